This is an optimization exercise on Yosys and OpenROAD, whose aim is small area, a short achievable clock period and few clock cycles, not a production implementation. Only simulation tests tie the RTL to the original design; equivalence was not proved. Runs are listed by start time; runs that overlapped did not see each other's results, and the first one shown may already differ from the original design. The series may have gaps, and a smaller design here may also do less where the tests do not look. Power and IR drop assume default switching activity.

$ cat flow/design.v
module conv2d_stream #(
  parameter int IMAGE_WIDTH  = 64,
  parameter int IMAGE_HEIGHT = 64,
  parameter int FILTER_SIZE  = 3,
  parameter int STRIDE       = 1,
  parameter int DATA_W       = 8,
  parameter int COEF_W       = 8,
  parameter int ACC_W        = 20
) (
  input  logic                                          clk,
  input  logic                                          rst,
  input  logic                                          start,
  input  logic [FILTER_SIZE*FILTER_SIZE*COEF_W-1:0]     filter,
  input  logic [DATA_W-1:0]                             pix_in,
  input  logic                                          pix_valid,
  output logic                                          pix_ready,
  output logic [ACC_W-1:0]                              res_out,
  output logic                                          res_valid,
  input  logic                                          res_ready,
  output logic                                          busy,
  output logic                                          done,
  output logic [$clog2(IMAGE_HEIGHT)-1:0]               row_count,
  output logic [$clog2(IMAGE_WIDTH)-1:0]                col_count
);
  localparam int K   = FILTER_SIZE;
  localparam int CW  = $clog2(IMAGE_WIDTH);
  localparam int RW  = $clog2(IMAGE_HEIGHT);
  localparam int PHW = (STRIDE > 1) ? $clog2(STRIDE) : 1;
  localparam logic [CW-1:0]  COL_LAST = CW'(IMAGE_WIDTH - 1);
  localparam logic [RW-1:0]  ROW_LAST = RW'(IMAGE_HEIGHT - 1);
  localparam logic [CW-1:0]  COL_K1   = CW'(K - 1);
  localparam logic [RW-1:0]  ROW_K1   = RW'(K - 1);
  localparam logic [PHW-1:0] PH_LAST  = PHW'(STRIDE - 1);
  typedef enum logic [1:0] {
    IDLE,
    RUN,
    FLUSH,
    DONE
  } state_t;
  state_t state, state_n;
  logic [K*K*COEF_W-1:0] filt_q;
  logic [DATA_W-1:0]     lb  [K-1][IMAGE_WIDTH];
  logic [DATA_W-1:0]     win [K][K-1];
  logic [DATA_W-1:0]     wf  [K][K];
  logic signed [ACC_W-1:0] sum;
  logic [PHW-1:0] row_ph, col_ph;
  logic accept, hit;
  logic col_last, row_last, last_pix;
  logic col_ge, row_ge;
  assign col_last = (col_count == COL_LAST);
  assign row_last = (row_count == ROW_LAST);
  assign last_pix = col_last && row_last;
  assign col_ge   = (col_count >= COL_K1);
  assign row_ge   = (row_count >= ROW_K1);
  assign pix_ready = (state == RUN) && (!res_valid || res_ready);
  assign accept    = pix_valid && pix_ready;
  assign hit       = accept && row_ge && col_ge &&
                     (row_ph == '0) && (col_ph == '0);
  assign busy = (state == RUN) || (state == FLUSH);
  assign done = (state == DONE);
  always_ff @(posedge clk) begin
    if (rst) state <= IDLE;
    else     state <= state_n;
  end
  always_comb begin
    state_n = state;
    unique case (state)
      IDLE:  if (start) state_n = RUN;
      RUN:   if (accept && last_pix) state_n = FLUSH;
      FLUSH: if (!res_valid || res_ready) state_n = DONE;
      DONE:  state_n = IDLE;
      default: state_n = IDLE;
    endcase
  end
  always_ff @(posedge clk) begin
    if (rst) begin
      row_count <= '0;
      col_count <= '0;
      row_ph    <= '0;
      col_ph    <= '0;
    end else if (state == IDLE && start) begin
      row_count <= '0;
      col_count <= '0;
      row_ph    <= '0;
      col_ph    <= '0;
    end else if (accept) begin
      if (col_last) begin
        col_count <= '0;
        col_ph    <= '0;
        if (row_last) begin
          row_count <= '0;
          row_ph    <= '0;
        end else begin
          row_count <= row_count + 1'b1;
          if (!row_ge || row_ph == PH_LAST) row_ph <= '0;
          else                              row_ph <= row_ph + 1'b1;
        end
      end else begin
        col_count <= col_count + 1'b1;
        if (!col_ge || col_ph == PH_LAST) col_ph <= '0;
        else                              col_ph <= col_ph + 1'b1;
      end
    end
  end
  always_ff @(posedge clk) begin
    if (state == IDLE && start) filt_q <= filter;
  end
  always_comb begin
    for (int i = 0; i < K; i++) begin
      for (int j = 0; j < K - 1; j++) begin
        wf[i][j] = win[i][j];
      end
    end
    for (int i = 0; i < K - 1; i++) begin
      wf[i][K-1] = lb[i][col_count];
    end
    wf[K-1][K-1] = pix_in;
  end
  always_comb begin
    sum = '0;
    for (int i = 0; i < K; i++) begin
      for (int j = 0; j < K; j++) begin
        sum = sum +
          ACC_W'($signed({1'b0, wf[i][j]})) *
          ACC_W'($signed(filt_q[(i*K+j)*COEF_W +: COEF_W]));
      end
    end
  end
  always_ff @(posedge clk) begin
    if (accept) begin
      for (int i = 0; i < K; i++) begin
        for (int j = 0; j < K - 2; j++) begin
          win[i][j] <= win[i][j+1];
        end
        win[i][K-2] <= wf[i][K-1];
      end
      for (int i = 0; i < K - 2; i++) begin
        lb[i][col_count] <= lb[i+1][col_count];
      end
      lb[K-2][col_count] <= pix_in;
    end
  end
  always_ff @(posedge clk) begin
    if (rst) begin
      res_valid <= 1'b0;
      res_out   <= '0;
    end else if (hit) begin
      res_valid <= 1'b1;
      res_out   <= sum;
    end else if (res_ready) begin
      res_valid <= 1'b0;
    end
  end
endmodule
$ cat flow/run.sh
#!/bin/bash
# synth_recipe.tcl (not shown) runs the flow's synth.tcl, then flattens the netlist and writes it again
# the make line also repeats each setting of config.mk as NAME=value (left out here)
make -C /OpenROAD-flow-scripts/flow DESIGN_CONFIG=/design/flow/config.mk WORK_HOME=/design/flow/orfs CLKGATE_MAP_FILE= SYNTH_SCRIPT=/design/flow/synth_recipe.tcl finish
$ cat flow/config.mk
export PLATFORM = sky130hd
export DESIGN_NAME = conv2d_stream
export DESIGN_NICKNAME = conv2d_stream
export VERILOG_FILES = /design/flow/design.v
export SDC_FILE = /design/flow/constraint.sdc
export NUM_CORES = 4
export LEC_CHECK = 0
export CAP_MARGIN = 20
export CORE_MARGIN = 2
export CORE_UTILIZATION = 40
export PLACE_DENSITY = 0.6
export SLEW_MARGIN = 20
$ cat flow/constraint.sdc
create_clock -name core_clock -period 12.0 [get_ports {clk}]
set_input_delay 2.4000 -clock core_clock [delete_from_list [all_inputs] [get_ports {clk}]]
set_output_delay 2.4000 -clock core_clock [all_outputs]
set_load 0.01 [all_outputs]
==> results of run 1 <==
==> synth_stat cells, types with 15 or more instances <==
master    instances
edfxtp_1       1144
inv_1           734
fa_1            568
nand2_1         318
ha_1            302
and2_1          277
mux4_2          195
nor2_1          173
a221oi_1         62
a21oi_1          55
mux2_2           54
buf_2            52
clkbuf_1         49
a22oi_1          46
mux2i_1          44
dfxtp_1          43
o21ai_0          36
xnor2_1          25
nand2b_1         24
nor2b_1          23
o221ai_1         15
==> flip-flops by register name, indices dropped and copies added, names as in the netlist, named ones only <==
register and cells:
row_count 6, row_ph 1, col_count 6, win 48
res_valid 1, lb 1024, state 2, filt_q 72
col_ph 1, res_out 20
==> routing by layer <==
metal,track usage,vias up,share of wire
li1,-,15900,-
met2,0.346,1673,0.46
met3,0.0548,313,0.088
met1,0.310,19700,0.42
met5,0,-,0.00016
met4,0.0712,4,0.032
==> cells in the final DEF, fill, tap and decap left out, types with 36 or more instances in the layout <==
| master | instances |
|---|---|
| a21oi_1 | 55 |
| a22oi_1 | 46 |
| fa_1 | 568 |
| mux2_2 | 54 |
| inv_1 | 733 |
| a221oi_1 | 62 |
| edfxtp_1 | 1144 |
| dfxtp_1 | 36 |
| mux4_2 | 195 |
| and2_1 | 276 |
| mux2i_1 | 43 |
| buf_4 | 130 |
| o21ai_0 | 36 |
| ha_1 | 302 |
| nand2_1 | 318 |
| clkdlybuf4s50_1 | 112 |
| clkbuf_16 | 138 |
| nor2_1 | 163 |
==> final cells by class <==
class,instances,area (um2)
sequential,1187,35200
clock inverter,58,608
timing repair buffer,253,2200
fill,14600,89700
antenna,4,10.0
multi-input combinational,2379,27500
tap,2189,2740
inverter,741,2780
clock buffer,175,3640
==> per-stage QoR <==
step                       util  hold WS (ps)  cell area, um2  setup WS [ps]  instances
final                     0.454           434           74700           1070       6986
after global routing      0.454           470           74700            622       6982
after CTS                 0.454           428           74700           1120       6982
after detailed placement  0.428           420           70500           1130       6749
after global placement    0.428           416           70400           1240       6749
after floorplan               -           409           66000           1050       4436
==> logic make-up after synthesis <==
family                   Yosys count
AO/OA/AOI/OAI                    322
XOR/XNOR                          33
adder cells (fa/ha/maj)          870
buffers and inverters            870
flip-flops                      1187
multiplexers                     293
AND/OR/NAND/NOR                  861
==> worst paths after layout <==
| check | from | to | slack (ps) | depth (start not counted) |
|---|---|---|---|---|
| worst max-delay path | col_count[0] | res_out[19] | 1070 | 26 |
| worst min-delay path | row_ph | row_ph | 430 | 2 |
| worst max register to register | col_count[0] | res_out[19] | 1070 | 26 |
| worst min register to register | row_ph | row_ph | 430 | 2 |
==> worst min-delay path: cells and delay by family, from the launching register on <==
| kind | cells | cell delay (ps) |
|---|---|---|
| buf+inv | 1 | 50 |
| flops | 1 | 310 |
| simple gates | 1 | 40 |
==> reports/qor.csv, run 1 <==
metric,value,unit
cts.sinks,1187,
grt_pass1_vias,39000,
tightestPinTransition,1140,ps
cts-root-buf,clkbuf_16,
grt_start_max_net_pins,67,
avgViaCountPerCell,5.39,
drt_pass1_iterations,6,
critPathMaxFanout,65,
muxShareOfSynthArea,0.0824,
min_period,10930,ps
postSynthCellCount,4436,
rows,149,
ctsHoldBuffers,0,
yosys.area.top_type,edfxtp_1,
cts_buffer_depth,3,
cpLargestDelayFamily,adder cells,
area_growth_syn_to_layout,13.2,%
slew_headroom,0.243,
insertion_delay,810,ps
antenna_found_initial,5,
cts_resized,0,
cp_slowest_stage_delay,800,ps
overflow,0,
critPathLaunchType,flip-flop,
grt_pass1_wl,272000,um
worst-path-buf-inv,4,
fin_skew,72.3,ps
synth_seq_cells,1187,
port_buffers,120,
vias,37600,
dieArea,168000,um2
synthXorXnorAreaFrac,0.00438,
io_pins,121,
outcome,no timing/DRC/antenna violations,
synth_edf_count,1144,
gp_congestion,0.895,
avgSynthCellArea,14.9,um2
fin_crit_sh,0.911,
die_width,410,um
first_iter_violations,4141,
grt_usage,0.224,
drc,0,
routed_wl,186000,um
max_freq,91.5,MHz
synth_area_leaders,"edfxtp_1, fa_1, mux4_2",
ant_nets,0,
synthAdderAreaFrac,0.229,
synthDistinctLibCells,77,
synth_comb_area_leader,adder cells,
cts_buffers,131,
synth_compound_area_frac,0.0361,
finalSetupViolations,0,
cpMaxStageDelayCell,dfxtp_4,
htree_num_levels,4,
yosysSeqAreaShare,0.533,
cts_tree,done,
min_path_type,reg -> reg,
cp_common_cell,fa_1,
drv_cap,0,
post_cts_buffers,0,
die_h,410,um
worstSetupPathType,reg -> reg,
crit_required,12690,ps
initial_core_util,0.402,
rsz0062_at_grt,no,
hold_viol,0,
synth.cell_area,66000,um2
drv_slew,0,
synth_top_area_share,0.520,
synthFlopType,edfxtp_1,
worstPathArrival,11610,ps
synthArstFlopShare,0,
core,164000,um2
clkTransAtPathRegs,60,ps
synth_warnings,3,
dp_hpwl,130000,um
drive_gt1_frac,0.130,
wl_per_cell,26.6,um
fin_nets,5648,
cp-end-kind,flip-flop,
tns,0,ps
yosys.area_share.simple,0.0630,
Testbench counts, summed over its fixed seeds: cycles 98,376.
Power of run 1 is not shown: default switching activity piles up to over one toggle a cycle in this logic, so the estimate is an artifact.
==> run 2: changes to the inputs <==
==> flow/design.v (replaced) <==
module conv2d_stream #(
  parameter int IMAGE_WIDTH  = 64,
  parameter int IMAGE_HEIGHT = 64,
  parameter int FILTER_SIZE  = 3,
  parameter int STRIDE       = 1,
  parameter int DATA_W       = 8,
  parameter int COEF_W       = 8,
  parameter int ACC_W        = 20
) (
  input  logic                                          clk,
  input  logic                                          rst,
  input  logic                                          start,
  input  logic [FILTER_SIZE*FILTER_SIZE*COEF_W-1:0]     filter,
  input  logic [DATA_W-1:0]                             pix_in,
  input  logic                                          pix_valid,
  output logic                                          pix_ready,
  output logic [ACC_W-1:0]                              res_out,
  output logic                                          res_valid,
  input  logic                                          res_ready,
  output logic                                          busy,
  output logic                                          done,
  output logic [$clog2(IMAGE_HEIGHT)-1:0]               row_count,
  output logic [$clog2(IMAGE_WIDTH)-1:0]                col_count
);
  localparam int W    = IMAGE_WIDTH;
  localparam int NTAP = 2 * W + 3;
  logic pr_q;           
  logic busy_q, done_q;
  logic all_in;         
  logic wfresh;         
  logic s1v;            
  logic e1v;            
  logic [ACC_W-1:0] e1;
  logic acc, start_e, hit, last_pix, pop, push, adv;
  logic all_in_n, wfresh_n, s1v_n, rv_n, e1v_n, empty_n, done_n;
  assign pix_ready = pr_q;
  assign busy      = busy_q;
  assign done      = done_q;
  assign acc      = pix_valid & pr_q;
  assign start_e  = start & ~busy_q & ~done_q;
  assign last_pix = (row_count == 6'd63) & (col_count == 6'd63);
  assign hit      = acc & (|row_count[5:1]) & (|col_count[5:1]);
  assign adv      = ~e1v;
  assign pop      = res_valid & res_ready;
  assign push     = adv & s1v;
  assign all_in_n = all_in | (acc & last_pix);
  assign wfresh_n = hit | (wfresh & ~adv);
  assign s1v_n    = adv ? wfresh : s1v;
  assign rv_n     = (res_valid & ~pop) | e1v | push;
  assign e1v_n    = (res_valid & ~pop & (e1v | push)) | (e1v & push);
  assign empty_n  = ~wfresh_n & ~s1v_n & ~rv_n;
  assign done_n   = busy_q & all_in_n & empty_n;
  always_ff @(posedge clk) begin
    if (rst) begin
      pr_q      <= 1'b0;
      busy_q    <= 1'b0;
      done_q    <= 1'b0;
      all_in    <= 1'b0;
      wfresh    <= 1'b0;
      s1v       <= 1'b0;
      res_valid <= 1'b0;
      e1v       <= 1'b0;
      row_count <= '0;
      col_count <= '0;
    end else begin
      done_q    <= done_n;
      busy_q    <= start_e | (busy_q & ~done_n);
      all_in    <= start_e ? 1'b0 : all_in_n & ~done_n;
      pr_q      <= start_e | (busy_q & ~all_in_n & ~e1v_n);
      wfresh    <= wfresh_n;
      s1v       <= s1v_n;
      res_valid <= rv_n;
      e1v       <= e1v_n;
      if (start_e) begin
        row_count <= '0;
        col_count <= '0;
      end else if (acc) begin
        col_count <= col_count + 1'b1;
        if (col_count == 6'd63) row_count <= row_count + 1'b1;
      end
    end
  end
  logic [71:0] filt_q;
  logic [7:0]  chain [NTAP];
  always_ff @(posedge clk) begin
    if (start_e) filt_q <= filter;
  end
  always_ff @(posedge clk) begin
    if (acc) begin
      chain[0] <= pix_in;
      for (int k = 1; k < NTAP; k++) chain[k] <= chain[k-1];
    end
  end
  logic signed [15:0] prod [9];
  always_ff @(posedge clk) begin
    if (adv) begin
      for (int i = 0; i < 3; i++)
        for (int j = 0; j < 3; j++)
          prod[3*i+j] <= $signed({1'b0, chain[(2-i)*W + (2-j)]}) *
                         $signed(filt_q[8*(3*i+j) +: 8]);
    end
  end
  logic signed [ACC_W-1:0] sum;
  always_comb begin
    sum = '0;
    for (int k = 0; k < 9; k++) sum = sum + ACC_W'(prod[k]);
  end
  always_ff @(posedge clk) begin
    if (pop | ~res_valid) res_out <= e1v ? e1 : sum;
    if (push) e1 <= sum;
  end
endmodule
==> run 2 against run 1 <==
Global-route usage shrank 8.3 points. Clock-buffer cell count shrank 21. Hold slack lost 35 ps. Die area shrank 4.4%. Clock skew shrank 42 ps. First-iteration DRC count shrank 48%. Maximum frequency grew 120%. Utilization grew 0.28 points. Flip-flop and latch count grew 137. Critical endpoint is now chain[76][1]. Still clean. Sequential share of layout area grew 8.2 points.
==> reports/qor.csv, run 2 <==
metric,value,unit,change
routed_wl,110000,um,-41%
dieArea,161000,um2,-4.4%
final_cell_mix,"edfxtp_1, inv_1, fa_1",,
cp-end-kind,flip-flop,,
avgSynthCellArea,15.6,um2,+4.9%
cts_tree,done,,
first_iter_violations,2158,,-48%
gp_congestion,0.812,,-9.2%
dp_hpwl,75700,um,-42%
reg2reg_slack,7200,ps,+6130 ps
ant_nets,0,,unchanged
grt_pass1_wl,177000,um,-35%
cpLargestDelayFamily,buffers and inverters,,
hold_viol,0,,unchanged
synth.cell_area,63100,um2,-4.4%
fin_nets,5219,,-7.6%
cts_buffers,137,,+4.6%
hp-start,chain[91][0],,
synth_seq_cells,1324,,+12%
htree_num_levels,4,,unchanged
slew_headroom,0.356,,+0.113
drt_pass1_iterations,5,,-1
fin_skew,30.2,ps,-42.1 ps
overflow,0,,unchanged
max_freq,203,MHz,+120%
cts.sinks,1324,,+12%
synth_edf_count,1304,,+14%
finalSetupViolations,0,,unchanged
cts-root-buf,clkbuf_16,,
n_fill_cell,13700,,-5.8%
avgViaCountPerCell,4.70,,-13%
whs_endpoint,chain[92][0],,
cp_slowest_stage_delay,850,ps,+50 ps
synthTopCellsByCount,"edfxtp_1, inv_1, fa_1, ha_1, and2_1",,
drv_slew,0,,unchanged
cp_common_cell,buf_4,,
synth_top_area_share,0.621,,+0.100
r2r-end,res_out[12],,
regMostFlops,chain,,
post_cts_buffers,0,,unchanged
synthArstFlopShare,0,,unchanged
fin_crit_sh,0.410,,-0.500
critPathMaxFanout,79,,+22%
cpMaxStageDelayCell,buf_4,,
grt_start_max_net_pins,187,,+180%
worstSetupPathType,in -> reg,,
tightestPinTransition,967,ps,-169 ps
worstPathArrival,5290,ps,-6320 ps
layout_commonest_cell,edfxtp_1,,
outcome,no timing/DRC/antenna violations,,
insertion_delay,760,ps,-50 ps
wl_per_cell,17.0,um,-36%
ctsHoldBuffers,0,,unchanged
synth_area_leaders,"edfxtp_1, fa_1, ha_1",,
holdPathStages,0,,-2
postSynthCellCount,4041,,-8.9%
critPathLaunchType,input pin,,
r2r_cells,15,,-42%
fin_util,0.457,,+0.00278
die_h,401,um,-2.2%
critical_path.cell_chain,"clkdlybuf4s50_1, and2_4, buf_4, buf_4",,
synthDistinctLibCells,69,,-10%
port_buffers,120,,unchanged
drive_gt1_frac,0.0592,,-0.0706
synthFlopType,edfxtp_1,,
synth_warnings,3,,unchanged
yosysSeqAreaShare,0.627,,+0.0936
initial_core_util,0.404,,+0.00195
cts_resized,0,,unchanged
synth_most_common_cell,edfxtp_1,,
clkTransAtPathRegs,60,ps,about the same
rows,145,,-2.7%
core,156000,um2,-4.9%
cts_buffer_depth,3,,unchanged
die_width,401,um,-2.2%
min_path_type,reg -> reg,,
area_growth_syn_to_layout,13.3,%,
antenna_found_initial,5,,unchanged
yosys.area.top_type,edfxtp_1,,
tns,0,ps,unchanged
largestRegisters,"chain: 1048 flops, prod: 144 flops, filt_q: 72 flops",,
vias,30400,,-19%
r2r_start,prod[6][2],,
crit_required,12370,ps,-320 ps
worst-path-buf-inv,3,,-1
io_pins,121,,unchanged
min_period,4920,ps,-6000 ps
rsz0062_at_grt,no,,
grt_usage,0.141,,-0.0827
grt_pass1_vias,31500,,-19%
drc,0,,unchanged
largest_reg_flops,1048,,+2.3%
drv_cap,0,,unchanged
[run 2: changes by cell type in the layout (fill, tap and decap cells not counted), moves of 68 or more]
cell / change
nand2_1: -68
inv_1: -69
edfxtp_1: +160
mux4_2: -195
xnor2_1: +74
fa_1: -120
buf_4: -121
ha_1: +80
[run 2: layout make-up]
cell class,count,area (um2),share of cell area
multi-input combinational,2042,21000,0.294
timing repair buffer,134,1360,0.0190
sequential,1324,39600,0.553
tap,2058,2570,0.0360
clock inverter,93,1020,0.0142
clock buffer,154,3490,0.0488
inverter,665,2500,0.0350
antenna,1,2.50,0.0000350
[run 2: worst register-to-register path: stages, from the launching register on]
cell and delay, ps:
edfxtp_1 400, fa_1 600, fa_1 460, fa_1 550, inv_1 50, fa_1 420
inv_1 70, ha_1 190, inv_1 70, fa_1 460, nor2b_1 170, o2111a_1 300
o31ai_2 90, a21oi_1 270, xor2_1 160, mux2_2 290
[run 2: worst max-delay path by stage]
stage / startpoint / end / cells after the start
6_report: pix_valid / chain[76][1] / 4
5_1_grt: pix_valid / chain[75][1] / 4
4_1_cts: pix_valid / chain[116][3] / 4
3_5_place_dp: pix_valid / chain[117][3] / 4
3_3_place_gp: pix_valid / chain[74][4] / 4
2_1_floorplan: start / col_count[0] / 4
[run 2: cell families (layout without fill, tap and decap cells)]
group,Yosys count,in the layout,synth area share
adder cells (fa/ha/maj),830,830,0.218
AO/OA/AOI/OAI,211,211,0.0233
flip-flops,1324,1324,0.627
AND/OR/NAND/NOR,850,850,0.0699
multiplexers,19,19,0.00325
XOR/XNOR,132,132,0.0183
other,0,1,0
buffers and inverters,675,1046,0.0405
[run 2: per-stage QoR]
step / worst slack [ps] / cell area, um2 / hold WS, ps / std cells
floorplan: 3140 / 63100 / 400 / 4041
global placement: 6250 / 67000 / 400 / 6223
detailed placement: 6130 / 67000 / 405 / 6223
CTS: 7000 / 71500 / 396 / 6470
global route: 6890 / 71500 / 403 / 6470
finish: 7080 / 71500 / 399 / 6471
[run 2: layer usage]
metal | track usage | up-vias | share of wire
met5 | 0 | - | 0
li1 | - | 14300 | -
met3 | 0.0308 | 146 | 0.046
met2 | 0.214 | 477 | 0.46
met4 | 0.0385 | 0 | 0.019
met1 | 0.204 | 15400 | 0.48
Testbench counts for the RTL of run 2, summed over its fixed seeds: cycles 98,424.
Power of run 2 is left out for the same reason.
## Run 3: large edit since run 2, in outline
flow/design.v: 112 -> 3232 lines; modules unchanged: 0
  conv2d_stream: edited, 112 -> 3222 lines, shown in part
  cv_fa: new, 10 lines
==> module conv2d_stream, changes in run 3, first 46 of 3252 lines <==
@@ -23,32 +23,37 @@
   output logic [$clog2(IMAGE_WIDTH)-1:0]                col_count
 );
-  localparam int W    = IMAGE_WIDTH;
-  localparam int NTAP = 2 * W + 3;
-  logic pr_q;           
-  logic busy_q, done_q;
-  logic all_in;         
-  logic wfresh;         
-  logic s1v;            
-  logic e1v;            
-  logic [ACC_W-1:0] e1;
-  logic acc, start_e, hit, last_pix, pop, push, adv;
-  logic all_in_n, wfresh_n, s1v_n, rv_n, e1v_n, empty_n, done_n;
+  localparam int M    = 32;    
+  localparam int AMAX = 5;     
+  logic        pr_q, busy_q, done_q, all_in, fin;
+  logic [4:0]  rot;                  
+  logic [11:0] ei, ed;               
+  logic        v1;                   
+  logic        acc, start_e, pop, ofree, deliver, drop, issue;
+  logic [2:0]  a;
+  logic        a_ok;
+  logic [12:0] pn;                   
+  logic        lag_ok;
+  logic        all_in_n, fin_n, rv_n, done_n;
+  logic [11:0] ed_nx, ei_nx;
   assign pix_ready = pr_q;
   assign busy      = busy_q;
   assign done      = done_q;
-  assign acc      = pix_valid & pr_q;
-  assign start_e  = start & ~busy_q & ~done_q;
-  assign last_pix = (row_count == 6'd63) & (col_count == 6'd63);
-  assign hit      = acc & (|row_count[5:1]) & (|col_count[5:1]);
-  assign adv      = ~e1v;
-  assign pop      = res_valid & res_ready;
-  assign push     = adv & s1v;
-  assign all_in_n = all_in | (acc & last_pix);
-  assign wfresh_n = hit | (wfresh & ~adv);
-  assign s1v_n    = adv ? wfresh : s1v;
-  assign rv_n     = (res_valid & ~pop) | e1v | push;
-  assign e1v_n    = (res_valid & ~pop & (e1v | push)) | (e1v & push);
-  assign empty_n  = ~wfresh_n & ~s1v_n & ~rv_n;
-  assign done_n   = busy_q & all_in_n & empty_n;
+  assign acc     = pix_valid & pr_q;
+  assign start_e = start & ~busy_q & ~done_q;
==> module cv_fa as of run 3 <==
module cv_fa (
  input  logic a,
  input  logic b,
  input  logic c,
  output logic s,
  output logic co
);
  assign s  = a ^ b ^ c;
  assign co = (a & b) | (a & c) | (b & c);
endmodule
--- a/flow/config.mk
+++ b/flow/config.mk
@@ -11,2 +11,3 @@
 export PLACE_DENSITY = 0.6
 export SLEW_MARGIN = 20
+export SYNTH_HIERARCHICAL = 1
==> run 3 against run 2 <==
Synthesized area shrank 28%. Sequential share of layout area fell by 3.1 points. Hold slack worse by 100 ps. Register-to-register slack better by 310 ps. Critical path depth up 9. Clock-buffer cell count rose by 8. Critical path type is now reg -> reg.
==> reports/qor.csv, run 3 <==
metric,value,unit,change
cpMaxStageDelayCell,a41oi_1,,
wl_per_cell,19.7,um,+16%
pwr-share-clk,0.367,,
layout_commonest_cell,dfxtp_1,,
timing.final.ws_setup,7510,ps,+438 ps
grt_start_max_net_pins,56,,-70%
postPlaceCellArea,48700,um2,-27%
clkTransAtPathRegs,70,ps,about the same
cts_tree,done,,
p_int,7.59,mW,
synthDistinctLibCells,73,,+5.8%
cpLargestDelayFamily,adder cells,,
synth_top_area_share,0.541,,-0.0792
post_cts_buffers,0,,unchanged
power_frac_seq,0.469,,
outcome,no timing/DRC/antenna violations,,
cts_resized,0,,unchanged
yosys.area.top_type,dfxtp_1,,
yosysSeqAreaShare,0.602,,-0.0251
drt_pass1_iterations,5,,unchanged
fin_skew,65.0,ps,+34.8 ps
postSynthCellCount,3061,,-24%
initial_core_util,0.401,,-0.00214
holdPathStages,0,,unchanged
fin_nets,3969,,-24%
cts-root-buf,clkbuf_16,,
die_h,342,um,-15%
htree_num_levels,3,,-1
die_width,342,um,-15%
final_cell_mix,"dfxtp_1, fa_1, and2_1",,
cp_slowest_stage_delay,590,ps,-260 ps
synth_most_common_cell,dfxtp_1,,
p_leak,22.1,nW,
rows,124,,-14%
core,114000,um2,-27%
synthArstFlopShare,0,,unchanged
synthFlopType,dfxtp_1,,
drive_gt1_frac,0.0629,,+0.00371
gp_congestion,0.888,,+9.4%
grt_pass1_wl,144000,um,-18%
avgSynthCellArea,14.9,um2,-4.4%
design_area,52700,um2,-26%
rsz0062_at_grt,no,,
worst-path-buf-inv,1,,-2
cp-end-kind,flip-flop,,
crit_required,12440,ps,+70 ps
avgViaCountPerCell,4.54,,-3.2%
first_iter_violations,1530,,-29%
worstSetupPathType,reg -> reg,,
fin_crit_sh,0.374,,-0.0365
synth.cell_area,45700,um2,-28%
insertion_delay,710,ps,-50 ps
finalSetupViolations,0,,unchanged
ant_nets,0,,unchanged
min_path_type,reg -> reg,,
dieArea,117000,um2,-27%
drc,0,,unchanged
synth_warnings,13,,+10
vias,22200,,-27%
critPathLaunchType,flip-flop,,
worstPathArrival,4920,ps,-370 ps
synth_edf_count,92,,-93%
r2r_cells,13,,-2
critPathMaxFanout,3,,-96%
critical_path.cell_chain,"fa_1, fa_1, fa_1, inv_1, fa_1, nor2b_1, o2111ai_1, a41oi_1, a21oi_1, nor2b_1, a21o_1, a21oi_1, xnor2_1",,
routed_wl,96400,um,-12%
overflow,0,,unchanged
irDropWorstVdd,0.000258,V,
dp_hpwl,74100,um,-2.2%
power_frac_comb,0.164,,
drv_cap,0,,unchanged
worst-path-stages,13,,+9
slew_headroom,0.337,,-0.0185
synth_area_leaders,"dfxtp_1, fa_1, and2_1",,
hold_viol,0,,unchanged
tns,0,ps,unchanged
antenna_found_initial,4,,-1
power_density,194,nW/um2,
power.switching,2.61,mW,
grt_pass1_vias,23600,,-25%
dp_slack,6970,ps,+842 ps
io_pins,121,,unchanged
area_growth_syn_to_layout,15.3,%,
switching_share,0.256,,
synthTopCellsByCount,"dfxtp_1, fa_1, and2_1, nand2_1, edfxtp_1",,
grt_usage,0.167,,+0.0265
cts_buffers,116,,-15%
cp_common_cell,fa_1,,
port_buffers,120,,unchanged
tightestPinTransition,994,ps,+27.7 ps
synth_seq_cells,1328,,+0.30%
drv_slew,0,,unchanged
cts.sinks,1328,,+0.30%
ctsHoldBuffers,0,,unchanged
min_period,4490,ps,-438 ps
max_freq,223,MHz,+9.8%
cts_buffer_depth,3,,unchanged
[run 3: path summary, 6_finish.rpt]
check | from | end | slack (ps)
setup reg to reg | q_fs793 | res_out[18] | 7510
hold / removal | r3[6][2] | r3[7][2] | 290
hold reg to reg | r3[6][2] | r3[7][2] | 290
setup / recovery | q_fs793 | res_out[18] | 7510
[run 3: kinds of logic (layout without fill, tap and decap cells)]
logic type      Yosys count  in the layout  synth area share
flops                  1328           1328             0.602
xor+xnor                 58             58            0.0111
fa+ha+maj               608            608             0.256
buf+inv                  64            373           0.00638
simple gates            873            873             0.104
compound gates          123            123            0.0189
mux                       6              6           0.00134
other cells               1             12         0.0000820
[run 3: area by class of cell]
cell class                      count  area (um2)
Fill cell                       10000       61200
Sequential cell                  1328       27500
Multi-Input combinational cell   1671       17900
Clock buffer                      162        3320
Tap cell                         1512        1890
Timing Repair Buffer              126        1250
Clock inverter                     52         653
Inverter                           33         124
Antenna cell                        9        22.5
[run 3: routing by layer]
layer	vias to the layer above	wire length, um	track usage
met1	11300	42300	0.226
met3	152	5460	0.0320
li1	10200	-	-
met4	0	2840	0.0572
met5	-	0	0
met2	615	45700	0.271
[run 3: modules after synthesis (local to each module, per instance)]
module | cells inside | times used
conv2d_stream | 2518 | 1
cv_fa | 1 | 543
[run 3: power groups by stage]
stage | clock (mW) | sequential, mW | combinational, mW
6_report | 3.74 | 4.79 | 1.67
5_1_grt | 4.04 | 4.80 | 1.90
4_1_cts | 3.85 | 4.79 | 1.70
3_3_place_gp | 0 | 4.88 | 1.65
3_5_place_dp | 0 | 4.89 | 1.70
2_1_floorplan | 0 | 4.83 | 1.26
[run 3: stage by stage]
stage               cells  utilization  power (mW)  hold slack [ps]
global route         4884        0.462        10.7              298
global placement     4670        0.428        6.53              310
detailed placement   4670        0.428        6.58              312
finish               4893        0.463        10.2              294
CTS                  4884        0.462        10.3              299
floorplan            3063            -        6.09              310
Testbench counts for the RTL of run 3, summed over its fixed seeds: cycles 98,424.
==> run 4: changes to the inputs <==
==> flow/design.v (replaced) <==
module conv2d_stream #(
  parameter int IMAGE_WIDTH  = 64,
  parameter int IMAGE_HEIGHT = 64,
  parameter int FILTER_SIZE  = 3,
  parameter int STRIDE       = 1,
  parameter int DATA_W       = 8,
  parameter int COEF_W       = 8,
  parameter int ACC_W        = 20
) (
  input  logic                                          clk,
  input  logic                                          rst,
  input  logic                                          start,
  input  logic [FILTER_SIZE*FILTER_SIZE*COEF_W-1:0]     filter,
  input  logic [DATA_W-1:0]                             pix_in,
  input  logic                                          pix_valid,
  output logic                                          pix_ready,
  output logic [ACC_W-1:0]                              res_out,
  output logic                                          res_valid,
  input  logic                                          res_ready,
  output logic                                          busy,
  output logic                                          done,
  output logic [$clog2(IMAGE_HEIGHT)-1:0]               row_count,
  output logic [$clog2(IMAGE_WIDTH)-1:0]                col_count
);
  localparam int M    = 32;    
  localparam int AMAX = 5;     
  logic        pr_q, busy_q, done_q, all_in, fin;
  logic [4:0]  rot;                  
  logic [11:0] ei, ed;               
  logic        v1;                   
  logic        acc, start_e, pop, ofree, deliver, drop, issue;
  logic [2:0]  a;
  logic        a_ok;
  logic [12:0] pn;                   
  logic        lag_ok;
  logic        all_in_n, fin_n, rv_n, done_n;
  logic [11:0] ed_nx, ei_nx;
  assign pix_ready = pr_q;
  assign busy      = busy_q;
  assign done      = done_q;
  assign acc     = pix_valid & pr_q;
  assign start_e = start & ~busy_q & ~done_q;
  assign pn      = {all_in, row_count, col_count};
  assign a    = 3'(M - rot);
  assign a_ok = (rot == 5'd0) || (rot >= 5'(M - AMAX));
  assign issue = busy_q & ~fin & a_ok & (pn == 13'(ei) + 13'(a) + 13'd1);
  assign ofree   = ~res_valid | res_ready;
  assign pop     = res_valid & res_ready;
  assign deliver = v1 & ofree;
  assign drop    = v1 & ~ofree;
  assign ed_nx  = (ed[5:0] == 6'd63) ? {ed[11:6] + 6'd1, 6'd2} : ed + 12'd1;
  assign ei_nx  = (ei[5:0] == 6'd63) ? {ei[11:6] + 6'd1, 6'd2} : ei + 12'd1;
  assign lag_ok = $signed(pn - {1'b0, ed}) <= 13'sd4;
  assign all_in_n = all_in | (acc & (row_count == 6'd63) & (col_count == 6'd63));
  assign fin_n    = fin | (deliver & (ed == 12'hfff));
  assign rv_n     = deliver | (res_valid & ~pop);
  assign done_n   = busy_q & fin_n & ~rv_n;
  always_ff @(posedge clk) begin
    if (rst) begin
      pr_q      <= 1'b0;
      busy_q    <= 1'b0;
      done_q    <= 1'b0;
      all_in    <= 1'b0;
      fin       <= 1'b0;
      rot       <= '0;
      ei        <= {6'd2, 6'd2};
      ed        <= {6'd2, 6'd2};
      v1        <= 1'b0;
      res_valid <= 1'b0;
      row_count <= '0;
      col_count <= '0;
    end else begin
      done_q    <= done_n;
      busy_q    <= start_e | (busy_q & ~done_n);
      res_valid <= rv_n;
      if (start_e) begin
        pr_q      <= 1'b1;
        all_in    <= 1'b0;
        fin       <= 1'b0;
        rot       <= '0;
        ei        <= {6'd2, 6'd2};
        ed        <= {6'd2, 6'd2};
        v1        <= 1'b0;
        row_count <= '0;
        col_count <= '0;
      end else begin
        pr_q   <= busy_q & ~done_n & ~all_in_n & lag_ok &
                  (acc | (rot == 5'(M - 1)));
        all_in <= all_in_n & ~done_n;
        fin    <= fin_n & ~done_n;
        rot    <= acc ? 5'd0 : rot + 5'd1;
        if (deliver) ed <= ed_nx;
        if (drop) begin
          v1 <= 1'b0;
          ei <= ed;
        end else begin
          v1 <= issue;
          if (issue) ei <= ei_nx;
        end
        if (acc) begin
          col_count <= col_count + 1'b1;
          if (col_count == 6'd63) row_count <= row_count + 1'b1;
        end
      end
    end
  end
  logic [71:0] filt_q;
  always_ff @(posedge clk) begin
    if (start_e) filt_q <= filter;
  end
  logic [7:0] r0 [M];
  logic [7:0] r1 [M];
  logic [7:0] r2 [M];
  logic [7:0] r3 [M];
  logic [7:0] r4 [8];
  always_ff @(posedge clk) begin
    r0[0] <= acc ? pix_in   : r0[M-1];
    r1[0] <= acc ? r0[M-1]  : r1[M-1];
    r2[0] <= acc ? r1[M-1]  : r2[M-1];
    r3[0] <= acc ? r2[M-1]  : r3[M-1];
    r4[0] <= acc ? r3[M-1]  : r4[7];
    for (int k = 1; k < M; k++) begin
      r0[k] <= r0[k-1];
      r1[k] <= r1[k-1];
      r2[k] <= r2[k-1];
      r3[k] <= r3[k-1];
    end
    for (int k = 1; k < 8; k++) r4[k] <= r4[k-1];
  end
  logic [7:0] wp [9];
  always_comb begin
    for (int j = 0; j < 3; j++) begin
      wp[0*3+j] = r4[2-j];
      wp[1*3+j] = r2[2-j];
      wp[2*3+j] = r0[2-j];
    end
  end
  logic signed [15:0] prod [9];
  always_ff @(posedge clk) begin
    for (int k = 0; k < 9; k++)
      prod[k] <= $signed({1'b0, wp[k]}) * $signed(filt_q[8*k +: 8]);
  end
  logic signed [ACC_W-1:0] sum;
  always_comb begin
    sum = '0;
    for (int k = 0; k < 9; k++) sum = sum + ACC_W'(prod[k]);
  end
  always_ff @(posedge clk) begin
    if (deliver) res_out <= sum;
  end
endmodule
--- a/flow/config.mk
+++ b/flow/config.mk
@@ -11,3 +11,2 @@
 export PLACE_DENSITY = 0.6
 export SLEW_MARGIN = 20
-export SYNTH_HIERARCHICAL = 1
==> run 4 against run 3 <==
Clock power up 15%. Largest cell class unchanged. Flip-flop and latch count up 44. Largest power group unchanged. Critical path type unchanged. Register-to-register slack got worse by 680 ps. Synthesized area is 17% higher. Non-clock buffer count down 1.
==> reports/qor.csv, run 4 <==
metric,value,unit,change
outcome,no timing/DRC/antenna violations,,
holdPathStages,0,,unchanged
avgViaCountPerCell,4.43,,-2.6%
drv_slew,0,,unchanged
port_buffers,120,,unchanged
synth_edf_count,92,,unchanged
reg2reg_slack,6830,ps,-680 ps
avgSynthCellArea,12.2,um2,-19%
wl_per_cell,15.3,um,-22%
ant_nets,0,,unchanged
dpl.cell_count,6271,,+34%
timing.final.ws_setup,6830,ps,-682 ps
postSynthCellCount,4399,,+44%
irDropWorstVdd,0.000372,V,+44%
synthArstFlopShare,0,,unchanged
finalNonFillerCells,6517,,+33%
p_leak,28.1,nW,+27%
synth.cell_area,53500,um2,+17%
grt_pass1_vias,29700,,+26%
yosys.area.top_type,dfxtp_1,,
synthTopCellsByCount,"dfxtp_1, inv_1, fa_1, ha_1, nand2_1",,
rsz0062_at_grt,no,,
tightestPinTransition,1020,ps,+29.5 ps
finalSetupViolations,0,,unchanged
dp_hpwl,73900,um,-0.24%
cts_buffer_depth,3,,unchanged
min_path_type,reg -> reg,,
post_cts_buffers,0,,unchanged
area_growth_syn_to_layout,15.0,%,
r2r-end,res_out[18],,
power_density,195,nW/um2,+0.81%
rows,134,,+8.1%
cp-end-kind,flip-flop,,
synthFlopType,dfxtp_1,,
critPathLaunchType,flip-flop,,
drive_gt1_frac,0.0520,,-0.0108
synth_most_common_cell,dfxtp_1,,
layout_commonest_cell,dfxtp_1,,
drc,0,,unchanged
slew_headroom,0.318,,-0.0197
vias,28900,,+30%
initial_core_util,0.402,,+0.000479
first_iter_violations,1407,,-8.0%
fin_crit_sh,0.431,,+0.0568
whs_endpoint,r3[2][6],,
fin_skew,29.2,ps,-35.8 ps
dp_slack,6770,ps,-208 ps
core,133000,um2,+17%
cts-root-buf,clkbuf_16,,
cts_resized,0,,unchanged
ctsHoldBuffers,0,,unchanged
n_fill_cell,12100,,+21%
synth_seq_cells,1372,,+3.3%
max_freq,194,MHz,-13%
routed_wl,100000,um,+3.8%
synth_area_leaders,"dfxtp_1, fa_1, ha_1",,
hold_viol,0,,unchanged
drv_cap,0,,unchanged
cts.sinks,1372,,+3.3%
tns,0,ps,unchanged
htree_num_levels,4,,+1
r2r_cells,19,,+6
final_cell_mix,"dfxtp_1, inv_1, fa_1",,
cts_tree,done,,
synth_top_area_share,0.479,,-0.0623
gp_congestion,0.826,,-7.0%
worstPathArrival,5660,ps,+740 ps
grt_pass1_wl,162000,um,+12%
grt_usage,0.152,,-0.0150
critPathMaxFanout,4,,+1
overflow,0,,unchanged
dieArea,137000,um2,+17%
grt_start_max_net_pins,48,,-14%
fin_nets,5578,,+41%
r2r_start,prod[0][2],,
antenna_found_initial,5,,+1
worstSetupPathType,reg -> reg,,
die_width,370,um,+8.1%
die_h,370,um,+8.1%
fin_util,0.462,,-0.000744
insertion_delay,760,ps,+50 ps
clkTransAtPathRegs,60,ps,about the same
yosysSeqAreaShare,0.531,,-0.0711
hp-start,r3[1][6],,
synthDistinctLibCells,65,,-11%
crit_required,12500,ps,+60 ps
min_period,5170,ps,+682 ps
synth_warnings,8,,-5
cts_buffers,135,,+16%
io_pins,121,,unchanged
drt_pass1_iterations,5,,unchanged
run 4: cell count changes after synthesis, sizes merged, moves of 80 or more:
cell	before	now
inv	33	718
fa	545	449
ha	63	404
nor2	55	135
and2	508	308
nand2	224	365
run 4: logic make-up after synthesis:
group | Yosys count | share of synthesized area
flops | 1372 | 0.531
simple gates | 1037 | 0.0980
fa+ha+maj | 853 | 0.263
buf+inv | 739 | 0.0521
compound gates | 235 | 0.0298
xor+xnor | 157 | 0.0257
mux | 6 | 0.00112
run 4: report_power, final:
group	internal [mW]	switching, mW	total [mW]	leakage, nW
clock	2.47	1.82	4.29	2.26
combinational	1.25	1.48	2.73	14.6
sequential	4.88	0.0996	4.98	11.2
total	8.61	3.40	12.0	28.1
run 4: layout make-up:
class / instances / area (um2) / share of cell area
repair buffers: 125 / 1240 / 0.0201
diodes: 1 / 2.50 / 0.0000407
inverters: 718 / 2700 / 0.0438
multi-input cells: 2288 / 22300 / 0.363
flip-flops and latches: 1372 / 28400 / 0.462
clock buffers: 187 / 3860 / 0.0627
well taps: 1768 / 2210 / 0.0360
clock inverters: 58 / 767 / 0.0125
run 4: worst max-delay path by stage:
stage / start / to / slack [ps] / cells after the start
after CTS: prod[0][2] / res_out[18] / 6830 / 19
final: prod[0][2] / res_out[18] / 6830 / 19
after global routing: prod[0][2] / res_out[18] / 6560 / 19
after detailed placement: res_ready / busy_q / 6770 / 10
after global placement: res_ready / busy_q / 6830 / 10
after floorplan: start / ed[0] / 2800 / 4
run 4: routing by layer:
layer  up-vias  GRT usage  wire length (um)
li1      14100          -                 -
met1     14100      0.214             48800
met2       509      0.236             44700
met3       131     0.0279              4000
met4         0     0.0544              2600
met5         -          0                 0
run 4: worst max-delay path: stages (launching register included):
cell,delay [ps]
dfxtp_1,320
inv_1,50
fa_1,530
inv_1,50
fa_1,460
fa_1,490
inv_1,50
fa_1,470
inv_1,40
ha_1,220
fa_1,480
a21o_1,190
a21oi_1,210
nor2b_1,80
o21a_1,190
o41a_1,390
a31oi_1,210
nor2b_1,80
o41ai_1,320
xnor2_1,110
run 4: per-stage QoR:
step                      hold WS, ps  total power, mW  cell area, um2
after global placement            310             7.83           56900
after floorplan                   310             7.19           53500
after CTS                         315             12.2           61500
final                             316             12.0           61500
after detailed placement          312             7.83           56900
after global routing              312             12.7           61500
Testbench counts for the RTL of run 4, summed over its fixed seeds: cycles 98,424.
## Run 5: large edit since run 4, in outline
flow/design.v: 151 -> 3240 lines; modules unchanged: 0
  conv2d_stream: edited, 151 -> 3230 lines, shown in part
  cv_fa: new, 10 lines
==> module conv2d_stream, changes in run 5, first 39 of 3173 lines <==
@@ -23,8 +23,8 @@
   output logic [$clog2(IMAGE_WIDTH)-1:0]                col_count
 );
-  localparam int M    = 32;    
-  localparam int AMAX = 5;     
+  localparam int M    = 38;    
+  localparam int AMAX = 2;     
   logic        pr_q, busy_q, done_q, all_in, fin;
-  logic [4:0]  rot;                  
+  logic [5:0]  rot;                  
   logic [11:0] ei, ed;               
   logic        v1;                   
@@ -42,6 +42,6 @@
   assign start_e = start & ~busy_q & ~done_q;
   assign pn      = {all_in, row_count, col_count};
-  assign a    = 3'(M - rot);
-  assign a_ok = (rot == 5'd0) || (rot >= 5'(M - AMAX));
+  assign a    = (rot == 6'd0) ? 3'd0 : 3'(6'(M) - rot);
+  assign a_ok = (rot == 6'd0) || (rot >= 6'(M - AMAX));
   assign issue = busy_q & ~fin & a_ok & (pn == 13'(ei) + 13'(a) + 13'd1);
   assign ofree   = ~res_valid | res_ready;
@@ -51,5 +51,14 @@
   assign ed_nx  = (ed[5:0] == 6'd63) ? {ed[11:6] + 6'd1, 6'd2} : ed + 12'd1;
   assign ei_nx  = (ei[5:0] == 6'd63) ? {ei[11:6] + 6'd1, 6'd2} : ei + 12'd1;
-  assign lag_ok = $signed(pn - {1'b0, ed}) <= 13'sd4;
+  logic signed [12:0] lag;
+  logic [1:0] step;
+  logic lag00, lag01, lag10, lag11;
+  assign lag   = $signed(pn - {1'b0, ed});
+  assign step  = (ed[5:0] == 6'd63) ? 2'd3 : 2'd1;
+  assign lag00 = lag <= $signed(13'(AMAX));
+  assign lag10 = lag <= $signed(13'(AMAX - 1));
+  assign lag01 = lag - $signed({11'd0, step}) <= $signed(13'(AMAX));
+  assign lag11 = lag - $signed({11'd0, step}) <= $signed(13'(AMAX - 1));
+  assign lag_ok = acc ? (deliver ? lag11 : lag10) : (deliver ? lag01 : lag00);
   assign all_in_n = all_in | (acc & (row_count == 6'd63) & (col_count == 6'd63));
   assign fin_n    = fin | (deliver & (ed == 12'hfff));
@@ -86,8 +95,8 @@
       end else begin
==> module cv_fa as of run 5 <==
module cv_fa (
  input  logic a,
  input  logic b,
  input  logic c,
  output logic s,
  output logic co
);
  assign s  = a ^ b ^ c;
  assign co = (a & b) | (a & c) | (b & c);
endmodule
--- a/flow/config.mk
+++ b/flow/config.mk
@@ -11,2 +11,3 @@
 export PLACE_DENSITY = 0.6
 export SLEW_MARGIN = 20
+export SYNTH_HIERARCHICAL = 1
==> run 5 against run 4 <==
Total power is 11% lower. Flip-flop and latch count is 67 lower. Critical path depth is 9 lower. Highest routed layer unchanged. Register-to-register slack better by 510 ps. Via count fell by 21%. Global-route usage up 1.9 points. Non-clock buffer count unchanged. Sequential power decreased by 4.4%.
==> reports/qor.csv, run 5 <==
metric,value,unit,change
htree_num_levels,3,,-1
synthTopCellsByCount,"dfxtp_1, nand2_1, fa_1, clkbuf_1",,
max_freq,212,MHz,+9.7%
port_buffers,120,,unchanged
ant_nets,0,,unchanged
synth_most_common_cell,dfxtp_1,,
finalSetupViolations,0,,unchanged
insertion_delay,720,ps,-40 ps
drc,0,,unchanged
largestRegisters,"r0: 304 flops, r1: 304 flops, r2: 304 flops",,
synth_warnings,12,,+4
cts_resized,0,,unchanged
cpMaxStageDelayCell,nor2b_4,,
cts_tree,done,,
worstPathArrival,5290,ps,-370 ps
tightestPinTransition,1010,ps,-13.6 ps
worst-path-buf-inv,1,,-3
tns,0,ps,unchanged
fin_nets,4038,,-28%
finalNonFillerCells,4928,,-24%
rsz0062_at_grt,no,,
postSynthCellCount,3243,,-26%
slew_headroom,0.325,,+0.00767
grt_usage,0.171,,+0.0186
synth_top_area_share,0.540,,+0.0611
antennaDiodeCount,0,,-1
io_pins,121,,unchanged
min_path_type,reg -> reg,,
initial_core_util,0.405,,+0.00273
worstSetupPathType,in -> reg,,
reg2reg_slack,7340,ps,+510 ps
hold_ws,234,ps,-81.7 ps
wl_per_cell,19.6,um,+28%
dp_hpwl,73300,um,-0.73%
avgViaCountPerCell,4.62,,+4.3%
synth_edf_count,92,,unchanged
r2r_start,q_fs793,,
synthFlopType,dfxtp_1,,
synth_seq_cells,1305,,-4.9%
timing.final.ws_setup,7290,ps,+455 ps
clkTransAtPathRegs,60,ps,about the same
r2r_cells,15,,-4
ctsHoldBuffers,0,,unchanged
cts.sinks,1305,,-4.9%
synthDistinctLibCells,58,,-11%
dieArea,115000,um2,-16%
critPathLaunchType,input pin,,
hold_viol,0,,unchanged
fin_util,0.464,,+0.00198
design_area,51600,um2,-16%
r2r-end,res_out[18],,
cpLargestDelayFamily,simple AND/OR/NAND/NOR gates,,
holdPathStages,0,,unchanged
routed_wl,96500,um,-3.5%
cp-end-kind,flip-flop,,
rows,122,,-9.0%
die_h,339,um,-8.2%
layout_commonest_cell,dfxtp_1,,
overflow,0,,unchanged
p_leak,17.8,nW,-37%
grt_start_max_net_pins,52,,+8.3%
die_width,339,um,-8.2%
cts_buffers,113,,-16%
fin_crit_sh,0.393,,-0.0379
grt_pass1_vias,23900,,-20%
dp_slack,6590,ps,-175 ps
vias,22800,,-21%
yosys.area.top_type,dfxtp_1,,
outcome,no timing/DRC/antenna violations,,
fin_skew,93.6,ps,+64.4 ps
antenna_found_initial,2,,-3
power_density,208,nW/um2,+6.4%
cp_slowest_stage_delay,800,ps,+270 ps
core,111000,um2,-17%
drv_cap,0,,unchanged
critical_path.cell_chain,"clkdlybuf4s50_1, nor2b_1, nor2b_4, nand4_1, nor3_1, a21oi_1, nor4_1, nand3_1, xnor2_1, nor2_1",,
dpl.cell_count,4713,,-25%
synth_area_leaders,"dfxtp_1, fa_1, edfxtp_1",,
cts_buffer_depth,3,,unchanged
avgSynthCellArea,13.9,um2,+14%
critPathMaxFanout,30,,+26
drive_gt1_frac,0.0622,,+0.0102
yosysSeqAreaShare,0.602,,+0.0709
grt_pass1_wl,147000,um,-9.0%
hp-start,r3[10][7],,
postPlaceCellArea,47500,um2,-16%
fin_total_pwr,10.7,mW,-11%
synthArstFlopShare,0,,unchanged
synth.cell_area,45000,um2,-16%
irDropWorstVdd,0.000375,V,+0.82%
final_cell_mix,"dfxtp_1, nand2_1, fa_1",,
drt_pass1_iterations,7,,+2
drv_slew,0,,unchanged
first_iter_violations,1755,,+25%
crit_required,12580,ps,+80 ps
whs_endpoint,r3[11][7],,
gp_congestion,0.889,,+7.6%
worst-path-stages,10,,-9
area_growth_syn_to_layout,14.7,%,
post_cts_buffers,0,,unchanged
min_period,4710,ps,-455 ps
cts-root-buf,clkbuf_16,,
## run 5: cell count changes after synthesis, moves of 18 or more
| cell | previous run | this run |
|---|---|---|
| fa_1 | 449 | 545 |
| nand2_1 | 365 | 623 |
| a21o_1 | 36 | 7 |
| xor2_1 | 47 | 29 |
| nor3_1 | 36 | 13 |
| o21ai_0 | 48 | 30 |
| inv_1 | 718 | 87 |
| nor2_1 | 135 | 75 |
| nand2b_1 | 66 | 12 |
| ha_1 | 404 | 68 |
| dfxtp_1 | 1280 | 1213 |
| clkbuf_1 | 18 | 137 |
| xnor2_1 | 110 | 35 |
| and2_1 | 308 | 92 |
## run 5: power breakdown
part	internal, mW	switching, mW
sequential	4.64	0.121
clock	2.14	1.62
combinational	1.00	1.18
total	7.79	2.92
## run 5: how the worst max path moves through the flow
stage,start,slack (ps),endpoint
2_1_floorplan,start,3000,ei[10]
3_3_place_gp,res_ready,6640,ed[11]
3_5_place_dp,res_ready,6590,ed[11]
4_1_cts,res_ready,7320,ed[11]
5_1_grt,q_fs793,7060,res_out[18]
6_report,res_ready,7290,ed[11]
## run 5: kinds of logic (layout without fill, tap and decap cells)
kind of cell               after synthesis  in the layout  share of synthesized area
AOI/OAI and AO/OA                      132            132                     0.0181
DFF                                   1305           1305                      0.602
xor gates and xnor gates                64             64                     0.0125
and+or+nand+nor                        893            893                     0.0855
buffers and inverters                  230            427                     0.0194
adders and majority gates              613            613                      0.262
muxes                                    6              6                    0.00136
## run 5: final cells by class
| class | count | area [um2] |
|---|---|---|
| Fill cell | 9910 | 59600 |
| Timing Repair Buffer | 125 | 1240 |
| Sequential cell | 1305 | 27000 |
| Inverter | 87 | 327 |
| Multi-Input combinational cell | 1708 | 17100 |
| Clock buffer | 151 | 3230 |
| Clock inverter | 64 | 803 |
| Tap cell | 1488 | 1860 |
## run 5: modules after synthesis, one instance, submodules excluded
| module | copies in the design | cells inside |
|---|---|---|
| cv_fa | 541 | 1 |
| conv2d_stream | 1 | 2702 |
## run 5: per-layer routing
metal / vias up / share of wire / GRT usage
met5: - / 0 / 0
met4: 0 / 0.028 / 0.0531
met3: 160 / 0.070 / 0.0328
met2: 827 / 0.47 / 0.274
met1: 11500 / 0.44 / 0.236
li1: 10300 / - / -
Testbench counts for the RTL of run 5, summed over its fixed seeds: cycles 98,424.
==> run 6: changes to the inputs <==
==> flow/flow/run.sh (new file) <==
#!/bin/bash
# The standard layout (standard.sh: the standard flow's synthesis and ORFS flow), with
# faster port buffers and timing repair aimed below the 12 ns clock.
set -euo pipefail
bash standard.sh \
  BUFFER_PORTS_ARGS="-buffer_cell sky130_fd_sc_hd__buf_2" \
  SETUP_SLACK_MARGIN=8.4 \
  TNS_END_PERCENT=0 \
  finish > flow_make.log 2>&1
==> flow/standard.sh (new file) <==
#!/bin/bash
# synth_recipe.tcl (not shown) runs the flow's synth.tcl, then flattens the netlist and writes it again
# the make line also repeats each setting of config.mk as NAME=value (left out here)
make -C /OpenROAD-flow-scripts/flow DESIGN_CONFIG=/design/flow/config.mk WORK_HOME=/design/flow/orfs CLKGATE_MAP_FILE= SYNTH_SCRIPT=/design/flow/synth_recipe.tcl "${@:-finish}"
removed: flow/run.sh
==> run 6 against run 5 <==
Still clean on timing, DRC and antenna. Maximum frequency increased by 9.0%. Wire length is 1.7% higher. Clock power barely moved.
==> reports/qor.csv, run 6 <==
metric,value,unit,change
drv_cap,0,,unchanged
grt_pass1_wl,148000,um,+0.52%
htree_num_levels,3,,unchanged
clkTransAtPathRegs,80,ps,+20 ps
die_h,339,um,unchanged
drt_pass1_iterations,5,,-2
grt_usage,0.173,,+0.00209
cts_buffers,116,,+2.7%
synthFlopType,dfxtp_1,,
hp-start,r3[3][5],,
die_width,339,um,unchanged
hold_ws,225,ps,-9.45 ps
worstPathArrival,4830,ps,-460 ps
tns,0,ps,unchanged
avgViaCountPerCell,4.62,,about the same
overflow,0,,unchanged
cts_buffer_depth,3,,unchanged
synth.cell_area,45000,um2,unchanged
synth_compound_area_frac,0.0181,,unchanged
synth_comb_area_leader,adder cells,,
vias,22800,,+0.20%
dp_hpwl,74000,um,+0.85%
core,111000,um2,unchanged
synthTopCellsByCount,"dfxtp_1, nand2_1, fa_1, clkbuf_1",,
critPathLaunchType,flip-flop,,
synthAdderAreaFrac,0.262,,unchanged
outcome,no timing/DRC/antenna violations,,
fin_skew,105,ps,+11.4 ps
synth_most_common_cell,dfxtp_1,,
ant_nets,0,,unchanged
synth_warnings,12,,unchanged
io_pins,121,,unchanged
synth_seq_cells,1305,,unchanged
yosys.area_share.simple,0.0855,,unchanged
layout_commonest_cell,dfxtp_1,,
gp_congestion,0.873,,-1.9%
insertion_delay,730,ps,about the same
irDropWorstVdd,0.000302,V,-20%
grt_start_max_net_pins,49,,-5.8%
muxShareOfSynthArea,0.00136,,unchanged
drive_gt1_frac,0.105,,+0.0432
first_iter_violations,1597,,-9.0%
routed_wl,98100,um,+1.7%
ctsHoldBuffers,0,,unchanged
fin_nets,4051,,+0.32%
rows,122,,unchanged
min_path_type,reg -> reg,,
dieArea,115000,um2,unchanged
wl_per_cell,19.9,um,+1.4%
area_growth_syn_to_layout,13.7,%,
synth_top_area_share,0.540,,unchanged
power_density,214,nW/um2,+3.0%
critPathMaxFanout,2,,-93%
antenna_found_initial,1,,-1
drv_slew,0,,unchanged
cts.sinks,1305,,unchanged
synthArstFlopShare,0,,unchanged
postSynthCellCount,3243,,unchanged
synthXorXnorAreaFrac,0.0125,,unchanged
synth_edf_count,92,,unchanged
yosys.area.top_type,dfxtp_1,,
cts-root-buf,clkbuf_16,,
max_freq,231,MHz,+9.0%
avgSynthCellArea,13.9,um2,unchanged
yosysSeqAreaShare,0.602,,unchanged
p_leak,17.9,nW,+0.60%
drc,0,,unchanged
worstSetupPathType,reg -> reg,,
reg2reg_slack,7680,ps,+340 ps
whs_endpoint,r3[4][5],,
synth_area_leaders,"dfxtp_1, fa_1, edfxtp_1",,
grt_pass1_vias,24000,,+0.41%
slew_headroom,0.378,,+0.0533
min_period,4320,ps,-388 ps
final_cell_mix,"dfxtp_1, nand2_1, fa_1",,
tightestPinTransition,928,ps,-82.0 ps
r2r_start,filt_q[1],,
finalSetupViolations,0,,unchanged
r2r_cells,8,,-7
holdPathStages,0,,unchanged
cp-end-kind,flip-flop,,
port_buffers,120,,unchanged
r2r-end,q_fs945,,
initial_core_util,0.405,,unchanged
cts_tree,done,,
hold_viol,0,,unchanged
antennaDiodeCount,0,,unchanged
fin_crit_sh,0.360,,-0.0324
synthDistinctLibCells,58,,unchanged
rsz0062_at_grt,yes,,
largestRegisters,"r0: 304 flops, r1: 304 flops, r2: 304 flops",,
crit_required,12510,ps,-70 ps
==> run 6: cell counts after synthesis <==
Identical to the previous run, type by type.
==> run 6: cell type report <==
class,instances,area (um2)
clock inverter,58,668
timing repair buffer,134,718
tap,1488,1860
sequential,1305,27100
fill,10000,60000
clock buffer,160,3360
multi-input combinational,1709,17100
inverter,87,327
==> run 6: kinds of logic (layout without fill, tap and decap cells) <==
family	Yosys count	in the layout
buffers and inverters	230	439
adder cells (fa/ha/maj)	613	613
flip-flops	1305	1305
AO/OA/AOI/OAI	132	132
AND/OR/NAND/NOR	893	894
XOR/XNOR	64	64
multiplexers	6	6
==> run 6: how the worst max path moves through the flow <==
| stage | from | to | slack (ps) | cells past startpoint |
|---|---|---|---|---|
| floorplan | start | ei[10] | 6920 | 5 |
| global placement | q_fs793 | res_out[18] | 6810 | 14 |
| detailed placement | q_fs793 | res_out[18] | 6840 | 14 |
| CTS | filt_q[1] | q_fs945 | 7670 | 8 |
| global route | filt_q[1] | q_fs945 | 7560 | 8 |
| finish | filt_q[1] | q_fs945 | 7680 | 8 |
==> run 6: routing by layer <==
metal	track usage	routed length (um)	vias to the layer above
met5	0	7	-
met4	0.0604	3490	2
met3	0.0353	7340	182
met2	0.277	45100	840
met1	0.234	42200	11500
li1	-	-	10300
==> run 6: per-stage QoR <==
step                      cells  setup slack [ps]  cell area (um2)  utilization  power [mW]
after floorplan            3243              6920            45000            -        6.44
after detailed placement   4712              6840            46900        0.422        7.03
after global routing       4941              7560            51100        0.460        11.5
after CTS                  4938              7670            51100        0.460        10.9
after global placement     4712              6810            46900        0.422        7.00
final                      4941              7680            51100        0.460        10.9
==> run 6: critical path, cell delays in order (launching register included) <==
cell      delay (ps)
edfxtp_1         500
nand2_2          120
fa_2             500
fa_1             590
fa_1             460
fa_1             560
fa_1             430
fa_1             530
fa_1             420
==> run 6: modules after synthesis (local to each module, per instance) <==
module | cells inside | flip-flops and latches | copies in the design | area [um2]
cv_fa | 1 | 0 | 541 | 20.0
conv2d_stream | 2702 | 1305 | 1 | 34100
==> run 6: repair_timing <==
item,4_1_cts,5_1_grt
setup buffers,8,2
pin swaps,12,5
resized for setup,20,2
cloned,0,1
endpoints found under the setup margin,116,139
==> run 6: power breakdown <==
part	switching (mW)	leakage, nW	internal, mW	total (mW)
Combinational	1.31	5.27	1.11	2.41
Sequential	0.117	10.7	4.64	4.76
Clock	1.64	1.97	2.12	3.76
==> run 7: changes to the inputs <==
--- a/flow/design.v
+++ b/flow/design.v
@@ -23,44 +23,33 @@
   output logic [$clog2(IMAGE_WIDTH)-1:0]                col_count
 );
-  localparam int M    = 38;    
-  localparam int AMAX = 2;     
-  logic        pr_q, busy_q, done_q, all_in, fin;
-  logic [5:0]  rot;                  
-  logic [11:0] ei, ed;               
-  logic        v1;                   
-  logic        acc, start_e, pop, ofree, deliver, drop, issue;
-  logic [2:0]  a;
-  logic        a_ok;
-  logic [12:0] pn;                   
-  logic        lag_ok;
-  logic        all_in_n, fin_n, rv_n, done_n;
-  logic [11:0] ed_nx, ei_nx;
+  localparam int M = 38;    
+  logic        pr_q, busy_q, done_q, all_in, fin, v1;
+  logic [5:0]  rot;
+  logic [11:0] ed;
+  logic [11:0] ed_nx, cnt_nx;
+  logic [5:0]  rot_nx;
+  logic        rot_wrap, last_pix, ed_last, issue;
+  logic        lag00, lag01, lag10, lag11;
+  cv_ctl #(.M(M)) u_ctl (
+    .row_count(row_count), .col_count(col_count), .all_in(all_in),
+    .busy(busy_q), .fin(fin), .v1(v1), .rot(rot), .ed(ed),
+    .ed_nx(ed_nx), .cnt_nx(cnt_nx), .rot_nx(rot_nx), .rot_wrap(rot_wrap),
+    .last_pix(last_pix), .ed_last(ed_last), .issue(issue),
+    .lag00(lag00), .lag01(lag01), .lag10(lag10), .lag11(lag11)
+  );
+  logic acc, start_e, pop, ofree, deliver, drop, lag_ok;
+  logic all_in_n, fin_n, rv_n, done_n;
   assign pix_ready = pr_q;
   assign busy      = busy_q;
   assign done      = done_q;
-  assign acc     = pix_valid & pr_q;
-  assign start_e = start & ~busy_q & ~done_q;
-  assign pn      = {all_in, row_count, col_count};
-  assign a    = (rot == 6'd0) ? 3'd0 : 3'(6'(M) - rot);
-  assign a_ok = (rot == 6'd0) || (rot >= 6'(M - AMAX));
-  assign issue = busy_q & ~fin & a_ok & (pn == 13'(ei) + 13'(a) + 13'd1);
-  assign ofree   = ~res_valid | res_ready;
-  assign pop     = res_valid & res_ready;
-  assign deliver = v1 & ofree;
-  assign drop    = v1 & ~ofree;
-  assign ed_nx  = (ed[5:0] == 6'd63) ? {ed[11:6] + 6'd1, 6'd2} : ed + 12'd1;
-  assign ei_nx  = (ei[5:0] == 6'd63) ? {ei[11:6] + 6'd1, 6'd2} : ei + 12'd1;
-  logic signed [12:0] lag;
-  logic [1:0] step;
-  logic lag00, lag01, lag10, lag11;
-  assign lag   = $signed(pn - {1'b0, ed});
-  assign step  = (ed[5:0] == 6'd63) ? 2'd3 : 2'd1;
-  assign lag00 = lag <= $signed(13'(AMAX));
-  assign lag10 = lag <= $signed(13'(AMAX - 1));
-  assign lag01 = lag - $signed({11'd0, step}) <= $signed(13'(AMAX));
-  assign lag11 = lag - $signed({11'd0, step}) <= $signed(13'(AMAX - 1));
-  assign lag_ok = acc ? (deliver ? lag11 : lag10) : (deliver ? lag01 : lag00);
-  assign all_in_n = all_in | (acc & (row_count == 6'd63) & (col_count == 6'd63));
-  assign fin_n    = fin | (deliver & (ed == 12'hfff));
+  assign acc      = pix_valid & pr_q;
+  assign start_e  = start & ~busy_q & ~done_q;
+  assign ofree    = ~res_valid | res_ready;
+  assign pop      = res_valid & res_ready;
+  assign deliver  = v1 & ofree;
+  assign drop     = v1 & ~ofree;
+  assign lag_ok   = acc ? (deliver ? lag11 : lag10) : (deliver ? lag01 : lag00);
+  assign all_in_n = all_in | (acc & last_pix);
+  assign fin_n    = fin | (deliver & ed_last);
   assign rv_n     = deliver | (res_valid & ~pop);
   assign done_n   = busy_q & fin_n & ~rv_n;
@@ -73,5 +62,4 @@
       fin       <= 1'b0;
       rot       <= '0;
-      ei        <= {6'd2, 6'd2};
       ed        <= {6'd2, 6'd2};
       v1        <= 1'b0;
@@ -88,5 +76,4 @@
         fin       <= 1'b0;
         rot       <= '0;
-        ei        <= {6'd2, 6'd2};
         ed        <= {6'd2, 6'd2};
         v1        <= 1'b0;
@@ -94,21 +81,11 @@
         col_count <= '0;
       end else begin
-        pr_q   <= busy_q & ~done_n & ~all_in_n & lag_ok &
-                  (acc | (rot == 6'(M - 1)));
+        pr_q   <= busy_q & ~all_in_n & lag_ok & (acc | rot_wrap);
         all_in <= all_in_n & ~done_n;
         fin    <= fin_n & ~done_n;
-        rot    <= acc ? 6'd0 : ((rot == 6'(M - 1)) ? 6'd0 : rot + 6'd1);
+        rot    <= acc ? 6'd0 : rot_nx;
+        v1     <= issue & ~drop;
         if (deliver) ed <= ed_nx;
-        if (drop) begin
-          v1 <= 1'b0;
-          ei <= ed;
-        end else begin
-          v1 <= issue;
-          if (issue) ei <= ei_nx;
-        end
-        if (acc) begin
-          col_count <= col_count + 1'b1;
-          if (col_count == 6'd63) row_count <= row_count + 1'b1;
-        end
+        if (acc) {row_count, col_count} <= cnt_nx;
       end
     end
@@ -1854,104 +1831,148 @@
   logic fs1129;
   logic fc1130;
+  logic q_pp0_0_0;
+  logic q_pp1_0_0;
+  logic q_pp2_0_0;
+  logic q_pp3_0_0;
+  logic q_pp4_0_0;
   logic q_pp5_0_0;
   logic q_pp6_0_0;
   logic q_pp7_0_0;
   logic q_pp8_0_0;
-  logic q_fs899;
-  logic q_fs901;
+  logic q_pp7_0_1;
+  logic q_pp7_1_0;
+  logic q_pp8_0_1;
+  logic q_pp8_1_0;
+  logic q_fs633;
+  logic q_fs635;
+  logic q_fs637;
+  logic q_fs791;
   logic q_fs793;
-  logic q_fs903;
-  logic q_fs905;
-  logic q_fs907;
-  logic q_fc900;
-  logic q_fc902;
-  logic q_fs909;
-  logic q_fs911;
-  logic q_fs913;
-  logic q_fc904;
-  logic q_fc906;
-  logic q_fc908;
-  logic q_fs915;
-  logic q_fs917;
-  logic q_fs919;
-  logic q_fc910;
-  logic q_fc912;
-  logic q_fc914;
-  logic q_fs921;
-  logic q_fs923;
-  logic q_fs925;
-  logic q_fc916;
-  logic q_fc918;
-  logic q_fc920;
-  logic q_fs927;
-  logic q_fs929;
-  logic q_fs931;
-  logic q_fc922;
-  logic q_fc924;
-  logic q_fc926;
-  logic q_fs933;
-  logic q_fs935;
-  logic q_fs937;
-  logic q_fc928;
-  logic q_fc930;
-  logic q_fc932;
-  logic q_fs939;
-  logic q_fs941;
-  logic q_fs943;
-  logic q_fc934;
-  logic q_fc936;
-  logic q_fc938;
-  logic q_fs945;
-  logic q_fs947;
-  logic q_fs949;
-  logic q_fc940;
-  logic q_fc942;
-  logic q_fc944;
-  logic q_fs951;
-  logic q_fs953;
-  logic q_fs955;
-  logic q_fc946;
-  logic q_fc948;
-  logic q_fc950;
-  logic q_fs957;
-  logic q_fs959;
-  logic q_fs961;
-  logic q_fc952;
-  logic q_fc954;
-  logic q_fc956;
-  logic q_fs963;
-  logic q_fs965;
-  logic q_fs967;
-  logic q_fc958;
-  logic q_fc960;
-  logic q_fc962;
-  logic q_fs969;
-  logic q_fs971;
-  logic q_fs973;
-  logic q_fc964;
-  logic q_fc966;
-  logic q_fc968;
-  logic q_fs975;
-  logic q_fs977;
-  logic q_fs979;
-  logic q_fc970;
-  logic q_fc972;
-  logic q_fc974;
-  logic q_fs981;
-  logic q_fs983;
-  logic q_fs985;
-  logic q_fc976;
-  logic q_fc978;
-  logic q_fc980;
-  logic q_fs987;
-  logic q_fs989;
-  logic q_fs991;
-  logic q_fc982;
-  logic q_fc984;
-  logic q_fc986;
+  logic q_fs647;
+  logic q_fc634;
+  logic q_fc636;
+  logic q_fc638;
+  logic q_fs795;
+  logic q_fs797;
+  logic q_fs799;
+  logic q_fc792;
+  logic q_fc794;
+  logic q_fc646;
+  logic q_fc648;
+  logic q_fs801;
+  logic q_fs803;
+  logic q_fs805;
+  logic q_fs807;
+  logic q_fc796;
+  logic q_fc798;
+  logic q_fc800;
+  logic q_fc660;
+  logic q_fs809;
+  logic q_fs811;
+  logic q_fs813;
+  logic q_fs815;
+  logic q_fc802;
+  logic q_fc804;
+  logic q_fc806;
+  logic q_fc808;
+  logic q_fc672;
+  logic q_fs817;
+  logic q_fs819;
+  logic q_fs821;
+  logic q_fs823;
+  logic q_fc810;
+  logic q_fc812;
+  logic q_fc814;
+  logic q_fc816;
+  logic q_fc684;
+  logic q_fs825;
+  logic q_fs827;
+  logic q_fs829;
+  logic q_fs831;
+  logic q_fc818;
+  logic q_fc820;
+  logic q_fc822;
+  logic q_fc824;
+  logic q_fs833;
+  logic q_fs835;
+  logic q_fs837;
+  logic q_fs839;
+  logic q_fc826;
+  logic q_fc828;
+  logic q_fc830;
+  logic q_fc832;
+  logic q_fc708;
+  logic q_fs841;
+  logic q_fs843;
+  logic q_fs845;
+  logic q_fs847;
+  logic q_fc834;
+  logic q_fc836;
+  logic q_fc838;
+  logic q_fc840;
+  logic q_fc720;
+  logic q_fs849;
+  logic q_fs851;
+  logic q_fs853;
+  logic q_fs855;
+  logic q_fc842;
+  logic q_fc844;
+  logic q_fc846;
+  logic q_fc848;
+  logic q_fc732;
+  logic q_fs857;
+  logic q_fs859;
+  logic q_fs861;
+  logic q_fs863;
+  logic q_fc850;
+  logic q_fc852;
+  logic q_fc854;
+  logic q_fc856;
+  logic q_fc744;
+  logic q_fs865;
+  logic q_fs867;
+  logic q_fs869;
+  logic q_fs871;
+  logic q_fc858;
+  logic q_fc860;
+  logic q_fc862;
+  logic q_fc864;
+  logic q_fc756;
+  logic q_fs873;
+  logic q_fs875;
+  logic q_fs877;
+  logic q_fs879;
+  logic q_fc866;
+  logic q_fc868;
+  logic q_fc870;
+  logic q_fc872;
+  logic q_fc768;
+  logic q_fs881;
+  logic q_fs883;
+  logic q_fs885;
+  logic q_fs887;
+  logic q_fc874;
+  logic q_fc876;
+  logic q_fc878;
+  logic q_fc880;
+  logic q_fc780;
+  logic q_fs889;
+  logic q_fs891;
+  logic q_fs893;
+  logic q_fs895;
+  logic q_fc882;
+  logic q_fc884;
+  logic q_fc886;
+  logic q_fc888;
+  logic q_fc784;
+  logic q_fc786;
+  logic q_fc788;
+  logic q_fc790;
+  logic q_fs897;
+  logic q_fc890;
+  logic q_fc892;
+  logic q_fc894;
+  logic q_fc896;
   logic q_fc898;
-  logic q_fc988;
-  logic q_fc990;
-  logic q_fc992;
   assign pp0_0_0 = ~(c0[0] & x0[0]);
   assign pp0_0_1 = ~(c0[0] & x0[1]);
@@ -2995,92 +3016,92 @@
   assign fs897 = ~fc782;
   assign fc898 = fc782;
-  cv_fa u_fs899 (.a(pp0_0_0), .b(pp1_0_0), .c(pp2_0_0), .s(fs899), .co(fc900));
-  assign fs901 = ~(pp3_0_0 ^ pp4_0_0);
-  assign fc902 = pp3_0_0 | pp4_0_0;
-  cv_fa u_fs903 (.a(pp7_0_1), .b(pp7_1_0), .c(pp8_0_1), .s(fs903), .co(fc904));
-  cv_fa u_fs905 (.a(pp8_1_0), .b(fs633), .c(fs635), .s(fs905), .co(fc906));
-  assign fs907 = ~(fs637 ^ fs791);
-  assign fc908 = fs637 | fs791;
-  cv_fa u_fs909 (.a(fs647), .b(fc634), .c(fc636), .s(fs909), .co(fc910));
-  cv_fa u_fs911 (.a(fc638), .b(fs795), .c(fs797), .s(fs911), .co(fc912));
-  cv_fa u_fs913 (.a(fs799), .b(fc792), .c(fc794), .s(fs913), .co(fc914));
-  cv_fa u_fs915 (.a(fc646), .b(fc648), .c(fs801), .s(fs915), .co(fc916));
-  cv_fa u_fs917 (.a(fs803), .b(fs805), .c(fs807), .s(fs917), .co(fc918));
-  cv_fa u_fs919 (.a(fc796), .b(fc798), .c(fc800), .s(fs919), .co(fc920));
-  cv_fa u_fs921 (.a(fc660), .b(fs809), .c(fs811), .s(fs921), .co(fc922));
-  cv_fa u_fs923 (.a(fs813), .b(fs815), .c(fc802), .s(fs923), .co(fc924));
-  cv_fa u_fs925 (.a(fc804), .b(fc806), .c(fc808), .s(fs925), .co(fc926));
-  cv_fa u_fs927 (.a(fc672), .b(fs817), .c(fs819), .s(fs927), .co(fc928));
-  cv_fa u_fs929 (.a(fs821), .b(fs823), .c(fc810), .s(fs929), .co(fc930));
-  cv_fa u_fs931 (.a(fc812), .b(fc814), .c(fc816), .s(fs931), .co(fc932));
-  cv_fa u_fs933 (.a(fc684), .b(fs825), .c(fs827), .s(fs933), .co(fc934));
-  cv_fa u_fs935 (.a(fs829), .b(fs831), .c(fc818), .s(fs935), .co(fc936));
-  cv_fa u_fs937 (.a(fc820), .b(fc822), .c(fc824), .s(fs937), .co(fc938));
-  cv_fa u_fs939 (.a(fs833), .b(fs835), .c(fs837), .s(fs939), .co(fc940));
-  cv_fa u_fs941 (.a(fs839), .b(fc826), .c(fc828), .s(fs941), .co(fc942));
-  assign fs943 = fc830 ^ fc832;
-  assign fc944 = fc830 & fc832;
-  cv_fa u_fs945 (.a(fc708), .b(fs841), .c(fs843), .s(fs945), .co(fc946));
-  cv_fa u_fs947 (.a(fs845), .b(fs847), .c(fc834), .s(fs947), .co(fc948));
-  cv_fa u_fs949 (.a(fc836), .b(fc838), .c(fc840), .s(fs949), .co(fc950));
-  cv_fa u_fs951 (.a(fc720), .b(fs849), .c(fs851), .s(fs951), .co(fc952));
-  cv_fa u_fs953 (.a(fs853), .b(fs855), .c(fc842), .s(fs953), .co(fc954));
-  cv_fa u_fs955 (.a(fc844), .b(fc846), .c(fc848), .s(fs955), .co(fc956));
-  cv_fa u_fs957 (.a(fc732), .b(fs857), .c(fs859), .s(fs957), .co(fc958));
-  cv_fa u_fs959 (.a(fs861), .b(fs863), .c(fc850), .s(fs959), .co(fc960));
-  cv_fa u_fs961 (.a(fc852), .b(fc854), .c(fc856), .s(fs961), .co(fc962));
-  cv_fa u_fs963 (.a(fc744), .b(fs865), .c(fs867), .s(fs963), .co(fc964));
-  cv_fa u_fs965 (.a(fs869), .b(fs871), .c(fc858), .s(fs965), .co(fc966));
-  cv_fa u_fs967 (.a(fc860), .b(fc862), .c(fc864), .s(fs967), .co(fc968));
-  cv_fa u_fs969 (.a(fc756), .b(fs873), .c(fs875), .s(fs969), .co(fc970));
-  cv_fa u_fs971 (.a(fs877), .b(fs879), .c(fc866), .s(fs971), .co(fc972));
-  cv_fa u_fs973 (.a(fc868), .b(fc870), .c(fc872), .s(fs973), .co(fc974));
-  cv_fa u_fs975 (.a(fc768), .b(fs881), .c(fs883), .s(fs975), .co(fc976));
-  cv_fa u_fs977 (.a(fs885), .b(fs887), .c(fc874), .s(fs977), .co(fc978));
-  cv_fa u_fs979 (.a(fc876), .b(fc878), .c(fc880), .s(fs979), .co(fc980));
-  cv_fa u_fs981 (.a(fc780), .b(fs889), .c(fs891), .s(fs981), .co(fc982));
-  cv_fa u_fs983 (.a(fs893), .b(fs895), .c(fc882), .s(fs983), .co(fc984));
-  cv_fa u_fs985 (.a(fc884), .b(fc886), .c(fc888), .s(fs985), .co(fc986));
-  cv_fa u_fs987 (.a(fc784), .b(fc786), .c(fc788), .s(fs987), .co(fc988));
-  cv_fa u_fs989 (.a(fc790), .b(fs897), .c(fc890), .s(fs989), .co(fc990));
-  cv_fa u_fs991 (.a(fc892), .b(fc894), .c(fc896), .s(fs991), .co(fc992));
+  cv_fa u_fs899 (.a(q_pp0_0_0), .b(q_pp1_0_0), .c(q_pp2_0_0), .s(fs899), .co(fc900));
+  assign fs901 = ~(q_pp3_0_0 ^ q_pp4_0_0);
+  assign fc902 = q_pp3_0_0 | q_pp4_0_0;
+  cv_fa u_fs903 (.a(q_pp7_0_1), .b(q_pp7_1_0), .c(q_pp8_0_1), .s(fs903), .co(fc904));
+  cv_fa u_fs905 (.a(q_pp8_1_0), .b(q_fs633), .c(q_fs635), .s(fs905), .co(fc906));
+  assign fs907 = ~(q_fs637 ^ q_fs791);
+  assign fc908 = q_fs637 | q_fs791;
+  cv_fa u_fs909 (.a(q_fs647), .b(q_fc634), .c(q_fc636), .s(fs909), .co(fc910));
+  cv_fa u_fs911 (.a(q_fc638), .b(q_fs795), .c(q_fs797), .s(fs911), .co(fc912));
+  cv_fa u_fs913 (.a(q_fs799), .b(q_fc792), .c(q_fc794), .s(fs913), .co(fc914));
+  cv_fa u_fs915 (.a(q_fc646), .b(q_fc648), .c(q_fs801), .s(fs915), .co(fc916));
+  cv_fa u_fs917 (.a(q_fs803), .b(q_fs805), .c(q_fs807), .s(fs917), .co(fc918));
+  cv_fa u_fs919 (.a(q_fc796), .b(q_fc798), .c(q_fc800), .s(fs919), .co(fc920));
+  cv_fa u_fs921 (.a(q_fc660), .b(q_fs809), .c(q_fs811), .s(fs921), .co(fc922));
+  cv_fa u_fs923 (.a(q_fs813), .b(q_fs815), .c(q_fc802), .s(fs923), .co(fc924));
+  cv_fa u_fs925 (.a(q_fc804), .b(q_fc806), .c(q_fc808), .s(fs925), .co(fc926));
+  cv_fa u_fs927 (.a(q_fc672), .b(q_fs817), .c(q_fs819), .s(fs927), .co(fc928));
+  cv_fa u_fs929 (.a(q_fs821), .b(q_fs823), .c(q_fc810), .s(fs929), .co(fc930));
+  cv_fa u_fs931 (.a(q_fc812), .b(q_fc814), .c(q_fc816), .s(fs931), .co(fc932));
+  cv_fa u_fs933 (.a(q_fc684), .b(q_fs825), .c(q_fs827), .s(fs933), .co(fc934));
+  cv_fa u_fs935 (.a(q_fs829), .b(q_fs831), .c(q_fc818), .s(fs935), .co(fc936));
+  cv_fa u_fs937 (.a(q_fc820), .b(q_fc822), .c(q_fc824), .s(fs937), .co(fc938));
+  cv_fa u_fs939 (.a(q_fs833), .b(q_fs835), .c(q_fs837), .s(fs939), .co(fc940));
+  cv_fa u_fs941 (.a(q_fs839), .b(q_fc826), .c(q_fc828), .s(fs941), .co(fc942));
+  assign fs943 = q_fc830 ^ q_fc832;
+  assign fc944 = q_fc830 & q_fc832;
+  cv_fa u_fs945 (.a(q_fc708), .b(q_fs841), .c(q_fs843), .s(fs945), .co(fc946));
+  cv_fa u_fs947 (.a(q_fs845), .b(q_fs847), .c(q_fc834), .s(fs947), .co(fc948));
+  cv_fa u_fs949 (.a(q_fc836), .b(q_fc838), .c(q_fc840), .s(fs949), .co(fc950));
+  cv_fa u_fs951 (.a(q_fc720), .b(q_fs849), .c(q_fs851), .s(fs951), .co(fc952));
+  cv_fa u_fs953 (.a(q_fs853), .b(q_fs855), .c(q_fc842), .s(fs953), .co(fc954));
+  cv_fa u_fs955 (.a(q_fc844), .b(q_fc846), .c(q_fc848), .s(fs955), .co(fc956));
+  cv_fa u_fs957 (.a(q_fc732), .b(q_fs857), .c(q_fs859), .s(fs957), .co(fc958));
+  cv_fa u_fs959 (.a(q_fs861), .b(q_fs863), .c(q_fc850), .s(fs959), .co(fc960));
+  cv_fa u_fs961 (.a(q_fc852), .b(q_fc854), .c(q_fc856), .s(fs961), .co(fc962));
+  cv_fa u_fs963 (.a(q_fc744), .b(q_fs865), .c(q_fs867), .s(fs963), .co(fc964));
+  cv_fa u_fs965 (.a(q_fs869), .b(q_fs871), .c(q_fc858), .s(fs965), .co(fc966));
+  cv_fa u_fs967 (.a(q_fc860), .b(q_fc862), .c(q_fc864), .s(fs967), .co(fc968));
+  cv_fa u_fs969 (.a(q_fc756), .b(q_fs873), .c(q_fs875), .s(fs969), .co(fc970));
+  cv_fa u_fs971 (.a(q_fs877), .b(q_fs879), .c(q_fc866), .s(fs971), .co(fc972));
+  cv_fa u_fs973 (.a(q_fc868), .b(q_fc870), .c(q_fc872), .s(fs973), .co(fc974));
+  cv_fa u_fs975 (.a(q_fc768), .b(q_fs881), .c(q_fs883), .s(fs975), .co(fc976));
+  cv_fa u_fs977 (.a(q_fs885), .b(q_fs887), .c(q_fc874), .s(fs977), .co(fc978));
+  cv_fa u_fs979 (.a(q_fc876), .b(q_fc878), .c(q_fc880), .s(fs979), .co(fc980));
+  cv_fa u_fs981 (.a(q_fc780), .b(q_fs889), .c(q_fs891), .s(fs981), .co(fc982));
+  cv_fa u_fs983 (.a(q_fs893), .b(q_fs895), .c(q_fc882), .s(fs983), .co(fc984));
+  cv_fa u_fs985 (.a(q_fc884), .b(q_fc886), .c(q_fc888), .s(fs985), .co(fc986));
+  cv_fa u_fs987 (.a(q_fc784), .b(q_fc786), .c(q_fc788), .s(fs987), .co(fc988));
+  cv_fa u_fs989 (.a(q_fc790), .b(q_fs897), .c(q_fc890), .s(fs989), .co(fc990));
+  cv_fa u_fs991 (.a(q_fc892), .b(q_fc894), .c(q_fc896), .s(fs991), .co(fc992));
   cv_fa u_fs993 (.a(q_pp5_0_0), .b(q_pp6_0_0), .c(q_pp7_0_0), .s(fs993), .co(fc994));
-  cv_fa u_fs995 (.a(q_fs793), .b(q_fs903), .c(q_fs905), .s(fs995), .co(fc996));
-  assign fs997 = ~(q_fs907 ^ q_fc900);
-  assign fc998 = q_fs907 | q_fc900;
-  cv_fa u_fs999 (.a(q_fs909), .b(q_fs911), .c(q_fs913), .s(fs999), .co(fc1000));
-  cv_fa u_fs1001 (.a(q_fc904), .b(q_fc906), .c(q_fc908), .s(fs1001), .co(fc1002));
-  cv_fa u_fs1003 (.a(q_fs915), .b(q_fs917), .c(q_fs919), .s(fs1003), .co(fc1004));
-  cv_fa u_fs1005 (.a(q_fc910), .b(q_fc912), .c(q_fc914), .s(fs1005), .co(fc1006));
-  cv_fa u_fs1007 (.a(q_fs921), .b(q_fs923), .c(q_fs925), .s(fs1007), .co(fc1008));
-  cv_fa u_fs1009 (.a(q_fc916), .b(q_fc918), .c(q_fc920), .s(fs1009), .co(fc1010));
-  cv_fa u_fs1011 (.a(q_fs927), .b(q_fs929), .c(q_fs931), .s(fs1011), .co(fc1012));
-  cv_fa u_fs1013 (.a(q_fc922), .b(q_fc924), .c(q_fc926), .s(fs1013), .co(fc1014));
-  cv_fa u_fs1015 (.a(q_fs933), .b(q_fs935), .c(q_fs937), .s(fs1015), .co(fc1016));
-  cv_fa u_fs1017 (.a(q_fc928), .b(q_fc930), .c(q_fc932), .s(fs1017), .co(fc1018));
-  cv_fa u_fs1019 (.a(q_fs939), .b(q_fs941), .c(q_fs943), .s(fs1019), .co(fc1020));
-  cv_fa u_fs1021 (.a(q_fc934), .b(q_fc936), .c(q_fc938), .s(fs1021), .co(fc1022));
-  cv_fa u_fs1023 (.a(q_fs945), .b(q_fs947), .c(q_fs949), .s(fs1023), .co(fc1024));
-  cv_fa u_fs1025 (.a(q_fc940), .b(q_fc942), .c(q_fc944), .s(fs1025), .co(fc1026));
-  cv_fa u_fs1027 (.a(q_fs951), .b(q_fs953), .c(q_fs955), .s(fs1027), .co(fc1028));
-  cv_fa u_fs1029 (.a(q_fc946), .b(q_fc948), .c(q_fc950), .s(fs1029), .co(fc1030));
-  cv_fa u_fs1031 (.a(q_fs957), .b(q_fs959), .c(q_fs961), .s(fs1031), .co(fc1032));
-  cv_fa u_fs1033 (.a(q_fc952), .b(q_fc954), .c(q_fc956), .s(fs1033), .co(fc1034));
-  cv_fa u_fs1035 (.a(q_fs963), .b(q_fs965), .c(q_fs967), .s(fs1035), .co(fc1036));
-  cv_fa u_fs1037 (.a(q_fc958), .b(q_fc960), .c(q_fc962), .s(fs1037), .co(fc1038));
-  cv_fa u_fs1039 (.a(q_fs969), .b(q_fs971), .c(q_fs973), .s(fs1039), .co(fc1040));
-  cv_fa u_fs1041 (.a(q_fc964), .b(q_fc966), .c(q_fc968), .s(fs1041), .co(fc1042));
-  cv_fa u_fs1043 (.a(q_fs975), .b(q_fs977), .c(q_fs979), .s(fs1043), .co(fc1044));
-  cv_fa u_fs1045 (.a(q_fc970), .b(q_fc972), .c(q_fc974), .s(fs1045), .co(fc1046));
-  cv_fa u_fs1047 (.a(q_fs981), .b(q_fs983), .c(q_fs985), .s(fs1047), .co(fc1048));
-  cv_fa u_fs1049 (.a(q_fc976), .b(q_fc978), .c(q_fc980), .s(fs1049), .co(fc1050));
-  cv_fa u_fs1051 (.a(q_fs987), .b(q_fs989), .c(q_fs991), .s(fs1051), .co(fc1052));
-  cv_fa u_fs1053 (.a(q_fc982), .b(q_fc984), .c(q_fc986), .s(fs1053), .co(fc1054));
-  cv_fa u_fs1055 (.a(q_fc898), .b(q_fc988), .c(q_fc990), .s(fs1055), .co(fc1056));
-  assign fs1057 = ~q_fc992;
-  assign fc1058 = q_fc992;
-  assign fs1059 = ~(q_pp8_0_0 ^ q_fs899);
-  assign fc1060 = q_pp8_0_0 | q_fs899;
-  cv_fa u_fs1061 (.a(q_fc902), .b(fs995), .c(fs997), .s(fs1061), .co(fc1062));
+  cv_fa u_fs995 (.a(q_fs793), .b(fs903), .c(fs905), .s(fs995), .co(fc996));
+  assign fs997 = ~(fs907 ^ fc900);
+  assign fc998 = fs907 | fc900;
+  cv_fa u_fs999 (.a(fs909), .b(fs911), .c(fs913), .s(fs999), .co(fc1000));
+  cv_fa u_fs1001 (.a(fc904), .b(fc906), .c(fc908), .s(fs1001), .co(fc1002));
+  cv_fa u_fs1003 (.a(fs915), .b(fs917), .c(fs919), .s(fs1003), .co(fc1004));
+  cv_fa u_fs1005 (.a(fc910), .b(fc912), .c(fc914), .s(fs1005), .co(fc1006));
+  cv_fa u_fs1007 (.a(fs921), .b(fs923), .c(fs925), .s(fs1007), .co(fc1008));
+  cv_fa u_fs1009 (.a(fc916), .b(fc918), .c(fc920), .s(fs1009), .co(fc1010));
+  cv_fa u_fs1011 (.a(fs927), .b(fs929), .c(fs931), .s(fs1011), .co(fc1012));
+  cv_fa u_fs1013 (.a(fc922), .b(fc924), .c(fc926), .s(fs1013), .co(fc1014));
+  cv_fa u_fs1015 (.a(fs933), .b(fs935), .c(fs937), .s(fs1015), .co(fc1016));
+  cv_fa u_fs1017 (.a(fc928), .b(fc930), .c(fc932), .s(fs1017), .co(fc1018));
+  cv_fa u_fs1019 (.a(fs939), .b(fs941), .c(fs943), .s(fs1019), .co(fc1020));
+  cv_fa u_fs1021 (.a(fc934), .b(fc936), .c(fc938), .s(fs1021), .co(fc1022));
+  cv_fa u_fs1023 (.a(fs945), .b(fs947), .c(fs949), .s(fs1023), .co(fc1024));
+  cv_fa u_fs1025 (.a(fc940), .b(fc942), .c(fc944), .s(fs1025), .co(fc1026));
+  cv_fa u_fs1027 (.a(fs951), .b(fs953), .c(fs955), .s(fs1027), .co(fc1028));
+  cv_fa u_fs1029 (.a(fc946), .b(fc948), .c(fc950), .s(fs1029), .co(fc1030));
+  cv_fa u_fs1031 (.a(fs957), .b(fs959), .c(fs961), .s(fs1031), .co(fc1032));
+  cv_fa u_fs1033 (.a(fc952), .b(fc954), .c(fc956), .s(fs1033), .co(fc1034));
+  cv_fa u_fs1035 (.a(fs963), .b(fs965), .c(fs967), .s(fs1035), .co(fc1036));
+  cv_fa u_fs1037 (.a(fc958), .b(fc960), .c(fc962), .s(fs1037), .co(fc1038));
+  cv_fa u_fs1039 (.a(fs969), .b(fs971), .c(fs973), .s(fs1039), .co(fc1040));
+  cv_fa u_fs1041 (.a(fc964), .b(fc966), .c(fc968), .s(fs1041), .co(fc1042));
+  cv_fa u_fs1043 (.a(fs975), .b(fs977), .c(fs979), .s(fs1043), .co(fc1044));
+  cv_fa u_fs1045 (.a(fc970), .b(fc972), .c(fc974), .s(fs1045), .co(fc1046));
+  cv_fa u_fs1047 (.a(fs981), .b(fs983), .c(fs985), .s(fs1047), .co(fc1048));
+  cv_fa u_fs1049 (.a(fc976), .b(fc978), .c(fc980), .s(fs1049), .co(fc1050));
+  cv_fa u_fs1051 (.a(fs987), .b(fs989), .c(fs991), .s(fs1051), .co(fc1052));
+  cv_fa u_fs1053 (.a(fc982), .b(fc984), .c(fc986), .s(fs1053), .co(fc1054));
+  cv_fa u_fs1055 (.a(q_fc898), .b(fc988), .c(fc990), .s(fs1055), .co(fc1056));
+  assign fs1057 = ~fc992;
+  assign fc1058 = fc992;
+  assign fs1059 = ~(q_pp8_0_0 ^ fs899);
+  assign fc1060 = q_pp8_0_0 | fs899;
+  cv_fa u_fs1061 (.a(fc902), .b(fs995), .c(fs997), .s(fs1061), .co(fc1062));
   cv_fa u_fs1063 (.a(fs999), .b(fs1001), .c(fc996), .s(fs1063), .co(fc1064));
   cv_fa u_fs1065 (.a(fs1003), .b(fs1005), .c(fc1000), .s(fs1065), .co(fc1066));
@@ -3100,6 +3121,6 @@
   assign fs1093 = ~fc1056;
   assign fc1094 = fc1056;
-  assign fs1095 = ~(q_fs901 ^ fs993);
-  assign fc1096 = q_fs901 | fs993;
+  assign fs1095 = ~(fs901 ^ fs993);
+  assign fc1096 = fs901 | fs993;
   cv_fa u_fs1097 (.a(fc994), .b(fs1061), .c(fc1060), .s(fs1097), .co(fc1098));
   cv_fa u_fs1099 (.a(fc998), .b(fs1063), .c(fc1062), .s(fs1099), .co(fc1100));
@@ -3120,104 +3141,148 @@
   cv_fa u_fs1129 (.a(fc1058), .b(fs1093), .c(fc1092), .s(fs1129), .co(fc1130));
   always_ff @(posedge clk) begin
+    q_pp0_0_0 <= pp0_0_0;
+    q_pp1_0_0 <= pp1_0_0;
+    q_pp2_0_0 <= pp2_0_0;
+    q_pp3_0_0 <= pp3_0_0;
+    q_pp4_0_0 <= pp4_0_0;
     q_pp5_0_0 <= pp5_0_0;
     q_pp6_0_0 <= pp6_0_0;
     q_pp7_0_0 <= pp7_0_0;
     q_pp8_0_0 <= pp8_0_0;
-    q_fs899 <= fs899;
-    q_fs901 <= fs901;
+    q_pp7_0_1 <= pp7_0_1;
+    q_pp7_1_0 <= pp7_1_0;
+    q_pp8_0_1 <= pp8_0_1;
+    q_pp8_1_0 <= pp8_1_0;
+    q_fs633 <= fs633;
+    q_fs635 <= fs635;
+    q_fs637 <= fs637;
+    q_fs791 <= fs791;
     q_fs793 <= fs793;
-    q_fs903 <= fs903;
-    q_fs905 <= fs905;
-    q_fs907 <= fs907;
-    q_fc900 <= fc900;
-    q_fc902 <= fc902;
-    q_fs909 <= fs909;
-    q_fs911 <= fs911;
-    q_fs913 <= fs913;
-    q_fc904 <= fc904;
-    q_fc906 <= fc906;
-    q_fc908 <= fc908;
-    q_fs915 <= fs915;
-    q_fs917 <= fs917;
-    q_fs919 <= fs919;
-    q_fc910 <= fc910;
-    q_fc912 <= fc912;
-    q_fc914 <= fc914;
-    q_fs921 <= fs921;
-    q_fs923 <= fs923;
-    q_fs925 <= fs925;
-    q_fc916 <= fc916;
-    q_fc918 <= fc918;
-    q_fc920 <= fc920;
-    q_fs927 <= fs927;
-    q_fs929 <= fs929;
-    q_fs931 <= fs931;
-    q_fc922 <= fc922;
-    q_fc924 <= fc924;
-    q_fc926 <= fc926;
-    q_fs933 <= fs933;
-    q_fs935 <= fs935;
-    q_fs937 <= fs937;
-    q_fc928 <= fc928;
-    q_fc930 <= fc930;
-    q_fc932 <= fc932;
-    q_fs939 <= fs939;
-    q_fs941 <= fs941;
-    q_fs943 <= fs943;
-    q_fc934 <= fc934;
-    q_fc936 <= fc936;
-    q_fc938 <= fc938;
-    q_fs945 <= fs945;
-    q_fs947 <= fs947;
-    q_fs949 <= fs949;
-    q_fc940 <= fc940;
-    q_fc942 <= fc942;
-    q_fc944 <= fc944;
-    q_fs951 <= fs951;
-    q_fs953 <= fs953;
-    q_fs955 <= fs955;
-    q_fc946 <= fc946;
-    q_fc948 <= fc948;
-    q_fc950 <= fc950;
-    q_fs957 <= fs957;
-    q_fs959 <= fs959;
-    q_fs961 <= fs961;
-    q_fc952 <= fc952;
-    q_fc954 <= fc954;
-    q_fc956 <= fc956;
-    q_fs963 <= fs963;
-    q_fs965 <= fs965;
-    q_fs967 <= fs967;
-    q_fc958 <= fc958;
-    q_fc960 <= fc960;
-    q_fc962 <= fc962;
-    q_fs969 <= fs969;
-    q_fs971 <= fs971;
-    q_fs973 <= fs973;
-    q_fc964 <= fc964;
-    q_fc966 <= fc966;
-    q_fc968 <= fc968;
-    q_fs975 <= fs975;
-    q_fs977 <= fs977;
-    q_fs979 <= fs979;
-    q_fc970 <= fc970;
-    q_fc972 <= fc972;
-    q_fc974 <= fc974;
-    q_fs981 <= fs981;
-    q_fs983 <= fs983;
-    q_fs985 <= fs985;
-    q_fc976 <= fc976;
-    q_fc978 <= fc978;
-    q_fc980 <= fc980;
-    q_fs987 <= fs987;
-    q_fs989 <= fs989;
-    q_fs991 <= fs991;
-    q_fc982 <= fc982;
-    q_fc984 <= fc984;
-    q_fc986 <= fc986;
+    q_fs647 <= fs647;
+    q_fc634 <= fc634;
+    q_fc636 <= fc636;
+    q_fc638 <= fc638;
+    q_fs795 <= fs795;
+    q_fs797 <= fs797;
+    q_fs799 <= fs799;
+    q_fc792 <= fc792;
+    q_fc794 <= fc794;
+    q_fc646 <= fc646;
+    q_fc648 <= fc648;
+    q_fs801 <= fs801;
+    q_fs803 <= fs803;
+    q_fs805 <= fs805;
+    q_fs807 <= fs807;
+    q_fc796 <= fc796;
+    q_fc798 <= fc798;
+    q_fc800 <= fc800;
+    q_fc660 <= fc660;
+    q_fs809 <= fs809;
+    q_fs811 <= fs811;
+    q_fs813 <= fs813;
+    q_fs815 <= fs815;
+    q_fc802 <= fc802;
+    q_fc804 <= fc804;
+    q_fc806 <= fc806;
+    q_fc808 <= fc808;
+    q_fc672 <= fc672;
+    q_fs817 <= fs817;
+    q_fs819 <= fs819;
+    q_fs821 <= fs821;
+    q_fs823 <= fs823;
+    q_fc810 <= fc810;
+    q_fc812 <= fc812;
+    q_fc814 <= fc814;
+    q_fc816 <= fc816;
+    q_fc684 <= fc684;
+    q_fs825 <= fs825;
+    q_fs827 <= fs827;
+    q_fs829 <= fs829;
+    q_fs831 <= fs831;
+    q_fc818 <= fc818;
+    q_fc820 <= fc820;
+    q_fc822 <= fc822;
+    q_fc824 <= fc824;
+    q_fs833 <= fs833;
+    q_fs835 <= fs835;
+    q_fs837 <= fs837;
+    q_fs839 <= fs839;
+    q_fc826 <= fc826;
+    q_fc828 <= fc828;
+    q_fc830 <= fc830;
+    q_fc832 <= fc832;
+    q_fc708 <= fc708;
+    q_fs841 <= fs841;
+    q_fs843 <= fs843;
+    q_fs845 <= fs845;
+    q_fs847 <= fs847;
+    q_fc834 <= fc834;
+    q_fc836 <= fc836;
+    q_fc838 <= fc838;
+    q_fc840 <= fc840;
+    q_fc720 <= fc720;
+    q_fs849 <= fs849;
+    q_fs851 <= fs851;
+    q_fs853 <= fs853;
+    q_fs855 <= fs855;
+    q_fc842 <= fc842;
+    q_fc844 <= fc844;
+    q_fc846 <= fc846;
+    q_fc848 <= fc848;
+    q_fc732 <= fc732;
+    q_fs857 <= fs857;
+    q_fs859 <= fs859;
+    q_fs861 <= fs861;
+    q_fs863 <= fs863;
+    q_fc850 <= fc850;
+    q_fc852 <= fc852;
+    q_fc854 <= fc854;
+    q_fc856 <= fc856;
+    q_fc744 <= fc744;
+    q_fs865 <= fs865;
+    q_fs867 <= fs867;
+    q_fs869 <= fs869;
+    q_fs871 <= fs871;
+    q_fc858 <= fc858;
+    q_fc860 <= fc860;
+    q_fc862 <= fc862;
+    q_fc864 <= fc864;
+    q_fc756 <= fc756;
+    q_fs873 <= fs873;
+    q_fs875 <= fs875;
+    q_fs877 <= fs877;
+    q_fs879 <= fs879;
+    q_fc866 <= fc866;
+    q_fc868 <= fc868;
+    q_fc870 <= fc870;
+    q_fc872 <= fc872;
+    q_fc768 <= fc768;
+    q_fs881 <= fs881;
+    q_fs883 <= fs883;
+    q_fs885 <= fs885;
+    q_fs887 <= fs887;
+    q_fc874 <= fc874;
+    q_fc876 <= fc876;
+    q_fc878 <= fc878;
+    q_fc880 <= fc880;
+    q_fc780 <= fc780;
+    q_fs889 <= fs889;
+    q_fs891 <= fs891;
+    q_fs893 <= fs893;
+    q_fs895 <= fs895;
+    q_fc882 <= fc882;
+    q_fc884 <= fc884;
+    q_fc886 <= fc886;
+    q_fc888 <= fc888;
+    q_fc784 <= fc784;
+    q_fc786 <= fc786;
+    q_fc788 <= fc788;
+    q_fc790 <= fc790;
+    q_fs897 <= fs897;
+    q_fc890 <= fc890;
+    q_fc892 <= fc892;
+    q_fc894 <= fc894;
+    q_fc896 <= fc896;
     q_fc898 <= fc898;
-    q_fc988 <= fc988;
-    q_fc990 <= fc990;
-    q_fc992 <= fc992;
   end
   logic [19:0] ta, tb, sum;
@@ -3229,4 +3294,51 @@
   end
 endmodule
+module cv_ctl #(
+  parameter int M = 38
+) (
+  input  logic [5:0]  row_count,
+  input  logic [5:0]  col_count,
+  input  logic        all_in,
+  input  logic        busy,
+  input  logic        fin,
+  input  logic        v1,
+  input  logic [5:0]  rot,
+  input  logic [11:0] ed,
+  output logic [11:0] ed_nx,
+  output logic [11:0] cnt_nx,
+  output logic [5:0]  rot_nx,
+  output logic        rot_wrap,
+  output logic        last_pix,
+  output logic        ed_last,
+  output logic        issue,
+  output logic        lag00,
+  output logic        lag01,
+  output logic        lag10,
+  output logic        lag11
+);
+  localparam int AMAX = 2;    
+  logic [12:0] pn;            
+  logic [1:0]  step;
+  logic signed [12:0] d, di;
+  logic [1:0]  a;
+  logic        a_ok;
+  assign pn       = {all_in, row_count, col_count};
+  assign cnt_nx   = {row_count, col_count} + 12'd1;
+  assign rot_wrap = (rot == 6'(M - 1));
+  assign rot_nx   = rot_wrap ? 6'd0 : rot + 6'd1;
+  assign last_pix = (row_count == 6'd63) & (col_count == 6'd63);
+  assign ed_last  = (ed == 12'hfff);
+  assign step     = (ed[5:0] == 6'd63) ? 2'd3 : 2'd1;
+  assign ed_nx    = ed + 12'(step);
+  assign d     = $signed(pn - 13'd1 - {1'b0, ed});
+  assign lag00 = d <= $signed(13'(AMAX - 1));
+  assign lag10 = d <= $signed(13'(AMAX - 2));
+  assign lag01 = d - $signed({11'd0, step}) <= $signed(13'(AMAX - 1));
+  assign lag11 = d - $signed({11'd0, step}) <= $signed(13'(AMAX - 2));
+  assign a_ok  = (rot == 6'd0) || (rot >= 6'(M - AMAX));
+  assign a     = (rot == 6'd0) ? 2'd0 : 2'(6'(M) - rot);
+  assign di    = v1 ? d - $signed({11'd0, step}) : d;
+  assign issue = busy & ~fin & a_ok & (di == $signed({11'd0, a}));
+endmodule
 module cv_fa (
   input  logic a,
==> run 7 against run 6 <==
Combinational power increased by 55%. Highest routed layer is now met4. Clock skew fell by 77 ps. Global-route usage increased by 0.097 points. Clock power increased by 6.9%. Setup slack gained 240 ps. Wire length is 0.49% lower. Maximum frequency is 5.9% higher. Sequential power rose by 2%. Utilization about the same. Still clean. Total power is 15% higher. Cell count up 0.16%. Design area is 1.3% higher.
==> reports/qor.csv, run 7 <==
metric,value,unit,change
critPathMaxFanout,4,,+2
cpMaxStageDelayCell,fa_1,,
critPathLaunchType,flip-flop,,
post_cts_buffers,0,,-8
hold_viol,0,,unchanged
die_width,341,um,+0.45%
crit_required,12460,ps,-50 ps
synthArstFlopShare,0,,unchanged
vias,22800,,-0.066%
synth_warnings,12,,unchanged
yosysSeqAreaShare,0.610,,+0.00868
min_period,4080,ps,-240 ps
die_h,341,um,+0.45%
wl_per_cell,19.7,um,-0.66%
worst-path-buf-inv,0,,unchanged
synth_most_common_cell,dfxtp_1,,
port_buffers,120,,unchanged
drt_pass1_iterations,5,,unchanged
finalSetupViolations,0,,unchanged
drv_cap,0,,unchanged
io_pins,121,,unchanged
cp_common_cell,fa_1,,
rows,123,,+0.82%
ant_nets,0,,unchanged
power_density,244,nW/um2,+14%
antennaDiodeCount,0,,unchanged
r2r_start,q_fs803,,
yosys.area.top_type,dfxtp_1,,
cts.sinks,1337,,+2.5%
drv_slew,0,,unchanged
whs_endpoint,r0[30][6],,
reg2reg_slack,7920,ps,+240 ps
clkTransAtPathRegs,70,ps,about the same
max_freq,245,MHz,+5.9%
cp_slowest_stage_delay,570,ps,-20 ps
holdPathStages,0,,unchanged
cpLargestDelayFamily,adder cells,,
insertion_delay,720,ps,about the same
r2r_cells,10,,+2
cts_buffers,132,,+14%
tns,0,ps,unchanged
overflow,0,,unchanged
dpl.cell_count,4715,,+0.064%
fin_skew,27.8,ps,-77.3 ps
largestRegisters,"r0: 304 flops, r1: 304 flops, r2: 304 flops",,
outcome,no timing/DRC/antenna violations,,
irDropWorstVdd,0.000559,V,+85%
design_area,51800,um2,+1.3%
synthTopCellsByCount,"dfxtp_1, nand2_1, fa_1, clkbuf_1, edfxtp_1",,
initial_core_util,0.403,,-0.00129
routed_wl,97600,um,-0.49%
hp-start,r0[29][6],,
drive_gt1_frac,0.109,,+0.00331
cts_buffer_depth,3,,unchanged
final_cell_mix,"dfxtp_1, nand2_1, fa_1",,
cp-end-kind,flip-flop,,
n_fill_cell,9866,,-1.6%
synthDistinctLibCells,69,,+19%
rsz0062_at_grt,yes,,
area_growth_syn_to_layout,14.1,%,
fin_nets,4038,,-0.32%
grt_pass1_vias,24500,,+2.4%
critical_path.cell_chain,"fa_1, fa_1, fa_1, fa_1, ha_4, and2_4, a221oi_4, a21boi_2, or4_1, and3_1",,
antenna_found_initial,1,,unchanged
worstPathArrival,4540,ps,-290 ps
avgSynthCellArea,14.0,um2,+1.3%
avgViaCountPerCell,4.61,,-0.23%
first_iter_violations,1595,,-0.13%
r2r-end,res_out[7],,
synth.cell_area,45400,um2,+0.91%
finalNonFillerCells,4949,,+0.16%
gp_congestion,0.912,,+4.6%
synth_area_leaders,"dfxtp_1, fa_1, edfxtp_1",,
drc,0,,unchanged
cts-root-buf,clkbuf_16,,
synth_top_area_share,0.549,,+0.00923
synthFlopType,dfxtp_1,,
grt_usage,0.174,,+0.000967
fin_crit_sh,0.340,,-0.0200
synth_edf_count,92,,unchanged
core,112000,um2,+1.2%
cts_tree,done,,
synth_seq_cells,1337,,+2.5%
slew_headroom,0.306,,-0.0724
worstSetupPathType,reg -> reg,,
grt_pass1_wl,150000,um,+1.1%
hold_ws,308,ps,+82.5 ps
dp_hpwl,73700,um,-0.38%
grt_start_max_net_pins,69,,+41%
min_path_type,reg -> reg,,
htree_num_levels,4,,+1
dieArea,116000,um2,+0.90%
tightestPinTransition,1040,ps,+113 ps
p_leak,18.2,nW,+1.2%
postPlaceCellArea,47400,um2,+0.94%
postSynthCellCount,3231,,-0.37%
layout_commonest_cell,dfxtp_1,,
fin_total_pwr,12.6,mW,+15%
## run 7: worst max-delay path by stage
stage | depth (start not counted) | end | start | slack (ps)
floorplan | 5 | col_count[4] | start | 6950
global placement | 10 | res_out[7] | q_fc660 | 7730
detailed placement | 10 | res_out[7] | q_fc660 | 7720
CTS | 10 | res_out[7] | q_fs811 | 7930
global route | 10 | res_out[7] | q_fs635 | 7790
finish | 10 | res_out[7] | q_fs803 | 7920
## run 7: cell families (layout without fill, tap and decap cells)
kind of cell,count (synthesis),count (layout),share of synthesized area
adder cells (fa/ha/maj),604,604,0.257
AO/OA/AOI/OAI,136,136,0.0211
XOR/XNOR,47,47,0.00907
flip-flops,1337,1337,0.610
multiplexers,6,6,0.00143
AND/OR/NAND/NOR,871,871,0.0823
buffers and inverters,230,448,0.0193
## run 7: power by group
part	internal, mW	switching, mW
clock	2.33	1.69
sequential	4.75	0.104
combinational	1.58	2.16
total	8.66	3.95
## run 7: stage by stage
stage,setup WS [ps],util
4_1_cts,7930,0.460
2_1_floorplan,6950,-
3_5_place_dp,7720,0.421
3_3_place_gp,7730,0.421
5_1_grt,7790,0.460
6_report,7920,0.460
## run 7: per-module statistics from Yosys (local to each module, per instance), a selection
module	copies in the design	area, um2	flops+latches
conv2d_stream	1	33100	1337
cv_fa	541	20.0	0
## run 7: repair_timing
| action | 4_1_cts | 5_1_grt |
|---|---|---|
| hold buffers | 0 | 0 |
| gates resized for setup | 18 | 4 |
| setup endpoints to repair | 74 | 91 |
| pin swaps | 8 | 7 |
## run 7: cell type report
class	count	area, um2	share of cell area
Clock buffer	191	3830	0.0739
Clock inverter	43	478	0.00923
Inverter	85	319	0.00616
Multi-Input combinational cell	1664	16900	0.327
Sequential cell	1337	27700	0.535
Tap cell	1500	1880	0.0362
Timing Repair Buffer	129	668	0.0129
## run 7: routing by layer
metal,GRT usage,wire (um),vias up
met5,0,0,-
met4,0.0776,4270,0
met3,0.0375,6150,190
met2,0.274,44800,798
met1,0.232,42400,11500
li1,-,-,10300
Testbench counts for the RTL of run 7, summed over its fixed seeds: cycles 98,424.
==> run 8: changes to the inputs <==
--- a/flow/config.mk
+++ b/flow/config.mk
@@ -8,6 +8,6 @@
 export CAP_MARGIN = 20
 export CORE_MARGIN = 2
-export CORE_UTILIZATION = 40
-export PLACE_DENSITY = 0.6
+export CORE_UTILIZATION = 60
+export PLACE_DENSITY = 0.75
 export SLEW_MARGIN = 20
 export SYNTH_HIERARCHICAL = 1
==> run 8 against run 7 <==
Synthesized cell count unchanged. Die area down 33%. Hold slack worse by 53 ps. Combinational power down 2%. Global-route usage up 9.3 points. Wire length up 2.8%. Register-to-register slack worse by 20 ps. Sequential power about the same. Largest power group unchanged. Highest routed layer unchanged.
==> reports/qor.csv, run 8 <==
metric,value,unit,change
outcome,no timing/DRC/antenna violations,,
synth_warnings,12,,unchanged
overflow,0,,unchanged
yosysSeqAreaShare,0.610,,unchanged
synth_top_area_share,0.549,,unchanged
pwr-share-clk,0.316,,-0.002
rows,100,,-19%
layout_commonest_cell,dfxtp_1,,
min_path_type,reg -> reg,,
whs_endpoint,r3[4][1],,
ant_nets,0,,unchanged
cts-root-buf,clkbuf_16,,
cpLargestDelayFamily,adder cells,,
wl_per_cell,22.8,um,+15%
ctsHoldBuffers,0,,unchanged
max_freq,243,MHz,-0.59%
hp-start,r3[3][1],,
cts_buffers,117,,-11%
cts_tree,done,,
hold_ws,255,ps,-52.7 ps
synthTopCellsByCount,"dfxtp_1, nand2_1, fa_1, clkbuf_1, edfxtp_1",,
slew_headroom,0.439,,+0.133
io_pins,121,,unchanged
critPathLaunchType,flip-flop,,
gp_congestion,0.935,,+2.5%
synth_most_common_cell,dfxtp_1,,
worst-path-stages,10,,unchanged
drt_pass1_iterations,8,,+3
initial_core_util,0.607,,+0.204
cp_slowest_stage_delay,570,ps,about the same
synthFlopType,dfxtp_1,,
fin_skew,86.3,ps,+58.5 ps
grt_pass1_wl,153000,um,+2.4%
tns,0,ps,unchanged
routed_wl,100000,um,+2.8%
grt_start_max_net_pins,60,,-13%
critical_path.cell_chain,"fa_1, fa_1, fa_1, fa_1, ha_4, a211o_1, a211oi_4, nor3_1, a211oi_2, xor2_1",,
worstSetupPathType,reg -> reg,,
fin_util,0.682,,+0.222
synth_area_leaders,"dfxtp_1, fa_1, edfxtp_1",,
drive_gt1_frac,0.107,,-0.00182
synth_seq_cells,1337,,unchanged
crit_required,12420,ps,-40 ps
avgSynthCellArea,14.0,um2,unchanged
power_frac_seq,0.389,,+0.004
core,74700,um2,-34%
port_buffers,120,,unchanged
htree_num_levels,3,,-1
cp_common_cell,fa_1,,
grt_usage,0.267,,+0.0934
drv_cap,0,,unchanged
drv_slew,0,,unchanged
antenna_found_initial,1,,unchanged
vias,23400,,+2.5%
p_leak,18.1,nW,-0.39%
avgViaCountPerCell,5.31,,+15%
cpMaxStageDelayCell,fa_1,,
power_density,245,nW/um2,+0.45%
clkTransAtPathRegs,70,ps,about the same
power_frac_comb,0.295,,-0.002
irDropWorstVdd,0.000515,V,-7.9%
holdPathStages,0,,unchanged
first_iter_violations,2034,,+28%
p_int,8.54,mW,-1.4%
worst-path-buf-inv,0,,unchanged
die_width,279,um,-18%
largestRegisters,"r0: 304 flops, r1: 304 flops, r2: 304 flops",,
critPathMaxFanout,6,,+2
insertion_delay,730,ps,about the same
synth.cell_area,45400,um2,unchanged
dp_hpwl,74500,um,+1.2%
cts_buffer_depth,3,,unchanged
synthDistinctLibCells,69,,unchanged
synthArstFlopShare,0,,unchanged
cp-end-kind,flip-flop,,
rsz0062_at_grt,yes,,
power.switching,3.94,mW,-0.34%
min_period,4110,ps,+24.2 ps
final_cell_mix,"dfxtp_1, nand2_1, fa_1",,
grt_pass1_vias,25500,,+4.2%
cts.sinks,1337,,unchanged
hold_viol,0,,unchanged
dieArea,77800,um2,-33%
switching_share,0.316,,+0.00241
tightestPinTransition,841,ps,-200 ps
area_growth_syn_to_layout,12.4,%,
r2r-end,res_out[16],,
synth_edf_count,92,,unchanged
fin_total_pwr,12.5,mW,-1.1%
r2r_cells,10,,unchanged
fin_nets,4021,,-0.42%
yosys.area.top_type,dfxtp_1,,
reg2reg_slack,7890,ps,-20 ps
die_h,279,um,-18%
drc,0,,unchanged
fin_crit_sh,0.342,,+0.00201
finalSetupViolations,0,,unchanged
postSynthCellCount,3231,,unchanged
worstPathArrival,4530,ps,about the same
r2r_start,q_fs647,,
## run 8: worst max-delay path by stage
stage | slack, ps | endpoint | startpoint
after floorplan | 6950 | col_count[4] | start
after global placement | 7730 | fin | res_ready
after detailed placement | 7640 | fin | res_ready
after CTS | 7930 | res_out[7] | q_fc808
after global routing | 7740 | res_out[16] | q_pp8_1_0
final | 7890 | res_out[16] | q_fs647
## run 8: metal layers
layer	global-route usage	routed length, um	vias to the layer above
met5	0	0	-
met4	0.127	5160	0
met3	0.0446	6870	245
met2	0.436	48100	1038
met1	0.353	40100	11800
li1	-	-	10300
## run 8: cell type report
cell class / count / area [um2]
inverters: 85 / 319
fillers: 5035 / 23700
flip-flops and latches: 1337 / 27700
repair buffers: 127 / 653
diodes: 1 / 2.50
clock inverters: 61 / 847
clock buffers: 159 / 3350
multi-input cells: 1664 / 16900
well taps: 969 / 1210
## run 8: logic make-up after synthesis
logic type / after synthesis / synth area share
compound gates: 136 / 0.0211
buf+inv: 230 / 0.0193
simple gates: 871 / 0.0823
flops: 1337 / 0.610
mux: 6 / 0.00143
fa+ha+maj: 604 / 0.257
xor+xnor: 47 / 0.00907
## run 8: what timing repair did
action                                  CTS  global route
resized for setup                        15             2
gates cloned                              0             0
pin swaps                                15             4
endpoints found under the setup margin   93            93
setup buffers                             2             0
## run 8: modules after synthesis (local to each module, per instance), a selection
module,cell area [um2],cells inside,flip-flops and latches,copies in the design
conv2d_stream,33100,2492,1337,1
cv_fa,20.0,1,0,541
## run 8: power groups by stage
stage | clock network (mW) | logic, mW | registers (mW)
after floorplan | 0 | 2.70 | 4.88
final | 3.94 | 3.68 | 4.85
after CTS | 4.01 | 3.61 | 4.85
after detailed placement | 0 | 3.48 | 4.95
after global placement | 0 | 3.39 | 4.94
after global routing | 4.19 | 4.04 | 4.86
## run 8: stage by stage
stage                     std cells  cell area (um2)  setup WS (ps)
after global placement         4180            46700           7730
after global routing           4402            51000           7740
final                          4403            51000           7890
after floorplan                3231            45400           6950
after detailed placement       4180            46700           7640
after CTS                      4402            51000           7930
==> run 9: changes to the inputs <==
--- a/flow/design.v
+++ b/flow/design.v
@@ -23,6 +23,7 @@
   output logic [$clog2(IMAGE_WIDTH)-1:0]                col_count
 );
-  localparam int M = 38;    
-  logic        pr_q, busy_q, done_q, all_in, fin, v1;
+  localparam int M = 45;    
+  logic        pr_q, busy_q, done_q, rv_q, all_in, fin, v1, v2;
+  logic [5:0]  rc_q, cc_q;
   logic [5:0]  rot;
   logic [11:0] ed;
@@ -32,6 +33,6 @@
   logic        lag00, lag01, lag10, lag11;
   cv_ctl #(.M(M)) u_ctl (
-    .row_count(row_count), .col_count(col_count), .all_in(all_in),
-    .busy(busy_q), .fin(fin), .v1(v1), .rot(rot), .ed(ed),
+    .row_count(rc_q), .col_count(cc_q), .all_in(all_in),
+    .busy(busy_q), .fin(fin), .v1(v1), .v2(v2), .rot(rot), .ed(ed),
     .ed_nx(ed_nx), .cnt_nx(cnt_nx), .rot_nx(rot_nx), .rot_wrap(rot_wrap),
     .last_pix(last_pix), .ed_last(ed_last), .issue(issue),
@@ -40,18 +41,20 @@
   logic acc, start_e, pop, ofree, deliver, drop, lag_ok;
   logic all_in_n, fin_n, rv_n, done_n;
-  assign pix_ready = pr_q;
-  assign busy      = busy_q;
-  assign done      = done_q;
   assign acc      = pix_valid & pr_q;
   assign start_e  = start & ~busy_q & ~done_q;
-  assign ofree    = ~res_valid | res_ready;
-  assign pop      = res_valid & res_ready;
-  assign deliver  = v1 & ofree;
-  assign drop     = v1 & ~ofree;
+  assign ofree    = ~rv_q | res_ready;
+  assign pop      = rv_q & res_ready;
+  assign deliver  = v2 & ofree;
+  assign drop     = v2 & ~ofree;
   assign lag_ok   = acc ? (deliver ? lag11 : lag10) : (deliver ? lag01 : lag00);
   assign all_in_n = all_in | (acc & last_pix);
   assign fin_n    = fin | (deliver & ed_last);
-  assign rv_n     = deliver | (res_valid & ~pop);
+  assign rv_n     = deliver | (rv_q & ~pop);
   assign done_n   = busy_q & fin_n & ~rv_n;
+  logic pr_n, busy_n;
+  logic [11:0] cnt_n;
+  assign busy_n = start_e | (busy_q & ~done_n);
+  assign pr_n   = start_e | (busy_q & ~all_in_n & lag_ok & (acc | rot_wrap));
+  assign cnt_n  = start_e ? 12'd0 : (acc ? cnt_nx : {rc_q, cc_q});
   always_ff @(posedge clk) begin
     if (rst) begin
@@ -59,4 +62,5 @@
       busy_q    <= 1'b0;
       done_q    <= 1'b0;
+      rv_q      <= 1'b0;
       all_in    <= 1'b0;
       fin       <= 1'b0;
@@ -64,13 +68,13 @@
       ed        <= {6'd2, 6'd2};
       v1        <= 1'b0;
-      res_valid <= 1'b0;
-      row_count <= '0;
-      col_count <= '0;
+      v2        <= 1'b0;
+      {rc_q, cc_q} <= '0;
     end else begin
+      pr_q      <= pr_n;
+      busy_q    <= busy_n;
       done_q    <= done_n;
-      busy_q    <= start_e | (busy_q & ~done_n);
-      res_valid <= rv_n;
+      rv_q      <= rv_n;
+      {rc_q, cc_q} <= cnt_n;
       if (start_e) begin
-        pr_q      <= 1'b1;
         all_in    <= 1'b0;
         fin       <= 1'b0;
@@ -78,17 +82,30 @@
         ed        <= {6'd2, 6'd2};
         v1        <= 1'b0;
-        row_count <= '0;
-        col_count <= '0;
+        v2        <= 1'b0;
       end else begin
-        pr_q   <= busy_q & ~all_in_n & lag_ok & (acc | rot_wrap);
         all_in <= all_in_n & ~done_n;
         fin    <= fin_n & ~done_n;
         rot    <= acc ? 6'd0 : rot_nx;
         v1     <= issue & ~drop;
+        v2     <= v1 & ~drop;
         if (deliver) ed <= ed_nx;
-        if (acc) {row_count, col_count} <= cnt_nx;
       end
     end
   end
+  always_ff @(posedge clk) begin
+    if (rst) begin
+      pix_ready <= 1'b0;
+      busy      <= 1'b0;
+      done      <= 1'b0;
+      res_valid <= 1'b0;
+      {row_count, col_count} <= '0;
+    end else begin
+      pix_ready <= pr_n;
+      busy      <= busy_n;
+      done      <= done_n;
+      res_valid <= rv_n;
+      {row_count, col_count} <= cnt_n;
+    end
+  end
   logic [71:0] filt_q;
   always_ff @(posedge clk) begin
@@ -98,10 +115,8 @@
   logic [7:0] r1 [M];
   logic [7:0] r2 [M];
-  logic [7:0] r3 [M/2];
   always_ff @(posedge clk) begin
     r0[0] <= acc ? pix_in   : r0[M-1];
     r1[0] <= acc ? r0[M-1]  : r1[M-1];
     r2[0] <= acc ? r1[M-1]  : r2[M-1];
-    r3[0] <= acc ? r2[M-1]  : r3[M/2-1];
     for (int k = 1; k < M; k++) begin
       r0[k] <= r0[k-1];
@@ -109,11 +124,10 @@
       r2[k] <= r2[k-1];
     end
-    for (int k = 1; k < M/2; k++) r3[k] <= r3[k-1];
   end
   logic [7:0] wp [9];
   always_comb begin
     for (int j = 0; j < 3; j++) begin
-      wp[0*3+j] = r3[16-j];
-      wp[1*3+j] = r1[28-j];
+      wp[0*3+j] = r2[40-j];
+      wp[1*3+j] = r1[21-j];
       wp[2*3+j] = r0[2-j];
     end
@@ -1840,4 +1854,10 @@
   logic q_pp7_0_0;
   logic q_pp8_0_0;
+  logic q_pp4_0_1;
+  logic q_pp4_1_0;
+  logic q_pp5_0_1;
+  logic q_pp5_1_0;
+  logic q_pp6_0_1;
+  logic q_pp6_1_0;
   logic q_pp7_0_1;
   logic q_pp7_1_0;
@@ -1847,132 +1867,215 @@
   logic q_fs635;
   logic q_fs637;
-  logic q_fs791;
-  logic q_fs793;
+  logic q_pp8_2_0;
+  logic q_fs435;
+  logic q_fs437;
+  logic q_fs439;
+  logic q_fs441;
+  logic q_fs639;
+  logic q_fs641;
+  logic q_fs643;
+  logic q_fs645;
   logic q_fs647;
   logic q_fc634;
   logic q_fc636;
   logic q_fc638;
-  logic q_fs795;
-  logic q_fs797;
-  logic q_fs799;
-  logic q_fc792;
-  logic q_fc794;
+  logic q_fc440;
+  logic q_fc442;
+  logic q_fs649;
+  logic q_fs651;
+  logic q_fs653;
+  logic q_fs655;
+  logic q_fs657;
+  logic q_fs659;
+  logic q_fc640;
+  logic q_fc642;
+  logic q_fc644;
   logic q_fc646;
   logic q_fc648;
-  logic q_fs801;
-  logic q_fs803;
-  logic q_fs805;
-  logic q_fs807;
-  logic q_fc796;
-  logic q_fc798;
-  logic q_fc800;
+  logic q_fc456;
+  logic q_fs661;
+  logic q_fs663;
+  logic q_fs665;
+  logic q_fs667;
+  logic q_fs669;
+  logic q_fs671;
+  logic q_fc650;
+  logic q_fc652;
+  logic q_fc654;
+  logic q_fc656;
+  logic q_fc658;
   logic q_fc660;
-  logic q_fs809;
-  logic q_fs811;
-  logic q_fs813;
-  logic q_fs815;
-  logic q_fc802;
-  logic q_fc804;
-  logic q_fc806;
-  logic q_fc808;
+  logic q_fc472;
+  logic q_fs673;
+  logic q_fs675;
+  logic q_fs677;
+  logic q_fs679;
+  logic q_fs681;
+  logic q_fs683;
+  logic q_fc662;
+  logic q_fc664;
+  logic q_fc666;
+  logic q_fc668;
+  logic q_fc670;
   logic q_fc672;
-  logic q_fs817;
-  logic q_fs819;
-  logic q_fs821;
-  logic q_fs823;
-  logic q_fc810;
-  logic q_fc812;
-  logic q_fc814;
-  logic q_fc816;
+  logic q_fc490;
+  logic q_fs685;
+  logic q_fs687;
+  logic q_fs689;
+  logic q_fs691;
+  logic q_fs693;
+  logic q_fs695;
+  logic q_fc674;
+  logic q_fc676;
+  logic q_fc678;
+  logic q_fc680;
+  logic q_fc682;
   logic q_fc684;
-  logic q_fs825;
-  logic q_fs827;
-  logic q_fs829;
-  logic q_fs831;
-  logic q_fc818;
-  logic q_fc820;
-  logic q_fc822;
-  logic q_fc824;
-  logic q_fs833;
-  logic q_fs835;
-  logic q_fs837;
-  logic q_fs839;
-  logic q_fc826;
-  logic q_fc828;
-  logic q_fc830;
-  logic q_fc832;
+  logic q_fs697;
+  logic q_fs699;
+  logic q_fs701;
+  logic q_fs703;
+  logic q_fs705;
+  logic q_fs707;
+  logic q_fc686;
+  logic q_fc688;
+  logic q_fc690;
+  logic q_fc692;
+  logic q_fc694;
+  logic q_fc696;
+  logic q_fc526;
+  logic q_fs709;
+  logic q_fs711;
+  logic q_fs713;
+  logic q_fs715;
+  logic q_fs717;
+  logic q_fs719;
+  logic q_fc698;
+  logic q_fc700;
+  logic q_fc702;
+  logic q_fc704;
+  logic q_fc706;
   logic q_fc708;
-  logic q_fs841;
-  logic q_fs843;
-  logic q_fs845;
-  logic q_fs847;
-  logic q_fc834;
-  logic q_fc836;
-  logic q_fc838;
-  logic q_fc840;
+  logic q_fc544;
+  logic q_fs721;
+  logic q_fs723;
+  logic q_fs725;
+  logic q_fs727;
+  logic q_fs729;
+  logic q_fs731;
+  logic q_fc710;
+  logic q_fc712;
+  logic q_fc714;
+  logic q_fc716;
+  logic q_fc718;
   logic q_fc720;
-  logic q_fs849;
-  logic q_fs851;
-  logic q_fs853;
-  logic q_fs855;
-  logic q_fc842;
-  logic q_fc844;
-  logic q_fc846;
-  logic q_fc848;
+  logic q_fc562;
+  logic q_fs733;
+  logic q_fs735;
+  logic q_fs737;
+  logic q_fs739;
+  logic q_fs741;
+  logic q_fs743;
+  logic q_fc722;
+  logic q_fc724;
+  logic q_fc726;
+  logic q_fc728;
+  logic q_fc730;
   logic q_fc732;
-  logic q_fs857;
-  logic q_fs859;
-  logic q_fs861;
-  logic q_fs863;
-  logic q_fc850;
-  logic q_fc852;
-  logic q_fc854;
-  logic q_fc856;
+  logic q_fc580;
+  logic q_fs745;
+  logic q_fs747;
+  logic q_fs749;
+  logic q_fs751;
+  logic q_fs753;
+  logic q_fs755;
+  logic q_fc734;
+  logic q_fc736;
+  logic q_fc738;
+  logic q_fc740;
+  logic q_fc742;
   logic q_fc744;
-  logic q_fs865;
-  logic q_fs867;
-  logic q_fs869;
-  logic q_fs871;
-  logic q_fc858;
-  logic q_fc860;
-  logic q_fc862;
-  logic q_fc864;
+  logic q_fc598;
+  logic q_fs757;
+  logic q_fs759;
+  logic q_fs761;
+  logic q_fs763;
+  logic q_fs765;
+  logic q_fs767;
+  logic q_fc746;
+  logic q_fc748;
+  logic q_fc750;
+  logic q_fc752;
+  logic q_fc754;
   logic q_fc756;
-  logic q_fs873;
-  logic q_fs875;
-  logic q_fs877;
-  logic q_fs879;
-  logic q_fc866;
-  logic q_fc868;
-  logic q_fc870;
-  logic q_fc872;
+  logic q_fc616;
+  logic q_fs769;
+  logic q_fs771;
+  logic q_fs773;
+  logic q_fs775;
+  logic q_fs777;
+  logic q_fs779;
+  logic q_fc758;
+  logic q_fc760;
+  logic q_fc762;
+  logic q_fc764;
+  logic q_fc766;
   logic q_fc768;
-  logic q_fs881;
-  logic q_fs883;
-  logic q_fs885;
-  logic q_fs887;
-  logic q_fc874;
-  logic q_fc876;
-  logic q_fc878;
-  logic q_fc880;
+  logic q_fc630;
+  logic q_fc632;
+  logic q_fs781;
+  logic q_fs783;
+  logic q_fs785;
+  logic q_fs787;
+  logic q_fs789;
+  logic q_fc770;
+  logic q_fc772;
+  logic q_fc774;
+  logic q_fc776;
+  logic q_fc778;
   logic q_fc780;
-  logic q_fs889;
-  logic q_fs891;
-  logic q_fs893;
-  logic q_fs895;
-  logic q_fc882;
-  logic q_fc884;
-  logic q_fc886;
-  logic q_fc888;
+  logic q_fc782;
   logic q_fc784;
   logic q_fc786;
   logic q_fc788;
   logic q_fc790;
-  logic q_fs897;
-  logic q_fc890;
-  logic q_fc892;
-  logic q_fc894;
-  logic q_fc896;
-  logic q_fc898;
+  logic q_fs1059;
+  logic q_fs1095;
+  logic q_fs1097;
+  logic q_fc1096;
+  logic q_fs1099;
+  logic q_fc1098;
+  logic q_fs1101;
+  logic q_fc1100;
+  logic q_fs1103;
+  logic q_fc1102;
+  logic q_fs1105;
+  logic q_fc1104;
+  logic q_fs1107;
+  logic q_fc1106;
+  logic q_fs1109;
+  logic q_fc1108;
+  logic q_fs1111;
+  logic q_fc1110;
+  logic q_fs1113;
+  logic q_fc1112;
+  logic q_fs1115;
+  logic q_fc1114;
+  logic q_fs1117;
+  logic q_fc1116;
+  logic q_fs1119;
+  logic q_fc1118;
+  logic q_fs1121;
+  logic q_fc1120;
+  logic q_fs1123;
+  logic q_fc1122;
+  logic q_fs1125;
+  logic q_fc1124;
+  logic q_fs1127;
+  logic q_fc1126;
+  logic q_fs1129;
+  logic q_fc1128;
+  logic q_fc1094;
+  logic q_fc1130;
   assign pp0_0_0 = ~(c0[0] & x0[0]);
   assign pp0_0_1 = ~(c0[0] & x0[1]);
@@ -2960,60 +3063,60 @@
   cv_fa u_fs787 (.a(fc618), .b(fc620), .c(fc622), .s(fs787), .co(fc788));
   cv_fa u_fs789 (.a(fc624), .b(fc626), .c(fc628), .s(fs789), .co(fc790));
-  cv_fa u_fs791 (.a(pp4_0_1), .b(pp4_1_0), .c(pp5_0_1), .s(fs791), .co(fc792));
-  cv_fa u_fs793 (.a(pp5_1_0), .b(pp6_0_1), .c(pp6_1_0), .s(fs793), .co(fc794));
-  cv_fa u_fs795 (.a(pp8_2_0), .b(fs435), .c(fs437), .s(fs795), .co(fc796));
-  cv_fa u_fs797 (.a(fs439), .b(fs441), .c(fs639), .s(fs797), .co(fc798));
-  cv_fa u_fs799 (.a(fs641), .b(fs643), .c(fs645), .s(fs799), .co(fc800));
-  cv_fa u_fs801 (.a(fc440), .b(fc442), .c(fs649), .s(fs801), .co(fc802));
-  cv_fa u_fs803 (.a(fs651), .b(fs653), .c(fs655), .s(fs803), .co(fc804));
-  cv_fa u_fs805 (.a(fs657), .b(fs659), .c(fc640), .s(fs805), .co(fc806));
-  assign fs807 = ~(fc642 ^ fc644);
-  assign fc808 = fc642 | fc644;
-  cv_fa u_fs809 (.a(fc456), .b(fs661), .c(fs663), .s(fs809), .co(fc810));
-  cv_fa u_fs811 (.a(fs665), .b(fs667), .c(fs669), .s(fs811), .co(fc812));
-  cv_fa u_fs813 (.a(fs671), .b(fc650), .c(fc652), .s(fs813), .co(fc814));
-  cv_fa u_fs815 (.a(fc654), .b(fc656), .c(fc658), .s(fs815), .co(fc816));
-  cv_fa u_fs817 (.a(fc472), .b(fs673), .c(fs675), .s(fs817), .co(fc818));
-  cv_fa u_fs819 (.a(fs677), .b(fs679), .c(fs681), .s(fs819), .co(fc820));
-  cv_fa u_fs821 (.a(fs683), .b(fc662), .c(fc664), .s(fs821), .co(fc822));
-  cv_fa u_fs823 (.a(fc666), .b(fc668), .c(fc670), .s(fs823), .co(fc824));
-  cv_fa u_fs825 (.a(fc490), .b(fs685), .c(fs687), .s(fs825), .co(fc826));
-  cv_fa u_fs827 (.a(fs689), .b(fs691), .c(fs693), .s(fs827), .co(fc828));
-  cv_fa u_fs829 (.a(fs695), .b(fc674), .c(fc676), .s(fs829), .co(fc830));
-  cv_fa u_fs831 (.a(fc678), .b(fc680), .c(fc682), .s(fs831), .co(fc832));
-  cv_fa u_fs833 (.a(fs697), .b(fs699), .c(fs701), .s(fs833), .co(fc834));
-  cv_fa u_fs835 (.a(fs703), .b(fs705), .c(fs707), .s(fs835), .co(fc836));
-  cv_fa u_fs837 (.a(fc686), .b(fc688), .c(fc690), .s(fs837), .co(fc838));
-  cv_fa u_fs839 (.a(fc692), .b(fc694), .c(fc696), .s(fs839), .co(fc840));
-  cv_fa u_fs841 (.a(fc526), .b(fs709), .c(fs711), .s(fs841), .co(fc842));
-  cv_fa u_fs843 (.a(fs713), .b(fs715), .c(fs717), .s(fs843), .co(fc844));
-  cv_fa u_fs845 (.a(fs719), .b(fc698), .c(fc700), .s(fs845), .co(fc846));
-  cv_fa u_fs847 (.a(fc702), .b(fc704), .c(fc706), .s(fs847), .co(fc848));
-  cv_fa u_fs849 (.a(fc544), .b(fs721), .c(fs723), .s(fs849), .co(fc850));
-  cv_fa u_fs851 (.a(fs725), .b(fs727), .c(fs729), .s(fs851), .co(fc852));
-  cv_fa u_fs853 (.a(fs731), .b(fc710), .c(fc712), .s(fs853), .co(fc854));
-  cv_fa u_fs855 (.a(fc714), .b(fc716), .c(fc718), .s(fs855), .co(fc856));
-  cv_fa u_fs857 (.a(fc562), .b(fs733), .c(fs735), .s(fs857), .co(fc858));
-  cv_fa u_fs859 (.a(fs737), .b(fs739), .c(fs741), .s(fs859), .co(fc860));
-  cv_fa u_fs861 (.a(fs743), .b(fc722), .c(fc724), .s(fs861), .co(fc862));
-  cv_fa u_fs863 (.a(fc726), .b(fc728), .c(fc730), .s(fs863), .co(fc864));
-  cv_fa u_fs865 (.a(fc580), .b(fs745), .c(fs747), .s(fs865), .co(fc866));
-  cv_fa u_fs867 (.a(fs749), .b(fs751), .c(fs753), .s(fs867), .co(fc868));
-  cv_fa u_fs869 (.a(fs755), .b(fc734), .c(fc736), .s(fs869), .co(fc870));
-  cv_fa u_fs871 (.a(fc738), .b(fc740), .c(fc742), .s(fs871), .co(fc872));
-  cv_fa u_fs873 (.a(fc598), .b(fs757), .c(fs759), .s(fs873), .co(fc874));
-  cv_fa u_fs875 (.a(fs761), .b(fs763), .c(fs765), .s(fs875), .co(fc876));
-  cv_fa u_fs877 (.a(fs767), .b(fc746), .c(fc748), .s(fs877), .co(fc878));
-  cv_fa u_fs879 (.a(fc750), .b(fc752), .c(fc754), .s(fs879), .co(fc880));
-  cv_fa u_fs881 (.a(fc616), .b(fs769), .c(fs771), .s(fs881), .co(fc882));
-  cv_fa u_fs883 (.a(fs773), .b(fs775), .c(fs777), .s(fs883), .co(fc884));
-  cv_fa u_fs885 (.a(fs779), .b(fc758), .c(fc760), .s(fs885), .co(fc886));
-  cv_fa u_fs887 (.a(fc762), .b(fc764), .c(fc766), .s(fs887), .co(fc888));
-  cv_fa u_fs889 (.a(fc630), .b(fc632), .c(fs781), .s(fs889), .co(fc890));
-  cv_fa u_fs891 (.a(fs783), .b(fs785), .c(fs787), .s(fs891), .co(fc892));
-  cv_fa u_fs893 (.a(fs789), .b(fc770), .c(fc772), .s(fs893), .co(fc894));
-  cv_fa u_fs895 (.a(fc774), .b(fc776), .c(fc778), .s(fs895), .co(fc896));
-  assign fs897 = ~fc782;
-  assign fc898 = fc782;
+  cv_fa u_fs791 (.a(q_pp4_0_1), .b(q_pp4_1_0), .c(q_pp5_0_1), .s(fs791), .co(fc792));
+  cv_fa u_fs793 (.a(q_pp5_1_0), .b(q_pp6_0_1), .c(q_pp6_1_0), .s(fs793), .co(fc794));
+  cv_fa u_fs795 (.a(q_pp8_2_0), .b(q_fs435), .c(q_fs437), .s(fs795), .co(fc796));
+  cv_fa u_fs797 (.a(q_fs439), .b(q_fs441), .c(q_fs639), .s(fs797), .co(fc798));
+  cv_fa u_fs799 (.a(q_fs641), .b(q_fs643), .c(q_fs645), .s(fs799), .co(fc800));
+  cv_fa u_fs801 (.a(q_fc440), .b(q_fc442), .c(q_fs649), .s(fs801), .co(fc802));
+  cv_fa u_fs803 (.a(q_fs651), .b(q_fs653), .c(q_fs655), .s(fs803), .co(fc804));
+  cv_fa u_fs805 (.a(q_fs657), .b(q_fs659), .c(q_fc640), .s(fs805), .co(fc806));
+  assign fs807 = ~(q_fc642 ^ q_fc644);
+  assign fc808 = q_fc642 | q_fc644;
+  cv_fa u_fs809 (.a(q_fc456), .b(q_fs661), .c(q_fs663), .s(fs809), .co(fc810));
+  cv_fa u_fs811 (.a(q_fs665), .b(q_fs667), .c(q_fs669), .s(fs811), .co(fc812));
+  cv_fa u_fs813 (.a(q_fs671), .b(q_fc650), .c(q_fc652), .s(fs813), .co(fc814));
+  cv_fa u_fs815 (.a(q_fc654), .b(q_fc656), .c(q_fc658), .s(fs815), .co(fc816));
+  cv_fa u_fs817 (.a(q_fc472), .b(q_fs673), .c(q_fs675), .s(fs817), .co(fc818));
+  cv_fa u_fs819 (.a(q_fs677), .b(q_fs679), .c(q_fs681), .s(fs819), .co(fc820));
+  cv_fa u_fs821 (.a(q_fs683), .b(q_fc662), .c(q_fc664), .s(fs821), .co(fc822));
+  cv_fa u_fs823 (.a(q_fc666), .b(q_fc668), .c(q_fc670), .s(fs823), .co(fc824));
+  cv_fa u_fs825 (.a(q_fc490), .b(q_fs685), .c(q_fs687), .s(fs825), .co(fc826));
+  cv_fa u_fs827 (.a(q_fs689), .b(q_fs691), .c(q_fs693), .s(fs827), .co(fc828));
+  cv_fa u_fs829 (.a(q_fs695), .b(q_fc674), .c(q_fc676), .s(fs829), .co(fc830));
+  cv_fa u_fs831 (.a(q_fc678), .b(q_fc680), .c(q_fc682), .s(fs831), .co(fc832));
+  cv_fa u_fs833 (.a(q_fs697), .b(q_fs699), .c(q_fs701), .s(fs833), .co(fc834));
+  cv_fa u_fs835 (.a(q_fs703), .b(q_fs705), .c(q_fs707), .s(fs835), .co(fc836));
+  cv_fa u_fs837 (.a(q_fc686), .b(q_fc688), .c(q_fc690), .s(fs837), .co(fc838));
+  cv_fa u_fs839 (.a(q_fc692), .b(q_fc694), .c(q_fc696), .s(fs839), .co(fc840));
+  cv_fa u_fs841 (.a(q_fc526), .b(q_fs709), .c(q_fs711), .s(fs841), .co(fc842));
+  cv_fa u_fs843 (.a(q_fs713), .b(q_fs715), .c(q_fs717), .s(fs843), .co(fc844));
+  cv_fa u_fs845 (.a(q_fs719), .b(q_fc698), .c(q_fc700), .s(fs845), .co(fc846));
+  cv_fa u_fs847 (.a(q_fc702), .b(q_fc704), .c(q_fc706), .s(fs847), .co(fc848));
+  cv_fa u_fs849 (.a(q_fc544), .b(q_fs721), .c(q_fs723), .s(fs849), .co(fc850));
+  cv_fa u_fs851 (.a(q_fs725), .b(q_fs727), .c(q_fs729), .s(fs851), .co(fc852));
+  cv_fa u_fs853 (.a(q_fs731), .b(q_fc710), .c(q_fc712), .s(fs853), .co(fc854));
+  cv_fa u_fs855 (.a(q_fc714), .b(q_fc716), .c(q_fc718), .s(fs855), .co(fc856));
+  cv_fa u_fs857 (.a(q_fc562), .b(q_fs733), .c(q_fs735), .s(fs857), .co(fc858));
+  cv_fa u_fs859 (.a(q_fs737), .b(q_fs739), .c(q_fs741), .s(fs859), .co(fc860));
+  cv_fa u_fs861 (.a(q_fs743), .b(q_fc722), .c(q_fc724), .s(fs861), .co(fc862));
+  cv_fa u_fs863 (.a(q_fc726), .b(q_fc728), .c(q_fc730), .s(fs863), .co(fc864));
+  cv_fa u_fs865 (.a(q_fc580), .b(q_fs745), .c(q_fs747), .s(fs865), .co(fc866));
+  cv_fa u_fs867 (.a(q_fs749), .b(q_fs751), .c(q_fs753), .s(fs867), .co(fc868));
+  cv_fa u_fs869 (.a(q_fs755), .b(q_fc734), .c(q_fc736), .s(fs869), .co(fc870));
+  cv_fa u_fs871 (.a(q_fc738), .b(q_fc740), .c(q_fc742), .s(fs871), .co(fc872));
+  cv_fa u_fs873 (.a(q_fc598), .b(q_fs757), .c(q_fs759), .s(fs873), .co(fc874));
+  cv_fa u_fs875 (.a(q_fs761), .b(q_fs763), .c(q_fs765), .s(fs875), .co(fc876));
+  cv_fa u_fs877 (.a(q_fs767), .b(q_fc746), .c(q_fc748), .s(fs877), .co(fc878));
+  cv_fa u_fs879 (.a(q_fc750), .b(q_fc752), .c(q_fc754), .s(fs879), .co(fc880));
+  cv_fa u_fs881 (.a(q_fc616), .b(q_fs769), .c(q_fs771), .s(fs881), .co(fc882));
+  cv_fa u_fs883 (.a(q_fs773), .b(q_fs775), .c(q_fs777), .s(fs883), .co(fc884));
+  cv_fa u_fs885 (.a(q_fs779), .b(q_fc758), .c(q_fc760), .s(fs885), .co(fc886));
+  cv_fa u_fs887 (.a(q_fc762), .b(q_fc764), .c(q_fc766), .s(fs887), .co(fc888));
+  cv_fa u_fs889 (.a(q_fc630), .b(q_fc632), .c(q_fs781), .s(fs889), .co(fc890));
+  cv_fa u_fs891 (.a(q_fs783), .b(q_fs785), .c(q_fs787), .s(fs891), .co(fc892));
+  cv_fa u_fs893 (.a(q_fs789), .b(q_fc770), .c(q_fc772), .s(fs893), .co(fc894));
+  cv_fa u_fs895 (.a(q_fc774), .b(q_fc776), .c(q_fc778), .s(fs895), .co(fc896));
+  assign fs897 = ~q_fc782;
+  assign fc898 = q_fc782;
   cv_fa u_fs899 (.a(q_pp0_0_0), .b(q_pp1_0_0), .c(q_pp2_0_0), .s(fs899), .co(fc900));
   assign fs901 = ~(q_pp3_0_0 ^ q_pp4_0_0);
@@ -3021,51 +3124,51 @@
   cv_fa u_fs903 (.a(q_pp7_0_1), .b(q_pp7_1_0), .c(q_pp8_0_1), .s(fs903), .co(fc904));
   cv_fa u_fs905 (.a(q_pp8_1_0), .b(q_fs633), .c(q_fs635), .s(fs905), .co(fc906));
-  assign fs907 = ~(q_fs637 ^ q_fs791);
-  assign fc908 = q_fs637 | q_fs791;
+  assign fs907 = ~(q_fs637 ^ fs791);
+  assign fc908 = q_fs637 | fs791;
   cv_fa u_fs909 (.a(q_fs647), .b(q_fc634), .c(q_fc636), .s(fs909), .co(fc910));
-  cv_fa u_fs911 (.a(q_fc638), .b(q_fs795), .c(q_fs797), .s(fs911), .co(fc912));
-  cv_fa u_fs913 (.a(q_fs799), .b(q_fc792), .c(q_fc794), .s(fs913), .co(fc914));
-  cv_fa u_fs915 (.a(q_fc646), .b(q_fc648), .c(q_fs801), .s(fs915), .co(fc916));
-  cv_fa u_fs917 (.a(q_fs803), .b(q_fs805), .c(q_fs807), .s(fs917), .co(fc918));
-  cv_fa u_fs919 (.a(q_fc796), .b(q_fc798), .c(q_fc800), .s(fs919), .co(fc920));
-  cv_fa u_fs921 (.a(q_fc660), .b(q_fs809), .c(q_fs811), .s(fs921), .co(fc922));
-  cv_fa u_fs923 (.a(q_fs813), .b(q_fs815), .c(q_fc802), .s(fs923), .co(fc924));
-  cv_fa u_fs925 (.a(q_fc804), .b(q_fc806), .c(q_fc808), .s(fs925), .co(fc926));
-  cv_fa u_fs927 (.a(q_fc672), .b(q_fs817), .c(q_fs819), .s(fs927), .co(fc928));
-  cv_fa u_fs929 (.a(q_fs821), .b(q_fs823), .c(q_fc810), .s(fs929), .co(fc930));
-  cv_fa u_fs931 (.a(q_fc812), .b(q_fc814), .c(q_fc816), .s(fs931), .co(fc932));
-  cv_fa u_fs933 (.a(q_fc684), .b(q_fs825), .c(q_fs827), .s(fs933), .co(fc934));
-  cv_fa u_fs935 (.a(q_fs829), .b(q_fs831), .c(q_fc818), .s(fs935), .co(fc936));
-  cv_fa u_fs937 (.a(q_fc820), .b(q_fc822), .c(q_fc824), .s(fs937), .co(fc938));
-  cv_fa u_fs939 (.a(q_fs833), .b(q_fs835), .c(q_fs837), .s(fs939), .co(fc940));
-  cv_fa u_fs941 (.a(q_fs839), .b(q_fc826), .c(q_fc828), .s(fs941), .co(fc942));
-  assign fs943 = q_fc830 ^ q_fc832;
-  assign fc944 = q_fc830 & q_fc832;
-  cv_fa u_fs945 (.a(q_fc708), .b(q_fs841), .c(q_fs843), .s(fs945), .co(fc946));
-  cv_fa u_fs947 (.a(q_fs845), .b(q_fs847), .c(q_fc834), .s(fs947), .co(fc948));
-  cv_fa u_fs949 (.a(q_fc836), .b(q_fc838), .c(q_fc840), .s(fs949), .co(fc950));
-  cv_fa u_fs951 (.a(q_fc720), .b(q_fs849), .c(q_fs851), .s(fs951), .co(fc952));
-  cv_fa u_fs953 (.a(q_fs853), .b(q_fs855), .c(q_fc842), .s(fs953), .co(fc954));
-  cv_fa u_fs955 (.a(q_fc844), .b(q_fc846), .c(q_fc848), .s(fs955), .co(fc956));
-  cv_fa u_fs957 (.a(q_fc732), .b(q_fs857), .c(q_fs859), .s(fs957), .co(fc958));
-  cv_fa u_fs959 (.a(q_fs861), .b(q_fs863), .c(q_fc850), .s(fs959), .co(fc960));
-  cv_fa u_fs961 (.a(q_fc852), .b(q_fc854), .c(q_fc856), .s(fs961), .co(fc962));
-  cv_fa u_fs963 (.a(q_fc744), .b(q_fs865), .c(q_fs867), .s(fs963), .co(fc964));
-  cv_fa u_fs965 (.a(q_fs869), .b(q_fs871), .c(q_fc858), .s(fs965), .co(fc966));
-  cv_fa u_fs967 (.a(q_fc860), .b(q_fc862), .c(q_fc864), .s(fs967), .co(fc968));
-  cv_fa u_fs969 (.a(q_fc756), .b(q_fs873), .c(q_fs875), .s(fs969), .co(fc970));
-  cv_fa u_fs971 (.a(q_fs877), .b(q_fs879), .c(q_fc866), .s(fs971), .co(fc972));
-  cv_fa u_fs973 (.a(q_fc868), .b(q_fc870), .c(q_fc872), .s(fs973), .co(fc974));
-  cv_fa u_fs975 (.a(q_fc768), .b(q_fs881), .c(q_fs883), .s(fs975), .co(fc976));
-  cv_fa u_fs977 (.a(q_fs885), .b(q_fs887), .c(q_fc874), .s(fs977), .co(fc978));
-  cv_fa u_fs979 (.a(q_fc876), .b(q_fc878), .c(q_fc880), .s(fs979), .co(fc980));
-  cv_fa u_fs981 (.a(q_fc780), .b(q_fs889), .c(q_fs891), .s(fs981), .co(fc982));
-  cv_fa u_fs983 (.a(q_fs893), .b(q_fs895), .c(q_fc882), .s(fs983), .co(fc984));
-  cv_fa u_fs985 (.a(q_fc884), .b(q_fc886), .c(q_fc888), .s(fs985), .co(fc986));
+  cv_fa u_fs911 (.a(q_fc638), .b(fs795), .c(fs797), .s(fs911), .co(fc912));
+  cv_fa u_fs913 (.a(fs799), .b(fc792), .c(fc794), .s(fs913), .co(fc914));
+  cv_fa u_fs915 (.a(q_fc646), .b(q_fc648), .c(fs801), .s(fs915), .co(fc916));
+  cv_fa u_fs917 (.a(fs803), .b(fs805), .c(fs807), .s(fs917), .co(fc918));
+  cv_fa u_fs919 (.a(fc796), .b(fc798), .c(fc800), .s(fs919), .co(fc920));
+  cv_fa u_fs921 (.a(q_fc660), .b(fs809), .c(fs811), .s(fs921), .co(fc922));
+  cv_fa u_fs923 (.a(fs813), .b(fs815), .c(fc802), .s(fs923), .co(fc924));
+  cv_fa u_fs925 (.a(fc804), .b(fc806), .c(fc808), .s(fs925), .co(fc926));
+  cv_fa u_fs927 (.a(q_fc672), .b(fs817), .c(fs819), .s(fs927), .co(fc928));
+  cv_fa u_fs929 (.a(fs821), .b(fs823), .c(fc810), .s(fs929), .co(fc930));
+  cv_fa u_fs931 (.a(fc812), .b(fc814), .c(fc816), .s(fs931), .co(fc932));
+  cv_fa u_fs933 (.a(q_fc684), .b(fs825), .c(fs827), .s(fs933), .co(fc934));
+  cv_fa u_fs935 (.a(fs829), .b(fs831), .c(fc818), .s(fs935), .co(fc936));
+  cv_fa u_fs937 (.a(fc820), .b(fc822), .c(fc824), .s(fs937), .co(fc938));
+  cv_fa u_fs939 (.a(fs833), .b(fs835), .c(fs837), .s(fs939), .co(fc940));
+  cv_fa u_fs941 (.a(fs839), .b(fc826), .c(fc828), .s(fs941), .co(fc942));
+  assign fs943 = fc830 ^ fc832;
+  assign fc944 = fc830 & fc832;
+  cv_fa u_fs945 (.a(q_fc708), .b(fs841), .c(fs843), .s(fs945), .co(fc946));
+  cv_fa u_fs947 (.a(fs845), .b(fs847), .c(fc834), .s(fs947), .co(fc948));
+  cv_fa u_fs949 (.a(fc836), .b(fc838), .c(fc840), .s(fs949), .co(fc950));
+  cv_fa u_fs951 (.a(q_fc720), .b(fs849), .c(fs851), .s(fs951), .co(fc952));
+  cv_fa u_fs953 (.a(fs853), .b(fs855), .c(fc842), .s(fs953), .co(fc954));
+  cv_fa u_fs955 (.a(fc844), .b(fc846), .c(fc848), .s(fs955), .co(fc956));
+  cv_fa u_fs957 (.a(q_fc732), .b(fs857), .c(fs859), .s(fs957), .co(fc958));
+  cv_fa u_fs959 (.a(fs861), .b(fs863), .c(fc850), .s(fs959), .co(fc960));
+  cv_fa u_fs961 (.a(fc852), .b(fc854), .c(fc856), .s(fs961), .co(fc962));
+  cv_fa u_fs963 (.a(q_fc744), .b(fs865), .c(fs867), .s(fs963), .co(fc964));
+  cv_fa u_fs965 (.a(fs869), .b(fs871), .c(fc858), .s(fs965), .co(fc966));
+  cv_fa u_fs967 (.a(fc860), .b(fc862), .c(fc864), .s(fs967), .co(fc968));
+  cv_fa u_fs969 (.a(q_fc756), .b(fs873), .c(fs875), .s(fs969), .co(fc970));
+  cv_fa u_fs971 (.a(fs877), .b(fs879), .c(fc866), .s(fs971), .co(fc972));
+  cv_fa u_fs973 (.a(fc868), .b(fc870), .c(fc872), .s(fs973), .co(fc974));
+  cv_fa u_fs975 (.a(q_fc768), .b(fs881), .c(fs883), .s(fs975), .co(fc976));
+  cv_fa u_fs977 (.a(fs885), .b(fs887), .c(fc874), .s(fs977), .co(fc978));
+  cv_fa u_fs979 (.a(fc876), .b(fc878), .c(fc880), .s(fs979), .co(fc980));
+  cv_fa u_fs981 (.a(q_fc780), .b(fs889), .c(fs891), .s(fs981), .co(fc982));
+  cv_fa u_fs983 (.a(fs893), .b(fs895), .c(fc882), .s(fs983), .co(fc984));
+  cv_fa u_fs985 (.a(fc884), .b(fc886), .c(fc888), .s(fs985), .co(fc986));
   cv_fa u_fs987 (.a(q_fc784), .b(q_fc786), .c(q_fc788), .s(fs987), .co(fc988));
-  cv_fa u_fs989 (.a(q_fc790), .b(q_fs897), .c(q_fc890), .s(fs989), .co(fc990));
-  cv_fa u_fs991 (.a(q_fc892), .b(q_fc894), .c(q_fc896), .s(fs991), .co(fc992));
+  cv_fa u_fs989 (.a(q_fc790), .b(fs897), .c(fc890), .s(fs989), .co(fc990));
+  cv_fa u_fs991 (.a(fc892), .b(fc894), .c(fc896), .s(fs991), .co(fc992));
   cv_fa u_fs993 (.a(q_pp5_0_0), .b(q_pp6_0_0), .c(q_pp7_0_0), .s(fs993), .co(fc994));
-  cv_fa u_fs995 (.a(q_fs793), .b(fs903), .c(fs905), .s(fs995), .co(fc996));
+  cv_fa u_fs995 (.a(fs793), .b(fs903), .c(fs905), .s(fs995), .co(fc996));
   assign fs997 = ~(fs907 ^ fc900);
   assign fc998 = fs907 | fc900;
@@ -3098,5 +3201,5 @@
   cv_fa u_fs1051 (.a(fs987), .b(fs989), .c(fs991), .s(fs1051), .co(fc1052));
   cv_fa u_fs1053 (.a(fc982), .b(fc984), .c(fc986), .s(fs1053), .co(fc1054));
-  cv_fa u_fs1055 (.a(q_fc898), .b(fc988), .c(fc990), .s(fs1055), .co(fc1056));
+  cv_fa u_fs1055 (.a(fc898), .b(fc988), .c(fc990), .s(fs1055), .co(fc1056));
   assign fs1057 = ~fc992;
   assign fc1058 = fc992;
@@ -3150,4 +3253,10 @@
     q_pp7_0_0 <= pp7_0_0;
     q_pp8_0_0 <= pp8_0_0;
+    q_pp4_0_1 <= pp4_0_1;
+    q_pp4_1_0 <= pp4_1_0;
+    q_pp5_0_1 <= pp5_0_1;
+    q_pp5_1_0 <= pp5_1_0;
+    q_pp6_0_1 <= pp6_0_1;
+    q_pp6_1_0 <= pp6_1_0;
     q_pp7_0_1 <= pp7_0_1;
     q_pp7_1_0 <= pp7_1_0;
@@ -3157,136 +3266,219 @@
     q_fs635 <= fs635;
     q_fs637 <= fs637;
-    q_fs791 <= fs791;
-    q_fs793 <= fs793;
+    q_pp8_2_0 <= pp8_2_0;
+    q_fs435 <= fs435;
+    q_fs437 <= fs437;
+    q_fs439 <= fs439;
+    q_fs441 <= fs441;
+    q_fs639 <= fs639;
+    q_fs641 <= fs641;
+    q_fs643 <= fs643;
+    q_fs645 <= fs645;
     q_fs647 <= fs647;
     q_fc634 <= fc634;
     q_fc636 <= fc636;
     q_fc638 <= fc638;
-    q_fs795 <= fs795;
-    q_fs797 <= fs797;
-    q_fs799 <= fs799;
-    q_fc792 <= fc792;
-    q_fc794 <= fc794;
+    q_fc440 <= fc440;
+    q_fc442 <= fc442;
+    q_fs649 <= fs649;
+    q_fs651 <= fs651;
+    q_fs653 <= fs653;
+    q_fs655 <= fs655;
+    q_fs657 <= fs657;
+    q_fs659 <= fs659;
+    q_fc640 <= fc640;
+    q_fc642 <= fc642;
+    q_fc644 <= fc644;
     q_fc646 <= fc646;
     q_fc648 <= fc648;
-    q_fs801 <= fs801;
-    q_fs803 <= fs803;
-    q_fs805 <= fs805;
-    q_fs807 <= fs807;
-    q_fc796 <= fc796;
-    q_fc798 <= fc798;
-    q_fc800 <= fc800;
+    q_fc456 <= fc456;
+    q_fs661 <= fs661;
+    q_fs663 <= fs663;
+    q_fs665 <= fs665;
+    q_fs667 <= fs667;
+    q_fs669 <= fs669;
+    q_fs671 <= fs671;
+    q_fc650 <= fc650;
+    q_fc652 <= fc652;
+    q_fc654 <= fc654;
+    q_fc656 <= fc656;
+    q_fc658 <= fc658;
     q_fc660 <= fc660;
-    q_fs809 <= fs809;
-    q_fs811 <= fs811;
-    q_fs813 <= fs813;
-    q_fs815 <= fs815;
-    q_fc802 <= fc802;
-    q_fc804 <= fc804;
-    q_fc806 <= fc806;
-    q_fc808 <= fc808;
+    q_fc472 <= fc472;
+    q_fs673 <= fs673;
+    q_fs675 <= fs675;
+    q_fs677 <= fs677;
+    q_fs679 <= fs679;
+    q_fs681 <= fs681;
+    q_fs683 <= fs683;
+    q_fc662 <= fc662;
+    q_fc664 <= fc664;
+    q_fc666 <= fc666;
+    q_fc668 <= fc668;
+    q_fc670 <= fc670;
     q_fc672 <= fc672;
-    q_fs817 <= fs817;
-    q_fs819 <= fs819;
-    q_fs821 <= fs821;
-    q_fs823 <= fs823;
-    q_fc810 <= fc810;
-    q_fc812 <= fc812;
-    q_fc814 <= fc814;
-    q_fc816 <= fc816;
+    q_fc490 <= fc490;
+    q_fs685 <= fs685;
+    q_fs687 <= fs687;
+    q_fs689 <= fs689;
+    q_fs691 <= fs691;
+    q_fs693 <= fs693;
+    q_fs695 <= fs695;
+    q_fc674 <= fc674;
+    q_fc676 <= fc676;
+    q_fc678 <= fc678;
+    q_fc680 <= fc680;
+    q_fc682 <= fc682;
     q_fc684 <= fc684;
-    q_fs825 <= fs825;
-    q_fs827 <= fs827;
-    q_fs829 <= fs829;
-    q_fs831 <= fs831;
-    q_fc818 <= fc818;
-    q_fc820 <= fc820;
-    q_fc822 <= fc822;
-    q_fc824 <= fc824;
-    q_fs833 <= fs833;
-    q_fs835 <= fs835;
-    q_fs837 <= fs837;
-    q_fs839 <= fs839;
-    q_fc826 <= fc826;
-    q_fc828 <= fc828;
-    q_fc830 <= fc830;
-    q_fc832 <= fc832;
+    q_fs697 <= fs697;
+    q_fs699 <= fs699;
+    q_fs701 <= fs701;
+    q_fs703 <= fs703;
+    q_fs705 <= fs705;
+    q_fs707 <= fs707;
+    q_fc686 <= fc686;
+    q_fc688 <= fc688;
+    q_fc690 <= fc690;
+    q_fc692 <= fc692;
+    q_fc694 <= fc694;
+    q_fc696 <= fc696;
+    q_fc526 <= fc526;
+    q_fs709 <= fs709;
+    q_fs711 <= fs711;
+    q_fs713 <= fs713;
+    q_fs715 <= fs715;
+    q_fs717 <= fs717;
+    q_fs719 <= fs719;
+    q_fc698 <= fc698;
+    q_fc700 <= fc700;
+    q_fc702 <= fc702;
+    q_fc704 <= fc704;
+    q_fc706 <= fc706;
     q_fc708 <= fc708;
-    q_fs841 <= fs841;
-    q_fs843 <= fs843;
-    q_fs845 <= fs845;
-    q_fs847 <= fs847;
-    q_fc834 <= fc834;
-    q_fc836 <= fc836;
-    q_fc838 <= fc838;
-    q_fc840 <= fc840;
+    q_fc544 <= fc544;
+    q_fs721 <= fs721;
+    q_fs723 <= fs723;
+    q_fs725 <= fs725;
+    q_fs727 <= fs727;
+    q_fs729 <= fs729;
+    q_fs731 <= fs731;
+    q_fc710 <= fc710;
+    q_fc712 <= fc712;
+    q_fc714 <= fc714;
+    q_fc716 <= fc716;
+    q_fc718 <= fc718;
     q_fc720 <= fc720;
-    q_fs849 <= fs849;
-    q_fs851 <= fs851;
-    q_fs853 <= fs853;
-    q_fs855 <= fs855;
-    q_fc842 <= fc842;
-    q_fc844 <= fc844;
-    q_fc846 <= fc846;
-    q_fc848 <= fc848;
+    q_fc562 <= fc562;
+    q_fs733 <= fs733;
+    q_fs735 <= fs735;
+    q_fs737 <= fs737;
+    q_fs739 <= fs739;
+    q_fs741 <= fs741;
+    q_fs743 <= fs743;
+    q_fc722 <= fc722;
+    q_fc724 <= fc724;
+    q_fc726 <= fc726;
+    q_fc728 <= fc728;
+    q_fc730 <= fc730;
     q_fc732 <= fc732;
-    q_fs857 <= fs857;
-    q_fs859 <= fs859;
-    q_fs861 <= fs861;
-    q_fs863 <= fs863;
-    q_fc850 <= fc850;
-    q_fc852 <= fc852;
-    q_fc854 <= fc854;
-    q_fc856 <= fc856;
+    q_fc580 <= fc580;
+    q_fs745 <= fs745;
+    q_fs747 <= fs747;
+    q_fs749 <= fs749;
+    q_fs751 <= fs751;
+    q_fs753 <= fs753;
+    q_fs755 <= fs755;
+    q_fc734 <= fc734;
+    q_fc736 <= fc736;
+    q_fc738 <= fc738;
+    q_fc740 <= fc740;
+    q_fc742 <= fc742;
     q_fc744 <= fc744;
-    q_fs865 <= fs865;
-    q_fs867 <= fs867;
-    q_fs869 <= fs869;
-    q_fs871 <= fs871;
-    q_fc858 <= fc858;
-    q_fc860 <= fc860;
-    q_fc862 <= fc862;
-    q_fc864 <= fc864;
+    q_fc598 <= fc598;
+    q_fs757 <= fs757;
+    q_fs759 <= fs759;
+    q_fs761 <= fs761;
+    q_fs763 <= fs763;
+    q_fs765 <= fs765;
+    q_fs767 <= fs767;
+    q_fc746 <= fc746;
+    q_fc748 <= fc748;
+    q_fc750 <= fc750;
+    q_fc752 <= fc752;
+    q_fc754 <= fc754;
     q_fc756 <= fc756;
-    q_fs873 <= fs873;
-    q_fs875 <= fs875;
-    q_fs877 <= fs877;
-    q_fs879 <= fs879;
-    q_fc866 <= fc866;
-    q_fc868 <= fc868;
-    q_fc870 <= fc870;
-    q_fc872 <= fc872;
+    q_fc616 <= fc616;
+    q_fs769 <= fs769;
+    q_fs771 <= fs771;
+    q_fs773 <= fs773;
+    q_fs775 <= fs775;
+    q_fs777 <= fs777;
+    q_fs779 <= fs779;
+    q_fc758 <= fc758;
+    q_fc760 <= fc760;
+    q_fc762 <= fc762;
+    q_fc764 <= fc764;
+    q_fc766 <= fc766;
     q_fc768 <= fc768;
-    q_fs881 <= fs881;
-    q_fs883 <= fs883;
-    q_fs885 <= fs885;
-    q_fs887 <= fs887;
-    q_fc874 <= fc874;
-    q_fc876 <= fc876;
-    q_fc878 <= fc878;
-    q_fc880 <= fc880;
+    q_fc630 <= fc630;
+    q_fc632 <= fc632;
+    q_fs781 <= fs781;
+    q_fs783 <= fs783;
+    q_fs785 <= fs785;
+    q_fs787 <= fs787;
+    q_fs789 <= fs789;
+    q_fc770 <= fc770;
+    q_fc772 <= fc772;
+    q_fc774 <= fc774;
+    q_fc776 <= fc776;
+    q_fc778 <= fc778;
     q_fc780 <= fc780;
-    q_fs889 <= fs889;
-    q_fs891 <= fs891;
-    q_fs893 <= fs893;
-    q_fs895 <= fs895;
-    q_fc882 <= fc882;
-    q_fc884 <= fc884;
-    q_fc886 <= fc886;
-    q_fc888 <= fc888;
+    q_fc782 <= fc782;
     q_fc784 <= fc784;
     q_fc786 <= fc786;
     q_fc788 <= fc788;
     q_fc790 <= fc790;
-    q_fs897 <= fs897;
-    q_fc890 <= fc890;
-    q_fc892 <= fc892;
-    q_fc894 <= fc894;
-    q_fc896 <= fc896;
-    q_fc898 <= fc898;
+    q_fs1059 <= fs1059;
+    q_fs1095 <= fs1095;
+    q_fs1097 <= fs1097;
+    q_fc1096 <= fc1096;
+    q_fs1099 <= fs1099;
+    q_fc1098 <= fc1098;
+    q_fs1101 <= fs1101;
+    q_fc1100 <= fc1100;
+    q_fs1103 <= fs1103;
+    q_fc1102 <= fc1102;
+    q_fs1105 <= fs1105;
+    q_fc1104 <= fc1104;
+    q_fs1107 <= fs1107;
+    q_fc1106 <= fc1106;
+    q_fs1109 <= fs1109;
+    q_fc1108 <= fc1108;
+    q_fs1111 <= fs1111;
+    q_fc1110 <= fc1110;
+    q_fs1113 <= fs1113;
+    q_fc1112 <= fc1112;
+    q_fs1115 <= fs1115;
+    q_fc1114 <= fc1114;
+    q_fs1117 <= fs1117;
+    q_fc1116 <= fc1116;
+    q_fs1119 <= fs1119;
+    q_fc1118 <= fc1118;
+    q_fs1121 <= fs1121;
+    q_fc1120 <= fc1120;
+    q_fs1123 <= fs1123;
+    q_fc1122 <= fc1122;
+    q_fs1125 <= fs1125;
+    q_fc1124 <= fc1124;
+    q_fs1127 <= fs1127;
+    q_fc1126 <= fc1126;
+    q_fs1129 <= fs1129;
+    q_fc1128 <= fc1128;
+    q_fc1094 <= fc1094;
+    q_fc1130 <= fc1130;
   end
   logic [19:0] ta, tb, sum;
-  assign ta = {1'b0, fc1094, fs1129, fs1127, fs1125, fs1123, fs1121, fs1119, fs1117, fs1115, fs1113, fs1111, fs1109, fs1107, fs1105, fs1103, fs1101, fs1099, fs1097, fs1059};
-  assign tb = {1'b1, fc1130, fc1128, fc1126, fc1124, fc1122, fc1120, fc1118, fc1116, fc1114, fc1112, fc1110, fc1108, fc1106, fc1104, fc1102, fc1100, fc1098, fc1096, fs1095};
+  assign ta = {1'b0, q_fc1094, q_fs1129, q_fs1127, q_fs1125, q_fs1123, q_fs1121, q_fs1119, q_fs1117, q_fs1115, q_fs1113, q_fs1111, q_fs1109, q_fs1107, q_fs1105, q_fs1103, q_fs1101, q_fs1099, q_fs1097, q_fs1059};
+  assign tb = {1'b1, q_fc1130, q_fc1128, q_fc1126, q_fc1124, q_fc1122, q_fc1120, q_fc1118, q_fc1116, q_fc1114, q_fc1112, q_fc1110, q_fc1108, q_fc1106, q_fc1104, q_fc1102, q_fc1100, q_fc1098, q_fc1096, q_fs1095};
   assign sum = ~(ta + tb + 20'd1);
   always_ff @(posedge clk) begin
@@ -3295,5 +3487,5 @@
 endmodule
 module cv_ctl #(
-  parameter int M = 38
+  parameter int M = 45
 ) (
   input  logic [5:0]  row_count,
@@ -3303,4 +3495,5 @@
   input  logic        fin,
   input  logic        v1,
+  input  logic        v2,
   input  logic [5:0]  rot,
   input  logic [11:0] ed,
@@ -3317,7 +3510,7 @@
   output logic        lag11
 );
-  localparam int AMAX = 2;    
+  localparam int AMAX = 3;    
   logic [12:0] pn;            
-  logic [1:0]  step;
+  logic [1:0]  step, step2;
   logic signed [12:0] d, di;
   logic [1:0]  a;
@@ -3331,4 +3524,5 @@
   assign step     = (ed[5:0] == 6'd63) ? 2'd3 : 2'd1;
   assign ed_nx    = ed + 12'(step);
+  assign step2    = (ed_nx[5:0] == 6'd63) ? 2'd3 : 2'd1;
   assign d     = $signed(pn - 13'd1 - {1'b0, ed});
   assign lag00 = d <= $signed(13'(AMAX - 1));
@@ -3338,5 +3532,6 @@
   assign a_ok  = (rot == 6'd0) || (rot >= 6'(M - AMAX));
   assign a     = (rot == 6'd0) ? 2'd0 : 2'(6'(M) - rot);
-  assign di    = v1 ? d - $signed({11'd0, step}) : d;
+  assign di    = (v1 & v2) ? d - $signed({11'd0, step}) - $signed({11'd0, step2}) :
+                 (v1 | v2) ? d - $signed({11'd0, step}) : d;
   assign issue = busy & ~fin & a_ok & (di == $signed({11'd0, a}));
 endmodule
--- a/flow/config.mk
+++ b/flow/config.mk
@@ -8,6 +8,6 @@
 export CAP_MARGIN = 20
 export CORE_MARGIN = 2
-export CORE_UTILIZATION = 60
-export PLACE_DENSITY = 0.75
+export CORE_UTILIZATION = 40
+export PLACE_DENSITY = 0.6
 export SLEW_MARGIN = 20
 export SYNTH_HIERARCHICAL = 1
==> run 9 against run 8 <==
Still clean. Non-clock buffer count rose by 43. Via count grew 4.1%. Clock-buffer cell count grew 24. Sequential share of layout area is 0.30 points lower. Critical path depth is 18 higher. Wire length rose by 2.9%. Synthesized area is 5.9% higher. Global-route usage shrank 9.4 points. Design area is 8.4% higher. Setup slack better by 260 ps. Combinational power decreased by 63%. Clock power up 8.4%. Highest routed layer is now met5.
==> reports/qor.csv, run 9 <==
metric,value,unit,change
synth_top_area_share,0.563,,+0.0138
worstSetupPathType,reg -> reg,,
power_frac_seq,0.478,,+0.089
routed_wl,103000,um,+2.9%
tightestPinTransition,818,ps,-23.0 ps
power.switching,2.66,mW,-32%
synth.cell_area,48000,um2,+5.9%
yosys.area.top_type,dfxtp_1,,
fin_crit_sh,0.321,,-0.0216
hold_viol,0,,unchanged
crit_required,12680,ps,+260 ps
fin_skew,23.7,ps,-62.6 ps
cts_buffers,134,,+15%
design_area,55300,um2,+8.4%
core,119000,um2,+60%
synth_warnings,11,,-1
grt_pass1_vias,25400,,-0.40%
worstPathArrival,4530,ps,about the same
dieArea,123000,um2,+58%
synthArstFlopShare,0,,unchanged
antenna_found_initial,3,,+2
grt_pass1_wl,155000,um,+1.5%
outcome,no timing/DRC/antenna violations,,
switching_share,0.248,,-0.0681
n_fill_cell,10600,,+110%
p_int,8.09,mW,-5.2%
tns,0,ps,unchanged
irDropWorstVdd,0.000139,V,-73%
htree_num_levels,4,,+1
cp_common_cell,buf_4,,
hold_ws,305,ps,+49.8 ps
postSynthCellCount,3405,,+5.4%
rows,127,,+27%
power_frac_comb,0.125,,-0.170
timing.final.ws_setup,8150,ps,+260 ps
drt_pass1_iterations,6,,-2
grt_start_max_net_pins,47,,-22%
drc,0,,unchanged
pwr-share-clk,0.397,,+0.081
finalSetupViolations,0,,unchanged
largestRegisters,"r0: 360 flops, r1: 360 flops, r2: 360 flops",,
gp_congestion,0.909,,-2.8%
dp_hpwl,78500,um,+5.3%
vias,24300,,+4.1%
wl_per_cell,19.5,um,-14%
cts_tree,done,,
synthTopCellsByCount,"dfxtp_1, nand2_1, fa_1, clkbuf_1, and2_1",,
cts-root-buf,clkbuf_16,,
drv_cap,0,,unchanged
cp-end-kind,flip-flop,,
rsz0062_at_grt,yes,,
insertion_delay,750,ps,+20 ps
clkTransAtPathRegs,60,ps,about the same
drive_gt1_frac,0.123,,+0.0165
synthFlopType,dfxtp_1,,
drv_slew,0,,unchanged
postPlaceCellArea,50200,um2,+7.4%
synth_edf_count,92,,unchanged
critPathLaunchType,flip-flop,,
first_iter_violations,1696,,-17%
grt_usage,0.174,,-0.0938
die_h,351,um,+26%
p_leak,19.6,nW,+8.4%
area_growth_syn_to_layout,15.0,%,
slew_headroom,0.454,,+0.0146
cpMaxStageDelayCell,dfxtp_4,,
dp_slack,7430,ps,-212 ps
cts_buffer_depth,3,,unchanged
cp_slowest_stage_delay,380,ps,-190 ps
port_buffers,120,,unchanged
max_freq,260,MHz,+6.7%
min_path_type,reg -> reg,,
min_period,3850,ps,-260 ps
synth_seq_cells,1443,,+7.9%
fin_nets,4257,,+5.9%
synth_most_common_cell,dfxtp_1,,
yosysSeqAreaShare,0.621,,+0.0104
die_width,351,um,+26%
io_pins,121,,unchanged
ant_nets,0,,unchanged
power_density,195,nW/um2,-20%
critPathMaxFanout,6,,unchanged
final_cell_mix,"dfxtp_1, nand2_1, fa_1",,
layout_commonest_cell,dfxtp_1,,
cts.sinks,1443,,+7.9%
synthDistinctLibCells,78,,+13%
overflow,0,,unchanged
synth_area_leaders,"dfxtp_1, fa_1, edfxtp_1",,
initial_core_util,0.402,,-0.205
avgViaCountPerCell,4.61,,-13%
avgSynthCellArea,14.1,um2,+0.45%
==> run 9: cell types whose count changed after synthesis, moves of 7 or more <==
cell | previous run | this run
o21a_1 | 2 | 10
a21oi_1 | 51 | 58
and2_1 | 88 | 95
nand2_1 | 661 | 642
nand3_1 | 20 | 28
dfxtp_1 | 1245 | 1351
o21ai_0 | 19 | 27
==> run 9: what timing repair did <==
action	4_1_cts	5_1_grt
setup buffers	28	16
endpoints found under the hold margin	0	0
hold buffers	0	0
gates resized for setup	38	26
pin swaps	8	15
endpoints found under the setup margin	38	39
==> run 9: stage by stage <==
stage	utilization	instances	power [mW]
final	0.462	5284	10.8
after global routing	0.462	5282	11.2
after CTS	0.460	5266	10.9
after detailed placement	0.420	4998	6.61
after global placement	0.420	4998	6.57
after floorplan	-	3405	6.06
==> run 9: power by group through the flow <==
stage	Sequential [mW]	Clock, mW	Combinational, mW
2_1_floorplan	5.17	0	0.889
3_3_place_gp	5.24	0	1.34
3_5_place_dp	5.24	0	1.37
4_1_cts	5.13	4.40	1.37
5_1_grt	5.15	4.60	1.50
6_report	5.14	4.27	1.35
==> run 9: metal layers <==
metal / GRT usage / vias to the layer above / wire length (um)
met5: 0 / - / 8
met4: 0.0810 / 2 / 4440
met3: 0.0406 / 217 / 7660
met2: 0.276 / 876 / 48200
met1: 0.225 / 12200 / 42900
li1: - / 11000 / -
==> run 9: cells by family after synthesis <==
group | synth area share
muxes | 0.000651
AOI/OAI and AO/OA | 0.0244
DFF | 0.621
and+or+nand+nor | 0.0820
buffers and inverters | 0.0185
adders and majority gates | 0.243
xor gates and xnor gates | 0.0109
==> run 9: worst paths after layout <==
check	startpoint	endpoint	slack, ps	cells past startpoint
worst max register to register	ed[0]	ed[4]	8150	28
worst min register to register	r0[40][1]	r0[41][1]	300	0
worst min-delay path	r0[40][1]	r0[41][1]	300	0
worst max-delay path	ed[0]	ed[4]	8150	28
==> run 9: modules after synthesis, one instance, submodules excluded, excerpt <==
module | area, um2 | flops+latches | cells | copies in the design
cv_fa | 20.0 | 0 | 1 | 541
conv2d_stream | 35000 | 1443 | 2561 | 1
==> run 9: area by class of cell <==
| type | instances | area (um2) | area share |
|---|---|---|---|
| Timing Repair Buffer | 170 | 1020 | 0.0184 |
| Clock buffer | 183 | 3760 | 0.0681 |
| Tap cell | 1612 | 2020 | 0.0365 |
| Clock inverter | 57 | 756 | 0.0137 |
| Inverter | 90 | 338 | 0.00611 |
| Multi-Input combinational cell | 1727 | 17500 | 0.317 |
| Antenna cell | 2 | 5.00 | 0.0000906 |
| Sequential cell | 1443 | 29800 | 0.540 |
==> run 9: worst max-delay path, delay by kind of cell (launching register included) <==
| family | cells | cell delay (ps) |
|---|---|---|
| flops | 1 | 380 |
| buf+inv | 24 | 2850 |
| xor+xnor | 1 | 150 |
| simple gates | 2 | 250 |
| compound gates | 1 | 150 |
Testbench counts for the RTL of run 9, summed over its fixed seeds: cycles 98,448.
==> run 10: changes to the inputs <==
--- a/flow/config.mk
+++ b/flow/config.mk
@@ -9,4 +9,6 @@
 export CORE_MARGIN = 2
 export CORE_UTILIZATION = 40
+export CTS_CLUSTER_DIAMETER = 80
+export CTS_CLUSTER_SIZE = 30
 export PLACE_DENSITY = 0.6
 export SLEW_MARGIN = 20
==> run 10 against run 9 <==
Total power fell by 17%. First-iteration DRC count rose by 8.7%. Largest power group unchanged. Utilization fell by 2.3 points. Still clean. Maximum frequency fell by 0.59%. Critical path type unchanged. Clock-buffer cell count fell by 115. Cell count fell by 3.0%. Non-clock buffer count fell by 7.
==> reports/qor.csv, run 10 <==
metric,value,unit,change
core,119000,um2,unchanged
cts-root-buf,clkbuf_16,,
dieArea,123000,um2,unchanged
worstPathArrival,4470,ps,-60 ps
cp-end-kind,flip-flop,,
area_growth_syn_to_layout,9.34,%,
synth_area_leaders,"dfxtp_1, fa_1, edfxtp_1",,
gp_congestion,0.909,,unchanged
drt_pass1_iterations,6,,unchanged
rows,127,,unchanged
crit_start,ed[2],,
reg2reg_slack,8130,ps,-20 ps
r2r_cells,28,,unchanged
drv_cap,0,,unchanged
htree_num_levels,2,,-2
ctsHoldBuffers,0,,unchanged
dpl.cell_count,4998,,unchanged
grt_usage,0.168,,-0.00618
fin_crit_sh,0.323,,+0.00190
vias,23700,,-2.5%
io_pins,121,,unchanged
clkTransAtPathRegs,110,ps,+50 ps
largestRegisters,"r0: 360 flops, r1: 360 flops, r2: 360 flops",,
finalNonFillerCells,5123,,-3.0%
outcome,no timing/DRC/antenna violations,,
overflow,0,,unchanged
cp_common_cell,buf_4,,
cpMaxStageDelayCell,dfxtp_4,,
dp_hpwl,78500,um,unchanged
drc,0,,unchanged
antenna_found_initial,3,,unchanged
insertion_delay,700,ps,-50 ps
synth.cell_area,48000,um2,unchanged
rsz0062_at_grt,yes,,
cts_tree,done,,
multi_input_area,17500,um2,-0.26%
first_iter_violations,1844,,+8.7%
power_density,170,nW/um2,-13%
critPathLaunchType,flip-flop,,
grt_pass1_vias,24600,,-3.2%
synthDistinctLibCells,78,,unchanged
wl_per_cell,19.7,um,+0.73%
synthFlopType,dfxtp_1,,
die_h,351,um,unchanged
cts_buffers,60,,-55%
irDropWorstVdd,0.000133,V,-4.7%
critPathCapture,ed[4],,
synth_edf_count,92,,unchanged
crit_required,12600,ps,-80 ps
port_buffers,120,,unchanged
synthTopCellsByCount,"dfxtp_1, nand2_1, fa_1, clkbuf_1, and2_1",,
min_path_type,reg -> reg,,
regArea,29800,um2,unchanged
yosysSeqAreaShare,0.621,,unchanged
drive_gt1_frac,0.0886,,-0.0348
n_fill_cell,10900,,+2.5%
worstSetupPathType,reg -> reg,,
avgSynthCellArea,14.1,um2,unchanged
min_period,3870,ps,+22.9 ps
synth_top_area_share,0.563,,unchanged
fin_skew,60.8,ps,+37.1 ps
max_freq,258,MHz,-0.59%
cp_slowest_stage_delay,380,ps,about the same
finalSetupViolations,0,,unchanged
synth_most_common_cell,dfxtp_1,,
routed_wl,101000,um,-2.3%
slew_headroom,0.463,,+0.00876
avgViaCountPerCell,4.63,,+0.55%
postSynthCellCount,3405,,unchanged
synthArstFlopShare,0,,unchanged
initial_core_util,0.402,,unchanged
final_cell_mix,"dfxtp_1, nand2_1, fa_1",,
tns,0,ps,unchanged
tightestPinTransition,805,ps,-13.1 ps
layout_commonest_cell,dfxtp_1,,
p_leak,18.2,nW,-7.0%
drv_slew,0,,unchanged
ant_nets,0,,unchanged
cts.sinks,1443,,unchanged
r2r-end,ed[4],,
die_width,351,um,unchanged
cts_buffer_depth,3,,unchanged
r2r_start,ed[2],,
synth_seq_cells,1443,,unchanged
critPathMaxFanout,4,,-2
grt_pass1_wl,152000,um,-2.1%
hold_viol,0,,unchanged
fin_nets,4176,,-1.9%
synth_warnings,11,,unchanged
yosys.area.top_type,dfxtp_1,,
grt_start_max_net_pins,47,,unchanged
## run 10: cell families (layout without fill, tap and decap cells)
logic type / Yosys count / count (layout) / share of synthesized area
flops: 1443 / 1443 / 0.621
fa+ha+maj: 606 / 606 / 0.243
xor+xnor: 58 / 58 / 0.0109
compound gates: 171 / 171 / 0.0244
buf+inv: 235 / 340 / 0.0185
other cells: 0 / 1 / 0
simple gates: 889 / 889 / 0.0820
mux: 3 / 3 / 0.000651
## run 10: area by class of cell
| type | count | area share |
|---|---|---|
| Sequential cell | 1443 | 0.568 |
| Tap cell | 1612 | 0.0384 |
| Inverter | 90 | 0.00643 |
| Multi-Input combinational cell | 1727 | 0.333 |
| Clock buffer | 68 | 0.0292 |
| Antenna cell | 1 | 0.0000477 |
| Clock inverter | 19 | 0.00686 |
| Timing Repair Buffer | 163 | 0.0180 |
## run 10: power by group
part	total (mW)	internal [mW]	switching [mW]
registers	5.13	5.02	0.115
clock network	2.47	0.988	1.48
logic	1.33	0.581	0.747
total	8.93	6.59	2.34
## run 10: stage by stage
step / util / area, um2 / power [mW] / hold WS, ps / worst slack [ps]
floorplan: - / 48100 / 6.06 / 310 / 6950
global placement: 0.420 / 50200 / 6.57 / 310 / 7480
detailed placement: 0.420 / 50200 / 6.61 / 312 / 7430
CTS: 0.439 / 52400 / 9.07 / 303 / 8250
global route: 0.439 / 52500 / 9.38 / 299 / 8030
finish: 0.439 / 52500 / 8.93 / 313 / 8130
## run 10: repair_timing
item                                    4_1_cts  5_1_grt
pin swaps                                    12       11
setup buffers                                35        2
endpoints found under the setup margin       38       39
resized for setup                            38       14
## run 10: worst min path at each step
stage                    from         to  slack, ps  depth (start not counted)
CTS                  r1[1][6]   r1[2][6]        300                          0
global route        r1[13][7]  r1[14][7]        300                          0
global placement    r0[40][1]  r0[41][1]        310                          0
floorplan            r0[9][0]  r0[10][0]        310                          0
finish               r1[1][6]   r1[2][6]        310                          0
detailed placement  r0[10][5]  r0[11][5]        310                          0
## run 10: per-module statistics from Yosys, one instance, submodules excluded, excerpt
module | copies in the design | area [um2] | cells inside | flops+latches
conv2d_stream | 1 | 35000 | 2561 | 1443
cv_fa | 541 | 20.0 | 1 | 0
## run 10: critical path: cells and delay by family, from the launching register on
| family | cells | cell delay, ps |
|---|---|---|
| simple gates | 2 | 260 |
| flops | 1 | 380 |
| compound gates | 1 | 150 |
| buf+inv | 24 | 2890 |
| xor+xnor | 1 | 130 |
## run 10: metal layers
layer / GRT usage / vias to the layer above / part of all wire
met5: 0.00118 / - / 0
met4: 0.0555 / 0 / 0.035
met3: 0.0269 / 152 / 0.066
met2: 0.277 / 773 / 0.47
met1: 0.225 / 12100 / 0.42
li1: - / 10700 / -
==> run 11: changes to the inputs <==
--- a/flow/design.v
+++ b/flow/design.v
@@ -27,18 +27,25 @@
   logic [5:0]  rc_q, cc_q;
   logic [5:0]  rot;
-  logic [11:0] ed;
-  logic [11:0] ed_nx, cnt_nx;
-  logic [5:0]  rot_nx;
+  logic [5:0]  ed_r, ed_c, ei_c;
+  logic signed [8:0] dd, di;
+  logic [11:0] cnt_nx;
+  logic [5:0]  rot_nx, ed_r_nx, ed_c_nx, ei_c_nx;
   logic        rot_wrap, last_pix, ed_last, issue;
   logic        lag00, lag01, lag10, lag11;
+  logic signed [8:0] dd00, dd01, dd10, dd11, di0, di1, di0i, di1i;
   cv_ctl #(.M(M)) u_ctl (
-    .row_count(rc_q), .col_count(cc_q), .all_in(all_in),
-    .busy(busy_q), .fin(fin), .v1(v1), .v2(v2), .rot(rot), .ed(ed),
-    .ed_nx(ed_nx), .cnt_nx(cnt_nx), .rot_nx(rot_nx), .rot_wrap(rot_wrap),
+    .rc(rc_q), .cc(cc_q), .busy(busy_q), .fin(fin), .rot(rot),
+    .ed_r(ed_r), .ed_c(ed_c), .ei_c(ei_c), .dd(dd), .di(di),
+    .cnt_nx(cnt_nx), .rot_nx(rot_nx), .rot_wrap(rot_wrap),
+    .ed_r_nx(ed_r_nx), .ed_c_nx(ed_c_nx), .ei_c_nx(ei_c_nx),
     .last_pix(last_pix), .ed_last(ed_last), .issue(issue),
-    .lag00(lag00), .lag01(lag01), .lag10(lag10), .lag11(lag11)
+    .lag00(lag00), .lag01(lag01), .lag10(lag10), .lag11(lag11),
+    .dd00(dd00), .dd01(dd01), .dd10(dd10), .dd11(dd11),
+    .di0(di0), .di1(di1), .di0i(di0i), .di1i(di1i)
   );
   logic acc, start_e, pop, ofree, deliver, drop, lag_ok;
-  logic all_in_n, fin_n, rv_n, done_n;
+  logic all_in_n, fin_n, rv_n, done_n, pr_n, busy_n;
+  logic [11:0] cnt_n;
+  logic signed [8:0] dd_n;
   assign acc      = pix_valid & pr_q;
   assign start_e  = start & ~busy_q & ~done_q;
@@ -48,13 +55,12 @@
   assign drop     = v2 & ~ofree;
   assign lag_ok   = acc ? (deliver ? lag11 : lag10) : (deliver ? lag01 : lag00);
+  assign dd_n     = acc ? (deliver ? dd11 : dd10) : (deliver ? dd01 : dd00);
   assign all_in_n = all_in | (acc & last_pix);
   assign fin_n    = fin | (deliver & ed_last);
   assign rv_n     = deliver | (rv_q & ~pop);
   assign done_n   = busy_q & fin_n & ~rv_n;
-  logic pr_n, busy_n;
-  logic [11:0] cnt_n;
-  assign busy_n = start_e | (busy_q & ~done_n);
-  assign pr_n   = start_e | (busy_q & ~all_in_n & lag_ok & (acc | rot_wrap));
-  assign cnt_n  = start_e ? 12'd0 : (acc ? cnt_nx : {rc_q, cc_q});
+  assign busy_n   = start_e | (busy_q & ~done_n);
+  assign pr_n     = start_e | (busy_q & ~all_in_n & lag_ok & (acc | rot_wrap));
+  assign cnt_n    = start_e ? 12'd0 : (acc ? cnt_nx : {rc_q, cc_q});
   always_ff @(posedge clk) begin
     if (rst) begin
@@ -63,10 +69,4 @@
       done_q    <= 1'b0;
       rv_q      <= 1'b0;
-      all_in    <= 1'b0;
-      fin       <= 1'b0;
-      rot       <= '0;
-      ed        <= {6'd2, 6'd2};
-      v1        <= 1'b0;
-      v2        <= 1'b0;
       {rc_q, cc_q} <= '0;
     end else begin
@@ -76,18 +76,35 @@
       rv_q      <= rv_n;
       {rc_q, cc_q} <= cnt_n;
-      if (start_e) begin
-        all_in    <= 1'b0;
-        fin       <= 1'b0;
-        rot       <= '0;
-        ed        <= {6'd2, 6'd2};
-        v1        <= 1'b0;
-        v2        <= 1'b0;
+    end
+  end
+  always_ff @(posedge clk) begin
+    if (rst || start_e) begin
+      all_in <= 1'b0;
+      fin    <= 1'b0;
+      rot    <= '0;
+      v1     <= 1'b0;
+      v2     <= 1'b0;
+      ed_r   <= 6'd2;
+      ed_c   <= 6'd2;
+      ei_c   <= 6'd2;
+      dd     <= -9'sd131;
+      di     <= -9'sd131;
+    end else begin
+      all_in <= all_in_n & ~done_n;
+      fin    <= fin_n & ~done_n;
+      rot    <= acc ? 6'd0 : rot_nx;
+      v1     <= issue & ~drop;
+      v2     <= v1 & ~drop;
+      dd     <= dd_n;
+      if (deliver) begin
+        ed_r <= ed_r_nx;
+        ed_c <= ed_c_nx;
+      end
+      if (drop) begin
+        ei_c <= ed_c;
+        di   <= dd_n;
       end else begin
-        all_in <= all_in_n & ~done_n;
-        fin    <= fin_n & ~done_n;
-        rot    <= acc ? 6'd0 : rot_nx;
-        v1     <= issue & ~drop;
-        v2     <= v1 & ~drop;
-        if (deliver) ed <= ed_nx;
+        if (issue) ei_c <= ei_c_nx;
+        di <= acc ? (issue ? di1i : di1) : (issue ? di0i : di0);
       end
     end
@@ -3489,17 +3506,20 @@
   parameter int M = 45
 ) (
-  input  logic [5:0]  row_count,
-  input  logic [5:0]  col_count,
-  input  logic        all_in,
+  input  logic [5:0]  rc,
+  input  logic [5:0]  cc,
   input  logic        busy,
   input  logic        fin,
-  input  logic        v1,
-  input  logic        v2,
   input  logic [5:0]  rot,
-  input  logic [11:0] ed,
-  output logic [11:0] ed_nx,
+  input  logic [5:0]  ed_r,
+  input  logic [5:0]  ed_c,
+  input  logic [5:0]  ei_c,
+  input  logic signed [8:0] dd,
+  input  logic signed [8:0] di,
   output logic [11:0] cnt_nx,
   output logic [5:0]  rot_nx,
   output logic        rot_wrap,
+  output logic [5:0]  ed_r_nx,
+  output logic [5:0]  ed_c_nx,
+  output logic [5:0]  ei_c_nx,
   output logic        last_pix,
   output logic        ed_last,
@@ -3508,31 +3528,43 @@
   output logic        lag01,
   output logic        lag10,
-  output logic        lag11
+  output logic        lag11,
+  output logic signed [8:0] dd00,
+  output logic signed [8:0] dd01,
+  output logic signed [8:0] dd10,
+  output logic signed [8:0] dd11,
+  output logic signed [8:0] di0,
+  output logic signed [8:0] di1,
+  output logic signed [8:0] di0i,
+  output logic signed [8:0] di1i
 );
   localparam int AMAX = 3;    
-  logic [12:0] pn;            
-  logic [1:0]  step, step2;
-  logic signed [12:0] d, di;
-  logic [1:0]  a;
-  logic        a_ok;
-  assign pn       = {all_in, row_count, col_count};
-  assign cnt_nx   = {row_count, col_count} + 12'd1;
+  logic       ed_end, ei_end;
+  logic [1:0] a;
+  logic       a_ok;
+  assign cnt_nx   = {rc, cc} + 12'd1;
   assign rot_wrap = (rot == 6'(M - 1));
   assign rot_nx   = rot_wrap ? 6'd0 : rot + 6'd1;
-  assign last_pix = (row_count == 6'd63) & (col_count == 6'd63);
-  assign ed_last  = (ed == 12'hfff);
-  assign step     = (ed[5:0] == 6'd63) ? 2'd3 : 2'd1;
-  assign ed_nx    = ed + 12'(step);
-  assign step2    = (ed_nx[5:0] == 6'd63) ? 2'd3 : 2'd1;
-  assign d     = $signed(pn - 13'd1 - {1'b0, ed});
-  assign lag00 = d <= $signed(13'(AMAX - 1));
-  assign lag10 = d <= $signed(13'(AMAX - 2));
-  assign lag01 = d - $signed({11'd0, step}) <= $signed(13'(AMAX - 1));
-  assign lag11 = d - $signed({11'd0, step}) <= $signed(13'(AMAX - 2));
+  assign last_pix = (rc == 6'd63) & (cc == 6'd63);
+  assign ed_end  = (ed_c == 6'd63);
+  assign ei_end  = (ei_c == 6'd63);
+  assign ed_c_nx = ed_end ? 6'd2 : ed_c + 6'd1;
+  assign ed_r_nx = ed_end ? ed_r + 6'd1 : ed_r;
+  assign ei_c_nx = ei_end ? 6'd2 : ei_c + 6'd1;
+  assign ed_last = ed_end & (ed_r == 6'd63);
+  assign dd00  = dd;
+  assign dd10  = dd + 9'sd1;
+  assign dd01  = ed_end ? dd - 9'sd3 : dd - 9'sd1;
+  assign dd11  = ed_end ? dd - 9'sd2 : dd;
+  assign lag00 = dd00 <= 9'sd2;
+  assign lag10 = dd10 <= 9'sd2;
+  assign lag01 = dd01 <= 9'sd2;
+  assign lag11 = dd11 <= 9'sd2;
+  assign di0   = di;
+  assign di1   = di + 9'sd1;
+  assign di0i  = ei_end ? di - 9'sd3 : di - 9'sd1;
+  assign di1i  = ei_end ? di - 9'sd2 : di;
   assign a_ok  = (rot == 6'd0) || (rot >= 6'(M - AMAX));
   assign a     = (rot == 6'd0) ? 2'd0 : 2'(6'(M) - rot);
-  assign di    = (v1 & v2) ? d - $signed({11'd0, step}) - $signed({11'd0, step2}) :
-                 (v1 | v2) ? d - $signed({11'd0, step}) : d;
-  assign issue = busy & ~fin & a_ok & (di == $signed({11'd0, a}));
+  assign issue = busy & ~fin & a_ok & (di == $signed({7'd0, a}));
 endmodule
 module cv_fa (
==> run 11 against run 10 <==
Maximum frequency up 1.7%. Cell count is 0.86% higher. Combinational power decreased by 6%. Die area increased by 2.3%. Utilization shrank 0.59 points. Hold slack worse by 7.0 ps. Design area is 0.61% higher. Global-route usage shrank 0.60 points. Sequential power up 2%. Setup slack better by 66 ps.
==> reports/qor.csv, run 11 <==
metric,value,unit,change
outcome,no timing/DRC/antenna violations,,
area_growth_syn_to_layout,7.52,%,
slew_headroom,0.389,,-0.0737
drt_pass1_iterations,5,,-1
cts_buffers,59,,-1.7%
die_h,355,um,+1.1%
n_fill_cell,11100,,+1.6%
io_pins,121,,unchanged
yosysSeqAreaShare,0.616,,-0.00426
postSynthCellCount,3509,,+3.1%
worst-path-stages,1,,-96%
regArea,30300,um2,+1.5%
grt_pass1_wl,151000,um,-0.88%
crit_required,9600,ps,-3000 ps
critPathLaunchType,flip-flop,,
wl_per_cell,19.4,um,-1.5%
rows,128,,+0.79%
overflow,0,,unchanged
max_freq,263,MHz,+1.7%
vias,23700,,+0.013%
fin_nets,4199,,+0.55%
drc,0,,unchanged
power_density,168,nW/um2,-1.0%
synth_seq_cells,1467,,+1.7%
r2r_cells,6,,-79%
critical_path.cell_chain,buf_2,,
synthTopCellsByCount,"dfxtp_1, nand2_1, fa_1, clkbuf_1, edfxtp_1",,
insertion_delay,700,ps,about the same
worstSetupPathType,reg -> out,,
post_cts_buffers,0,,-100%
synth_edf_count,92,,unchanged
cts_tree,done,,
synth_area_leaders,"dfxtp_1, fa_1, edfxtp_1",,
cpMaxStageDelayCell,edfxtp_1,,
avgSynthCellArea,14.0,um2,-0.72%
grt_usage,0.162,,-0.00595
grt_start_max_net_pins,56,,+19%
initial_core_util,0.403,,+0.00126
worst-path-buf-inv,1,,-96%
cts-root-buf,clkbuf_16,,
p_leak,18.3,nW,+0.25%
largestRegisters,"r0: 360 flops, r1: 360 flops, r2: 360 flops",,
dp_slack,7800,ps,+364 ps
cpLargestDelayFamily,flip-flops,,
antennaDiodeCount,0,,-1
min_period,3810,ps,-66.1 ps
dp_hpwl,77800,um,-0.84%
grt_pass1_vias,24300,,-1.3%
cts_buffer_depth,3,,unchanged
clkTransAtPathRegs,100,ps,about the same
holdPathStages,0,,unchanged
tns,0,ps,unchanged
first_iter_violations,1711,,-7.2%
htree_num_levels,2,,unchanged
layout_commonest_cell,dfxtp_1,,
drv_slew,0,,unchanged
synth.cell_area,49100,um2,+2.3%
rsz0062_at_grt,yes,,
cp-end-kind,output pin,,
cts.sinks,1467,,+1.7%
final_cell_mix,"dfxtp_1, nand2_1, fa_1",,
tightestPinTransition,915,ps,+111 ps
finalSetupViolations,0,,unchanged
synth_most_common_cell,dfxtp_1,,
ant_nets,0,,unchanged
worstPathArrival,1410,ps,-3060 ps
cp_slowest_stage_delay,520,ps,+140 ps
core,122000,um2,+2.0%
synthArstFlopShare,0,,unchanged
die_width,355,um,+1.1%
drv_cap,0,,unchanged
hold_viol,0,,unchanged
port_buffers,120,,unchanged
fin_crit_sh,0.317,,-0.00551
irDropWorstVdd,0.000162,V,+23%
drive_gt1_frac,0.0709,,-0.0177
synthFlopType,dfxtp_1,,
synth_top_area_share,0.560,,-0.00295
min_path_type,reg -> reg,,
yosys.area.top_type,dfxtp_1,,
multi_input_area,17700,um2,+1.3%
synthDistinctLibCells,72,,-7.7%
antenna_found_initial,5,,+2
gp_congestion,0.881,,-3.1%
routed_wl,100000,um,-0.68%
synth_warnings,11,,unchanged
fin_skew,34.2,ps,-26.6 ps
dieArea,126000,um2,+2.3%
avgViaCountPerCell,4.59,,-0.84%
timing.final.ws_setup,8190,ps,+66.1 ps
critPathMaxFanout,1,,-3
## run 11: path summary, 6_finish.rpt
check | end | slack, ps | startpoint
max | res_out[6] | 8190 | res_out[6]
min | r0[20][6] | 310 | r0[19][6]
max reg2reg | q_fs711 | 8550 | filt_q[4]
min reg2reg | r0[20][6] | 310 | r0[19][6]
## run 11: cells by family after synthesis
kind of cell | after synthesis | share of synthesized area
flops | 1467 | 0.616
simple gates | 931 | 0.0821
fa+ha+maj | 602 | 0.236
buf+inv | 276 | 0.0241
compound gates | 127 | 0.0167
xor+xnor | 82 | 0.0148
mux | 24 | 0.00962
## run 11: area by class of cell
cell class,instances,share of cell area
tap,1625,0.0385
timing repair buffer,131,0.0129
inverter,87,0.00628
clock buffer,74,0.0294
multi-input combinational,1766,0.335
clock inverter,17,0.00476
sequential,1467,0.573
## run 11: through the flow
| stage | utilization | std cells | power [mW] | instance area [um2] | hold WS, ps |
|---|---|---|---|---|---|
| after global routing | 0.434 | 5167 | 9.34 | 52800 | 306 |
| after floorplan | - | 3509 | 6.14 | 49100 | 310 |
| after detailed placement | 0.419 | 5076 | 6.61 | 51000 | 312 |
| after CTS | 0.433 | 5167 | 9.03 | 52800 | 307 |
| final | 0.434 | 5167 | 8.90 | 52800 | 306 |
| after global placement | 0.419 | 5076 | 6.58 | 51000 | 310 |
## run 11: what timing repair did
action                     4_1_cts  5_1_grt
hold buffers                     0        0
setup endpoints to repair       37       39
resized for setup                0        2
cloned                           0        0
## run 11: power breakdown
group	leakage, nW	total, mW	internal, mW	switching [mW]
registers	12.0	5.21	5.10	0.112
clock network	0.868	2.43	0.960	1.47
logic	5.41	1.25	0.549	0.703
## run 11: layer usage
metal,global-route usage,vias to the layer above,routed length [um]
met3,0.0314,153,7510
met2,0.258,806,46100
li1,-,10800,-
met4,0.0508,0,3290
met5,0,-,0
met1,0.223,11900,43200
## run 11: per-module statistics from Yosys (local to each module, per instance), a selection
module / times used / flops+latches
cv_fa: 541 / 0
conv2d_stream: 1 / 1467
Testbench counts for the RTL of run 11, summed over its fixed seeds: cycles 98,448.
==> run 12: changes to the inputs <==
--- a/flow/config.mk
+++ b/flow/config.mk
@@ -9,6 +9,6 @@
 export CORE_MARGIN = 2
 export CORE_UTILIZATION = 40
-export CTS_CLUSTER_DIAMETER = 80
-export CTS_CLUSTER_SIZE = 30
+export CTS_CLUSTER_DIAMETER = 60
+export CTS_CLUSTER_SIZE = 24
 export PLACE_DENSITY = 0.6
 export SLEW_MARGIN = 20
==> run 12 against run 11 <==
Cell count grew 1.2%. Clock power grew 38%. Critical path depth is the same. Synthesized cell count is the same. Clock skew grew 22 ps. Largest power group unchanged. Still clean.
==> reports/qor.csv, run 12 <==
metric,value,unit,change
synthDistinctLibCells,72,,unchanged
drv_slew,0,,unchanged
wl_per_cell,19.4,um,about the same
hold_ws,308,ps,+1.35 ps
first_iter_violations,1686,,-1.5%
reg2reg_slack,8410,ps,-140 ps
synth_top_area_share,0.560,,unchanged
holdPathStages,0,,unchanged
dieArea,126000,um2,unchanged
post_cts_buffers,0,,unchanged
multi_input_area,17700,um2,about the same
gp_congestion,0.881,,unchanged
critPathLaunchType,flip-flop,,
postSynthCellCount,3509,,unchanged
worstPathArrival,1430,ps,+20 ps
tns,0,ps,unchanged
cts.sinks,1467,,unchanged
regArea,30300,um2,about the same
htree_num_levels,3,,+1
largestRegisters,"r0: 360 flops, r1: 360 flops, r2: 360 flops",,
yosysSeqAreaShare,0.616,,unchanged
hp-start,r0[8][2],,
synth_area_leaders,"dfxtp_1, fa_1, edfxtp_1",,
grt_pass1_wl,153000,um,+1.3%
rows,128,,unchanged
finalSetupViolations,0,,unchanged
drv_cap,0,,unchanged
outcome,no timing/DRC/antenna violations,,
whs_endpoint,r0[9][2],,
rsz0062_at_grt,yes,,
cts_buffer_depth,3,,unchanged
synthFlopType,dfxtp_1,,
cpLargestDelayFamily,flip-flops,,
synthArstFlopShare,0,,unchanged
worst-path-buf-inv,1,,unchanged
cts_resized,0,,unchanged
antenna_found_initial,5,,unchanged
hold_viol,0,,unchanged
cts_tree,done,,
clkTransAtPathRegs,90,ps,about the same
antennaDiodeCount,0,,unchanged
drive_gt1_frac,0.0874,,+0.0165
crit_required,9600,ps,about the same
cp-end-kind,output pin,,
cts_buffers,93,,+58%
core,122000,um2,unchanged
fin_util,0.445,,+0.0111
synth_seq_cells,1467,,unchanged
fin_crit_sh,0.319,,+0.00196
fin_nets,4233,,+0.81%
synth.cell_area,49100,um2,unchanged
drt_pass1_iterations,5,,unchanged
vias,24000,,+0.97%
die_h,355,um,unchanged
ctsHoldBuffers,0,,unchanged
r2r_start,ed_c[0],,
avgSynthCellArea,14.0,um2,unchanged
p_leak,18.9,nW,+3.6%
grt_start_max_net_pins,56,,unchanged
die_width,355,um,unchanged
min_path_type,reg -> reg,,
dp_hpwl,77800,um,unchanged
layout_commonest_cell,dfxtp_1,,
insertion_delay,730,ps,+30 ps
ant_nets,0,,unchanged
avgViaCountPerCell,4.58,,-0.24%
synth_warnings,11,,unchanged
cp_slowest_stage_delay,510,ps,about the same
cpMaxStageDelayCell,edfxtp_1,,
min_period,3830,ps,+23.5 ps
r2r_cells,12,,+6
port_buffers,120,,unchanged
initial_core_util,0.403,,unchanged
irDropWorstVdd,0.000132,V,-19%
final_cell_mix,"dfxtp_1, nand2_1, fa_1",,
synth_most_common_cell,dfxtp_1,,
tightestPinTransition,903,ps,-12.5 ps
max_freq,261,MHz,-0.61%
critical_path.cell_chain,buf_2,,
fin_skew,56.7,ps,+22.5 ps
overflow,0,,unchanged
grt_pass1_vias,24700,,+1.5%
slew_headroom,0.397,,+0.00831
r2r-end,pix_ready,,
finalNonFillerCells,5230,,+1.2%
routed_wl,101000,um,+1.2%
area_growth_syn_to_layout,10.3,%,
grt_usage,0.164,,+0.00286
n_fill_cell,10900,,-1.5%
synthTopCellsByCount,"dfxtp_1, nand2_1, fa_1, clkbuf_1, edfxtp_1",,
io_pins,121,,unchanged
worstSetupPathType,reg -> out,,
critPathMaxFanout,1,,unchanged
synth_edf_count,92,,unchanged
cts-root-buf,clkbuf_16,,
yosys.area.top_type,dfxtp_1,,
power_density,181,nW/um2,+7.6%
dpl.cell_count,5076,,unchanged
drc,0,,unchanged
-- run 12: report_power, final --
| part | switching (mW) | internal (mW) |
|---|---|---|
| Clock | 1.76 | 1.59 |
| Sequential | 0.112 | 5.10 |
| Combinational | 0.705 | 0.549 |
-- run 12: metal layers --
layer,routed length [um],track usage
met1,43800,0.223
met5,0,0
met3,7540,0.0409
met4,3120,0.0506
met2,46800,0.261
-- run 12: layout make-up --
type	count	share of cell area
Tap cell	1625	0.0375
Clock buffer	109	0.0456
Sequential cell	1467	0.559
Clock inverter	45	0.0130
Multi-Input combinational cell	1766	0.326
Timing Repair Buffer	131	0.0126
Inverter	87	0.00612
-- run 12: worst max path at each step --
stage	depth (start not counted)	slack (ps)	start	end
CTS	1	8140	res_out[6]	res_out[6]
floorplan	4	6710	start	rot[0]
finish	1	8170	res_out[6]	res_out[6]
global route	1	8130	res_out[6]	res_out[6]
global placement	5	7820	start	v1
detailed placement	5	7800	start	di[0]
-- run 12: cells by family after synthesis --
family,count (synthesis),synth area share
compound gates,127,0.0167
xor+xnor,82,0.0148
fa+ha+maj,602,0.236
buf+inv,276,0.0241
flops,1467,0.616
mux,24,0.00962
simple gates,931,0.0821
-- run 12: metrics by stage --
| step | power, mW | area (um2) | setup WS [ps] |
|---|---|---|---|
| 3_3_place_gp | 6.58 | 51000 | 7820 |
| 6_report | 9.82 | 54200 | 8170 |
| 3_5_place_dp | 6.61 | 51000 | 7800 |
| 5_1_grt | 10.3 | 54200 | 8130 |
| 4_1_cts | 9.97 | 54200 | 8140 |
| 2_1_floorplan | 6.14 | 49100 | 6710 |
-- run 12: modules after synthesis, one instance, submodules excluded, a selection --
module,cell area [um2],flip-flops and latches
cv_fa,20.0,0
conv2d_stream,36300,1467
## Run 13: large edit since run 12, in outline
flow/design.v: 3579 -> 3320 lines; modules unchanged: 2
  conv2d_stream: edited, 3504 -> 3245 lines, shown in part
==> module conv2d_stream as of run 13, first 38 of 3245 lines <==
module conv2d_stream #(
  parameter int IMAGE_WIDTH  = 64,
  parameter int IMAGE_HEIGHT = 64,
  parameter int FILTER_SIZE  = 3,
  parameter int STRIDE       = 1,
  parameter int DATA_W       = 8,
  parameter int COEF_W       = 8,
  parameter int ACC_W        = 20
) (
  input  logic                                          clk,
  input  logic                                          rst,
  input  logic                                          start,
  input  logic [FILTER_SIZE*FILTER_SIZE*COEF_W-1:0]     filter,
  input  logic [DATA_W-1:0]                             pix_in,
  input  logic                                          pix_valid,
  output logic                                          pix_ready,
  output logic [ACC_W-1:0]                              res_out,
  output logic                                          res_valid,
  input  logic                                          res_ready,
  output logic                                          busy,
  output logic                                          done,
  output logic [$clog2(IMAGE_HEIGHT)-1:0]               row_count,
  output logic [$clog2(IMAGE_WIDTH)-1:0]                col_count
);
  localparam int M = 45;    
  logic        pr_q, busy_q, done_q, rv_q, all_in, fin, v1, v2;
  logic [5:0]  rc_q, cc_q;
  logic [5:0]  rot;
  logic [5:0]  ed_r, ed_c, ei_c;
  logic signed [8:0] dd, di;
  logic [11:0] cnt_nx;
  logic [5:0]  rot_nx, ed_r_nx, ed_c_nx, ei_c_nx;
  logic        rot_wrap, last_pix, ed_last, issue;
  logic        lag00, lag01, lag10, lag11;
  logic signed [8:0] dd00, dd01, dd10, dd11, di0, di1, di0i, di1i;
  cv_ctl #(.M(M)) u_ctl (
    .rc(rc_q), .cc(cc_q), .busy(busy_q), .fin(fin), .rot(rot),
    .ed_r(ed_r), .ed_c(ed_c), .ei_c(ei_c), .dd(dd), .di(di),
--- a/flow/config.mk
+++ b/flow/config.mk
@@ -9,6 +9,6 @@
 export CORE_MARGIN = 2
 export CORE_UTILIZATION = 40
-export CTS_CLUSTER_DIAMETER = 60
-export CTS_CLUSTER_SIZE = 24
+export CTS_CLUSTER_DIAMETER = 80
+export CTS_CLUSTER_SIZE = 30
 export PLACE_DENSITY = 0.6
 export SLEW_MARGIN = 20
==> run 13 against run 12 <==
Utilization is 1.1 points lower. Total power is 14% lower. Synthesized cell count decreased by 4.2%. Highest routed layer unchanged. Flip-flop and latch count decreased by 109. Largest power group unchanged. Synthesized area decreased by 5.1%. Clock-buffer cell count fell by 43. Maximum frequency is 3.0% higher. Combinational power fell by 5%. Register-to-register slack lost 80 ps. Critical path depth is the same. Still clean on timing, DRC and antenna.
==> reports/qor.csv, run 13 <==
metric,value,unit,change
synth_most_common_cell,dfxtp_1,,
dp_hpwl,71400,um,-8.2%
synth_compound_area_frac,0.0159,,-0.000794
cts_buffer_depth,3,,unchanged
postSynthCellCount,3360,,-4.2%
critPathLaunchType,flip-flop,,
cpMaxStageDelayCell,edfxtp_1,,
n_fill_cell,10400,,-4.3%
cpLargestDelayFamily,flip-flops,,
cts-root-buf,clkbuf_16,,
die_width,345,um,-2.6%
cts.sinks,1358,,-7.4%
tns,0,ps,unchanged
die_h,345,um,-2.6%
grt_pass1_vias,23600,,-4.3%
muxShareOfSynthArea,0.0108,,+0.00122
synth_seq_cells,1358,,-7.4%
fin_skew,29.2,ps,-27.4 ps
gp_congestion,0.892,,+1.2%
synth_area_leaders,"dfxtp_1, fa_1, edfxtp_1",,
rsz0062_at_grt,yes,,
drv_cap,0,,unchanged
synth_comb_area_leader,adder cells,,
tightestPinTransition,801,ps,-102 ps
power_density,168,nW/um2,-7.1%
synth_edf_count,92,,unchanged
synthArstFlopShare,0,,unchanged
worstPathArrival,1320,ps,-110 ps
synth_top_area_share,0.544,,-0.0166
synthAdderAreaFrac,0.246,,+0.00978
insertion_delay,700,ps,-30 ps
grt_usage,0.158,,-0.00604
yosys.area.top_type,dfxtp_1,,
drc,0,,unchanged
multi_input_area,17400,um2,-1.4%
overflow,0,,unchanged
avgSynthCellArea,13.9,um2,-0.90%
irDropWorstVdd,0.000136,V,+2.9%
synth_warnings,11,,unchanged
cp-end-kind,output pin,,
outcome,no timing/DRC/antenna violations,,
vias,22700,,-5.3%
clkTransAtPathRegs,100,ps,about the same
cp_slowest_stage_delay,480,ps,-30 ps
ant_nets,0,,unchanged
initial_core_util,0.402,,-0.000847
yosys.area_share.simple,0.0856,,+0.00353
critical_path.cell_chain,buf_6,,
final_cell_mix,"dfxtp_1, nand2_1, fa_1",,
slew_headroom,0.465,,+0.0673
max_freq,269,MHz,+3.0%
p_leak,17.1,nW,-9.8%
io_pins,121,,unchanged
grt_start_max_net_pins,56,,unchanged
antenna_found_initial,2,,-3
avgViaCountPerCell,4.63,,+1.1%
fin_util,0.433,,-0.0113
first_iter_violations,1577,,-6.5%
min_path_type,reg -> reg,,
synth.cell_area,46600,um2,-5.1%
grt_pass1_wl,143000,um,-6.2%
post_cts_buffers,0,,unchanged
htree_num_levels,2,,-1
cts_tree,done,,
port_buffers,120,,unchanged
critPathMaxFanout,1,,unchanged
synthXorXnorAreaFrac,0.0148,,+0.0000708
hold_viol,0,,unchanged
drv_slew,0,,unchanged
area_growth_syn_to_layout,7.72,%,
rows,125,,-2.3%
timing.final.ws_setup,8280,ps,+111 ps
fin_nets,4025,,-4.9%
antennaDiodeCount,0,,unchanged
routed_wl,93000,um,-8.2%
largestRegisters,"r0: 360 flops, r1: 360 flops, r2: 360 flops",,
regArea,28100,um2,-7.2%
wl_per_cell,19.0,um,-1.9%
min_period,3720,ps,-111 ps
worst-path-buf-inv,1,,unchanged
drive_gt1_frac,0.0747,,-0.0127
core,116000,um2,-4.9%
fin_crit_sh,0.310,,-0.00926
cts_buffers,59,,-37%
drt_pass1_iterations,5,,unchanged
crit_required,9600,ps,about the same
layout_commonest_cell,dfxtp_1,,
worstSetupPathType,reg -> out,,
yosysSeqAreaShare,0.603,,-0.0136
synthTopCellsByCount,"dfxtp_1, nand2_1, fa_1, clkbuf_1, edfxtp_1",,
synthFlopType,dfxtp_1,,
synthDistinctLibCells,65,,-9.7%
finalSetupViolations,0,,unchanged
dp_slack,7850,ps,+51.5 ps
dieArea,119000,um2,-5.1%
[run 13: cell count changes after synthesis, moves of 11 or more]
| cell | previous run | this run |
|---|---|---|
| dfxtp_1 | 1375 | 1266 |
| ha_1 | 58 | 47 |
| inv_1 | 86 | 61 |
| clkbuf_1 | 142 | 156 |
| and2_1 | 90 | 79 |
[run 13: final timing paths]
kind / from / cells after the start / to / slack [ps]
max: res_out[3] / 1 / res_out[3] / 8280
min: r0[14][7] / 0 / r0[15][7] / 320
max reg2reg: r2[40][5] / 6 / q_fs917 / 8330
min reg2reg: r0[14][7] / 0 / r0[15][7] / 320
[run 13: per-stage QoR]
| stage | hold slack, ps | std cells | power, mW | instance area, um2 |
|---|---|---|---|---|
| final | 316 | 4899 | 8.45 | 50200 |
| after global routing | 311 | 4899 | 8.88 | 50200 |
| after CTS | 318 | 4899 | 8.58 | 50200 |
| after detailed placement | 312 | 4812 | 6.19 | 48300 |
| after global placement | 310 | 4812 | 6.16 | 48300 |
| after floorplan | 310 | 3360 | 5.76 | 46600 |
[run 13: Yosys stat by module (local to each module, per instance), excerpt]
module	copies in the design	cell area [um2]	cells inside
conv2d_stream	1	33800	2524
cv_fa	542	20.0	1
[run 13: routing by layer]
metal / share of wire / GRT usage
met5: 0 / 0
met4: 0.037 / 0.0550
met3: 0.063 / 0.0261
met2: 0.46 / 0.255
met1: 0.44 / 0.218
[run 13: repair_timing]
action                     in CTS  in global routing
resized for setup               5                  6
setup endpoints to repair      41                 98
hold buffers                    0                  0
[run 13: layout make-up]
type,instances,area share
inverters,61,0.00456
flip-flops and latches,1358,0.560
clock buffers,66,0.0299
well taps,1524,0.0380
repair buffers,128,0.0133
multi-input cells,1741,0.347
clock inverters,21,0.00740
[run 13: power breakdown]
group / internal [mW] / total (mW) / switching, mW
Clock: 0.965 / 2.40 / 1.43
Sequential: 4.75 / 4.87 / 0.113
Combinational: 0.519 / 1.19 / 0.669
Total: 6.24 / 8.45 / 2.21
[run 13: cells by family after synthesis]
| logic type | count (synthesis) |
|---|---|
| buffers and inverters | 261 |
| DFF | 1358 |
| xor gates and xnor gates | 79 |
| muxes | 27 |
| AOI/OAI and AO/OA | 113 |
| and+or+nand+nor | 931 |
| adders and majority gates | 591 |
Testbench counts for the RTL of run 13, summed over its fixed seeds: cycles 98,448.
==> run 14: changes to the inputs <==
--- a/flow/config.mk
+++ b/flow/config.mk
@@ -8,8 +8,8 @@
 export CAP_MARGIN = 20
 export CORE_MARGIN = 2
-export CORE_UTILIZATION = 40
+export CORE_UTILIZATION = 55
 export CTS_CLUSTER_DIAMETER = 80
 export CTS_CLUSTER_SIZE = 30
-export PLACE_DENSITY = 0.6
+export PLACE_DENSITY = 0.7
 export SLEW_MARGIN = 20
 export SYNTH_HIERARCHICAL = 1
==> run 14 against run 13 <==
Still clean on timing, DRC and antenna. Via count up 0.36%. Global-route usage is 5.5 points higher. Clock skew down 1.1 ps. Clock power is 2% lower. Register-to-register slack improved by 40 ps. Sequential power hardly changed. Combinational power about the same. Design area is 0.91% lower. Hold slack improved by 4.0 ps. Die area down 27%. Sequential share of layout area up 0.55 points. Critical path depth unchanged. Critical endpoint is now res_out[5]. Largest cell class unchanged.
==> reports/qor.csv, run 14 <==
metric,value,unit,change
drv_slew,0,,unchanged
area_growth_syn_to_layout,6.74,%,
avgSynthCellArea,13.9,um2,unchanged
drc,0,,unchanged
drive_gt1_frac,0.0776,,+0.00292
grt_usage,0.214,,+0.0554
irDropWorstVdd,0.000171,V,+26%
finalSetupViolations,0,,unchanged
n_fill_cell,6542,,-37%
worst-path-buf-inv,1,,unchanged
postSynthCellCount,3360,,unchanged
power.switching,2.18,mW,-1.3%
critical_path.cell_chain,buf_2,,
synth_comb_area_leader,adder cells,,
io_pins,121,,unchanged
tightestPinTransition,1060,ps,+254 ps
cpLargestDelayFamily,flip-flops,,
outcome,no timing/DRC/antenna violations,,
synthFlopType,dfxtp_1,,
fin_util,0.594,,+0.160
cts_buffer_depth,3,,unchanged
synthAdderAreaFrac,0.246,,unchanged
drv_cap,0,,unchanged
synth_warnings,11,,unchanged
core,83800,um2,-28%
ant_nets,0,,unchanged
final_cell_mix,"dfxtp_1, nand2_1, fa_1",,
max_freq,273,MHz,+1.6%
cts_buffers,58,,-1.7%
synth_edf_count,92,,unchanged
synthXorXnorAreaFrac,0.0148,,unchanged
gp_congestion,0.951,,+6.6%
avgViaCountPerCell,5.05,,+9.0%
rsz0062_at_grt,yes,,
pwr-share-clk,0.281,,-0.003
htree_num_levels,2,,unchanged
hold_viol,0,,unchanged
synthArstFlopShare,0,,unchanged
synth.cell_area,46600,um2,unchanged
synth_top_area_share,0.544,,unchanged
synthDistinctLibCells,65,,unchanged
die_h,295,um,-15%
routed_wl,90300,um,-2.9%
min_period,3660,ps,-57.8 ps
slew_headroom,0.296,,-0.169
yosys.area_share.simple,0.0856,,unchanged
yosysSeqAreaShare,0.603,,unchanged
min_path_type,reg -> reg,,
cts-root-buf,clkbuf_16,,
yosys.area.top_type,dfxtp_1,,
crit_required,9600,ps,about the same
clkTransAtPathRegs,100,ps,about the same
synth_area_leaders,"dfxtp_1, fa_1, edfxtp_1",,
vias,22800,,+0.36%
worst-path-stages,1,,unchanged
critPathMaxFanout,1,,unchanged
worstPathArrival,1260,ps,-60 ps
insertion_delay,680,ps,-20 ps
cts.sinks,1358,,unchanged
muxShareOfSynthArea,0.0108,,unchanged
grt_pass1_vias,23500,,-0.38%
first_iter_violations,1575,,-0.13%
synth_most_common_cell,dfxtp_1,,
fin_nets,4026,,+0.025%
grt_start_max_net_pins,56,,unchanged
ctsHoldBuffers,0,,unchanged
dieArea,87100,um2,-27%
die_width,295,um,-15%
initial_core_util,0.556,,+0.154
wl_per_cell,20.0,um,+5.4%
rows,106,,-15%
overflow,0,,unchanged
cp_slowest_stage_delay,430,ps,-50 ps
antenna_found_initial,2,,unchanged
worstSetupPathType,reg -> out,,
fin_crit_sh,0.305,,-0.00482
holdPathStages,0,,unchanged
synth_compound_area_frac,0.0159,,unchanged
cts_tree,done,,
grt_pass1_wl,138000,um,-3.8%
drt_pass1_iterations,5,,unchanged
fin_skew,28.1,ps,-1.09 ps
power_frac_seq,0.579,,+0.003
power_density,169,nW/um2,+0.41%
p_leak,17.1,nW,about the same
dp_hpwl,69600,um,-2.5%
synthTopCellsByCount,"dfxtp_1, nand2_1, fa_1, clkbuf_1, edfxtp_1",,
p_int,6.22,mW,-0.21%
critPathLaunchType,flip-flop,,
switching_share,0.260,,-0.00217
port_buffers,120,,unchanged
r2r_cells,6,,unchanged
cpMaxStageDelayCell,edfxtp_1,,
power_frac_comb,0.141,,about the same
tns,0,ps,unchanged
cp-end-kind,output pin,,
largestRegisters,"r0: 360 flops, r1: 360 flops, r2: 360 flops",,
layout_commonest_cell,dfxtp_1,,
synth_seq_cells,1358,,unchanged
[run 14: changes by cell type in the layout (fill, tap and decap cells not counted), moves of 2 or more]
| cell | previous run | this run |
|---|---|---|
| dfxtp_1 | 1257 | 1245 |
| dfxtp_2 | 9 | 19 |
| clkbuf_1 | 7 | 11 |
| inv_16 | 7 | 3 |
| buf_12 | 0 | 3 |
| inv_12 | 2 | 5 |
| dfxtp_4 | 0 | 2 |
| inv_6 | 4 | 2 |
[run 14: cell type report]
type | count | area [um2] | area share
flip-flops and latches | 1358 | 28100 | 0.565
multi-input cells | 1741 | 17400 | 0.350
clock buffers | 70 | 1510 | 0.0303
well taps | 1134 | 1420 | 0.0285
repair buffers | 130 | 713 | 0.0143
clock inverters | 17 | 337 | 0.00676
inverters | 61 | 229 | 0.00460
diodes | 1 | 2.50 | 0.0000503
[run 14: power groups by stage]
stage          Clock, mW  Sequential, mW  Combinational, mW
6_report            2.36            4.86               1.18
3_5_place_dp           0            4.97               1.20
3_3_place_gp           0            4.97               1.17
5_1_grt             2.58            4.88               1.35
4_1_cts             2.43            4.87               1.20
2_1_floorplan          0            4.90              0.858
[run 14: per-layer routing]
metal | routed length (um) | global-route usage | up-vias
met1 | 39000 | 0.297 | 11400
met2 | 40900 | 0.335 | 840
met5 | 0 | 0.00222 | -
met3 | 6510 | 0.0398 | 158
met4 | 3960 | 0.0870 | 0
li1 | - | - | 10400
[run 14: timing repair]
action | in CTS | in global routing
endpoints found under the setup margin | 48 | 99
resized for setup | 7 | 18
endpoints found under the hold margin | 0 | 0
setup buffers | 0 | 3
[run 14: per-stage QoR]
stage          hold WS, ps  setup WS (ps)  instance area, um2  total power [mW]  std cells
2_1_floorplan          310           6710               46600              5.76       3360
3_3_place_gp           309           7810               47800              6.14       4421
3_5_place_dp           312           7800               47800              6.17       4421
4_1_cts                303           8260               49700              8.50       4508
5_1_grt                315           8290               49800              8.81       4511
6_report               320           8340               49800              8.41       4512
[run 14: path summary, 6_finish.rpt]
path / start / to / slack [ps]
hold / removal: r0[16][1] / r0[17][1] / 320
hold reg to reg: r0[16][1] / r0[17][1] / 320
setup / recovery: res_out[5] / res_out[5] / 8340
setup reg to reg: filt_q[26] / q_fs941 / 8370
[run 14: logic make-up after synthesis]
logic type                 count (synthesis)
AOI/OAI and AO/OA                        113
buffers and inverters                    261
and+or+nand+nor                          931
adders and majority gates                591
DFF                                     1358
muxes                                     27
xor gates and xnor gates                  79
[run 14: Yosys stat by module, one instance, submodules excluded, a selection]
module | flip-flops and latches | times used | area [um2] | cells inside
conv2d_stream | 1358 | 1 | 33800 | 2524
cv_fa | 0 | 542 | 20.0 | 1
==> run 15: changes to the inputs <==
--- a/flow/flow/run.sh
+++ b/flow/flow/run.sh
@@ -6,4 +6,4 @@
   BUFFER_PORTS_ARGS="-buffer_cell sky130_fd_sc_hd__buf_2" \
   SETUP_SLACK_MARGIN=8.4 \
-  TNS_END_PERCENT=0 \
+  TNS_END_PERCENT=100 \
   finish > flow_make.log 2>&1
--- a/flow/config.mk
+++ b/flow/config.mk
@@ -8,8 +8,8 @@
 export CAP_MARGIN = 20
 export CORE_MARGIN = 2
-export CORE_UTILIZATION = 55
+export CORE_UTILIZATION = 40
 export CTS_CLUSTER_DIAMETER = 80
 export CTS_CLUSTER_SIZE = 30
-export PLACE_DENSITY = 0.7
+export PLACE_DENSITY = 0.6
 export SLEW_MARGIN = 20
 export SYNTH_HIERARCHICAL = 1
==> run 15 against run 14 <==
Flip-flop and latch count did not move. Total power barely moved. Die area rose by 37%. Wire length rose by 3.3%. Combinational power rose by 3%. Synthesized area did not move. Largest power group unchanged.
==> reports/qor.csv, run 15 <==
metric,value,unit,change
grt_usage,0.160,,-0.0541
yosys.area.top_type,dfxtp_1,,
drt_pass1_iterations,5,,unchanged
worst-path-stages,1,,unchanged
antenna_found_initial,6,,+4
layout_commonest_cell,dfxtp_1,,
die_width,345,um,+17%
first_iter_violations,1591,,+1.0%
synth_most_common_cell,dfxtp_1,,
hold_ws,306,ps,-14.7 ps
synth_edf_count,92,,unchanged
cpLargestDelayFamily,flip-flops,,
outcome,no timing/DRC/antenna violations,,
cp-end-kind,output pin,,
wl_per_cell,18.8,um,-6.1%
rsz0062_at_grt,yes,,
grt_pass1_wl,144000,um,+4.4%
overflow,0,,unchanged
fin_skew,50.8,ps,+22.7 ps
synth_seq_cells,1358,,unchanged
core,116000,um2,+38%
cp_slowest_stage_delay,390,ps,-40 ps
synth_top_area_share,0.544,,unchanged
routed_wl,93400,um,+3.3%
worstPathArrival,1250,ps,about the same
drc,0,,unchanged
postSynthCellCount,3360,,unchanged
synthArstFlopShare,0,,unchanged
rows,125,,+18%
ctsHoldBuffers,0,,unchanged
r2r-end,q_fs913,,
grt_pass1_vias,24000,,+2.0%
htree_num_levels,2,,unchanged
die_h,345,um,+17%
critical_path.cell_chain,buf_2,,
port_buffers,120,,unchanged
crit_required,9600,ps,about the same
finalSetupViolations,0,,unchanged
hold_viol,0,,unchanged
avgSynthCellArea,13.9,um2,unchanged
fin_crit_sh,0.304,,-0.000908
area_growth_syn_to_layout,10.1,%,
io_pins,121,,unchanged
r2r_start,filt_q[43],,
synthFlopType,dfxtp_1,,
cts_buffers,57,,-1.7%
tightestPinTransition,983,ps,-73.0 ps
tns,0,ps,unchanged
critPathMaxFanout,1,,unchanged
whs_endpoint,r1[24][1],,
dieArea,119000,um2,+37%
min_path_type,reg -> reg,,
synth_warnings,11,,unchanged
synth_area_leaders,"dfxtp_1, fa_1, edfxtp_1",,
synthDistinctLibCells,65,,unchanged
cts_buffer_depth,3,,unchanged
worst-path-buf-inv,1,,unchanged
cpMaxStageDelayCell,edfxtp_1,,
hp-start,r1[23][1],,
grt_start_max_net_pins,56,,unchanged
avgViaCountPerCell,4.63,,-8.3%
ant_nets,0,,unchanged
yosysSeqAreaShare,0.603,,unchanged
power_density,164,nW/um2,-3.1%
r2r_cells,6,,unchanged
initial_core_util,0.402,,-0.154
max_freq,274,MHz,+0.30%
drv_slew,0,,unchanged
drv_cap,0,,unchanged
critPathLaunchType,flip-flop,,
worstSetupPathType,reg -> out,,
largestRegisters,"r0: 360 flops, r1: 360 flops, r2: 360 flops",,
reg2reg_slack,8420,ps,+50 ps
final_cell_mix,"dfxtp_1, nand2_1, fa_1",,
min_period,3650,ps,-10.9 ps
drive_gt1_frac,0.118,,+0.0401
p_leak,17.5,nW,+2.5%
cts_tree,done,,
slew_headroom,0.345,,+0.0494
fin_nets,4083,,+1.4%
clkTransAtPathRegs,110,ps,about the same
insertion_delay,700,ps,+20 ps
vias,23000,,+0.90%
synthTopCellsByCount,"dfxtp_1, nand2_1, fa_1, clkbuf_1, edfxtp_1",,
cts.sinks,1358,,unchanged
gp_congestion,0.892,,-6.1%
synth.cell_area,46600,um2,unchanged
irDropWorstVdd,0.000132,V,-23%
holdPathStages,0,,unchanged
cts-root-buf,clkbuf_16,,
dp_hpwl,72300,um,+3.9%
-- run 15: final cells by class --
type	count	area, um2
diodes	5	12.5
well taps	1524	1910
multi-input cells	1741	17600
clock buffers	69	1510
flip-flops and latches	1358	28200
clock inverters	17	285
fillers	10300	64600
inverters	61	233
repair buffers	188	1580
-- run 15: modules after synthesis, one instance, submodules excluded, a selection --
module         copies in the design  flops+latches
conv2d_stream                     1           1358
cv_fa                           542              0
-- run 15: per-stage QoR --
step | area [um2] | instances | setup WS (ps) | power [mW] | utilization
floorplan | 46800 | 3360 | 6710 | 5.76 | -
CTS | 50600 | 4921 | 8290 | 8.51 | 0.436
detailed placement | 48500 | 4812 | 7780 | 6.16 | 0.418
global route | 51300 | 4958 | 8280 | 8.84 | 0.443
finish | 51300 | 4963 | 8350 | 8.40 | 0.443
global placement | 48500 | 4812 | 7820 | 6.14 | 0.418
-- run 15: logic make-up after synthesis --
logic type / after synthesis / synth area share
XOR/XNOR: 79 / 0.0148
flip-flops: 1358 / 0.603
multiplexers: 27 / 0.0108
buffers and inverters: 261 / 0.0239
AO/OA/AOI/OAI: 113 / 0.0159
AND/OR/NAND/NOR: 931 / 0.0856
adder cells (fa/ha/maj): 591 / 0.246
-- run 15: how the worst max path moves through the flow --
stage                start     endpoint  slack, ps
6_report       res_out[17]  res_out[17]       8350
4_1_cts        res_out[17]  res_out[17]       8290
3_5_place_dp     res_ready  res_out[15]       7780
3_3_place_gp     res_ready  res_out[15]       7820
5_1_grt        res_out[17]  res_out[17]       8280
2_1_floorplan        start       rot[0]       6710
-- run 15: power by group --
part	total (mW)	switching [mW]	internal, mW	leakage (nW)
Combinational	1.22	0.682	0.542	5.51
Sequential	4.84	0.0910	4.75	11.1
Clock	2.33	1.39	0.946	0.857
-- run 15: timing repair --
item | 4_1_cts | 5_1_grt
pin swaps | 0 | 2
resized for setup | 38 | 56
setup endpoints to repair | 44 | 82
setup buffers | 23 | 37
-- run 15: routing by layer --
layer / GRT usage / routed length, um / up-vias
li1: - / - / 10500
met1: 0.214 / 39500 / 11600
met2: 0.258 / 43300 / 726
met3: 0.0276 / 6390 / 159
met4: 0.0648 / 4110 / 0
met5: 0 / 0 / -
==> run 16: changes to the inputs <==
--- a/flow/flow/run.sh
+++ b/flow/flow/run.sh
@@ -6,4 +6,4 @@
   BUFFER_PORTS_ARGS="-buffer_cell sky130_fd_sc_hd__buf_2" \
   SETUP_SLACK_MARGIN=8.4 \
-  TNS_END_PERCENT=100 \
+  TNS_END_PERCENT=0 \
   finish > flow_make.log 2>&1
--- a/flow/config.mk
+++ b/flow/config.mk
@@ -8,8 +8,8 @@
 export CAP_MARGIN = 20
 export CORE_MARGIN = 2
-export CORE_UTILIZATION = 40
+export CORE_UTILIZATION = 70
 export CTS_CLUSTER_DIAMETER = 80
 export CTS_CLUSTER_SIZE = 30
-export PLACE_DENSITY = 0.6
+export PLACE_DENSITY = 0.8
 export SLEW_MARGIN = 20
 export SYNTH_HIERARCHICAL = 1
==> run 16 against run 15 <==
Maximum frequency down 0.46%. Utilization up 30 points. Global-route usage up 14 points. Critical path type unchanged.
==> reports/qor.csv, run 16 <==
metric,value,unit,change
port_buffers,120,,unchanged
cts-root-buf,clkbuf_16,,
worstSetupPathType,reg -> out,,
insertion_delay,670,ps,-30 ps
synth_warnings,11,,unchanged
min_path_type,reg -> reg,,
cts.sinks,1358,,unchanged
htree_num_levels,2,,unchanged
grt_pass1_wl,150000,um,+4.4%
fin_crit_sh,0.306,,+0.00142
power_density,171,nW/um2,+4.5%
area_growth_syn_to_layout,5.63,%,
synth_edf_count,92,,unchanged
post_cts_buffers,0,,-100%
drt_pass1_iterations,8,,+3
drv_slew,0,,unchanged
tightestPinTransition,1030,ps,+51.5 ps
postPlaceCellArea,47500,um2,-2.0%
final_cell_mix,"dfxtp_1, nand2_1, fa_1",,
largestRegisters,"r0: 360 flops, r1: 360 flops, r2: 360 flops",,
fin_util,0.748,,+0.305
outcome,no timing/DRC/antenna violations,,
synthDistinctLibCells,65,,unchanged
synth.cell_area,46600,um2,unchanged
hold_viol,0,,unchanged
cts_tree,done,,
synth_area_leaders,"dfxtp_1, fa_1, edfxtp_1",,
crit_required,9600,ps,about the same
design_area,49300,um2,-4.0%
synth_most_common_cell,dfxtp_1,,
cp-end-kind,output pin,,
die_width,262,um,-24%
avgSynthCellArea,13.9,um2,unchanged
grt_start_max_net_pins,76,,+36%
vias,23600,,+2.5%
synth_top_area_share,0.544,,unchanged
slew_headroom,0.305,,-0.0402
core,65900,um2,-43%
critPathMaxFanout,1,,unchanged
drc,0,,unchanged
rows,94,,-25%
wl_per_cell,23.5,um,+25%
overflow,0,,unchanged
antenna_found_initial,1,,-5
irDropWorstVdd,0.000207,V,+57%
fin_skew,24.0,ps,-26.8 ps
worst-path-buf-inv,1,,unchanged
p_leak,17.0,nW,-2.9%
synthArstFlopShare,0,,unchanged
avgViaCountPerCell,5.57,,+20%
max_freq,273,MHz,-0.46%
fin_nets,4020,,-1.5%
cts_buffer_depth,3,,unchanged
layout_commonest_cell,dfxtp_1,,
drv_cap,0,,unchanged
first_iter_violations,2061,,+30%
worstPathArrival,1270,ps,+20 ps
yosysSeqAreaShare,0.603,,unchanged
cp_slowest_stage_delay,450,ps,+60 ps
routed_wl,99300,um,+6.4%
gp_congestion,0.955,,+7.1%
initial_core_util,0.708,,+0.306
cpLargestDelayFamily,flip-flops,,
cts_buffers,56,,-1.8%
die_h,262,um,-24%
io_pins,121,,unchanged
critPathLaunchType,flip-flop,,
yosys.area.top_type,dfxtp_1,,
postSynthCellCount,3360,,unchanged
clkTransAtPathRegs,100,ps,about the same
cpMaxStageDelayCell,edfxtp_1,,
min_period,3670,ps,+17.0 ps
synth_seq_cells,1358,,unchanged
synthFlopType,dfxtp_1,,
rsz0062_at_grt,yes,,
ant_nets,0,,unchanged
grt_pass1_vias,25800,,+7.4%
critical_path.cell_chain,buf_6,,
dp_hpwl,74000,um,+2.3%
dieArea,68700,um2,-42%
drive_gt1_frac,0.0736,,-0.0440
antennaDiodeCount,0,,-5
tns,0,ps,unchanged
n_fill_cell,3962,,-62%
grt_usage,0.301,,+0.141
synthTopCellsByCount,"dfxtp_1, nand2_1, fa_1, clkbuf_1, edfxtp_1",,
finalSetupViolations,0,,unchanged
-- run 16: cell types whose count changed in the layout (fill, tap and decap cells not counted), sizes merged --
cell and delta:
diode -5, clkinv -1, clkbuf -4, inv +3, buf -62, clkinvlp -1
-- run 16: cell families (layout without fill, tap and decap cells) --
| group | after synthesis | count (layout) | share of synthesized area |
|---|---|---|---|
| AND/OR/NAND/NOR | 931 | 931 | 0.0856 |
| adder cells (fa/ha/maj) | 591 | 591 | 0.246 |
| multiplexers | 27 | 27 | 0.0108 |
| XOR/XNOR | 79 | 79 | 0.0148 |
| flip-flops | 1358 | 1358 | 0.603 |
| buffers and inverters | 261 | 270 | 0.0239 |
| AO/OA/AOI/OAI | 113 | 113 | 0.0159 |
-- run 16: modules after synthesis, one instance, submodules excluded, excerpt --
module,copies in the design,flops+latches
conv2d_stream,1,1358
cv_fa,542,0
-- run 16: final timing paths --
kind	slack (ps)	end	start	cells after the start
hold reg to reg	320	q_q_fc386	q_fc386	0
hold / removal	320	q_q_fc386	q_fc386	0
setup / recovery	8330	res_out[2]	res_out[2]	1
setup reg to reg	8340	q_fs927	r0[2][1]	6
-- run 16: stage by stage --
| step | hold slack (ps) | instances | power [mW] | worst slack [ps] |
|---|---|---|---|---|
| after global routing | 320 | 4233 | 8.75 | 8290 |
| final | 320 | 4233 | 8.42 | 8330 |
| after detailed placement | 312 | 4149 | 6.21 | 7520 |
| after CTS | 317 | 4232 | 8.46 | 8210 |
| after floorplan | 310 | 3360 | 5.76 | 6710 |
| after global placement | 310 | 4149 | 6.15 | 7580 |
-- run 16: where the power goes --
part,total [mW],internal [mW],switching (mW)
Combinational,1.24,0.536,0.708
Sequential,4.87,4.75,0.119
Clock,2.30,0.913,1.39
-- run 16: what timing repair did --
action | in CTS | in global routing
gates cloned | 0 | 0
pin swaps | 0 | 0
hold buffers | 0 | 0
setup endpoints to repair | 97 | 91
gates resized for setup | 2 | 13
-- run 16: routing by layer --
layer	GRT usage	up-vias	share of wire
met4	0.163	2	0.063
met3	0.0613	277	0.077
met2	0.499	1148	0.49
li1	-	10300	-
met5	0.000694	-	0.00013
met1	0.375	11800	0.37
-- run 16: layout make-up --
type | count | area [um2] | share of cell area
flip-flops and latches | 1358 | 28100 | 0.571
multi-input cells | 1741 | 17400 | 0.354
clock buffers | 65 | 1460 | 0.0296
well taps | 864 | 1080 | 0.0219
repair buffers | 126 | 672 | 0.0136
clock inverters | 18 | 267 | 0.00541
inverters | 61 | 229 | 0.00465

[port drivers added, routing unchanged]
In the flow no input, the clock included, has a driving cell. The finished layouts below were timed again as built, in two steps. Step 1, drivers: a clkbuf_16 drives clk and a buf_2 each remaining input, both assumed. Step 2 also shifts input and output timing later by t, the mid clock arrival at the registers, as if the neighbouring blocks saw the same clock. a / b / c = ideal / step 1 / step 2; a / b = the first two.
run	t (ns)	setup slack, ns	worst hold slack (ns)
run 1	0.849	1.073 / 1.073 / 1.073	0.434 / 0.434 / 0.434
run 2	0.826	7.077 / 7.132 / 6.306	0.399 / 0.399 / 0.399
run 3	0.746	7.515 / 7.515 / 7.058	0.294 / 0.294 / 0.294
run 4	0.810	6.833 / 6.833 / 6.802	0.316 / 0.316 / 0.316
run 5	0.743	7.288 / 7.329 / 6.586	0.234 / 0.234 / 0.234
run 6	0.750	7.676 / 7.676 / 7.211	0.225 / 0.225 / 0.225
run 7	0.773	7.916 / 7.916 / 7.745	0.308 / 0.308 / 0.308
run 8	0.758	7.892 / 7.892 / 7.828	0.255 / 0.255 / 0.255
run 9	0.809	8.151 / 8.151 / 7.811	0.305 / 0.305 / 0.305
run 10	0.753	8.129 / 8.129 / 7.833	0.313 / 0.313 / 0.313
run 11	0.752	8.195 / 8.126 / 7.781	0.306 / 0.306 / 0.306
run 12	0.775	8.171 / 8.102 / 7.780	0.308 / 0.308 / 0.308
run 13	0.748	8.282 / 8.211 / 7.859	0.316 / 0.316 / 0.316
run 14	0.733	8.340 / 8.271 / 7.850	0.320 / 0.320 / 0.320
run 15	0.745	8.351 / 8.282 / 7.819	0.306 / 0.306 / 0.306
run 16	0.722	8.334 / 8.264 / 7.896	0.320 / 0.320 / 0.320
After both steps every run listed still meets setup and hold. The setup slack of run 2, which loses most, moves by +0.055 ns with the drivers and by -0.771 ns with both steps.
